Background: an optimization exercise with open tools, aiming at small area. Do not read the settings as production practice. At most, simulation tests tie the RTL to the original design; equivalence was not proved. The runs stand in the order in which they began. Some may have run side by side, so a run need not build on the results above it, and the first need not be the original design. Some runs may be left out. An edit can pass the tests and still lose a function that they never use. No functional check of the RTL was part of runs 3, 4, 11, 17, 18 and 20. Power figures rest on the tool's default switching activity, not on a simulated workload.

## flow/run.sh

```bash
#!/bin/bash
# synth_recipe.tcl (not shown) runs the flow's synth.tcl, then flattens the netlist and writes it again
# the make line also repeats each setting of config.mk as NAME=value (left out here)
make -C /OpenROAD-flow-scripts/flow DESIGN_CONFIG=/design/flow/config.mk WORK_HOME=/design/flow/orfs CLKGATE_MAP_FILE= SYNTH_SCRIPT=/design/flow/synth_recipe.tcl finish
```

## flow/design.v

```verilog
`default_nettype none
package timetag_pkg;
	typedef enum logic [7:0] {
		DET_ENABLE   = 8'h01,
		SEQ_RUN      = 8'h02,
		SEQ_INIT     = 8'h03,
		SEQ_TIMING_0 = 8'h10,
		SEQ_TIMING_1 = 8'h11,
		SEQ_TIMING_2 = 8'h12,
		SEQ_TIMING_3 = 8'h13
	} reg_addr_e;
	typedef enum logic {
		REC_PHOTON = 1'b0,
		REC_LASER  = 1'b1
	} rec_kind_e;
	typedef struct packed {
		logic [31-4:0] reserved;
		logic [4-1:0]  mask;
	} reg_mask_t;
	typedef struct packed {
		logic [15:0] high_count;
		logic [15:0] low_count;
	} reg_timing_t;
	typedef union packed {
		reg_mask_t   mask_view;
		reg_timing_t timing_view;
	} reg_value_u;
endpackage
`default_nettype wire
`timescale 1ns/1ps
`default_nettype none
module cmd_parser (
	input  wire                     clk,
	input  wire                     rst,
	input  wire [7:0]               cmd_data,
	input  wire                     cmd_wr,
	output logic                    reg_wr,
	output logic [7:0]              reg_addr,
	output logic [31:0]             reg_value
);
	localparam logic [7:0] MAX_LEN = 8'd5;
	typedef enum logic [2:0] {
		st_hunt,
		st_len,
		st_addr,
		st_value,
		st_skip
	} state_t;
	state_t      state;
	logic [7:0]  remain;
	logic [1:0]  byte_idx;
	logic [31:0] value_q;
	logic        last_byte;
	assign last_byte = (remain == 8'd1);
	assign reg_value = value_q;
	always_ff @(posedge clk) begin
		if (rst) begin
			state <= st_hunt;
			remain <= 8'd0;
			byte_idx <= 2'd0;
			reg_wr <= 1'b0;
		end else begin
			reg_wr <= 1'b0;
			if (cmd_wr) begin
				case (state)
					st_hunt: begin
						if (cmd_data == 8'hAA)
							state <= st_len;
					end
					st_len: begin
						remain <= cmd_data;
						if (cmd_data == 8'd0)
							state <= st_hunt;
						else if (cmd_data > MAX_LEN)
							state <= st_skip;
						else
							state <= st_addr;
					end
					st_addr: begin
						remain <= remain - 8'd1;
						byte_idx <= 2'd0;
						if (last_byte) begin
							reg_wr <= 1'b1;
							state <= st_hunt;
						end else begin
							state <= st_value;
						end
					end
					st_value: begin
						remain <= remain - 8'd1;
						byte_idx <= byte_idx + 2'd1;
						if (last_byte) begin
							reg_wr <= 1'b1;
							state <= st_hunt;
						end
					end
					st_skip: begin
						remain <= remain - 8'd1;
						if (last_byte)
							state <= st_hunt;
					end
					default: state <= st_hunt;
				endcase
			end
		end
	end
	always_ff @(posedge clk) begin
		if (cmd_wr && state == st_addr) begin
			reg_addr <= cmd_data;
			value_q <= '0;
		end else if (cmd_wr && state == st_value) begin
			value_q[{byte_idx, 3'b000} +: 8] <= cmd_data;
		end
	end
endmodule
`default_nettype wire
`timescale 1ns/1ps
`default_nettype none
module photon_tagger (
	input  wire                          clk,
	input  wire                          rst,
	input  wire [4-1:0]       detectors,
	input  wire                          reg_wr,
	input  wire [7:0]                    reg_addr,
	input  wire [31:0]                   reg_value,
	output logic                         hit,
	output logic [4-1:0]      hit_mask
);
	localparam int DT_BITS = $clog2(8 + 1);
	logic [4-1:0] det_en;
	logic [4-1:0] sync_a;
	logic [4-1:0] sync_b;
	logic [4-1:0] det_prev;
	logic [4-1:0] tag;
	logic [DT_BITS-1:0]      dead [4];
	always_ff @(posedge clk) begin
		if (rst)
			det_en <= '0;
		else if (reg_wr && reg_addr == timetag_pkg::DET_ENABLE)
			det_en <= reg_value[4-1:0];
	end
	always_ff @(posedge clk) begin
		if (rst) begin
			sync_a <= '0;
			sync_b <= '0;
			det_prev <= '0;
		end else begin
			sync_a <= detectors;
			sync_b <= sync_a;
			det_prev <= sync_b;
		end
	end
	always_comb begin
		for (int i = 0; i < 4; i++)
			tag[i] = det_en[i] & sync_b[i] & ~det_prev[i] & (dead[i] == '0);
	end
	always_ff @(posedge clk) begin
		if (rst) begin
			hit <= 1'b0;
			hit_mask <= '0;
		end else begin
			hit <= |tag;
			hit_mask <= tag;
		end
	end
	always_ff @(posedge clk) begin
		for (int i = 0; i < 4; i++) begin
			if (rst)
				dead[i] <= '0;
			else if (tag[i])
				dead[i] <= DT_BITS'(8 - 1);
			else if (dead[i] != '0)
				dead[i] <= dead[i] - 1'b1;
		end
	end
endmodule
`default_nettype wire
`timescale 1ns/1ps
`default_nettype none
module pulse_seq (
	input  wire                          clk,
	input  wire                          rst,
	input  wire                          reg_wr,
	input  wire [7:0]                    reg_addr,
	input  wire [31:0]                   reg_value,
	output logic [4-1:0]      laser_en,
	output logic                         toggle
);
	localparam int IDX_BITS = $clog2(4);
	logic [4-1:0] run_mask;
	logic [4-1:0] run_next;
	logic [4-1:0] init_mask;
	logic [4-1:0] flip;
	logic [7:0]              timing_idx;
	logic [31:0]             timing [4];
	logic [15:0]             cnt [4];
	function automatic logic [15:0] period(logic [31:0] t, logic lvl);
		logic [15:0] count;
		count = lvl ? t[31:16] : t[15:0];
		period = count - 16'd1;
	endfunction
	assign run_next = (reg_wr && reg_addr == timetag_pkg::SEQ_RUN) ? reg_value[4-1:0] : run_mask;
	assign timing_idx = reg_addr - timetag_pkg::SEQ_TIMING_0;
	always_ff @(posedge clk) begin
		if (rst) begin
			run_mask <= '0;
			init_mask <= '0;
			for (int i = 0; i < 4; i++)
				timing[i] <= '0;
		end else begin
			run_mask <= run_next;
			if (reg_wr && reg_addr == timetag_pkg::SEQ_INIT)
				init_mask <= reg_value[4-1:0];
			if (reg_wr && timing_idx < 8'(4))
				timing[timing_idx[IDX_BITS-1:0]] <= reg_value;
		end
	end
	always_comb begin
		for (int i = 0; i < 4; i++)
			flip[i] = run_next[i] & run_mask[i] & (cnt[i] == 16'd0);
	end
	always_ff @(posedge clk) begin
		if (rst) begin
			laser_en <= '0;
			toggle <= 1'b0;
			for (int i = 0; i < 4; i++)
				cnt[i] <= 16'd0;
		end else begin
			toggle <= |flip;
			for (int i = 0; i < 4; i++) begin
				if (!(run_next[i] && run_mask[i])) begin
					laser_en[i] <= init_mask[i];
					cnt[i] <= period(timing[i], init_mask[i]);
				end else if (flip[i]) begin
					laser_en[i] <= ~laser_en[i];
					cnt[i] <= period(timing[i], ~laser_en[i]);
				end else begin
					cnt[i] <= cnt[i] - 16'd1;
				end
			end
		end
	end
endmodule
`default_nettype wire
`timescale 1ns/1ps
`default_nettype none
module record_merger (
	input  wire                    clk,
	input  wire                    rst,
	input  wire                    hit,
	input  wire [4-1:0] hit_mask,
	input  wire                    toggle,
	input  wire [4-1:0] laser_en,
	output logic                   rec_valid,
	output logic [31:0]            rec_data
);
	logic [26-1:0] ts;
	logic                    park_valid;
	logic                    park_take;
	logic [31:0]             park_data;
	logic [31:0]             photon_word;
	logic [31:0]             laser_word;
	function automatic logic [31:0] make_record(
		logic                      kind,
		logic [4-1:0]   mask,
		logic [26-1:0]   stamp
	);
		make_record = {kind, mask, 1'b0, stamp};
	endfunction
	assign photon_word = make_record(timetag_pkg::REC_PHOTON, hit_mask, ts);
	assign laser_word = make_record(timetag_pkg::REC_LASER, laser_en, ts);
	assign park_take = toggle & (hit | park_valid);
	always_ff @(posedge clk) begin
		if (rst) begin
			ts <= '0;
			rec_valid <= 1'b0;
			park_valid <= 1'b0;
		end else begin
			ts <= ts + 1'b1;
			rec_valid <= hit | toggle | park_valid;
			park_valid <= park_take | (park_valid & hit);
		end
	end
	always_ff @(posedge clk) begin
		if (park_take)
			park_data <= laser_word;
		if (hit)
			rec_data <= photon_word;
		else if (park_valid)
			rec_data <= park_data;
		else
			rec_data <= laser_word;
	end
endmodule
`default_nettype wire
`timescale 1ns/1ps
`default_nettype none
module timetag_top (
	input  wire                     clk,
	input  wire                     rst,
	input  wire [7:0]               cmd_data,
	input  wire                     cmd_wr,
	input  wire [4-1:0]  detectors,
	output logic [4-1:0] laser_en,
	output logic                    rec_valid,
	output logic [31:0]             rec_data
);
	logic                    reg_wr;
	logic [7:0]              reg_addr;
	logic [31:0]             reg_value;
	logic                    hit;
	logic [4-1:0] hit_mask;
	logic                    toggle;
	cmd_parser u_parser (
		.clk       (clk),
		.rst       (rst),
		.cmd_data  (cmd_data),
		.cmd_wr    (cmd_wr),
		.reg_wr    (reg_wr),
		.reg_addr  (reg_addr),
		.reg_value (reg_value)
	);
	photon_tagger u_tagger (
		.clk       (clk),
		.rst       (rst),
		.detectors (detectors),
		.reg_wr    (reg_wr),
		.reg_addr  (reg_addr),
		.reg_value (reg_value),
		.hit       (hit),
		.hit_mask  (hit_mask)
	);
	pulse_seq u_seq (
		.clk       (clk),
		.rst       (rst),
		.reg_wr    (reg_wr),
		.reg_addr  (reg_addr),
		.reg_value (reg_value),
		.laser_en  (laser_en),
		.toggle    (toggle)
	);
	record_merger u_merger (
		.clk       (clk),
		.rst       (rst),
		.hit       (hit),
		.hit_mask  (hit_mask),
		.toggle    (toggle),
		.laser_en  (laser_en),
		.rec_valid (rec_valid),
		.rec_data  (rec_data)
	);
endmodule
`default_nettype wire
```

## flow/constraint.sdc

```tcl
create_clock -name core_clock -period 5.0 [get_ports {clk}]
set_input_delay 1.0000 -clock core_clock [delete_from_list [all_inputs] [get_ports {clk}]]
set_output_delay 1.0000 -clock core_clock [all_outputs]
set_load 0.01 [all_outputs]
```

## flow/config.mk

```make
export PLATFORM = sky130hd
export DESIGN_NAME = timetag_top
export DESIGN_NICKNAME = timetag_top
export VERILOG_FILES = /design/flow/design.v
export SDC_FILE = /design/flow/constraint.sdc
export NUM_CORES = 4
export LEC_CHECK = 0
export CAP_MARGIN = 20
export CORE_MARGIN = 2
export CORE_UTILIZATION = 40
export SLEW_MARGIN = 20
```

==> impl_metrics.json, run 1 <==
{
  "status": "timing/DRC/antenna clean",
  "min_path_cells": 2,
  "post-synth-top-count-cell": "nor2_1",
  "fmax_mhz": 256,
  "start_util": 0.407,
  "syn_inst": 1818,
  "grt_overflow_total": 0,
  "dpl_worst_slack_ps": 1130,
  "critPathRequiredTime_ps": 5450,
  "p_comb_frac": 0.084,
  "port_buffers": 50,
  "syn_area_per_cell_um2": 9.94,
  "register_area_mm2": 0.00937,
  "wl_um": 46000,
  "syn_area_mm2": 0.0181,
  "yosys.area.top_type_share": 0.276,
  "cts_root_buf": "clkbuf_16",
  "drive_gt1_frac": 0.114,
  "grt_usage": 0.195,
  "die_area_mm2": 0.0469,
  "clkSlewWorstSetupHoldPaths_ps": 60,
  "num_vias": 13700,
  "drv_slew": 0,
  "rsz0062_at_grt": "false",
  "critPathMaxFanout": 42,
  "clk_latency_ps": 570,
  "setup_viol_count_final": 0,
  "area_growth_pct": 13.5,
  "synth_seq_cells": 385,
  "cts_hold_buf": 0,
  "period_needed_ps": 3910,
  "power.switching_mw": 1.73,
  "avgRoutedWirePerCell_um": 18.8,
  "coreArea_mm2": 0.0444,
  "post_cts_resized": 0,
  "n_antenna_cell": 0,
  "cts_tree": "built",
  "htreeDepth": 2,
  "vias_per_cell": 5.60,
  "post-route-period-util": 0.782,
  "internal_power_mw": 5.51,
  "critPathKind": "reg2reg",
  "tightest_slew_ps": 1110,
  "io_pins": 52,
  "drtIter0Drc": 1323,
  "ys_seq_area_frac": 0.519,
  "die_x_um": 217,
  "hold_path.class": "reg2reg",
  "rows": 77,
  "power_frac_seq": 0.488,
  "cts.sinks": 385,
  "gp_congestion": 0.870,
  "nNetsFinal": 1854,
  "dpl.hpwl_um": 31300,
  "synth-edff-count": 166,
  "max_cap_violations": 0,
  "p_per_area_mw_per_mm2": 353,
  "fin_ws_ps": 1090,
  "yosys_warnings": 6,
  "post-cts-setup-buffer-count": 0,
  "synth.area.top_cells": "edfxtp_1 28%, dfxtp_1 24%, nor2_1 6.0%, mux2_2 5.9%, mux2i_1 4.4%",
  "cp.arrival_ps": 4360,
  "syn_nets": 1849,
  "synthFlopType": "dfxtp_1",
  "cts_made_buffers": 42,
  "placed_cells": 2371,
  "ir_drop_v": 0.000202,
  "grt_pass1_wl_um": 72100,
  "fin_worst_skew_ps": 19.6,
  "clkPwrFrac": 0.429,
  "grt_max_degree": 81,
  "num-fill-cells": 4124,
  "ys_async_sr_fraction": 0,
  "grt_pass1_vias": 12800,
  "p_sw_frac": 0.239,
  "antenna_left": 0,
  "reg2reg_depth": 9,
  "fin_setup_tns_ps": 0,
  "die_y_um": 217,
  "end_kind": "register",
  "synth_top_cell_by_area": "edfxtp_1",
  "cp-start-kind": "register",
  "synth_commonest_cells": "288 x nor2_1, 219 x dfxtp_1, 166 x edfxtp_1",
  "ys_types": 71,
  "hold_violations": 0,
  "multi_input_area_mm2": 0.00811,
  "drtPass1Iterations": 6,
  "slew_headroom": 0.260,
  "cts_buffer_depth": 3,
  "drc": 0,
  "grt_antenna_before_repair": 0,
  "p_leak_nw": 7.19,
  "p_total_mw": 7.23,
  "post_layout_nonfiller_instances": 2447
}
metrics by stage:
step                      instance area [µm²]  hold WS, ps   util
final                                   20500          430  0.462
after floorplan                         18100          401      -
after global routing                    20500          454  0.462
after CTS                               20500          434  0.461
after detailed placement                19100          423  0.430
after global placement                  19100          424  0.430
critical path, stage by stage (launching register included):
cell and delay, ps:
edfxtp_1 440, nand2b_2 650, o41ai_4 900, nor2_1 100, a21oi_1 190, ha_1 200, o21ai_2 80, or4_4 480
or4_1 430, mux2_1 310
routing by layer:
layer,vias to the layer above,global-route usage,share of wire
met5,-,0,0
met4,0,0.0662,0.027
met3,69,0.0330,0.059
met2,390,0.306,0.45
met1,6625,0.273,0.46
li1,6608,-,-
cells in the final DEF (no fill, tap or decap), types with 12 or more instances in the layout:
master / count
and2_1: 14
xor2_1: 27
or3_1: 19
ha_1: 16
a31oi_1: 20
nor2_1: 287
nor4_1: 23
o21ai_0: 50
mux2i_1: 80
dfxtp_1: 219
edfxtp_1: 166
nor2b_1: 22
inv_1: 57
mux2_2: 94
a21oi_1: 108
xnor2_1: 32
nand4_1: 12
a22oi_1: 26
a311oi_1: 26
a211oi_1: 41
clkdlybuf4s50_1: 49
nand3_1: 30
nor3_1: 69
buf_4: 28
nand2_1: 120
clkbuf_16: 42
power by group through the flow:
stage	sequential, mW	combinational, mW	clock [mW]
2_1_floorplan	3.56	0.462	0
3_3_place_gp	3.59	0.580	0
3_5_place_dp	3.59	0.600	0
4_1_cts	3.52	0.605	3.17
5_1_grt	3.54	0.683	3.30
6_report	3.53	0.605	3.10
worst paths after layout:
| check | slack [ps] | startpoint | to |
|---|---|---|---|
| min reg2reg | 430 | u_tagger.hit_mask[3]$_SDFF_PP0_ | u_merger.rec_data[30]$_DFF_P_ |
| min | 430 | u_tagger.hit_mask[3]$_SDFF_PP0_ | u_merger.rec_data[30]$_DFF_P_ |
| max | 1090 | u_parser.reg_addr[0]$_DFFE_PP_ | u_seq.cnt[0][14]$_SDFF_PP0_ |
| max reg2reg | 1090 | u_parser.reg_addr[0]$_DFFE_PP_ | u_seq.cnt[0][14]$_SDFF_PP0_ |
cell families after synthesis:
kind of cell             Yosys count  synth area share
buffers and inverters            173            0.0379
adder cells (fa/ha/maj)           16            0.0111
other                              1          0.000208
AO/OA/AOI/OAI                    350             0.131
XOR/XNOR                          59            0.0286
multiplexers                     175             0.104
AND/OR/NAND/NOR                  659             0.169
flip-flops                       385             0.519
layout make-up:
| cell class | count | share of cell area |
|---|---|---|
| inverters | 57 | 0.0104 |
| flip-flops and latches | 385 | 0.457 |
| repair buffers | 77 | 0.0342 |
| clock buffers | 50 | 0.0537 |
| clock inverters | 26 | 0.0133 |
| well taps | 592 | 0.0361 |
| multi-input cells | 1260 | 0.395 |
registers in the layout (all words and copies together), names as in the netlist, 8 cells and up:
name and flops:
u_merger.rec_data 31, u_parser.reg_addr 8, u_parser.value_q 32, u_seq.cnt 64
u_seq.timing 128, u_parser.remain 8, u_merger.park_data 30, u_merger.ts 26
u_tagger.dead 16
==> run 2: changes to the inputs <==
==> flow/design.v (replaced) <==
`default_nettype none
package timetag_pkg;
	typedef enum logic [7:0] {
		DET_ENABLE   = 8'h01,
		SEQ_RUN      = 8'h02,
		SEQ_INIT     = 8'h03,
		SEQ_TIMING_0 = 8'h10,
		SEQ_TIMING_1 = 8'h11,
		SEQ_TIMING_2 = 8'h12,
		SEQ_TIMING_3 = 8'h13
	} reg_addr_e;
	typedef enum logic {
		REC_PHOTON = 1'b0,
		REC_LASER  = 1'b1
	} rec_kind_e;
	typedef struct packed {
		logic [31-4:0] reserved;
		logic [4-1:0]  mask;
	} reg_mask_t;
	typedef struct packed {
		logic [15:0] high_count;
		logic [15:0] low_count;
	} reg_timing_t;
	typedef union packed {
		reg_mask_t   mask_view;
		reg_timing_t timing_view;
	} reg_value_u;
endpackage
`default_nettype wire
`timescale 1ns/1ps
`default_nettype none
module cmd_parser (
	input  wire                     clk,
	input  wire                     rst,
	input  wire [7:0]               cmd_data,
	input  wire                     cmd_wr,
	output logic                    reg_wr,
	output logic [2:0]              reg_code,
	output logic [31:0]             reg_value
);
	localparam logic [7:0] MAX_LEN = 8'd5;
	localparam logic [2:0] ST_HUNT  = 3'd0;
	localparam logic [2:0] ST_LEN   = 3'd1;
	localparam logic [2:0] ST_ADDR  = 3'd2;
	localparam logic [2:0] ST_VALUE = 3'd3;
	localparam logic [2:0] ST_SKIP  = 3'd4;
	logic [2:0]  state;
	logic [7:0]  remain;
	logic [1:0]  byte_idx;
	logic        last_byte;
	logic        in_addr;
	logic        in_value;
	logic [7:0]  vbyte;
	logic [2:0]  code;
	assign last_byte = (remain == 8'd1);
	assign in_addr  = cmd_wr & (state == ST_ADDR);
	assign in_value = cmd_wr & (state == ST_VALUE);
	assign code = (cmd_data[7:5] == 3'd0 && cmd_data[3:2] == 2'd0) ? {cmd_data[4], cmd_data[1:0]} : 3'd0;
	always_ff @(posedge clk) begin
		if (rst) begin
			state <= ST_HUNT;
			reg_wr <= 1'b0;
		end else begin
			reg_wr <= (in_addr | in_value) & last_byte;
			if (cmd_wr) begin
				case (state)
					ST_HUNT: begin
						if (cmd_data == 8'hAA)
							state <= ST_LEN;
					end
					ST_LEN: begin
						if (cmd_data == 8'd0)
							state <= ST_HUNT;
						else if (cmd_data > MAX_LEN)
							state <= ST_SKIP;
						else
							state <= ST_ADDR;
					end
					ST_ADDR: state <= last_byte ? ST_HUNT : ST_VALUE;
					ST_VALUE, ST_SKIP: begin
						if (last_byte)
							state <= ST_HUNT;
					end
					default: state <= ST_HUNT;
				endcase
			end
		end
	end
	always_ff @(posedge clk) begin
		if (cmd_wr) begin
			if (state == ST_LEN)
				remain <= cmd_data;
			else
				remain <= remain - 8'd1;
		end
		if (in_addr)
			byte_idx <= 2'd0;
		else if (in_value)
			byte_idx <= byte_idx + 2'd1;
	end
	assign vbyte = in_addr ? 8'd0 : cmd_data;
	always_ff @(posedge clk) begin
		if (in_addr)
			reg_code <= code;
		for (int k = 0; k < 4; k++)
			if (in_addr | (in_value & (byte_idx == 2'(k))))
				reg_value[8*k +: 8] <= vbyte;
	end
endmodule
`default_nettype wire
`timescale 1ns/1ps
`default_nettype none
module photon_tagger (
	input  wire                          clk,
	input  wire                          rst,
	input  wire [4-1:0]       detectors,
	input  wire                          wr_det,
	input  wire [4-1:0]       wr_mask,
	output logic                         hit,
	output logic [4-1:0]      hit_mask
);
	logic [4-1:0] det_en;
	logic [4-1:0] sync_a;
	logic [4-1:0] sync_b;
	logic [4-1:0] det_prev;
	logic [4-1:0] tag;
	logic [2:0]              dead [4];
	always_ff @(posedge clk) begin
		if (rst)
			det_en <= '0;
		else if (wr_det)
			det_en <= wr_mask;
	end
	always_ff @(posedge clk) begin
		if (rst) begin
			sync_a <= '0;
			sync_b <= '0;
			det_prev <= '0;
		end else begin
			sync_a <= detectors;
			sync_b <= sync_a;
			det_prev <= sync_b;
		end
	end
	always_comb begin
		for (int i = 0; i < 4; i++) begin
			tag[i] = det_en[i] & sync_b[i] & ~det_prev[i] & (dead[i] == 3'd0);
			hit_mask[i] = (dead[i] == 3'd7);
		end
	end
	assign hit = |hit_mask;
	always_ff @(posedge clk) begin
		for (int i = 0; i < 4; i++) begin
			if (rst)
				dead[i] <= 3'd0;
			else if (tag[i])
				dead[i] <= 3'd7;
			else if (dead[i] != 3'd0)
				dead[i] <= dead[i] - 3'd1;
		end
	end
endmodule
`default_nettype wire
`timescale 1ns/1ps
`default_nettype none
module pulse_seq (
	input  wire                          clk,
	input  wire                          rst,
	input  wire                          wr_run,
	input  wire                          wr_init,
	input  wire [4-1:0]       wr_timing,
	input  wire [31:0]                   reg_value,
	output logic [4-1:0]      laser_en,
	output logic                         toggle
);
	logic [4-1:0] run_mask;
	logic [4-1:0] run_next;
	logic [4-1:0] init_mask;
	logic [4-1:0] active;
	logic [4-1:0] flip;
	logic [4-1:0] load;
	logic [4-1:0] lvl;
	logic [31:0]             wvalue;
	logic [31:0]             timing [4];
	logic [15:0]             cnt [4];
	assign run_next = wr_run ? reg_value[4-1:0] : run_mask;
	assign wvalue = rst ? 32'd0 : reg_value;
	always_ff @(posedge clk) begin
		if (rst) begin
			run_mask <= '0;
			init_mask <= '0;
		end else begin
			run_mask <= run_next;
			if (wr_init)
				init_mask <= reg_value[4-1:0];
		end
		for (int i = 0; i < 4; i++)
			if (rst | wr_timing[i])
				timing[i] <= wvalue;
	end
	always_comb begin
		for (int i = 0; i < 4; i++) begin
			active[i] = run_next[i] & run_mask[i];
			flip[i] = active[i] & (cnt[i] == 16'd1);
			load[i] = ~active[i] | flip[i];
			lvl[i] = active[i] ? ~laser_en[i] : init_mask[i];
		end
	end
	always_ff @(posedge clk) begin
		if (rst) begin
			laser_en <= '0;
			toggle <= 1'b0;
		end else begin
			toggle <= |flip;
			for (int i = 0; i < 4; i++)
				if (load[i])
					laser_en[i] <= lvl[i];
		end
		for (int i = 0; i < 4; i++) begin
			if (load[i])
				cnt[i] <= lvl[i] ? timing[i][31:16] : timing[i][15:0];
			else
				cnt[i] <= cnt[i] - 16'd1;
		end
	end
endmodule
`default_nettype wire
`timescale 1ns/1ps
`default_nettype none
module record_merger (
	input  wire                    clk,
	input  wire                    rst,
	input  wire                    hit,
	input  wire [4-1:0] hit_mask,
	input  wire                    toggle,
	input  wire [4-1:0] laser_en,
	output logic                   rec_valid,
	output logic [31:0]            rec_data
);
	logic [26-1:0] stamp;
	logic [26-1:0] ts;
	logic                    park_valid;
	logic                    park_take;
	logic [4-1:0] park_mask;
	logic [2:0]              park_low;
	logic                    out_kind;
	logic [2:0]              out_low;
	logic [4-1:0] out_mask;
	logic                    borrow;
	logic [26-1:0] out_stamp;
	assign ts = stamp + 1'b1;
	assign park_take = toggle & (hit | park_valid);
	always_ff @(posedge clk) begin
		if (rst) begin
			stamp <= '1;
			rec_valid <= 1'b0;
			park_valid <= 1'b0;
		end else begin
			stamp <= ts;
			rec_valid <= hit | toggle | park_valid;
			park_valid <= park_take | (park_valid & hit);
		end
	end
	always_ff @(posedge clk) begin
		if (park_take) begin
			park_mask <= laser_en;
			park_low <= ts[2:0];
		end
		out_kind <= ~hit;
		out_low <= (~hit & park_valid) ? park_low : ts[2:0];
		if (hit)
			out_mask <= hit_mask;
		else if (park_valid)
			out_mask <= park_mask;
		else
			out_mask <= laser_en;
	end
	assign borrow = (out_low > stamp[2:0]);
	assign out_stamp[2:0] = out_low;
	assign out_stamp[26-1:3] = stamp[26-1:3] - borrow;
	assign rec_data = {out_kind, out_mask, 1'b0, out_stamp};
endmodule
`default_nettype wire
`timescale 1ns/1ps
`default_nettype none
module timetag_top (
	input  wire                     clk,
	input  wire                     rst,
	input  wire [7:0]               cmd_data,
	input  wire                     cmd_wr,
	input  wire [4-1:0]  detectors,
	output logic [4-1:0] laser_en,
	output logic                    rec_valid,
	output logic [31:0]             rec_data
);
	logic                    reg_wr;
	logic [2:0]              reg_code;
	logic [31:0]             reg_value;
	logic                    wr_det;
	logic                    wr_run;
	logic                    wr_init;
	logic [4-1:0] wr_timing;
	logic                    hit;
	logic [4-1:0] hit_mask;
	logic                    toggle;
	cmd_parser u_parser (
		.clk       (clk),
		.rst       (rst),
		.cmd_data  (cmd_data),
		.cmd_wr    (cmd_wr),
		.reg_wr    (reg_wr),
		.reg_code  (reg_code),
		.reg_value (reg_value)
	);
	assign wr_det  = reg_wr & (reg_code == 3'd1);
	assign wr_run  = reg_wr & (reg_code == 3'd2);
	assign wr_init = reg_wr & (reg_code == 3'd3);
	always_comb
		for (int i = 0; i < 4; i++)
			wr_timing[i] = reg_wr & (reg_code == 3'(4 + i));
	photon_tagger u_tagger (
		.clk       (clk),
		.rst       (rst),
		.detectors (detectors),
		.wr_det    (wr_det),
		.wr_mask   (reg_value[4-1:0]),
		.hit       (hit),
		.hit_mask  (hit_mask)
	);
	pulse_seq u_seq (
		.clk       (clk),
		.rst       (rst),
		.wr_run    (wr_run),
		.wr_init   (wr_init),
		.wr_timing (wr_timing),
		.reg_value (reg_value),
		.laser_en  (laser_en),
		.toggle    (toggle)
	);
	record_merger u_merger (
		.clk       (clk),
		.rst       (rst),
		.hit       (hit),
		.hit_mask  (hit_mask),
		.toggle    (toggle),
		.laser_en  (laser_en),
		.rec_valid (rec_valid),
		.rec_data  (rec_data)
	);
endmodule
`default_nettype wire
==> run 2 against run 1 <==
Against the previous run: largest cell class unchanged; non-clock buffer count down 14; still clean; maximum frequency decreased by 19%; wire length down 29%; sequential power is 9.1% lower; cell count down 27%; count of clock-buffer cells in the layout rose by 4; combinational power is 53% higher; die area shrank 20%; flip-flop and latch count down 60; utilization down 0.26 points.
==> impl_metrics.json, run 2 <==
{
  "port_buffers": 50,
  "cts_tree": "built",
  "drtIter0Drc": 568,
  "yosys.area.top_type_share": 0.372,
  "htreeDepth": 2,
  "clk_latency_ps": 530,
  "post-synth-top-count-cell": "edfxtp_1",
  "num_vias": 9548,
  "end_kind": "output pin",
  "yosys_warnings": 8,
  "reg2reg_from": "u_parser.reg_code[2]$_SDFFCE_PN0P_",
  "hold_path.class": "reg2reg",
  "timing.hold.ws_ps": 436,
  "p_leak_nw": 5.72,
  "nNetsFinal": 1345,
  "setup_viol_count_final": 0,
  "rows": 69,
  "rsz0062_at_grt": "false",
  "avgRoutedWirePerCell_um": 18.4,
  "cp.arrival_ps": 3810,
  "ys_async_sr_fraction": 0,
  "mostFrequentLayoutCell": "edfxtp_1",
  "start_util": 0.404,
  "rr_endpoint": "u_seq.cnt[1][4]$_DFF_P_",
  "period_needed_ps": 4810,
  "ir_drop_v": 0.000231,
  "gp_congestion": 0.807,
  "hold_violations": 0,
  "met3_usage": 0.0256,
  "synthFlopType": "edfxtp_1",
  "drv_slew": 0,
  "grt_max_degree": 79,
  "grt_antenna_before_repair": 0,
  "grt_pass1_wl_um": 51700,
  "top_usage_layer": "met2",
  "cp-start-kind": "register",
  "critPathMaxFanout": 6,
  "drtPass1Iterations": 4,
  "die_x_um": 193,
  "synth_top_cell_by_area": "edfxtp_1",
  "grt_pass1_vias": 9284,
  "vias_per_cell": 5.34,
  "antenna_left": 0,
  "grt_usage": 0.174,
  "max_cap_violations": 0,
  "placed_cells": 1719,
  "cp-endpoint": "rec_data[23]",
  "drive_gt1_frac": 0.0747,
  "grt_overflow_total": 0,
  "syn_area_mm2": 0.0144,
  "reg2reg_slack_ps": 1880,
  "critPathRequiredTime_ps": 4000,
  "fmax_mhz": 208,
  "synth_commonest_cells": "178 x edfxtp_1, 147 x dfxtp_1, 109 x nand2_1",
  "final_cell_mix": "178 x edfxtp_1, 146 x dfxtp_1, 107 x nand2_1, 80 x a21oi_1, 77 x nor2_1",
  "cts_root_buf": "clkbuf_16",
  "status": "timing/DRC/antenna clean",
  "reg2reg_depth": 5,
  "fin_setup_tns_ps": 0,
  "largest-register": "u_seq.timing",
  "largest_registers": "u_seq.timing: 128 flops, u_seq.cnt: 64 flops, u_parser.reg_value: 32 flops",
  "synth-edff-count": 178,
  "cts.sinks": 325,
  "syn_area_per_cell_um2": 11.3,
  "die_area_mm2": 0.0374,
  "cp-startpoint": "u_merger.stamp[1]$_SDFF_PP1_",
  "wl_um": 32900,
  "ys_types": 71,
  "ys_seq_area_frac": 0.578,
  "critPathKind": "reg2out",
  "cts_buffer_depth": 3,
  "die_y_um": 193,
  "dpl.hpwl_um": 21000,
  "tightest_slew_ps": 1160,
  "globalRouteMet2Util": 0.294,
  "syn_inst": 1266,
  "drc": 0,
  "fin_worst_skew_ps": 21.6,
  "post-route-period-util": 0.961,
  "n_antenna_cell": 0,
  "cts_made_buffers": 36,
  "syn_nets": 1313,
  "post_layout_nonfiller_instances": 1787,
  "io_pins": 52,
  "grt.met1_usage": 0.232,
  "dpl_worst_slack_ps": 663,
  "coreArea_mm2": 0.0355,
  "synth.area.top_cells": "edfxtp_1 37%, dfxtp_1 21%, mux2i_1 3.8%, nand2_1 2.9%, xor2_1 2.8%",
  "area_growth_pct": 13.5,
  "p_per_area_mw_per_mm2": 404,
  "synth_seq_cells": 325,
  "slew_headroom": 0.228,
  "largest_reg_flops": 128,
  "clkSlewWorstSetupHoldPaths_ps": 60,
  "fin_ws_ps": 193
}
run 2: changes by cell type in the layout (fill, tap and decap cells not counted), sizes merged, moves of 28 or more:
cell and delta:
dfxtp -72, nor2b +39, nor3 -37, a21oi -28, mux2 -91, nor2 -211
a211oi -34
run 2: how the worst min path moves through the flow:
| stage | startpoint | endpoint | cells past startpoint |
|---|---|---|---|
| final | u_tagger.sync_a[3]$_SDFF_PP0_ | u_tagger.sync_b[3]$_SDFF_PP0_ | 1 |
| after global placement | u_tagger.sync_a[3]$_SDFF_PP0_ | u_tagger.sync_b[3]$_SDFF_PP0_ | 1 |
| after floorplan | u_tagger.sync_a[0]$_SDFF_PP0_ | u_tagger.sync_b[0]$_SDFF_PP0_ | 1 |
| after detailed placement | u_tagger.sync_a[3]$_SDFF_PP0_ | u_tagger.sync_b[3]$_SDFF_PP0_ | 1 |
| after CTS | u_tagger.sync_a[3]$_SDFF_PP0_ | u_tagger.sync_b[3]$_SDFF_PP0_ | 1 |
| after global routing | u_tagger.sync_a[0]$_SDFF_PP0_ | u_tagger.sync_b[0]$_SDFF_PP0_ | 1 |
run 2: kinds of logic (layout without fill, tap and decap cells):
group / Yosys count / after routing / share of synthesized area
buffers and inverters: 107 / 167 / 0.0344
multiplexers: 59 / 59 / 0.0418
XOR/XNOR: 91 / 91 / 0.0555
other: 1 / 1 / 0.000261
AND/OR/NAND/NOR: 420 / 420 / 0.158
adder cells (fa/ha/maj): 32 / 32 / 0.0279
AO/OA/AOI/OAI: 231 / 231 / 0.104
flip-flops: 325 / 325 / 0.578
run 2: repair_timing:
item / 4_1_cts / 5_1_grt
hold endpoints to repair: 0 / 0
endpoints found under the setup margin: 0 / 4
setup buffers: 0 / 2
gates resized for setup: 0 / 6
hold buffers: 0 / 0
run 2: power breakdown:
group,total [mW],switching (mW),internal [mW]
Combinational,0.923,0.486,0.437
Sequential,3.21,0.201,3.01
Clock,2.45,1.06,1.39
Total,6.58,1.75,4.83
run 2: per-layer routing:
| layer | part of all wire | routed length, µm |
|---|---|---|
| met2 | 0.48 | 15900 |
| met1 | 0.46 | 15100 |
| met3 | 0.034 | 1130 |
| met5 | 0 | 0 |
| met4 | 0.021 | 702 |
run 2: layout make-up:
type,instances,area (µm²)
Fill cell,3223,19200
Sequential cell,325,8290
Multi-Input combinational cell,834,5600
Clock buffer,54,990
Timing Repair Buffer,63,598
Tap cell,461,577
Inverter,38,143
Clock inverter,12,92.6
run 2: critical path, cell delays in order (launching register included):
cell and delay, ps:
dfxtp_1 380, inv_1 60, ha_1 290, a21o_1 120, a21oi_1 70, a31oi_1 220
ha_1 220, or3b_4 410, nor4_4 320, nand2_2 200, nor4_2 280, xor2_1 170
clkdlybuf4s50_1 550
run 2: per-stage QoR:
stage / util / total power [mW] / instance area [µm²]
6_report: 0.459 / 6.58 / 16300
5_1_grt: 0.459 / 6.90 / 16300
4_1_cts: 0.458 / 6.63 / 16200
3_5_place_dp: 0.427 / 4.18 / 15200
3_3_place_gp: 0.427 / 4.16 / 15200
2_1_floorplan: - / 3.87 / 14400
==> run 3: changes to the inputs <==
--- a/flow/design.v
+++ b/flow/design.v
@@ -153,8 +153,5 @@
 		for (int i = 0; i < 4; i++) begin
-			if (rst)
-				dead[i] <= 3'd0;
-			else if (tag[i])
-				dead[i] <= 3'd7;
-			else if (dead[i] != 3'd0)
-				dead[i] <= dead[i] - 3'd1;
+			dead[i][0] <= ~rst & (tag[i] | (~dead[i][0] & (dead[i][1] | dead[i][2])));
+			dead[i][1] <= ~rst & (tag[i] | (dead[i][1] ^ ~dead[i][0]) & (dead[i][0] | dead[i][2]));
+			dead[i][2] <= ~rst & (tag[i] | (dead[i][2] & (dead[i][1] | dead[i][0])));
 		end
@@ -184,3 +181,2 @@
 	logic [31:0]             timing [4];
-	logic [15:0]             cnt [4];
 	assign run_next = wr_run ? reg_value[4-1:0] : run_mask;
@@ -200,2 +196,6 @@
 	end
+	logic [15:0] ncnt [4];
+	logic [15:0] ninc [4];
+	logic [4-1:0] s_hi;
+	logic [4-1:0] s_lo;
 	always_comb begin
@@ -203,5 +203,8 @@
 			active[i] = run_next[i] & run_mask[i];
-			flip[i] = active[i] & (cnt[i] == 16'd1);
+			flip[i] = active[i] & (ncnt[i] == 16'hFFFE);
 			load[i] = ~active[i] | flip[i];
 			lvl[i] = active[i] ? ~laser_en[i] : init_mask[i];
+			s_hi[i] = load[i] & lvl[i];
+			s_lo[i] = load[i] & ~lvl[i];
+			ninc[i] = ncnt[i] + 16'd1;
 		end
@@ -218,8 +221,6 @@
 		end
-		for (int i = 0; i < 4; i++) begin
-			if (load[i])
-				cnt[i] <= lvl[i] ? timing[i][31:16] : timing[i][15:0];
-			else
-				cnt[i] <= cnt[i] - 16'd1;
-		end
+		for (int i = 0; i < 4; i++)
+			ncnt[i] <= ~(({16{s_hi[i]}} & timing[i][31:16]) |
+			             ({16{s_lo[i]}} & timing[i][15:0]) |
+			             ({16{~load[i]}} & ~ninc[i]));
 	end
--- a/flow/config.mk
+++ b/flow/config.mk
@@ -10,2 +10,3 @@
 export CORE_UTILIZATION = 40
+export CTS_BUF_LIST = sky130_fd_sc_hd__clkbuf_4
 export SLEW_MARGIN = 20
==> run 3 against run 2 <==
Against the previous run: non-clock buffer count down 5; total power is 3.9% lower; clock power barely moved; worst setup slack better by 53 ps; critical endpoint is now rec_data[24].
==> impl_metrics.json, run 3 <==
{
  "status": "timing/DRC/antenna clean",
  "grt_pass1_vias": 9441,
  "die_area_mm2": 0.0375,
  "htreeDepth": 3,
  "die_x_um": 194,
  "slew_headroom": 0.297,
  "reg2reg_from": "u_parser.reg_code[2]$_SDFFCE_PN0P_",
  "drtIter0Drc": 555,
  "reg2reg_slack_ps": 2060,
  "io_pins": 52,
  "largest_registers": "u_seq.timing: 128 flops, u_seq.ncnt: 64 flops, u_parser.reg_value: 32 flops",
  "mostFrequentLayoutCell": "edfxtp_1",
  "wl_met1_um": 15600,
  "post-route-period-util": 0.951,
  "vias_per_cell": 5.14,
  "cp-start-kind": "register",
  "cts_tree": "built",
  "avgRoutedWirePerCell_um": 17.5,
  "ir_drop_v": 0.000316,
  "fin_setup_tns_ps": 0,
  "dpl.hpwl_um": 21400,
  "period_needed_ps": 4750,
  "setup_viol_count_final": 0,
  "nNetsFinal": 1378,
  "grt_max_degree": 62,
  "syn_area_per_cell_um2": 11.6,
  "area_growth_pct": 14.6,
  "critPathMaxFanout": 5,
  "critPathKind": "reg2out",
  "wl_met3_um": 1510,
  "fmax_mhz": 210,
  "post-synth-top-count-cell": "edfxtp_1",
  "grt_overflow_total": 0,
  "rsz0062_at_grt": "false",
  "yosys.area.top_type_share": 0.372,
  "num-fill-cells": 3301,
  "cts_buffer_depth": 3,
  "grt_antenna_before_repair": 3,
  "tightest_slew_ps": 1050,
  "start_util": 0.405,
  "synth.area.top_cells": "edfxtp_1 37%, dfxtp_1 20%, mux2i_1 4.2%, xor2_1 3.5%, mux2_2 3.3%",
  "hold_path.class": "reg2reg",
  "rr_endpoint": "u_seq.ncnt[0][15]$_DFF_P_",
  "antenna_left": 0,
  "dr_wl_met2_um": 14800,
  "drive_gt1_frac": 0.160,
  "rows": 69,
  "cp.arrival_ps": 3750,
  "synthFlopType": "edfxtp_1",
  "gp_congestion": 0.794,
  "p_leak_nw": 5.99,
  "grt_pass1_wl_um": 51200,
  "worstHoldStart": "u_tagger.sync_b[1]$_SDFF_PP0_",
  "yosys_warnings": 9,
  "final_cell_mix": "178 x edfxtp_1, 146 x dfxtp_1, 136 x clkbuf_4, 90 x nand2_1, 60 x mux2i_1",
  "drtPass1Iterations": 5,
  "synth_top_cell_by_area": "edfxtp_1",
  "max_cap_violations": 0,
  "syn_nets": 1287,
  "syn_area_mm2": 0.0144,
  "critPathRequiredTime_ps": 4000,
  "top_layer": "met4",
  "port_buffers": 50,
  "syn_inst": 1244,
  "post_cts_resized": 1,
  "fin_worst_skew_ps": 74.0,
  "cts_made_buffers": 89,
  "p_per_area_mw_per_mm2": 384,
  "ys_async_sr_fraction": 0,
  "drc": 0,
  "drv_slew": 0,
  "end_kind": "output pin",
  "cts_hold_buf": 0,
  "ys_types": 70,
  "hold_violations": 0,
  "p_total_mw": 6.32,
  "die_y_um": 194,
  "min_path_cells": 1,
  "num_vias": 9625,
  "largest-register": "u_seq.timing",
  "cts.sinks": 325,
  "post-cts-setup-buffer-count": 0,
  "largest_reg_flops": 128,
  "cts_root_buf": "clkbuf_4",
  "whs_endpoint": "u_tagger.det_prev[1]$_SDFF_PP0_",
  "wl_um": 32700,
  "reg2reg_depth": 5,
  "synth_commonest_cells": "178 x edfxtp_1, 147 x dfxtp_1, 91 x nand2_1",
  "ys_seq_area_frac": 0.577,
  "coreArea_mm2": 0.0355,
  "clk_latency_ps": 740,
  "synth_seq_cells": 325,
  "grt_usage": 0.174,
  "synth-edff-count": 178,
  "clkSlewWorstSetupHoldPaths_ps": 70
}
[run 3: changes by cell type in the layout (fill, tap and decap cells not counted), sizes merged, moves of 15 or more]
cell / delta
nand3: +21
mux2: +38
nand2b: +15
a22oi: -42
a21oi: -27
a221oi: -15
clkbuf: +82
clkinv: +16
nor2: -22
nand2: -18
[run 3: worst max-delay path by stage]
stage                   end  slack (ps)                    startpoint  cells past startpoint
4_1_cts        rec_data[25]         120  u_merger.stamp[1]$_SDFF_PP1_                     13
3_5_place_dp   rec_data[25]         780  u_merger.stamp[1]$_SDFF_PP1_                     13
5_1_grt        rec_data[16]           1  u_merger.stamp[1]$_SDFF_PP1_                     12
2_1_floorplan  rec_data[20]        1590  u_merger.stamp[1]$_SDFF_PP1_                     11
6_report       rec_data[24]         250  u_merger.stamp[1]$_SDFF_PP1_                     12
3_3_place_gp   rec_data[25]         870  u_merger.stamp[1]$_SDFF_PP1_                     13
[run 3: area by class of cell]
class	count	area [µm²]	area share
Tap cell	461	577	0.0350
Antenna cell	1	2.50	0.000152
Sequential cell	325	8290	0.503
Multi-Input combinational cell	813	5670	0.344
Clock inverter	29	164	0.00995
Inverter	48	180	0.0109
Clock buffer	136	1020	0.0620
Timing Repair Buffer	58	564	0.0343
[run 3: where the power goes]
group | switching (mW) | internal (mW) | total (mW)
logic | 0.390 | 0.371 | 0.762
registers | 0.166 | 2.96 | 3.13
clock network | 1.12 | 1.30 | 2.43
total | 1.68 | 4.64 | 6.32
[run 3: critical path, stage by stage (launching register included)]
cell and delay, ps:
dfxtp_1 380, inv_1 60, ha_1 290, a21o_1 100, a21oi_1 50, a31oi_1 180
ha_2 220, nand2b_1 90, or3_4 370, or4_4 480, nor3_2 140, xor2_1 160
clkdlybuf4s50_1 550
[run 3: kinds of logic after synthesis]
group                      after synthesis  synth area share
DFF                                    325             0.577
muxes                                  105            0.0776
xor gates and xnor gates               103            0.0628
other                                    1          0.000261
AOI/OAI and AO/OA                      165            0.0726
adders and majority gates               28            0.0244
and+or+nand+nor                        411             0.155
buffers and inverters                  106            0.0305
[run 3: layer usage]
metal / vias to the layer above / track usage
met5: - / 0
met3: 63 / 0.0340
met4: 0 / 0.0693
met2: 220 / 0.269
li1: 4718 / -
met1: 4624 / 0.240
[run 3: through the flow]
step	utilization	std cells	cell area [µm²]	setup WS, ps	hold WS [ps]
floorplan	-	1244	14400	1590	414
global placement	0.430	1704	15200	872	441
detailed placement	0.430	1705	15300	778	430
CTS	0.463	1870	16400	122	446
global route	0.464	1871	16500	1.14	456
finish	0.464	1871	16500	246	447
==> run 4: changes to the inputs <==
--- a/flow/config.mk
+++ b/flow/config.mk
@@ -10,3 +10,4 @@
 export CORE_UTILIZATION = 40
-export CTS_BUF_LIST = sky130_fd_sc_hd__clkbuf_4
+export CTS_CLUSTER_DIAMETER = 100
+export CTS_CLUSTER_SIZE = 24
 export SLEW_MARGIN = 20
==> run 4 against run 3 <==
Against the previous run: still clean; sequential power about the same; die area did not move; first-iteration DRC count increased by 11%; maximum frequency up 3.2%; total power decreased by 15%; sequential share of layout area is 2.3 points higher; cell count down 7.3%; non-clock buffer count unchanged; critical endpoint is now rec_data[25].
==> impl_metrics.json, run 4 <==
{
  "reg2reg_slack_ps": 2030,
  "ys_seq_area_frac": 0.577,
  "end_kind": "output pin",
  "p_leak_nw": 5.51,
  "clk_latency_ps": 510,
  "hold_violations": 0,
  "status": "timing/DRC/antenna clean",
  "grt_overflow_total": 0,
  "post_layout_nonfiller_instances": 1734,
  "grt_max_degree": 62,
  "drc": 0,
  "rows": 69,
  "syn_nets": 1287,
  "drtPass1Iterations": 5,
  "cp-endpoint": "rec_data[25]",
  "largest-register": "u_seq.timing",
  "p_per_area_mw_per_mm2": 342,
  "synth_comb_area_leader": "simple AND/OR/NAND/NOR gates",
  "cp.arrival_ps": 3610,
  "dpl.hpwl_um": 21400,
  "grt_pass1_wl_um": 49500,
  "die_x_um": 194,
  "final_cell_mix": "178 x edfxtp_1, 147 x dfxtp_1, 91 x nand2_1, 60 x mux2i_1, 58 x xor2_1",
  "critPathKind": "reg2out",
  "fmax_mhz": 217,
  "mostFrequentLayoutCell": "edfxtp_1",
  "fin_worst_skew_ps": 13.3,
  "yosys.area.top_type_share": 0.372,
  "cts_buffer_depth": 3,
  "yosys_warnings": 9,
  "post-synth-top-count-cell": "edfxtp_1",
  "coreArea_mm2": 0.0355,
  "period_needed_ps": 4610,
  "die_area_mm2": 0.0375,
  "synth_seq_cells": 325,
  "grt_pass1_vias": 8716,
  "drtIter0Drc": 615,
  "reg2reg_depth": 5,
  "grt_antenna_before_repair": 2,
  "avgRoutedWirePerCell_um": 18.2,
  "cts_root_buf": "clkbuf_16",
  "gp_congestion": 0.794,
  "drive_gt1_frac": 0.0738,
  "syn_area_per_cell_um2": 11.6,
  "ys_async_sr_fraction": 0,
  "ir_drop_v": 0.000213,
  "fin_setup_tns_ps": 0,
  "clkSlewWorstSetupHoldPaths_ps": 100,
  "slew_headroom": 0.340,
  "synthFlopType": "edfxtp_1",
  "antenna_left": 0,
  "synth-adder-area-share": 0.0244,
  "tightest_slew_ps": 988,
  "placed_cells": 1705,
  "synth_commonest_cells": "178 x edfxtp_1, 147 x dfxtp_1, 91 x nand2_1",
  "reg2reg_from": "u_parser.reg_code[2]$_SDFFCE_PN0P_",
  "io_pins": 52,
  "wl_um": 31600,
  "setup_viol_count_final": 0,
  "ys_types": 70,
  "critPathMaxFanout": 6,
  "rr_endpoint": "u_seq.ncnt[0][15]$_DFF_P_",
  "cp-startpoint": "u_merger.stamp[1]$_SDFF_PP1_",
  "largest_reg_flops": 128,
  "synth.area.top_cells": "edfxtp_1 37%, dfxtp_1 20%, mux2i_1 4.2%, xor2_1 3.5%, mux2_2 3.3%",
  "largest_registers": "u_seq.timing: 128 flops, u_seq.ncnt: 64 flops, u_parser.reg_value: 32 flops",
  "synthMuxAreaShare": 0.0776,
  "cts.sinks": 325,
  "syn_area_mm2": 0.0144,
  "max_cap_violations": 0,
  "critPathRequiredTime_ps": 4000,
  "num-fill-cells": 3318,
  "cts_made_buffers": 17,
  "vias_per_cell": 5.25,
  "cp-start-kind": "register",
  "start_util": 0.405,
  "synth_top_cell_by_area": "edfxtp_1",
  "yosys.area_share.simple": 0.155,
  "num_vias": 9103,
  "cts_tree": "built",
  "die_y_um": 194,
  "synth_compound_area_frac": 0.0726,
  "hold_path.class": "reg2reg",
  "rsz0062_at_grt": "false",
  "cts_hold_buf": 0,
  "nNetsFinal": 1306,
  "synth-edff-count": 178,
  "drv_slew": 0,
  "htreeDepth": 1,
  "post-route-period-util": 0.921,
  "syn_inst": 1244,
  "synthXorXnorAreaFrac": 0.0628,
  "area_growth_pct": 9.56,
  "port_buffers": 50,
  "n_antenna_cell": 0,
  "grt_usage": 0.166
}
[run 4: worst min-delay path by stage]
stage                                              from  cells after the start                               to
after global routing      u_tagger.sync_b[3]$_SDFF_PP0_                      1  u_tagger.det_prev[3]$_SDFF_PP0_
after floorplan           u_tagger.sync_a[0]$_SDFF_PP0_                      1    u_tagger.sync_b[0]$_SDFF_PP0_
final                     u_tagger.sync_a[2]$_SDFF_PP0_                      1    u_tagger.sync_b[2]$_SDFF_PP0_
after CTS                 u_tagger.sync_a[2]$_SDFF_PP0_                      1    u_tagger.sync_b[2]$_SDFF_PP0_
after detailed placement  u_tagger.sync_a[2]$_SDFF_PP0_                      1    u_tagger.sync_b[2]$_SDFF_PP0_
after global placement    u_tagger.sync_a[2]$_SDFF_PP0_                      1    u_tagger.sync_b[2]$_SDFF_PP0_
[run 4: cells by family after synthesis]
group,count (synthesis)
adder cells (fa/ha/maj),28
flip-flops,325
other,1
multiplexers,105
AO/OA/AOI/OAI,165
buffers and inverters,106
AND/OR/NAND/NOR,411
XOR/XNOR,103
[run 4: layout make-up]
type	instances	area (µm²)	share of cell area
tap	461	577	0.0366
sequential	325	8290	0.526
timing repair buffer	58	562	0.0357
multi-input combinational	813	5650	0.359
clock inverter	1	11.3	0.000715
clock buffer	28	477	0.0303
inverter	48	180	0.0114
[run 4: repair_timing]
action,in CTS,in global routing
setup endpoints to repair,0,5
gates resized for setup,0,1
setup buffers,0,0
[run 4: power breakdown]
part           total (mW)  internal (mW)  switching, mW  leakage, nW
Clock                1.50          0.666          0.839        0.235
Combinational       0.761          0.372          0.389         2.28
Sequential           3.12           2.96          0.164         3.00
Total                5.39           4.00           1.39         5.51
[run 4: critical path, cell delays in order, from the launching register on]
cell and delay [ps]:
dfxtp_1 390, inv_1 60, ha_1 290, a21o_1 100
a21oi_1 50, a31oi_1 170, ha_1 200, ha_1 210
inv_1 80, nor3_2 250, nand2_1 230, nor4_1 340
xor2_1 180, clkdlybuf4s50_1 550
[run 4: through the flow]
| stage | hold WS, ps | utilization | cell area, µm² | total power [mW] | setup slack (ps) |
|---|---|---|---|---|---|
| after floorplan | 414 | - | 14400 | 3.66 | 1590 |
| after global placement | 441 | 0.430 | 15200 | 3.94 | 872 |
| after detailed placement | 430 | 0.430 | 15300 | 3.95 | 778 |
| after CTS | 452 | 0.444 | 15700 | 5.44 | 208 |
| after global routing | 477 | 0.444 | 15700 | 5.64 | 44.7 |
| final | 449 | 0.444 | 15700 | 5.39 | 393 |
[run 4: routing by layer]
| metal | track usage | wire length, µm |
|---|---|---|
| met1 | 0.247 | 15500 |
| met3 | 0.0148 | 1180 |
| met2 | 0.266 | 14400 |
| met4 | 0.0345 | 522 |
| met5 | 0 | 0 |
==> run 5: changes to the inputs <==
--- a/flow/design.v
+++ b/flow/design.v
@@ -134,11 +134,5 @@
 	always_ff @(posedge clk) begin
-		if (rst) begin
-			sync_a <= '0;
-			sync_b <= '0;
-			det_prev <= '0;
-		end else begin
-			sync_a <= detectors;
-			sync_b <= sync_a;
-			det_prev <= sync_b;
-		end
+		sync_a <= detectors;
+		sync_b <= sync_a;
+		det_prev <= sync_b;
 	end
@@ -251,3 +245,12 @@
 	logic [26-1:0] out_stamp;
-	assign ts = stamp + 1'b1;
+	logic [26:0]   icy;
+	logic [26-3:0] bcy;
+	logic [26-4:0] out_hi;
+	always_comb begin
+		icy[0] = 1'b1;
+		for (int b = 0; b < 26; b++) begin
+			ts[b] = stamp[b] ^ icy[b];
+			icy[b+1] = icy[b] & stamp[b];
+		end
+	end
 	assign park_take = toggle & (hit | park_valid);
@@ -279,4 +282,25 @@
 	assign borrow = (out_low > stamp[2:0]);
-	assign out_stamp[2:0] = out_low;
-	assign out_stamp[26-1:3] = stamp[26-1:3] - borrow;
+	assign out_stamp = {out_hi, out_low};
+	localparam int HI = 26 - 3;
+	localparam int NG = (HI + 3) / 4;
+	logic [NG-1:0] gz;
+	logic [NG-1:0] gb;
+	always_comb begin
+		for (int g = 0; g < NG; g++) begin
+			gz[g] = 1'b1;
+			for (int b = 4 * g; b < 4 * g + 4 && b < HI; b++)
+				gz[g] = gz[g] & ~stamp[3 + b];
+		end
+		for (int g = 0; g < NG; g++) begin
+			gb[g] = 1'b1;
+			for (int h = 0; h < g; h++)
+				gb[g] = gb[g] & gz[h];
+		end
+		for (int b = 0; b < HI; b++) begin
+			bcy[b] = gb[b / 4];
+			for (int c = 4 * (b / 4); c < b; c++)
+				bcy[b] = bcy[b] & ~stamp[3 + c];
+			out_hi[b] = stamp[3 + b] ^ (borrow & bcy[b]);
+		end
+	end
 	assign rec_data = {out_kind, out_mask, 1'b0, out_stamp};
==> flow/flow/run.sh (new file) <==
#!/bin/bash
# Layout flow: the standard ORFS flow with an area-oriented ABC mapping
# script, a coarser clock tree and small port buffers. Every other step is
# the standard one.
set -euo pipefail
HERE=$PWD
FLOWDIR=$HERE/flow

# Synthesis script: the standard flow's, with the final ABC call using our script
{
	head -n 1 synth_recipe.tcl
	cat <<'TCL'
proc abc {args} {
  set i [lsearch -exact $args -script]
  if { $i >= 0 } { lset args [expr {$i + 1}] $::env(MY_ABC_SCRIPT) }
  yosys abc {*}$args
}
TCL
	tail -n +2 synth_recipe.tcl
} > my_synth.tcl
export MY_ABC_SCRIPT=$FLOWDIR/abc_area.script

MAKELINE=$(grep '^make ' standard.sh)
MAKELINE=${MAKELINE//SYNTH_SCRIPT=$HERE\/synth_recipe.tcl/SYNTH_SCRIPT=$HERE\/my_synth.tcl}
MAKELINE=${MAKELINE%\"\$\{@:-finish\}\"}
echo "$MAKELINE" > make_cmd.txt

EXTRA=()
if [[ -f $FLOWDIR/extra.sh ]]; then source $FLOWDIR/extra.sh; fi

eval "$MAKELINE" '"${EXTRA[@]}"' finish > make.log 2>&1

RES=$(sed -n 's/.*WORK_HOME=\([^ ]*\).*/\1/p' make_cmd.txt)/results/sky130hd/timetag_top/base
: # left out here: write the final layout as DEF
==> flow/flow/abc_area.script (new file) <==
strash
dch -f
amap
&get -n
&st
&dch -f
&nf -a
&put
topo
stime -c
dnsize -c
==> flow/flow/extra.sh (new file) <==
EXTRA=(
	"ADDER_MAP_FILE="
	"CTS_ARGS=-sink_clustering_enable -repair_clock_nets -sink_clustering_size 24 -sink_clustering_max_diameter 100 -dont_use_dummy_load"
	"BUFFER_PORTS_ARGS=-buffer_cell sky130_fd_sc_hd__buf_1"
)
==> flow/standard.sh (new file) <==
#!/bin/bash
# synth_recipe.tcl (not shown) runs the flow's synth.tcl, then flattens the netlist and writes it again
# the make line also repeats each setting of config.mk as NAME=value (left out here)
make -C /OpenROAD-flow-scripts/flow DESIGN_CONFIG=/design/flow/config.mk WORK_HOME=/design/flow/orfs CLKGATE_MAP_FILE= SYNTH_SCRIPT=/design/flow/synth_recipe.tcl "${@:-finish}"
--- a/flow/config.mk
+++ b/flow/config.mk
@@ -10,4 +10,2 @@
 export CORE_UTILIZATION = 40
-export CTS_CLUSTER_DIAMETER = 100
-export CTS_CLUSTER_SIZE = 24
 export SLEW_MARGIN = 20
removed: flow/run.sh
==> run 5 against run 4 <==
Against the previous run: cell count shrank 18%; total power down 7.1%; utilization is 0.76 points higher; sequential share of layout area up 9.0 points; clock skew grew 18 ps; non-clock buffer count is 10 higher; clock power down 7%; wire length is 14% lower.
==> impl_metrics.json, run 5 <==
{
  "status": "timing/DRC/antenna clean",
  "drtIter0Drc": 894,
  "cts_root_buf": "clkbuf_16",
  "final_cell_mix": "178 x edfxtp_1, 147 x dfxtp_1, 76 x nor2_1, 74 x nand2_1, 49 x buf_1",
  "mostFrequentLayoutCell": "edfxtp_1",
  "period_needed_ps": 4720,
  "grt_pass1_wl_um": 42200,
  "nNetsFinal": 1045,
  "clkPwrFrac": 0.280,
  "fmax_mhz": 212,
  "largest_reg_flops": 128,
  "critPathMaxFanout": 7,
  "fin_setup_tns_ps": 0,
  "die_x_um": 178,
  "dpl.hpwl_um": 17900,
  "largest_registers": "u_seq.timing: 128 flops, u_seq.ncnt: 64 flops, u_parser.reg_value: 32 flops",
  "syn_inst": 945,
  "post-route-period-util": 0.943,
  "wl_um": 27200,
  "grt_antenna_before_repair": 0,
  "synth_seq_cells": 325,
  "antenna_left": 0,
  "p_leak_nw": 4.55,
  "synth-edff-count": 178,
  "grt_pass1_vias": 7371,
  "internal_power_mw": 3.79,
  "p_per_area_mw_per_mm2": 372,
  "grt_usage": 0.175,
  "yosys_warnings": 9,
  "cts.sinks": 325,
  "slew_headroom": 0.338,
  "end_kind": "output pin",
  "clkSlewWorstSetupHoldPaths_ps": 90,
  "cts_buffer_depth": 3,
  "drv_slew": 0,
  "rows": 63,
  "rsz0062_at_grt": "false",
  "p_total_mw": 5.01,
  "timing.hold.ws_ps": 319,
  "post-synth-top-count-cell": "edfxtp_1",
  "ir_drop_v": 0.000242,
  "globalRouteMet2Util": 0.280,
  "synth_commonest_cells": "178 x edfxtp_1, 147 x dfxtp_1, 77 x nor2_1",
  "syn_nets": 960,
  "htreeDepth": 1,
  "cts_made_buffers": 17,
  "critPathKind": "reg2out",
  "die_y_um": 178,
  "ys_types": 42,
  "post_cts_resized": 1,
  "gp_congestion": 0.797,
  "die_area_mm2": 0.0318,
  "syn_area_mm2": 0.0122,
  "largest-register": "u_seq.timing",
  "power.switching_mw": 1.21,
  "grt.met1_usage": 0.255,
  "post-cts-setup-buffer-count": 0,
  "port_buffers": 50,
  "cts_hold_buf": 0,
  "drtPass1Iterations": 6,
  "num_vias": 7727,
  "fin_worst_skew_ps": 31.2,
  "max_cap_violations": 0,
  "cp-start-kind": "register",
  "synth_top_cell_by_area": "edfxtp_1",
  "io_pins": 52,
  "start_util": 0.408,
  "setup_viol_count_final": 0,
  "hold_violations": 0,
  "grt_overflow_total": 0,
  "syn_area_per_cell_um2": 12.9,
  "top_usage_layer": "met2",
  "clk_latency_ps": 510,
  "drc": 0,
  "yosys.area.top_type_share": 0.440,
  "grt_max_degree": 73,
  "critPathRequiredTime_ps": 4000,
  "ys_seq_area_frac": 0.682,
  "vias_per_cell": 5.45,
  "coreArea_mm2": 0.0298,
  "ys_async_sr_fraction": 0,
  "avgRoutedWirePerCell_um": 19.2,
  "n_antenna_cell": 0,
  "synth.area.top_cells": "edfxtp_1 44%, dfxtp_1 24%, a222oi_1 4.0%, xnor2_1 3.2%, nor2_1 2.4%",
  "synthFlopType": "edfxtp_1",
  "p_comb_frac": 0.090,
  "cp.arrival_ps": 3720,
  "cts_tree": "built",
  "p_sw_frac": 0.242,
  "tightest_slew_ps": 984,
  "hold_path.class": "reg2reg",
  "met3_usage": 0.0200,
  "drive_gt1_frac": 0.0447,
  "area_growth_pct": 10.7,
  "power_frac_seq": 0.629
}
[run 5: cell types whose count changed in the layout (fill, tap and decap cells not counted), sizes merged, moves of 24 or more]
cell	before	now
xor2	58	32
ha	28	0
inv	48	0
nand2b	30	4
mux2	42	2
buf	9	67
a222oi	0	48
clkinv	1	25
clkdlybuf4s50	49	0
mux2i	63	12
[run 5: kinds of logic after synthesis]
| family | count (synthesis) | share of synthesized area |
|---|---|---|
| simple gates | 320 | 0.132 |
| mux | 14 | 0.0117 |
| xor+xnor | 76 | 0.0548 |
| other cells | 1 | 0.000309 |
| flops | 325 | 0.682 |
| compound gates | 182 | 0.110 |
| buf+inv | 27 | 0.00896 |
[run 5: metrics by stage]
stage | utilization | area, µm² | instances | setup slack (ps)
global placement | 0.436 | 13000 | 1400 | 604
CTS | 0.450 | 13400 | 1418 | 64.8
global route | 0.451 | 13400 | 1418 | 34.9
finish | 0.451 | 13400 | 1418 | 285
floorplan | - | 12200 | 945 | 873
detailed placement | 0.436 | 13000 | 1401 | 541
[run 5: area by class of cell]
| class | count | area [µm²] |
|---|---|---|
| Tap cell | 390 | 488 |
| Fill cell | 2750 | 16300 |
| Timing Repair Buffer | 68 | 328 |
| Sequential cell | 325 | 8290 |
| Clock buffer | 17 | 425 |
| Multi-Input combinational cell | 593 | 3820 |
| Inverter | 25 | 93.8 |
[run 5: power by group through the flow]
stage / sequential, mW / combinational, mW / clock, mW
2_1_floorplan: 3.17 / 0.321 / 0
3_3_place_gp: 3.20 / 0.446 / 0
3_5_place_dp: 3.20 / 0.452 / 0
4_1_cts: 3.14 / 0.456 / 1.44
5_1_grt: 3.18 / 0.512 / 1.53
6_report: 3.15 / 0.451 / 1.40
[run 5: final timing paths]
kind	end	slack, ps	start	depth (start not counted)
worst max-delay path	rec_data[25]	280	u_merger.stamp[9]$_SDFF_PP1_	10
worst min-delay path	u_tagger.det_prev[3]$_DFF_P_	320	u_tagger.sync_b[3]$_DFF_P_	0
worst max register to register	u_merger.stamp[24]$_SDFF_PP1_	1460	u_merger.stamp[0]$_SDFF_PP1_	10
worst min register to register	u_tagger.det_prev[3]$_DFF_P_	320	u_tagger.sync_b[3]$_DFF_P_	0
[run 5: layer usage]
metal | vias to the layer above | part of all wire
li1 | 3747 | -
met1 | 3803 | 0.48
met2 | 148 | 0.46
met3 | 29 | 0.046
met4 | 0 | 0.019
met5 | - | 0
[run 5: critical path, cell delays in order (launching register included)]
cell and delay (ps):
dfxtp_1 380, or4_1 570, nor3_2 160, nand4_1 190, nand2b_2 280, or4_4 470, or4_4 490, nor4_4 180
nor2b_1 190, xor2_1 140, buf_1 160
==> run 6: changes to the inputs <==
==> flow/flow/abc_area.script (replaced) <==
strash
dch -f
amap
topo
stime -c
dnsize -c
--- a/flow/config.mk
+++ b/flow/config.mk
@@ -9,3 +9,3 @@
 export CORE_MARGIN = 2
-export CORE_UTILIZATION = 40
+export CORE_UTILIZATION = 60
 export SLEW_MARGIN = 20
==> run 6 against run 5 <==
Against the previous run: global-route usage rose by 7.1 points; synthesized area decreased by 0.31%; die area down 33%; critical path depth up 10; sequential power is 4% lower; sequential share of layout area up 0.89 points; synthesized cell count increased by 13%; largest cell class unchanged; maximum frequency is 5.5% higher; count of clock-buffer cells in the layout stayed put; combinational power fell by 24%; still clean on timing, DRC and antenna; cell count about the same.
==> impl_metrics.json, run 6 <==
{
  "end_kind": "output pin",
  "post_layout_nonfiller_instances": 1419,
  "yosys.area.top_type_share": 0.441,
  "grt_pass1_wl_um": 40800,
  "synth_top_cell_by_area": "edfxtp_1",
  "syn_area_per_cell_um2": 11.4,
  "synth-edff-count": 178,
  "drv_slew": 0,
  "final_util": 0.674,
  "cts.sinks": 325,
  "fin_setup_tns_ps": 0,
  "critPathMaxFanout": 4,
  "cp.arrival_ps": 3470,
  "synth-adder-area-share": 0,
  "cts_tree": "built",
  "max_cap_violations": 0,
  "cts_buffer_depth": 3,
  "htreeDepth": 1,
  "synth_seq_cells": 325,
  "dpl_worst_slack_ps": 875,
  "syn_area_mm2": 0.0121,
  "clkSlewWorstSetupHoldPaths_ps": 90,
  "syn_inst": 1065,
  "syn_nets": 1080,
  "min_path_cells": 0,
  "critPathRequiredTime_ps": 4000,
  "mostFrequentLayoutCell": "nor2_1",
  "hold_path.class": "reg2reg",
  "final_area_mm2": 0.0133,
  "die_x_um": 146,
  "vias_per_cell": 5.86,
  "synthXorXnorAreaFrac": 0.000723,
  "slew_headroom": 0.404,
  "die_area_mm2": 0.0213,
  "synth_compound_area_frac": 0.137,
  "ys_async_sr_fraction": 0,
  "dpl.hpwl_um": 17500,
  "coreArea_mm2": 0.0197,
  "port_buffers": 50,
  "timing.hold.ws_ps": 333,
  "gp_congestion": 0.830,
  "fin_worst_skew_ps": 33.8,
  "avgRoutedWirePerCell_um": 18.4,
  "fmax_mhz": 224,
  "grt_pass1_vias": 7580,
  "area_growth_pct": 9.42,
  "num_vias": 8311,
  "grt_antenna_before_repair": 0,
  "drive_gt1_frac": 0.0408,
  "synth_commonest_cells": "182 x nor2_1, 178 x edfxtp_1, 147 x dfxtp_1",
  "reg2reg_depth": 26,
  "tightest_slew_ps": 892,
  "synth.area.top_cells": "edfxtp_1 44%, dfxtp_1 24%, nor2_1 5.6%, o21ai_0 3.2%, clkinv_1 3.2%",
  "drtPass1Iterations": 7,
  "rows": 51,
  "critPathKind": "reg2out",
  "nNetsFinal": 1170,
  "io_pins": 52,
  "p_per_area_mw_per_mm2": 356,
  "largest_reg_flops": 128,
  "grt_usage": 0.245,
  "cts_root_buf": "clkbuf_16",
  "antenna_left": 0,
  "cts_hold_buf": 0,
  "cp-start-kind": "register",
  "yosys.area_share.simple": 0.145,
  "start_util": 0.616,
  "ir_drop_v": 0.000244,
  "p_leak_nw": 4.67,
  "period_needed_ps": 4470,
  "status": "timing/DRC/antenna clean",
  "ys_seq_area_frac": 0.684,
  "ys_types": 42,
  "synthFlopType": "edfxtp_1",
  "dpl_cell_area_mm2": 0.0128,
  "drtIter0Drc": 722,
  "rsz0062_at_grt": "false",
  "largest-register": "u_seq.timing",
  "cts_made_buffers": 17,
  "final_cell_mix": "181 x nor2_1, 178 x edfxtp_1, 147 x dfxtp_1, 102 x clkinv_1, 85 x nand2_1",
  "grt_max_degree": 38,
  "yosys_warnings": 9,
  "synth_comb_area_leader": "simple AND/OR/NAND/NOR gates",
  "p_total_mw": 4.72,
  "drc": 0,
  "largest_registers": "u_seq.timing: 128 flops, u_seq.ncnt: 64 flops, u_parser.reg_value: 32 flops",
  "clk_latency_ps": 510,
  "grt_overflow_total": 0,
  "placed_cells": 1400,
  "setup_viol_count_final": 0,
  "fin_ws_ps": 529,
  "wl_um": 26100,
  "die_y_um": 146,
  "hold_violations": 0,
  "post-route-period-util": 0.894,
  "synthMuxAreaShare": 0,
  "post-synth-top-count-cell": "nor2_1"
}
==> run 6: cell types whose count changed in the layout (fill, tap and decap cells not counted), sizes merged, moves of 12 or more <==
cell    before  now
a222oi      48   35
clkinv      25  102
nor2        77  182
o21ai       36   77
xor2        32    0
and2        20    0
mux2i       12    0
xnor2       44    1
a21oi       32   48
==> run 6: where the power goes <==
part           switching, mW  internal [mW]  total, mW
registers             0.0690           2.94       3.01
clock network          0.759          0.611       1.37
logic                  0.223          0.120      0.343
total                   1.05           3.67       4.72
==> run 6: cell families (layout without fill, tap and decap cells) <==
logic type | after synthesis | count (layout)
AND/OR/NAND/NOR | 390 | 390
flip-flops | 325 | 325
XOR/XNOR | 1 | 1
AO/OA/AOI/OAI | 244 | 244
buffers and inverters | 104 | 192
other | 1 | 2
==> run 6: layout make-up <==
cell class | count | area [µm²]
timing repair buffer | 73 | 362
sequential | 325 | 8290
fill | 1582 | 6400
clock buffer | 17 | 425
multi-input combinational | 636 | 3460
tap | 265 | 332
inverter | 102 | 383
antenna | 1 | 2.50
==> run 6: routing by layer <==
layer,share of wire,vias to the layer above,global-route usage
li1,-,4064,-
met1,0.44,3930,0.342
met2,0.47,275,0.402
met3,0.066,42,0.0369
met4,0.030,0,0.0786
met5,0,-,0
==> run 6: path summary, 6_finish.rpt <==
kind | startpoint | endpoint | slack [ps]
worst max-delay path | u_merger.stamp[2]$_SDFF_PP1_ | rec_data[11] | 530
worst min-delay path | u_tagger.sync_a[3]$_DFF_P_ | u_tagger.sync_b[3]$_DFF_P_ | 330
worst max register to register | u_merger.stamp[0]$_SDFF_PP1_ | u_merger.stamp[24]$_SDFF_PP1_ | 930
worst min register to register | u_tagger.sync_a[3]$_DFF_P_ | u_tagger.sync_b[3]$_DFF_P_ | 330
==> run 6: critical path: stages, from the launching register on <==
cell	delay, ps
dfxtp_1	340
nor2b_1	140
o32ai_2	340
clkinv_1	150
nor2_2	120
clkinv_1	80
nor2_1	140
clkinv_1	100
nor2_1	130
clkinv_1	90
nor2_1	140
clkinv_1	100
nor2_1	140
clkinv_1	100
nor2_1	130
clkinv_1	100
nor2_1	160
nand2_1	110
nor2_1	120
a21o_1	100
buf_1	140
==> run 6: repair_timing <==
action / 4_1_cts / 5_1_grt
gates resized for setup: 0 / 2
setup endpoints to repair: 0 / 4
setup buffers: 0 / 1
==> run 7: changes to the inputs <==
==> flow/flow/abc_area.script (replaced) <==
strash
dc2
dch
amap -F 10 -A 10
topo
stime -c
dnsize -c
--- a/flow/config.mk
+++ b/flow/config.mk
@@ -7,5 +7,5 @@
 export LEC_CHECK = 0
-export CAP_MARGIN = 20
+export CAP_MARGIN = 0
 export CORE_MARGIN = 2
 export CORE_UTILIZATION = 60
-export SLEW_MARGIN = 20
+export SLEW_MARGIN = 0
==> run 7 against run 6 <==
Against the previous run: clock power about the same; non-clock buffer count down 3; combinational power down 15%; critical path type unchanged; die area down 1.0%.
==> impl_metrics.json, run 7 <==
{
  "status": "timing/DRC/antenna clean",
  "dpl_worst_slack_ps": 826,
  "cp-start-kind": "register",
  "n_antenna_cell": 0,
  "drv_slew": 0,
  "fin_setup_tns_ps": 0,
  "grt_usage": 0.219,
  "cts_root_buf": "clkbuf_16",
  "drc": 0,
  "port_buffers": 50,
  "die_x_um": 145,
  "post_cts_resized": 0,
  "critPathKind": "reg2out",
  "p_per_area_mw_per_mm2": 356,
  "fin_ws_ps": 481,
  "drtIter0Drc": 725,
  "p_leak_nw": 4.60,
  "post-cts-setup-buffer-count": 0,
  "ir_drop_v": 0.000203,
  "num_vias": 7817,
  "num-fill-cells": 1535,
  "synth.area.top_cells": "edfxtp_1 45%, dfxtp_1 25%, a222oi_1 5.2%, o21ai_0 4.0%, nor2_1 4.0%",
  "synth_top_cell_by_area": "edfxtp_1",
  "hold_path.class": "reg2reg",
  "max_cap_violations": 0,
  "hold_violations": 0,
  "synth-edff-count": 178,
  "largest-register": "u_seq.timing",
  "ys_types": 38,
  "tightest_slew_ps": 1090,
  "largest_registers": "u_seq.timing: 128 flops, u_seq.ncnt: 64 flops, u_parser.reg_value: 32 flops",
  "cts_buffer_depth": 3,
  "io_pins": 52,
  "grt_pass1_vias": 7151,
  "clk_latency_ps": 500,
  "clkSlewWorstSetupHoldPaths_ps": 90,
  "syn_area_per_cell_um2": 11.7,
  "grt_pass1_wl_um": 37100,
  "drive_gt1_frac": 0.0388,
  "grt_antenna_before_repair": 0,
  "drtPass1Iterations": 5,
  "cts.sinks": 325,
  "post-route-period-util": 0.904,
  "vias_per_cell": 5.69,
  "multi_input_area_mm2": 0.00324,
  "ys_async_sr_fraction": 0,
  "fmax_mhz": 221,
  "cts_tree": "built",
  "critPathMaxFanout": 3,
  "syn_inst": 1024,
  "synthFlopType": "edfxtp_1",
  "period_needed_ps": 4520,
  "reg2reg_from": "u_merger.stamp[2]$_SDFF_PP1_",
  "final_cell_mix": "178 x edfxtp_1, 147 x dfxtp_1, 124 x clkinv_1, 123 x nor2_1, 97 x o21ai_0",
  "yosys_warnings": 9,
  "cts_made_buffers": 17,
  "synth_commonest_cells": "178 x edfxtp_1, 147 x dfxtp_1, 127 x nor2_1",
  "antenna_left": 0,
  "ys_seq_area_frac": 0.691,
  "fin_worst_skew_ps": 29.7,
  "cp.arrival_ps": 3520,
  "coreArea_mm2": 0.0195,
  "wl_um": 23000,
  "critPathRequiredTime_ps": 4000,
  "post-synth-top-count-cell": "edfxtp_1",
  "rsz0062_at_grt": "false",
  "syn_nets": 1039,
  "cp-startpoint": "u_merger.out_low[2]$_DFF_P_",
  "syn_area_mm2": 0.0120,
  "cts_hold_buf": 0,
  "slew_headroom": 0.265,
  "rows": 51,
  "avgRoutedWirePerCell_um": 16.8,
  "yosys.area.top_type_share": 0.446,
  "htreeDepth": 1,
  "worstHoldStart": "u_tagger.sync_a[3]$_DFF_P_",
  "mostFrequentLayoutCell": "edfxtp_1",
  "gp_congestion": 0.812,
  "area_growth_pct": 9.14,
  "start_util": 0.614,
  "register_area_mm2": 0.00829,
  "die_area_mm2": 0.0211,
  "grt_overflow_total": 0,
  "setup_viol_count_final": 0,
  "end_kind": "output pin",
  "grt_max_degree": 57,
  "largest_reg_flops": 128,
  "nNetsFinal": 1126,
  "die_y_um": 145,
  "synth_seq_cells": 325,
  "dpl.hpwl_um": 16600
}
==> run 7: cell families after synthesis <==
group,count (synthesis),synth area share
xor+xnor,1,0.000731
flops,325,0.691
compound gates,251,0.146
buf+inv,126,0.0401
simple gates,320,0.121
other cells,1,0.000313
==> run 7: path summary, 6_finish.rpt <==
| kind | to | slack (ps) | cells past startpoint |
|---|---|---|---|
| worst max-delay path | rec_data[14] | 480 | 22 |
| worst min-delay path | u_tagger.sync_b[3]$_DFF_P_ | 320 | 0 |
| worst max register to register | u_merger.stamp[25]$_SDFF_PP1_ | 1310 | 25 |
| worst min register to register | u_tagger.sync_b[3]$_DFF_P_ | 320 | 0 |
==> run 7: critical path, cell delays in order (launching register included) <==
cell and delay, ps:
dfxtp_1 350, clkinv_1 80, nand2_1 60, o21ai_0 70, o22a_1 190, nor2_1 140, clkinv_1 100, nor2_1 130
clkinv_1 130, nor2_1 150, clkinv_1 100, nor2_1 130, clkinv_1 120, nor2_1 130, nand2_1 90, nor2_1 160
nand2_1 110, nor2_1 160, nand2_1 100, nor2_1 170, nor2_1 60, a21oi_1 120, buf_1 170
==> run 7: per-stage QoR <==
step                       util  instances  hold slack (ps)  cell area [µm²]  total power, mW
after global routing      0.670       1374              326            13100             4.86
after CTS                 0.669       1374              327            13100             4.70
after detailed placement  0.648       1357              312            12600             3.35
after global placement    0.648       1357              310            12600             3.34
final                     0.670       1374              322            13100             4.66
after floorplan               -       1024              310            12000             3.25
==> run 7: power breakdown <==
group          switching (mW)  total (mW)  internal, mW
combinational           0.189       0.293         0.104
clock                   0.756        1.37         0.611
sequential             0.0682        3.00          2.93
total                    1.01        4.66          3.64
==> run 7: area by class of cell <==
class	instances	share of cell area
Clock buffer	17	0.0325
Multi-Input combinational cell	573	0.247
Inverter	124	0.0356
Tap cell	265	0.0253
Sequential cell	325	0.633
Timing Repair Buffer	70	0.0259
==> run 7: routing by layer <==
layer | track usage | share of wire | vias up
li1 | - | - | 3951
met1 | 0.324 | 0.47 | 3668
met2 | 0.352 | 0.46 | 171
met3 | 0.0295 | 0.047 | 27
met4 | 0.0495 | 0.016 | 0
met5 | 0 | 0 | -
==> run 8: changes to the inputs <==
==> flow/flow/extra.sh (replaced) <==
EXTRA=(
	"ADDER_MAP_FILE="
	"CTS_ARGS=-sink_clustering_enable -repair_clock_nets -sink_clustering_size 16 -sink_clustering_max_diameter 60 -dont_use_dummy_load -buf_list sky130_fd_sc_hd__clkbuf_8"
	"BUFFER_PORTS_ARGS=-buffer_cell sky130_fd_sc_hd__buf_1"
)
==> run 8 against run 7 <==
Against the previous run: clock skew rose by 6.8 ps; highest routed layer unchanged; maximum frequency rose by 0.92%; hold slack got worse by 39 ps; first-iteration DRC count rose by 3.2%; global-route usage rose by 0.10 points; utilization fell by 0.35 points; critical path type unchanged; synthesized area did not move; still clean on timing, DRC and antenna; count of clock-buffer cells in the layout rose by 8.
==> impl_metrics.json, run 8 <==
{
  "final_area_mm2": 0.0130,
  "drive_gt1_frac": 0.0501,
  "critPathMaxStageDelay_ps": 360,
  "n_antenna_cell": 0,
  "ir_drop_v": 0.000241,
  "drtIter0Drc": 748,
  "cpLargestDelayFamily": "simple AND/OR/NAND/NOR gates",
  "path_common_cell": "nor2_1",
  "p_per_area_mw_per_mm2": 345,
  "wl_um": 23200,
  "grt_pass1_vias": 7259,
  "fin_setup_tns_ps": 0,
  "mostFrequentLayoutCell": "edfxtp_1",
  "dpl.hpwl_um": 16600,
  "nNetsFinal": 1135,
  "final_cell_mix": "178 x edfxtp_1, 147 x dfxtp_1, 123 x clkinv_1, 121 x nor2_1, 97 x o21ai_0",
  "num_vias": 7898,
  "htreeDepth": 1,
  "p_sw_frac": 0.225,
  "path_depth": 22,
  "synthFlopType": "edfxtp_1",
  "end_kind": "output pin",
  "coreArea_mm2": 0.0195,
  "syn_nets": 1039,
  "area_growth_pct": 8.58,
  "avgRoutedWirePerCell_um": 16.8,
  "grt_antenna_before_repair": 0,
  "grt_usage": 0.220,
  "hold_violations": 0,
  "cts_hold_buf": 0,
  "synth_commonest_cells": "178 x edfxtp_1, 147 x dfxtp_1, 127 x nor2_1",
  "reg2reg_depth": 25,
  "synth_seq_cells": 325,
  "gp_congestion": 0.812,
  "syn_inst": 1024,
  "path_buf_inv": 6,
  "grt_pass1_wl_um": 37300,
  "die_y_um": 145,
  "p_total_mw": 4.49,
  "drv_slew": 0,
  "cp_cell_sequence": "clkinv_1 > nand2_1 > o21ai_0 > o22a_1 > nor2_1 > clkinv_1 > nor2_1 > inv_2 > nor2_1 > clkinv_1 > nor2_1 > clkinv_1 > nor2_1 > nand2_1 > nor2_1 > nand2_1 > nor2_1 > nand2_1 > nor2_2 > nor2_1 > a21oi_1 > buf_1",
  "hold_path.class": "reg2reg",
  "synth_comb_area_leader": "compound AO/OA/AOI/OAI gates",
  "antenna_left": 0,
  "cts_made_buffers": 25,
  "power.switching_mw": 1.01,
  "syn_area_mm2": 0.0120,
  "num-fill-cells": 1549,
  "post-synth-top-count-cell": "edfxtp_1",
  "die_x_um": 145,
  "synth-adder-area-share": 0,
  "cts_root_buf": "clkbuf_8",
  "yosys_warnings": 9,
  "yosys.area.top_type_share": 0.446,
  "synth_compound_area_frac": 0.146,
  "largest-register": "u_seq.timing",
  "cts.sinks": 325,
  "grt_overflow_total": 0,
  "synth.area.top_cells": "edfxtp_1 45%, dfxtp_1 25%, a222oi_1 5.2%, o21ai_0 4.0%, nor2_1 4.0%",
  "vias_per_cell": 5.71,
  "post-route-period-util": 0.896,
  "placed_cells": 1357,
  "ys_seq_area_frac": 0.691,
  "rsz0062_at_grt": "false",
  "synthMuxAreaShare": 0,
  "fin_worst_skew_ps": 36.5,
  "fin_ws_ps": 522,
  "critPathMaxFanout": 3,
  "cts_tree": "built",
  "cp_slowest_cell": "dfxtp_1",
  "p_leak_nw": 4.58,
  "post_layout_nonfiller_instances": 1383,
  "ys_async_sr_fraction": 0,
  "cp-start-kind": "register",
  "port_buffers": 50,
  "p_comb_frac": 0.065,
  "dpl_cell_area_mm2": 0.0126,
  "setup_viol_count_final": 0,
  "cp.arrival_ps": 3480,
  "yosys.area_share.simple": 0.121,
  "fmax_mhz": 223,
  "synthXorXnorAreaFrac": 0.000730,
  "min_path_cells": 0,
  "slew_headroom": 0.278,
  "drtPass1Iterations": 5,
  "clkPwrFrac": 0.267,
  "die_area_mm2": 0.0211,
  "max_cap_violations": 0,
  "power_frac_seq": 0.668,
  "syn_area_per_cell_um2": 11.7,
  "largest_registers": "u_seq.timing: 128 flops, u_seq.ncnt: 64 flops, u_parser.reg_value: 32 flops",
  "critPathRequiredTime_ps": 4000,
  "largest_reg_flops": 128,
  "period_needed_ps": 4480,
  "cts_buffer_depth": 3,
  "clkSlewWorstSetupHoldPaths_ps": 90,
  "ys_types": 38,
  "synth_top_cell_by_area": "edfxtp_1",
  "rows": 51,
  "start_util": 0.614,
  "internal_power_mw": 3.48,
  "synth-edff-count": 178,
  "grt_max_degree": 57,
  "clk_latency_ps": 550,
  "dpl_worst_slack_ps": 826,
  "drc": 0,
  "status": "timing/DRC/antenna clean",
  "tightest_slew_ps": 1070,
  "critPathKind": "reg2out",
  "io_pins": 52
}
[run 8: cell families (layout without fill, tap and decap cells)]
kind of cell | Yosys count | count (layout)
buffers and inverters | 126 | 220
XOR/XNOR | 1 | 1
flip-flops | 325 | 325
other | 1 | 1
AND/OR/NAND/NOR | 320 | 320
AO/OA/AOI/OAI | 251 | 251
[run 8: through the flow]
step	util	hold WS, ps
finish	0.667	283
global route	0.667	291
CTS	0.665	278
detailed placement	0.648	312
global placement	0.648	310
floorplan	-	310
[run 8: final timing paths]
path / start / endpoint / slack, ps
hold / removal: u_tagger.sync_a[2]$_DFF_P_ / u_tagger.sync_b[2]$_DFF_P_ / 280
setup / recovery: u_merger.out_low[2]$_DFF_P_ / rec_data[14] / 520
hold reg to reg: u_tagger.sync_a[2]$_DFF_P_ / u_tagger.sync_b[2]$_DFF_P_ / 280
setup reg to reg: u_merger.stamp[2]$_SDFF_PP1_ / u_merger.stamp[25]$_SDFF_PP1_ / 1250
[run 8: metal layers]
metal | vias up | global-route usage | part of all wire
met5 | - | 0 | 0
met4 | 0 | 0.0525 | 0.021
li1 | 3962 | - | -
met2 | 197 | 0.353 | 0.46
met3 | 37 | 0.0348 | 0.056
met1 | 3702 | 0.321 | 0.46
[run 8: repair_timing]
action | 4_1_cts | 5_1_grt
setup buffers | 0 | 1
endpoints found under the setup margin | 0 | 4
resized for setup | 0 | 9
[run 8: layout make-up]
class                   instances  area, µm²  area share
multi-input cells             573       3240       0.249
repair buffers                 71        348      0.0267
flip-flops and latches        325       8290       0.637
clock buffers                  25        344      0.0264
inverters                     124        465      0.0358
well taps                     265        332      0.0255
[run 8: power by group through the flow]
stage          logic (mW)  clock network (mW)  registers, mW
2_1_floorplan       0.205                   0           3.04
3_3_place_gp        0.291                   0           3.05
3_5_place_dp        0.296                   0           3.06
4_1_cts             0.297                1.25           3.00
5_1_grt             0.338                1.34           3.01
6_report            0.294                1.20           3.00
==> run 9: changes to the inputs <==
==> flow/flow/abc_area.script (replaced) <==
strash
dch
amap -F 10 -A 10
topo
stime -c
dnsize -c
==> flow/flow/extra.sh (replaced) <==
EXTRA=(
	"ADDER_MAP_FILE="
	"CTS_ARGS=-sink_clustering_enable -repair_clock_nets -sink_clustering_size 24 -sink_clustering_max_diameter 100 -dont_use_dummy_load"
	"BUFFER_PORTS_ARGS=-buffer_cell sky130_fd_sc_hd__buf_1"
)
==> run 9 against run 8 <==
Against the previous run: via count is 0.99% higher; register-to-register slack worse by 370 ps; combinational power grew 2%; first-iteration DRC count is 15% higher; wire length up 2.4%; synthesized cell count shrank 0.68%; largest cell class unchanged; worst setup slack lost 230 ps; count of clock-buffer cells in the layout down 8; hold slack gained 52 ps; design area rose by 1.2%.
==> impl_metrics.json, run 9 <==
{
  "status": "timing/DRC/antenna clean",
  "largest_registers": "u_seq.timing: 128 flops, u_seq.ncnt: 64 flops, u_parser.reg_value: 32 flops",
  "end_kind": "output pin",
  "grt_overflow_total": 0,
  "syn_area_mm2": 0.0119,
  "avgRoutedWirePerCell_um": 17.3,
  "start_util": 0.612,
  "coreArea_mm2": 0.0195,
  "grt_pass1_vias": 7382,
  "synth_commonest_cells": "178 x edfxtp_1, 147 x dfxtp_1, 126 x nor2_1",
  "wl_um": 23800,
  "synth.area.top_cells": "edfxtp_1 45%, dfxtp_1 25%, a222oi_1 5.1%, nor2_1 4.0%, clkinv_1 3.8%",
  "largest-register": "u_seq.timing",
  "rr_endpoint": "u_merger.stamp[25]$_SDFF_PP1_",
  "final_cell_mix": "178 x edfxtp_1, 146 x dfxtp_1, 122 x clkinv_1, 118 x nor2_1, 90 x o21ai_0",
  "critPathMaxFanout": 4,
  "period_needed_ps": 4710,
  "grt_pass1_wl_um": 37500,
  "vias_per_cell": 5.79,
  "gp_congestion": 0.852,
  "rsz0062_at_grt": "false",
  "clk_latency_ps": 500,
  "ir_drop_v": 0.000245,
  "fmax_mhz": 212,
  "die_y_um": 145,
  "htreeDepth": 1,
  "grt_usage": 0.222,
  "port_buffers": 50,
  "grt_max_degree": 65,
  "tightest_slew_ps": 1070,
  "yosys_warnings": 9,
  "ys_seq_area_frac": 0.694,
  "critPathKind": "reg2out",
  "reg2reg_depth": 25,
  "drive_gt1_frac": 0.0584,
  "cts_buffer_depth": 3,
  "yosys.area.top_type_share": 0.448,
  "ys_types": 35,
  "post_layout_nonfiller_instances": 1378,
  "cts_hold_buf": 0,
  "max_cap_violations": 0,
  "io_pins": 52,
  "rows": 51,
  "slew_headroom": 0.278,
  "post-synth-top-count-cell": "edfxtp_1",
  "num_vias": 7976,
  "cts.sinks": 325,
  "syn_inst": 1017,
  "syn_nets": 1032,
  "ys_async_sr_fraction": 0,
  "fin_worst_skew_ps": 28.2,
  "cts_made_buffers": 17,
  "antenna_left": 0,
  "drtPass1Iterations": 6,
  "die_area_mm2": 0.0210,
  "clkSlewWorstSetupHoldPaths_ps": 90,
  "p_leak_nw": 4.62,
  "placed_cells": 1356,
  "whs_endpoint": "u_tagger.sync_b[2]$_DFF_P_",
  "synthFlopType": "edfxtp_1",
  "reg2reg_from": "u_merger.stamp[0]$_SDFF_PP1_",
  "drtIter0Drc": 860,
  "post-route-period-util": 0.941,
  "critPathRequiredTime_ps": 4000,
  "drv_slew": 0,
  "cts_tree": "built",
  "mostFrequentLayoutCell": "edfxtp_1",
  "synth_top_cell_by_area": "edfxtp_1",
  "synth-edff-count": 178,
  "die_x_um": 145,
  "cts_root_buf": "clkbuf_16",
  "cp.arrival_ps": 3710,
  "p_total_mw": 4.68,
  "setup_viol_count_final": 0,
  "drc": 0,
  "cp-start-kind": "register",
  "grt_antenna_before_repair": 0,
  "synth_seq_cells": 325,
  "nNetsFinal": 1130,
  "largest_reg_flops": 128,
  "reg2reg_slack_ps": 880,
  "syn_area_per_cell_um2": 11.7,
  "p_per_area_mw_per_mm2": 355,
  "fin_ws_ps": 294,
  "fin_setup_tns_ps": 0,
  "min_path_cells": 0,
  "worstHoldStart": "u_tagger.sync_a[2]$_DFF_P_",
  "hold_path.class": "reg2reg",
  "n_antenna_cell": 0,
  "final_util": 0.675,
  "dpl.hpwl_um": 16700,
  "dpl_worst_slack_ps": 379,
  "hold_violations": 0,
  "area_growth_pct": 10.3
}
==> run 9: changes by cell type after synthesis, sizes merged, moves of 5 or more <==
cell / delta
o221a: -8
o21ai: -7
a22oi: +15
a21oi: +5
==> run 9: where the power goes <==
part | leakage (nW) | switching [mW] | internal [mW]
combinational | 1.41 | 0.194 | 0.106
sequential | 3.00 | 0.0706 | 2.93
clock | 0.209 | 0.765 | 0.611
total | 4.62 | 1.03 | 3.65
==> run 9: logic make-up after synthesis <==
kind of cell | synth area share
AO/OA/AOI/OAI | 0.146
XOR/XNOR | 0.000734
buffers and inverters | 0.0396
flip-flops | 0.694
other | 0.000314
AND/OR/NAND/NOR | 0.119
==> run 9: cell type report <==
| cell class | instances | area (µm²) |
|---|---|---|
| Clock buffer | 17 | 425 |
| Fill cell | 1557 | 6350 |
| Inverter | 122 | 458 |
| Multi-Input combinational cell | 568 | 3250 |
| Sequential cell | 325 | 8290 |
| Tap cell | 265 | 332 |
| Timing Repair Buffer | 81 | 423 |
==> run 9: critical path, stage by stage (launching register included) <==
cell and delay [ps]:
dfxtp_1 340, clkinv_1 70, a22oi_1 60, nor2_1 100, a21oi_1 70, nor2_2 170, nand2_2 100, nor2_4 120
nand3_1 90, or4_4 460, nor2_4 150, nand2_2 90, nor2_4 140, nand2_2 90, nor2_4 130, nand2_2 90
nor2_4 130, nand2_2 90, nor2_4 120, nand2_1 90, nor2_2 140, nand2_1 90, o21ai_0 140, buf_2 150
==> run 9: worst max path at each step <==
stage	startpoint	to	depth (start not counted)	slack [ps]
final	u_merger.stamp[0]$_SDFF_PP1_	rec_data[25]	23	290
after global routing	u_merger.stamp[1]$_SDFF_PP1_	rec_data[25]	23	8
after CTS	u_merger.stamp[0]$_SDFF_PP1_	rec_data[25]	23	30
after detailed placement	u_merger.stamp[0]$_SDFF_PP1_	rec_data[25]	23	380
after global placement	u_merger.stamp[0]$_SDFF_PP1_	rec_data[25]	23	460
after floorplan	u_merger.out_low[1]$_DFF_P_	rec_data[25]	21	730
==> run 9: repair_timing <==
item	in CTS	in global routing
setup endpoints to repair	3	5
pin swaps	0	9
setup buffers	0	5
gates resized for setup	5	18
gates cloned	0	0
==> run 9: layer usage <==
layer / track usage / part of all wire / routed length (µm) / vias to the layer above
li1: - / - / - / 3941
met2: 0.359 / 0.46 / 11000 / 203
met4: 0.0529 / 0.018 / 432 / 0
met1: 0.324 / 0.46 / 11000 / 3802
met5: 0 / 0 / 0 / -
met3: 0.0280 / 0.056 / 1340 / 30
==> run 9: metrics by stage <==
step                area [µm²]  hold WS (ps)
floorplan                11900           310
global placement         12600           310
detailed placement       12600           313
CTS                      13100           334
global route             13200           342
finish                   13200           335
==> run 10: changes to the inputs <==
==> flow/flow/abc_area.script (replaced) <==
strash
dc2
dch
amap -F 10 -A 10
topo
stime -c
dnsize -c
==> flow/flow/extra.sh (replaced) <==
EXTRA=(
	"ADDER_MAP_FILE="
	"CTS_ARGS=-sink_clustering_enable -repair_clock_nets -sink_clustering_size 16 -sink_clustering_max_diameter 60 -dont_use_dummy_load -buf_list sky130_fd_sc_hd__clkbuf_8"
	"BUFFER_PORTS_ARGS=-buffer_cell sky130_fd_sc_hd__buf_1"
)
--- a/flow/config.mk
+++ b/flow/config.mk
@@ -10,2 +10,3 @@
 export CORE_UTILIZATION = 60
+export GPL_TIMING_DRIVEN = 0
 export SLEW_MARGIN = 0
==> run 10 against run 9 <==
Against the previous run: critical endpoint is now rec_data[14]; largest power group unchanged; via count is 3.7% lower; highest routed layer unchanged; synthesized cell count is 0.69% higher; design area is 1.8% lower; worst setup slack better by 230 ps; critical path depth is 1 lower; sequential power hardly changed; still clean; wire length is 7.1% lower; synthesized area is 0.40% higher; non-clock buffer count is 27 lower; count of clock-buffer cells in the layout is 8 higher; clock skew is 27 ps higher; largest cell class unchanged; flip-flop and latch count stayed put.
==> impl_metrics.json, run 10 <==
{
  "ys_types": 38,
  "final_cell_mix": "178 x edfxtp_1, 147 x dfxtp_1, 123 x clkinv_1, 119 x nor2_1, 97 x o21ai_0",
  "gp_congestion": 0.787,
  "synth_seq_cells": 325,
  "p_leak_nw": 4.52,
  "cts.sinks": 325,
  "whs_endpoint": "u_tagger.sync_b[3]$_DFF_P_",
  "avgRoutedWirePerCell_um": 16.2,
  "coreArea_mm2": 0.0195,
  "drv_slew": 0,
  "critPathKind": "reg2out",
  "fmax_mhz": 223,
  "end_kind": "output pin",
  "io_pins": 52,
  "reg2reg_slack_ps": 750,
  "setup_viol_count_final": 0,
  "min_path_cells": 0,
  "status": "timing/DRC/antenna clean",
  "synth.area.top_cells": "edfxtp_1 45%, dfxtp_1 25%, a222oi_1 5.2%, o21ai_0 4.0%, nor2_1 4.0%",
  "grt_pass1_wl_um": 35900,
  "syn_nets": 1039,
  "die_y_um": 145,
  "post-route-period-util": 0.896,
  "cts_root_buf": "clkbuf_8",
  "hold_violations": 0,
  "path_common_cell": "nor2_1",
  "syn_area_mm2": 0.0120,
  "die_area_mm2": 0.0211,
  "tightest_slew_ps": 1320,
  "vias_per_cell": 5.62,
  "grt_antenna_before_repair": 0,
  "post-synth-top-count-cell": "edfxtp_1",
  "slew_headroom": 0.115,
  "cts_made_buffers": 25,
  "mostFrequentLayoutCell": "edfxtp_1",
  "drtPass1Iterations": 5,
  "antenna_left": 0,
  "cp_cell_sequence": "clkinv_1 > nand2_1 > o21ai_0 > o22a_1 > nor2_2 > clkinv_1 > nor2_1 > inv_2 > nor2_1 > clkinv_1 > nor2_1 > clkinv_1 > nor2_1 > nand2_1 > nor2_2 > nand2_1 > nor2_2 > nand2_1 > nor2_1 > nor2_1 > a21oi_1 > buf_1",
  "rows": 51,
  "post_cts_resized": 0,
  "dpl.hpwl_um": 16200,
  "grt_usage": 0.210,
  "final_area_mm2": 0.0129,
  "synth_top_cell_by_area": "edfxtp_1",
  "grt_overflow_total": 0,
  "nNetsFinal": 1118,
  "critPathRequiredTime_ps": 4000,
  "ir_drop_v": 0.000211,
  "grt_max_degree": 54,
  "drtIter0Drc": 676,
  "ys_async_sr_fraction": 0,
  "die_x_um": 145,
  "cp_slowest_cell": "dfxtp_1",
  "cts_buffer_depth": 3,
  "timing.hold.ws_ps": 331,
  "yosys.area.top_type_share": 0.446,
  "critPathMaxStageDelay_ps": 350,
  "cp-startpoint": "u_merger.out_low[2]$_DFF_P_",
  "post-cts-setup-buffer-count": 0,
  "fin_worst_skew_ps": 54.7,
  "worstHoldStart": "u_tagger.sync_a[3]$_DFF_P_",
  "cts_tree": "built",
  "start_util": 0.614,
  "dpl_cell_area_mm2": 0.0125,
  "hold_path.class": "reg2reg",
  "cp.arrival_ps": 3480,
  "synth_commonest_cells": "178 x edfxtp_1, 147 x dfxtp_1, 127 x nor2_1",
  "drive_gt1_frac": 0.0372,
  "clkSlewWorstSetupHoldPaths_ps": 100,
  "cts_hold_buf": 0,
  "synthFlopType": "edfxtp_1",
  "grt_pass1_vias": 7199,
  "largest-register": "u_seq.timing",
  "fin_setup_tns_ps": 0,
  "rr_endpoint": "u_seq.ncnt[0][5]$_DFF_P_",
  "syn_area_per_cell_um2": 11.7,
  "ys_seq_area_frac": 0.691,
  "critPathMaxFanout": 3,
  "n_antenna_cell": 0,
  "max_cap_violations": 0,
  "largest_registers": "u_seq.timing: 128 flops, u_seq.ncnt: 64 flops, u_parser.reg_value: 32 flops",
  "cp-start-kind": "register",
  "largest_reg_flops": 128,
  "wl_um": 22100,
  "reg2reg_depth": 7,
  "synth-edff-count": 178,
  "syn_inst": 1024,
  "htreeDepth": 1,
  "drc": 0,
  "num_vias": 7681,
  "port_buffers": 50,
  "area_growth_pct": 7.89,
  "period_needed_ps": 4480,
  "clk_latency_ps": 540,
  "reg2reg_from": "u_parser.reg_code[1]$_SDFFCE_PN0P_",
  "p_per_area_mw_per_mm2": 347,
  "yosys_warnings": 9
}
[run 10: changes by cell type after synthesis, sizes merged, moves of 5 or more]
cell / previous run / this run
a22oi: 18 / 3
o21ai: 90 / 97
o221a: 0 / 8
a21oi: 36 / 31
[run 10: per-layer routing]
metal,wire length (µm),GRT usage,part of all wire
met1,10500,0.306,0.47
met2,10100,0.343,0.46
met3,1200,0.0254,0.054
met4,354,0.0461,0.016
met5,0,0,0
[run 10: cells by family after synthesis]
family,Yosys count,share of synthesized area
DFF,325,0.691
AOI/OAI and AO/OA,251,0.146
buffers and inverters,126,0.0401
other,1,0.000313
xor gates and xnor gates,1,0.000731
and+or+nand+nor,320,0.121
[run 10: how the worst max path moves through the flow]
stage | slack, ps | end | cells after the start
global route | -0.1 | rec_data[25] | 22
global placement | -1400 | u_seq.timing[1][9]$_DFFE_PP_ | 3
finish | 520 | rec_data[14] | 22
CTS | 150 | rec_data[25] | 22
detailed placement | 760 | rec_data[25] | 22
floorplan | 1280 | rec_data[25] | 21
[run 10: layout make-up]
cell class / instances / area [µm²]
Tap cell: 265 / 332
Multi-Input combinational cell: 573 / 3260
Timing Repair Buffer: 52 / 236
Inverter: 124 / 465
Fill cell: 1545 / 6590
Sequential cell: 325 / 8290
Clock buffer: 25 / 344
Buffer: 2 / 15.0
[run 10: critical path: cells and delay by family (launching register included)]
kind / cells / cell delay, ps
buffers and inverters: 6 / 640
DFF: 1 / 350
and+or+nand+nor: 13 / 1530
AOI/OAI and AO/OA: 3 / 420
[run 10: through the flow]
step / std cells / setup WS (ps) / util / power (mW)
after global placement: 1339 / -1400 / 0.641 / 3.34
after floorplan: 1024 / 1280 / - / 3.25
after CTS: 1365 / 153 / 0.659 / 4.53
after detailed placement: 1340 / 759 / 0.642 / 3.35
after global routing: 1366 / -0.106 / 0.663 / 4.68
final: 1366 / 522 / 0.663 / 4.49
[run 10: where the power goes]
part | total (mW) | internal [mW] | switching, mW
clock network | 1.20 | 0.447 | 0.749
logic | 0.292 | 0.105 | 0.187
registers | 3.00 | 2.93 | 0.0686
==> run 11: changes to the inputs <==
--- a/flow/design.v
+++ b/flow/design.v
@@ -138,6 +138,8 @@
 	end
+	logic [4-1:0] fb;
 	always_comb begin
 		for (int i = 0; i < 4; i++) begin
-			tag[i] = det_en[i] & sync_b[i] & ~det_prev[i] & (dead[i] == 3'd0);
-			hit_mask[i] = (dead[i] == 3'd7);
+			tag[i] = det_en[i] & sync_b[i] & ~det_prev[i] & (dead[i] == 3'b000);
+			hit_mask[i] = (dead[i] == 3'b001);
+			fb[i] = (~dead[i][2] & dead[i][0]) | (dead[i][2] & dead[i][1] & ~dead[i][0]);
 		end
@@ -146,7 +148,4 @@
 	always_ff @(posedge clk) begin
-		for (int i = 0; i < 4; i++) begin
-			dead[i][0] <= ~rst & (tag[i] | (~dead[i][0] & (dead[i][1] | dead[i][2])));
-			dead[i][1] <= ~rst & (tag[i] | (dead[i][1] ^ ~dead[i][0]) & (dead[i][0] | dead[i][2]));
-			dead[i][2] <= ~rst & (tag[i] | (dead[i][2] & (dead[i][1] | dead[i][0])));
-		end
+		for (int i = 0; i < 4; i++)
+			dead[i] <= rst ? 3'b000 : {dead[i][1:0], fb[i] | tag[i]};
 	end
==> run 11 against run 10 <==
Against the previous run: still clean on timing, DRC and antenna; die area fell by 0.68%; wire length rose by 5.6%; non-clock buffer count fell by 1; sequential share of layout area rose by 0.58 points; via count rose by 0.39%; clock skew fell by 18 ps; worst setup slack improved by 43 ps; clock power barely moved; cell count fell by 1.3%; critical path type unchanged.
==> impl_metrics.json, run 11 <==
{
  "status": "timing/DRC/antenna clean",
  "multi_input_area_mm2": 0.00320,
  "fin_worst_skew_ps": 36.6,
  "grt_antenna_before_repair": 0,
  "coreArea_mm2": 0.0195,
  "tightest_slew_ps": 1360,
  "die_y_um": 145,
  "max_cap_violations": 0,
  "fin_setup_tns_ps": 0,
  "timing.hold.ws_ps": 336,
  "grt_pass1_vias": 6913,
  "dpl_cell_area_mm2": 0.0125,
  "clkPwrFrac": 0.265,
  "die_area_mm2": 0.0210,
  "synthFlopType": "edfxtp_1",
  "grt_usage": 0.221,
  "p_total_mw": 4.48,
  "drv_slew": 0,
  "n_antenna_cell": 0,
  "cts_root_buf": "clkbuf_8",
  "rsz0062_at_grt": "false",
  "cts_hold_buf": 0,
  "dpl.hpwl_um": 16300,
  "largest_reg_flops": 128,
  "power.switching_mw": 1.02,
  "synth.area.top_cells": "edfxtp_1 45%, dfxtp_1 25%, a222oi_1 5.2%, nor2_1 4.1%, o21ai_0 4.0%",
  "post-route-period-util": 0.887,
  "reg2reg_from": "u_parser.reg_code[1]$_SDFFCE_PN0P_",
  "critPathMaxFanout": 3,
  "final_util": 0.659,
  "fin_ws_ps": 566,
  "p_leak_nw": 4.47,
  "rows": 51,
  "drive_gt1_frac": 0.0416,
  "drtIter0Drc": 758,
  "hold_path.class": "reg2reg",
  "final_area_mm2": 0.0128,
  "placed_cells": 1324,
  "hold_violations": 0,
  "power_frac_seq": 0.669,
  "yosys_warnings": 9,
  "min_path_cells": 0,
  "synth_top_cell_by_area": "edfxtp_1",
  "start_util": 0.612,
  "gp_congestion": 0.809,
  "slew_headroom": 0.0908,
  "ys_types": 36,
  "cp-start-kind": "register",
  "clk_latency_ps": 560,
  "yosys.area.top_type_share": 0.449,
  "drtPass1Iterations": 8,
  "worstHoldStart": "u_tagger.sync_a[1]$_DFF_P_",
  "clkSlewWorstSetupHoldPaths_ps": 90,
  "mostFrequentLayoutCell": "edfxtp_1",
  "cp.arrival_ps": 3430,
  "largest-register": "u_seq.timing",
  "port_buffers": 50,
  "htreeDepth": 1,
  "p_per_area_mw_per_mm2": 350,
  "io_pins": 52,
  "ys_async_sr_fraction": 0,
  "syn_inst": 1008,
  "cts_made_buffers": 24,
  "grt_pass1_wl_um": 35600,
  "cts_tree": "built",
  "reg2reg_depth": 7,
  "setup_viol_count_final": 0,
  "internal_power_mw": 3.47,
  "synth_commonest_cells": "178 x edfxtp_1, 147 x dfxtp_1, 131 x nor2_1",
  "fmax_mhz": 226,
  "cts_buffer_depth": 3,
  "final_cell_mix": "178 x edfxtp_1, 147 x dfxtp_1, 120 x nor2_1, 118 x clkinv_1, 95 x o21ai_0",
  "dpl_worst_slack_ps": 560,
  "synth_seq_cells": 325,
  "area_growth_pct": 7.68,
  "critPathRequiredTime_ps": 4000,
  "period_needed_ps": 4430,
  "register_area_mm2": 0.00829,
  "drc": 0,
  "p_sw_frac": 0.227,
  "ys_seq_area_frac": 0.696,
  "syn_area_per_cell_um2": 11.8,
  "largest_registers": "u_seq.timing: 128 flops, u_seq.ncnt: 64 flops, u_parser.reg_value: 32 flops",
  "die_x_um": 145,
  "num_vias": 7711,
  "vias_per_cell": 5.72,
  "avgRoutedWirePerCell_um": 17.3,
  "critPathKind": "reg2out",
  "syn_area_mm2": 0.0119,
  "cp-startpoint": "u_merger.out_low[2]$_DFF_P_",
  "post_layout_nonfiller_instances": 1348,
  "synth-edff-count": 178,
  "antenna_left": 0,
  "grt_max_degree": 52,
  "wl_um": 23300,
  "grt_overflow_total": 0,
  "p_comb_frac": 0.066,
  "end_kind": "output pin",
  "ir_drop_v": 0.000237,
  "post-synth-top-count-cell": "edfxtp_1",
  "nNetsFinal": 1100,
  "cts.sinks": 325,
  "num-fill-cells": 1506,
  "syn_nets": 1023
}
run 11: cell types whose count changed in the layout (fill, tap and decap cells not counted), sizes merged, moves of 5 or more:
| cell | previous run | this run |
|---|---|---|
| nor3 | 13 | 22 |
| o21a | 7 | 1 |
| clkinv | 123 | 118 |
| nor2b | 44 | 39 |
run 11: worst max-delay path, cell delays in order (launching register included):
cell and delay (ps):
dfxtp_1 340, clkinv_1 80, nand2_1 60, o21ai_0 70
o22a_2 230, nor2_2 110, clkinv_1 80, nor2_1 120
clkinv_1 150, nor2_1 150, clkinv_1 90, nor2_1 140
clkinv_1 110, nor2_1 120, nand2_1 100, nor2_2 120
nand2_1 110, nor2_2 130, nand2_1 110, nor2_2 130
nor2_1 50, a21oi_1 110, buf_1 160
run 11: kinds of logic (layout without fill, tap and decap cells):
group,count (synthesis),in the layout,synth area share
DFF,325,325,0.696
buffers and inverters,120,195,0.0385
other,1,1,0.000315
and+or+nand+nor,315,315,0.118
AOI/OAI and AO/OA,247,247,0.147
run 11: routing by layer:
layer  up-vias  global-route usage  part of all wire
li1       3894                   -                 -
met1      3608               0.320              0.47
met2       181               0.361              0.46
met3        28              0.0293             0.053
met4         0              0.0521             0.017
met5         -                   0                 0
run 11: what timing repair did:
item | 4_1_cts | 5_1_grt
resized for setup | 0 | 11
hold endpoints to repair | 0 | 0
setup endpoints to repair | 0 | 5
setup buffers | 0 | 0
run 11: layout make-up:
type | instances | area share
buffer | 2 | 0.00117
clock buffer | 24 | 0.0258
inverter | 118 | 0.0345
multi-input combinational | 563 | 0.250
sequential | 325 | 0.646
tap | 265 | 0.0259
timing repair buffer | 51 | 0.0163
run 11: path summary, 6_finish.rpt:
path	to	slack, ps
setup / recovery	rec_data[14]	570
hold / removal	u_tagger.sync_b[1]$_DFF_P_	340
setup reg to reg	u_seq.ncnt[0][0]$_DFF_P_	700
hold reg to reg	u_tagger.sync_b[1]$_DFF_P_	340
run 11: power groups by stage:
stage / Sequential, mW / Clock (mW) / Combinational [mW]
6_report: 3.00 / 1.19 / 0.294
3_5_place_dp: 3.06 / 0 / 0.296
5_1_grt: 3.01 / 1.32 / 0.335
3_3_place_gp: 3.05 / 0 / 0.287
2_1_floorplan: 3.04 / 0 / 0.205
4_1_cts: 3.00 / 1.23 / 0.297
==> run 12: changes to the inputs <==
--- a/flow/design.v
+++ b/flow/design.v
@@ -100,3 +100,3 @@
 	end
-	assign vbyte = in_addr ? 8'd0 : cmd_data;
+	assign vbyte = (in_addr | rst) ? 8'd0 : cmd_data;
 	always_ff @(posedge clk) begin
@@ -105,3 +105,3 @@
 		for (int k = 0; k < 4; k++)
-			if (in_addr | (in_value & (byte_idx == 2'(k))))
+			if (in_addr | rst | (in_value & (byte_idx == 2'(k))))
 				reg_value[8*k +: 8] <= vbyte;
@@ -172,6 +172,7 @@
 	logic [4-1:0] lvl;
-	logic [31:0]             wvalue;
 	logic [31:0]             timing [4];
 	assign run_next = wr_run ? reg_value[4-1:0] : run_mask;
-	assign wvalue = rst ? 32'd0 : reg_value;
+	logic rst_d;
+	always_ff @(posedge clk)
+		rst_d <= rst;
 	always_ff @(posedge clk) begin
@@ -186,4 +187,4 @@
 		for (int i = 0; i < 4; i++)
-			if (rst | wr_timing[i])
-				timing[i] <= wvalue;
+			if (rst_d | wr_timing[i])
+				timing[i] <= reg_value;
 	end
==> run 12 against run 11 <==
Against the previous run: synthesized area fell by 1.3%; design area fell by 1.3%; clock skew fell by 5.7 ps; largest power group unchanged.
==> impl_metrics.json, run 12 <==
{
  "largest_reg_flops": 128,
  "dpl_cell_area_mm2": 0.0123,
  "critPathMaxFanout": 3,
  "grt_usage": 0.226,
  "power_frac_seq": 0.676,
  "num-fill-cells": 1497,
  "critPathKind": "reg2out",
  "fin_setup_tns_ps": 0,
  "drv_slew": 0,
  "largest-register": "u_seq.timing",
  "p_total_mw": 4.61,
  "post-synth-top-count-cell": "edfxtp_1",
  "cp.arrival_ps": 3500,
  "ir_drop_v": 0.000254,
  "dpl.hpwl_um": 16000,
  "start_util": 0.608,
  "rsz0062_at_grt": "false",
  "p_comb_frac": 0.064,
  "final_area_mm2": 0.0126,
  "wl_um": 23200,
  "syn_area_per_cell_um2": 11.9,
  "syn_nets": 999,
  "post-route-period-util": 0.899,
  "cp-start-kind": "register",
  "syn_area_mm2": 0.0118,
  "clk_latency_ps": 540,
  "cts_hold_buf": 0,
  "post_layout_nonfiller_instances": 1324,
  "p_leak_nw": 4.38,
  "io_pins": 52,
  "p_sw_frac": 0.228,
  "drc": 0,
  "tightest_slew_ps": 1370,
  "ys_seq_area_frac": 0.707,
  "final_cell_mix": "178 x edfxtp_1, 148 x dfxtp_1, 129 x clkinv_1, 119 x nor2_1, 100 x o21ai_0",
  "nNetsFinal": 1076,
  "cts_buffer_depth": 3,
  "post_cts_resized": 0,
  "clkPwrFrac": 0.260,
  "synthFlopType": "edfxtp_1",
  "p_per_area_mw_per_mm2": 365,
  "synth-edff-count": 178,
  "largest_registers": "u_seq.timing: 128 flops, u_seq.ncnt: 64 flops, u_parser.reg_value: 32 flops",
  "hold_violations": 0,
  "placed_cells": 1299,
  "grt_overflow_total": 0,
  "num_vias": 7685,
  "gp_congestion": 0.876,
  "drtPass1Iterations": 6,
  "synth_commonest_cells": "178 x edfxtp_1, 148 x dfxtp_1, 129 x clkinv_1",
  "fmax_mhz": 222,
  "mostFrequentLayoutCell": "edfxtp_1",
  "grt_max_degree": 42,
  "critPathRequiredTime_ps": 4000,
  "grt_pass1_vias": 6838,
  "period_needed_ps": 4500,
  "coreArea_mm2": 0.0193,
  "vias_per_cell": 5.80,
  "drive_gt1_frac": 0.0378,
  "synth_seq_cells": 326,
  "multi_input_area_mm2": 0.00298,
  "die_y_um": 144,
  "register_area_mm2": 0.00831,
  "area_growth_pct": 7.59,
  "max_cap_violations": 0,
  "status": "timing/DRC/antenna clean",
  "synth_top_cell_by_area": "edfxtp_1",
  "yosys.area.top_type_share": 0.455,
  "antenna_left": 0,
  "cts.sinks": 326,
  "power.switching_mw": 1.05,
  "grt_antenna_before_repair": 0,
  "port_buffers": 50,
  "end_kind": "output pin",
  "htreeDepth": 1,
  "drtIter0Drc": 699,
  "post-cts-setup-buffer-count": 0,
  "setup_viol_count_final": 0,
  "synth.area.top_cells": "edfxtp_1 45%, dfxtp_1 25%, a222oi_1 5.2%, o21ai_0 4.3%, clkinv_1 4.1%",
  "grt_pass1_wl_um": 35800,
  "yosys_warnings": 9,
  "ys_types": 38,
  "clkSlewWorstSetupHoldPaths_ps": 90,
  "die_area_mm2": 0.0207,
  "cts_tree": "built",
  "die_x_um": 144,
  "cts_made_buffers": 25,
  "n_antenna_cell": 0,
  "rows": 51,
  "avgRoutedWirePerCell_um": 17.5,
  "fin_worst_skew_ps": 30.9,
  "ys_async_sr_fraction": 0,
  "syn_inst": 984,
  "slew_headroom": 0.0814,
  "hold_path.class": "reg2reg",
  "internal_power_mw": 3.56,
  "cts_root_buf": "clkbuf_8"
}
## run 12: power groups by stage
stage          clock (mW)  combinational (mW)  sequential [mW]
2_1_floorplan           0               0.216             3.13
3_3_place_gp            0               0.292             3.17
3_5_place_dp            0               0.297             3.18
4_1_cts              1.23               0.299             3.12
5_1_grt              1.33               0.343             3.14
6_report             1.20               0.295             3.12
## run 12: metrics by stage
step,setup WS [ps],util,hold slack (ps)
6_report,504,0.654,335
5_1_grt,16.9,0.654,343
4_1_cts,237,0.653,335
3_5_place_dp,677,0.635,313
3_3_place_gp,741,0.635,310
2_1_floorplan,1280,-,310
## run 12: area by class of cell
cell class	count	share of cell area
plain buffers	2	0.00119
multi-input cells	527	0.235
repair buffers	50	0.0149
well taps	265	0.0262
flip-flops and latches	326	0.657
clock buffers	25	0.0272
inverters	129	0.0383
## run 12: final timing paths
kind | from | endpoint | slack, ps | cells after the start
min | u_tagger.sync_a[3]$_DFF_P_ | u_tagger.sync_b[3]$_DFF_P_ | 340 | 0
max | u_merger.out_low[2]$_DFF_P_ | rec_data[25] | 500 | 22
max reg2reg | u_parser.reg_code[1]$_SDFFCE_PN0P_ | u_seq.ncnt[2][5]$_DFF_P_ | 860 | 7
min reg2reg | u_tagger.sync_a[3]$_DFF_P_ | u_tagger.sync_b[3]$_DFF_P_ | 340 | 0
## run 12: per-layer routing
layer,track usage,up-vias,wire (µm)
met2,0.355,193,10600
met1,0.346,3644,11000
met5,0,-,0
met3,0.0265,23,1320
met4,0.0428,0,265
li1,-,3825,-
## run 12: cell families after synthesis
group / Yosys count / synth area share
flops: 326 / 0.707
simple gates: 279 / 0.101
compound gates: 247 / 0.150
buf+inv: 131 / 0.0425
other cells: 1 / 0.000319
## run 12: critical path: stages (launching register included)
cell	delay [ps]
dfxtp_1	350
clkinv_1	90
nand2_1	60
o21ai_0	70
o22a_1	180
nor2_1	120
clkinv_1	90
nor2_1	140
clkinv_1	140
nor3_2	170
nand2_1	140
nor2_4	120
nand2_1	90
nor2_1	170
nand2_1	120
nor2_2	130
nand2_1	110
nor2_2	120
nand2_1	100
nor2_2	130
nor2_1	50
a21oi_1	100
clkbuf_2	140
==> run 13: changes to the inputs <==
==> flow/flow/extra.sh (replaced) <==
EXTRA=(
	"ADDER_MAP_FILE="
	"CTS_ARGS=-sink_clustering_enable -repair_clock_nets -sink_clustering_size 16 -sink_clustering_max_diameter 60 -dont_use_dummy_load -buf_list {sky130_fd_sc_hd__clkbuf_4 sky130_fd_sc_hd__clkbuf_8}"
	"BUFFER_PORTS_ARGS=-buffer_cell sky130_fd_sc_hd__buf_1"
)
==> run 13 against run 12 <==
Against the previous run: still clean on timing, DRC and antenna; utilization is the same; sequential power is essentially flat; critical path depth is the same; sequential share of layout area is the same; combinational power is essentially flat; cell count is the same; clock power is essentially flat; synthesized cell count is the same.
==> impl_metrics.json, run 13 <==
{
  "status": "timing/DRC/antenna clean",
  "post-synth-top-count-cell": "edfxtp_1",
  "synth_compound_area_frac": 0.150,
  "syn_inst": 984,
  "critPathMaxFanout": 3,
  "drtIter0Drc": 699,
  "port_buffers": 50,
  "reg2reg_depth": 7,
  "antenna_left": 0,
  "cts_root_buf": "clkbuf_8",
  "power.switching_mw": 1.05,
  "critPathRequiredTime_ps": 4000,
  "drive_gt1_frac": 0.0378,
  "end_kind": "output pin",
  "io_pins": 52,
  "largest_reg_flops": 128,
  "register_area_mm2": 0.00831,
  "yosys.area.top_type_share": 0.455,
  "largest-register": "u_seq.timing",
  "start_util": 0.608,
  "drv_slew": 0,
  "die_y_um": 144,
  "vias_per_cell": 5.80,
  "cts_made_buffers": 25,
  "tightest_slew_ps": 1370,
  "rr_endpoint": "u_seq.ncnt[2][5]$_DFF_P_",
  "cts_tree": "built",
  "hold_path.class": "reg2reg",
  "synth-edff-count": 178,
  "avgRoutedWirePerCell_um": 17.5,
  "multi_input_area_mm2": 0.00298,
  "worstHoldStart": "u_tagger.sync_a[3]$_DFF_P_",
  "grt_antenna_before_repair": 0,
  "setup_viol_count_final": 0,
  "syn_area_mm2": 0.0118,
  "syn_area_per_cell_um2": 11.9,
  "clkSlewWorstSetupHoldPaths_ps": 90,
  "cts.sinks": 326,
  "slew_headroom": 0.0814,
  "post-route-period-util": 0.899,
  "drc": 0,
  "synth-adder-area-share": 0,
  "fin_setup_tns_ps": 0,
  "whs_endpoint": "u_tagger.sync_b[3]$_DFF_P_",
  "wl_um": 23200,
  "period_needed_ps": 4500,
  "area_growth_pct": 7.59,
  "ys_seq_area_frac": 0.707,
  "drtPass1Iterations": 6,
  "cp-start-kind": "register",
  "cts_buffer_depth": 3,
  "grt_pass1_wl_um": 35800,
  "synth_top_cell_by_area": "edfxtp_1",
  "reg2reg_slack_ps": 860,
  "die_area_mm2": 0.0207,
  "die_x_um": 144,
  "synth_commonest_cells": "178 x edfxtp_1, 148 x dfxtp_1, 129 x clkinv_1",
  "p_comb_frac": 0.064,
  "grt_max_degree": 42,
  "p_sw_frac": 0.228,
  "syn_nets": 999,
  "ys_types": 38,
  "num-fill-cells": 1497,
  "grt_usage": 0.226,
  "synthFlopType": "edfxtp_1",
  "largest_registers": "u_seq.timing: 128 flops, u_seq.ncnt: 64 flops, u_parser.reg_value: 32 flops",
  "final_util": 0.654,
  "max_cap_violations": 0,
  "ir_drop_v": 0.000254,
  "fmax_mhz": 222,
  "hold_violations": 0,
  "reg2reg_from": "u_parser.reg_code[1]$_SDFFCE_PN0P_",
  "yosys.area_share.simple": 0.101,
  "grt_overflow_total": 0,
  "synth.area.top_cells": "edfxtp_1 45%, dfxtp_1 25%, a222oi_1 5.2%, o21ai_0 4.3%, clkinv_1 4.1%",
  "synthXorXnorAreaFrac": 0,
  "synth_comb_area_leader": "compound AO/OA/AOI/OAI gates",
  "yosys_warnings": 9,
  "coreArea_mm2": 0.0193,
  "clkPwrFrac": 0.260,
  "final_cell_mix": "178 x edfxtp_1, 148 x dfxtp_1, 129 x clkinv_1, 119 x nor2_1, 100 x o21ai_0",
  "critPathKind": "reg2out",
  "rows": 51,
  "synthMuxAreaShare": 0,
  "rsz0062_at_grt": "false",
  "cp.arrival_ps": 3500,
  "htreeDepth": 1,
  "p_per_area_mw_per_mm2": 365,
  "grt_pass1_vias": 6838,
  "n_antenna_cell": 0,
  "ys_async_sr_fraction": 0,
  "clk_latency_ps": 540,
  "post-cts-setup-buffer-count": 0,
  "nNetsFinal": 1076,
  "fin_worst_skew_ps": 30.9,
  "num_vias": 7685,
  "synth_seq_cells": 326,
  "internal_power_mw": 3.56,
  "dpl.hpwl_um": 16000,
  "mostFrequentLayoutCell": "edfxtp_1",
  "p_leak_nw": 4.38,
  "gp_congestion": 0.876,
  "min_path_cells": 0,
  "power_frac_seq": 0.676
}
[run 13: layout make-up]
type | instances | share of cell area
flip-flops and latches | 326 | 0.657
well taps | 265 | 0.0262
clock buffers | 25 | 0.0272
plain buffers | 2 | 0.00119
repair buffers | 50 | 0.0149
multi-input cells | 527 | 0.235
inverters | 129 | 0.0383
[run 13: worst max-delay path by stage]
stage                                      from                          endpoint  slack (ps)  cells after the start
finish              u_merger.out_low[2]$_DFF_P_                      rec_data[25]         500                     22
global route        u_merger.out_low[2]$_DFF_P_                      rec_data[25]          20                     22
CTS                 u_merger.out_low[2]$_DFF_P_                      rec_data[25]         240                     22
detailed placement                          rst   u_parser.reg_value[6]$_DFFE_PP_         680                      3
global placement                            rst  u_parser.reg_value[22]$_DFFE_PP_         740                      3
floorplan           u_merger.out_low[2]$_DFF_P_                      rec_data[25]        1280                     21
[run 13: power groups by stage]
stage,registers (mW),clock network [mW],logic [mW]
after floorplan,3.13,0,0.216
after global placement,3.17,0,0.292
after detailed placement,3.18,0,0.297
after CTS,3.12,1.23,0.299
after global routing,3.14,1.33,0.343
final,3.12,1.20,0.295
[run 13: worst max-delay path, cell delays in order, from the launching register on]
cell and delay [ps]:
dfxtp_1 350, clkinv_1 90, nand2_1 60, o21ai_0 70, o22a_1 180, nor2_1 120
clkinv_1 90, nor2_1 140, clkinv_1 140, nor3_2 170, nand2_1 140, nor2_4 120
nand2_1 90, nor2_1 170, nand2_1 120, nor2_2 130, nand2_1 110, nor2_2 120
nand2_1 100, nor2_2 130, nor2_1 50, a21oi_1 100, clkbuf_2 140
[run 13: cell families after synthesis]
group	count (synthesis)
other	1
flip-flops	326
buffers and inverters	131
AO/OA/AOI/OAI	247
AND/OR/NAND/NOR	279
[run 13: stage by stage]
| stage | cell area [µm²] | hold WS [ps] | instances | power [mW] | setup slack [ps] |
|---|---|---|---|---|---|
| 2_1_floorplan | 11800 | 310 | 984 | 3.35 | 1280 |
| 3_3_place_gp | 12300 | 310 | 1299 | 3.46 | 741 |
| 3_5_place_dp | 12300 | 313 | 1299 | 3.47 | 677 |
| 4_1_cts | 12600 | 335 | 1324 | 4.65 | 237 |
| 5_1_grt | 12600 | 343 | 1324 | 4.81 | 16.9 |
| 6_report | 12600 | 335 | 1324 | 4.61 | 504 |
[run 13: repair_timing]
item,CTS,global route
setup endpoints to repair,0,3
resized for setup,0,7
hold buffers,0,0
[run 13: per-layer routing]
metal	part of all wire	GRT usage	vias up	wire, µm
met3	0.057	0.0265	23	1320
li1	-	-	3825	-
met2	0.46	0.355	193	10600
met1	0.48	0.346	3644	11000
met4	0.011	0.0428	0	265
met5	0	0	-	0
==> run 14: changes to the inputs <==
==> flow/flow/extra.sh (replaced) <==
EXTRA=(
	"ADDER_MAP_FILE="
	"CTS_ARGS=-sink_clustering_enable -repair_clock_nets -sink_clustering_size 10 -sink_clustering_max_diameter 50 -dont_use_dummy_load -buf_list sky130_fd_sc_hd__clkbuf_4"
	"BUFFER_PORTS_ARGS=-buffer_cell sky130_fd_sc_hd__buf_1"
)
==> run 14 against run 13 <==
Against the previous run: synthesized area did not move; synthesized cell count stayed put; count of clock-buffer cells in the layout up 15; critical path depth shrank 1; still clean; cell count is 1.3% higher; wire length increased by 0.93%.
==> impl_metrics.json, run 14 <==
{
  "cp-start-kind": "register",
  "reg2reg_slack_ps": 1010,
  "num_vias": 7688,
  "hold_path.class": "reg2reg",
  "start_util": 0.608,
  "path_common_cell": "nor2_1",
  "worstHoldStart": "u_tagger.sync_a[1]$_DFF_P_",
  "grt_pass1_wl_um": 36200,
  "die_area_mm2": 0.0207,
  "area_growth_pct": 7.41,
  "htreeDepth": 2,
  "slew_headroom": 0.0941,
  "grt_usage": 0.230,
  "critPathMaxFanout": 3,
  "end_kind": "output pin",
  "reg2reg_from": "u_parser.reg_code[1]$_SDFFCE_PN0P_",
  "final_area_mm2": 0.0126,
  "final_util": 0.653,
  "period_needed_ps": 4460,
  "post-synth-top-count-cell": "edfxtp_1",
  "power.switching_mw": 1.07,
  "port_buffers": 50,
  "post-route-period-util": 0.893,
  "cts.sinks": 326,
  "max_cap_violations": 0,
  "ys_seq_area_frac": 0.707,
  "syn_area_mm2": 0.0118,
  "cp_cell_sequence": "clkinv_1 > nand2_1 > o21ai_0 > o22a_1 > nor2_1 > clkinv_1 > nor2_1 > inv_2 > nor2_1 > clkinv_1 > nor2_1 > clkinv_1 > nor2_1 > nand2_1 > nor2_1 > clkinv_1 > nor3_1 > clkinv_1 > nor2_1 > o22ai_1 > buf_1",
  "cts_root_buf": "clkbuf_4",
  "gp_congestion": 0.876,
  "grt_overflow_total": 0,
  "ys_async_sr_fraction": 0,
  "clkSlewWorstSetupHoldPaths_ps": 100,
  "critPathKind": "reg2out",
  "synth_commonest_cells": "178 x edfxtp_1, 148 x dfxtp_1, 129 x clkinv_1",
  "yosys.area.top_type_share": 0.455,
  "p_per_area_mw_per_mm2": 361,
  "critPathMaxStageDelay_ps": 360,
  "p_total_mw": 4.56,
  "die_y_um": 144,
  "final_cell_mix": "178 x edfxtp_1, 148 x dfxtp_1, 128 x clkinv_1, 119 x nor2_1, 100 x o21ai_0",
  "dpl_cell_area_mm2": 0.0123,
  "p_leak_nw": 4.41,
  "drive_gt1_frac": 0.0540,
  "drv_slew": 0,
  "syn_inst": 984,
  "rsz0062_at_grt": "false",
  "ys_types": 38,
  "cts_tree": "built",
  "vias_per_cell": 5.73,
  "dpl_worst_slack_ps": 677,
  "grt_pass1_vias": 6968,
  "io_pins": 52,
  "syn_area_per_cell_um2": 11.9,
  "grt_max_degree": 42,
  "largest-register": "u_seq.timing",
  "synthFlopType": "edfxtp_1",
  "tightest_slew_ps": 1350,
  "drtPass1Iterations": 6,
  "rr_endpoint": "u_seq.ncnt[0][2]$_DFF_P_",
  "cts_made_buffers": 40,
  "antenna_left": 0,
  "avgRoutedWirePerCell_um": 17.4,
  "fmax_mhz": 224,
  "fin_ws_ps": 535,
  "syn_nets": 999,
  "synth_top_cell_by_area": "edfxtp_1",
  "post-cts-setup-buffer-count": 0,
  "reg2reg_depth": 7,
  "mostFrequentLayoutCell": "edfxtp_1",
  "largest_reg_flops": 128,
  "hold_violations": 0,
  "rows": 51,
  "drc": 0,
  "synth-edff-count": 178,
  "largest_registers": "u_seq.timing: 128 flops, u_seq.ncnt: 64 flops, u_parser.reg_value: 32 flops",
  "yosys_warnings": 9,
  "drtIter0Drc": 743,
  "nNetsFinal": 1092,
  "fin_worst_skew_ps": 51.0,
  "p_sw_frac": 0.236,
  "dpl.hpwl_um": 16000,
  "grt_antenna_before_repair": 1,
  "synth.area.top_cells": "edfxtp_1 45%, dfxtp_1 25%, a222oi_1 5.2%, o21ai_0 4.3%, clkinv_1 4.1%",
  "die_x_um": 144,
  "fin_setup_tns_ps": 0,
  "coreArea_mm2": 0.0193,
  "status": "timing/DRC/antenna clean",
  "clk_latency_ps": 620,
  "whs_endpoint": "u_tagger.sync_b[1]$_DFF_P_",
  "p_comb_frac": 0.065,
  "cp_slowest_cell": "dfxtp_1",
  "min_path_cells": 0,
  "cts_buffer_depth": 3,
  "wl_um": 23400,
  "ir_drop_v": 0.000192,
  "clkPwrFrac": 0.251,
  "setup_viol_count_final": 0,
  "power_frac_seq": 0.684,
  "critPathRequiredTime_ps": 4000,
  "synth_seq_cells": 326,
  "cp.arrival_ps": 3460,
  "internal_power_mw": 3.48
}
-- run 14: layout make-up --
type | count | area (µm²)
Antenna cell | 1 | 2.50
Clock buffer | 40 | 300
Inverter | 129 | 484
Tap cell | 265 | 332
Timing Repair Buffer | 51 | 200
Multi-Input combinational cell | 527 | 2990
Buffer | 2 | 15.0
Sequential cell | 326 | 8310
Fill cell | 1521 | 6710
-- run 14: power groups by stage --
stage	sequential (mW)	clock, mW	combinational [mW]
CTS	3.12	1.18	0.299
global route	3.14	1.28	0.343
detailed placement	3.18	0	0.297
global placement	3.17	0	0.292
finish	3.12	1.14	0.296
floorplan	3.13	0	0.216
-- run 14: cell families after synthesis --
group,count (synthesis),synth area share
other,1,0.000319
buffers and inverters,131,0.0425
flip-flops,326,0.707
AO/OA/AOI/OAI,247,0.150
AND/OR/NAND/NOR,279,0.101
-- run 14: how the worst max path moves through the flow --
stage,startpoint,endpoint,slack (ps),depth (start not counted)
after detailed placement,rst,u_parser.reg_value[6]$_DFFE_PP_,680,3
after global placement,rst,u_parser.reg_value[22]$_DFFE_PP_,740,3
after global routing,u_merger.out_low[2]$_DFF_P_,rec_data[14],30,22
after floorplan,u_merger.out_low[2]$_DFF_P_,rec_data[25],1280,21
final,u_merger.out_low[2]$_DFF_P_,rec_data[13],540,21
after CTS,u_merger.out_low[2]$_DFF_P_,rec_data[25],130,22
-- run 14: metrics by stage --
step | std cells | hold slack (ps)
after floorplan | 984 | 310
after global placement | 1299 | 310
after detailed placement | 1299 | 313
after CTS | 1339 | 334
after global routing | 1341 | 348
final | 1341 | 330
-- run 14: critical path: cells and delay by family (launching register included) --
family | cells | cell delay [ps]
simple gates | 10 | 1290
buf+inv | 8 | 850
flops | 1 | 360
compound gates | 3 | 340
-- run 14: metal layers --
layer,share of wire,track usage
met1,0.48,0.342
met2,0.45,0.357
met3,0.053,0.0381
met4,0.015,0.0578
met5,0,0
-- run 14: repair_timing --
action,4_1_cts,5_1_grt
hold buffers,0,0
resized for setup,0,10
endpoints found under the setup margin,0,7
==> run 15: changes to the inputs <==
==> flow/flow/extra.sh (replaced) <==
EXTRA=(
	"ADDER_MAP_FILE="
	"CTS_ARGS=-sink_clustering_enable -repair_clock_nets -sink_clustering_size 16 -sink_clustering_max_diameter 60 -dont_use_dummy_load -buf_list sky130_fd_sc_hd__clkbuf_8"
	"BUFFER_PORTS_ARGS=-buffer_cell sky130_fd_sc_hd__buf_1"
)
--- a/flow/config.mk
+++ b/flow/config.mk
@@ -9,3 +9,3 @@
 export CORE_MARGIN = 2
-export CORE_UTILIZATION = 60
+export CORE_UTILIZATION = 70
 export GPL_TIMING_DRIVEN = 0
==> run 15 against run 14 <==
Against the previous run: still clean on timing, DRC and antenna; clock skew decreased by 27 ps; sequential share of layout area increased by 0.27 points; utilization increased by 11 points; die area decreased by 14%; via count increased by 0.92%; non-clock buffer count decreased by 1; combinational power about the same; design area decreased by 0.41%; hold slack improved by 8.6 ps; worst setup slack got worse by 43 ps; global-route usage increased by 2.7 points; critical endpoint is now rec_data[25]; largest cell class unchanged; highest routed layer unchanged.
==> impl_metrics.json, run 15 <==
{
  "syn_inst": 984,
  "synth_top_cell_by_area": "edfxtp_1",
  "synth.area.top_cells": "edfxtp_1 45%, dfxtp_1 25%, a222oi_1 5.2%, o21ai_0 4.3%, clkinv_1 4.1%",
  "post-route-period-util": 0.902,
  "syn_area_per_cell_um2": 11.9,
  "cpLargestDelayFamily": "simple AND/OR/NAND/NOR gates",
  "area_growth_pct": 6.97,
  "drive_gt1_frac": 0.0350,
  "num_vias": 7759,
  "largest_registers": "u_seq.timing: 128 flops, u_seq.ncnt: 64 flops, u_parser.reg_value: 32 flops",
  "cp_slowest_cell": "dfxtp_1",
  "synthXorXnorAreaFrac": 0,
  "hold_violations": 0,
  "setup_viol_count_final": 0,
  "grt_pass1_vias": 7248,
  "fmax_mhz": 222,
  "grt_overflow_total": 0,
  "grt_antenna_before_repair": 0,
  "yosys.area.top_type_share": 0.455,
  "hold_path.class": "reg2reg",
  "drtIter0Drc": 949,
  "syn_nets": 999,
  "yosys.area_share.simple": 0.101,
  "placed_cells": 1254,
  "period_needed_ps": 4510,
  "mostFrequentLayoutCell": "edfxtp_1",
  "rows": 47,
  "n_antenna_cell": 0,
  "port_buffers": 50,
  "drc": 0,
  "met3_usage": 0.0415,
  "ys_types": 38,
  "wl_um": 22900,
  "dpl.hpwl_um": 15800,
  "antenna_left": 0,
  "vias_per_cell": 6.07,
  "rsz0062_at_grt": "false",
  "critPathRequiredTime_ps": 4000,
  "fin_ws_ps": 492,
  "cts_root_buf": "clkbuf_8",
  "nNetsFinal": 1075,
  "p_leak_nw": 4.39,
  "yosys_warnings": 9,
  "critPathKind": "reg2out",
  "end_kind": "output pin",
  "ys_seq_area_frac": 0.707,
  "cp_cell_sequence": "clkinv_1 > nand2_1 > o21ai_0 > o22a_1 > nor2_1 > clkinv_1 > nor2_1 > inv_2 > nor3_4 > nand2_1 > nor2_2 > nand2_1 > nor2_2 > nand2_1 > nor2_1 > nand2_1 > nor2_2 > nand2_1 > nor2_2 > nor2_1 > a21oi_1 > buf_1",
  "critPathMaxFanout": 3,
  "synth_seq_cells": 326,
  "grt_usage": 0.257,
  "cts.sinks": 326,
  "post_cts_resized": 0,
  "cts_hold_buf": 0,
  "synth_compound_area_frac": 0.150,
  "final_area_mm2": 0.0126,
  "clk_latency_ps": 550,
  "grt.met1_usage": 0.377,
  "clkSlewWorstSetupHoldPaths_ps": 90,
  "synthMuxAreaShare": 0,
  "tightest_slew_ps": 1400,
  "p_per_area_mw_per_mm2": 365,
  "dpl_cell_area_mm2": 0.0122,
  "final_cell_mix": "178 x edfxtp_1, 148 x dfxtp_1, 128 x clkinv_1, 119 x nor2_1, 102 x o21ai_0",
  "path_common_cell": "nand2_1",
  "syn_area_mm2": 0.0118,
  "grt_pass1_wl_um": 35800,
  "post_layout_nonfiller_instances": 1278,
  "synth-edff-count": 178,
  "ys_async_sr_fraction": 0,
  "max_cap_violations": 0,
  "io_pins": 52,
  "final_util": 0.761,
  "largest-register": "u_seq.timing",
  "fin_worst_skew_ps": 24.0,
  "htreeDepth": 1,
  "start_util": 0.712,
  "gp_congestion": 0.843,
  "synthFlopType": "edfxtp_1",
  "dpl_worst_slack_ps": 774,
  "die_area_mm2": 0.0178,
  "synth_comb_area_leader": "compound AO/OA/AOI/OAI gates",
  "grt_max_degree": 42,
  "cts_tree": "built",
  "coreArea_mm2": 0.0165,
  "p_total_mw": 4.60,
  "synth-adder-area-share": 0,
  "post-cts-setup-buffer-count": 0,
  "cts_made_buffers": 24,
  "largest_reg_flops": 128,
  "slew_headroom": 0.0640,
  "synth_commonest_cells": "178 x edfxtp_1, 148 x dfxtp_1, 129 x clkinv_1",
  "cp.arrival_ps": 3510,
  "die_y_um": 134,
  "ir_drop_v": 0.000348,
  "avgRoutedWirePerCell_um": 17.9,
  "timing.hold.ws_ps": 339,
  "cp-start-kind": "register",
  "cts_buffer_depth": 3,
  "critPathMaxStageDelay_ps": 360,
  "drv_slew": 0,
  "status": "timing/DRC/antenna clean",
  "fin_setup_tns_ps": 0,
  "top_usage_layer": "met2",
  "drtPass1Iterations": 6,
  "post-synth-top-count-cell": "edfxtp_1",
  "die_x_um": 134,
  "globalRouteMet2Util": 0.410,
  "path_buf_inv": 4
}
[run 15: cell counts after synthesis]
No cell type changed its count.
[run 15: path summary, 6_finish.rpt]
kind	cells after the start	to	startpoint	slack (ps)
worst min register to register	0	u_tagger.sync_b[2]$_DFF_P_	u_tagger.sync_a[2]$_DFF_P_	340
worst min-delay path	0	u_tagger.sync_b[2]$_DFF_P_	u_tagger.sync_a[2]$_DFF_P_	340
worst max-delay path	22	rec_data[25]	u_merger.out_low[2]$_DFF_P_	490
worst max register to register	7	u_seq.ncnt[0][5]$_DFF_P_	u_parser.reg_code[1]$_SDFFCE_PN0P_	870
[run 15: metal layers]
layer	wire length (µm)	part of all wire	vias up
li1	-	-	3802
met1	10200	0.45	3678
met2	10500	0.46	250
met3	1700	0.074	29
met4	407	0.018	0
met5	0	0	-
[run 15: cell type report]
type                    count  area [µm²]
clock buffers              24         330
well taps                 220         275
plain buffers               2        15.0
multi-input cells         527        2980
repair buffers             50         188
inverters                 129         484
fillers                  1120        3950
flip-flops and latches    326        8310
[run 15: kinds of logic (layout without fill, tap and decap cells)]
kind of cell / count (synthesis) / after routing
DFF: 326 / 326
AOI/OAI and AO/OA: 247 / 247
other: 1 / 1
and+or+nand+nor: 279 / 279
buffers and inverters: 131 / 205
[run 15: worst reg2reg max path: cells and delay by family, from the launching register on]
family                 cells  cell delay, ps
AO/OA/AOI/OAI              2             840
buffers and inverters      2             510
flip-flops                 1             420
AND/OR/NAND/NOR            3            2150
[run 15: where the power goes]
part           switching (mW)  total (mW)  internal, mW
Combinational           0.188       0.296         0.108
Clock                   0.749        1.18         0.431
Sequential              0.116        3.12          3.00
Total                    1.05        4.60          3.54
==> run 16: changes to the inputs <==
--- a/flow/design.v
+++ b/flow/design.v
@@ -115,2 +115,3 @@
 	input  wire                          rst,
+	input  wire                          rst_d,
 	input  wire [4-1:0]       detectors,
@@ -128,5 +129,3 @@
 	always_ff @(posedge clk) begin
-		if (rst)
-			det_en <= '0;
-		else if (wr_det)
+		if (rst_d | wr_det)
 			det_en <= wr_mask;
@@ -149,3 +148,3 @@
 		for (int i = 0; i < 4; i++)
-			dead[i] <= rst ? 3'b000 : {dead[i][1:0], fb[i] | tag[i]};
+			dead[i] <= rst ? 3'b101 : {dead[i][1:0], fb[i] | tag[i]};
 	end
@@ -158,2 +157,3 @@
 	input  wire                          rst,
+	input  wire                          rst_d,
 	input  wire                          wr_run,
@@ -174,5 +174,2 @@
 	assign run_next = wr_run ? reg_value[4-1:0] : run_mask;
-	logic rst_d;
-	always_ff @(posedge clk)
-		rst_d <= rst;
 	always_ff @(posedge clk) begin
@@ -330,2 +327,5 @@
 	logic                    toggle;
+	logic                    rst_d;
+	always_ff @(posedge clk)
+		rst_d <= rst;
 	cmd_parser u_parser (
@@ -348,2 +348,3 @@
 		.rst       (rst),
+		.rst_d     (rst_d),
 		.detectors (detectors),
@@ -357,2 +358,3 @@
 		.rst       (rst),
+		.rst_d     (rst_d),
 		.wr_run    (wr_run),
==> flow/flow/extra.sh (replaced) <==
EXTRA=(
	"ADDER_MAP_FILE="
	"CTS_ARGS=-sink_clustering_enable -repair_clock_nets -sink_clustering_size 10 -sink_clustering_max_diameter 50 -dont_use_dummy_load -buf_list sky130_fd_sc_hd__clkbuf_4"
	"BUFFER_PORTS_ARGS=-buffer_cell sky130_fd_sc_hd__buf_1"
)
--- a/flow/config.mk
+++ b/flow/config.mk
@@ -9,3 +9,3 @@
 export CORE_MARGIN = 2
-export CORE_UTILIZATION = 70
+export CORE_UTILIZATION = 60
 export GPL_TIMING_DRIVEN = 0
==> run 16 against run 15 <==
Against the previous run: synthesized cell count fell by 1.7%; total power rose by 0.47%; wire length rose by 4.4%; combinational power rose by 9.1%; critical path type unchanged; largest power group unchanged.
==> impl_metrics.json, run 16 <==
{
  "cp-start-kind": "register",
  "max_cap_violations": 0,
  "synth_top_cell_by_area": "edfxtp_1",
  "grt_usage": 0.241,
  "hold_violations": 0,
  "syn_inst": 967,
  "drv_slew": 0,
  "end_kind": "output pin",
  "cts_root_buf": "clkbuf_4",
  "grt_overflow_total": 0,
  "post-route-period-util": 0.892,
  "final_cell_mix": "182 x edfxtp_1, 144 x dfxtp_1, 118 x nor2_1, 114 x clkinv_1, 98 x o21ai_0",
  "mostFrequentLayoutCell": "edfxtp_1",
  "synth_seq_cells": 326,
  "grt_max_degree": 33,
  "area_growth_pct": 7.45,
  "num-fill-cells": 1560,
  "critPathMaxFanout": 3,
  "gp_congestion": 0.833,
  "cts_tree": "built",
  "nNetsFinal": 1076,
  "coreArea_mm2": 0.0193,
  "syn_area_per_cell_um2": 12.1,
  "clk_latency_ps": 650,
  "synthFlopType": "edfxtp_1",
  "die_x_um": 144,
  "num_vias": 7702,
  "cts.sinks": 326,
  "grt_antenna_before_repair": 1,
  "ys_seq_area_frac": 0.712,
  "cts_buffer_depth": 3,
  "synth-edff-count": 182,
  "fin_worst_skew_ps": 49.7,
  "multi_input_area_mm2": 0.00296,
  "htreeDepth": 2,
  "wl_um": 23900,
  "yosys_warnings": 9,
  "critPathKind": "reg2out",
  "cts_hold_buf": 0,
  "largest_reg_flops": 128,
  "register_area_mm2": 0.00835,
  "syn_nets": 982,
  "syn_area_mm2": 0.0117,
  "tightest_slew_ps": 1350,
  "start_util": 0.606,
  "cts_made_buffers": 39,
  "rows": 51,
  "slew_headroom": 0.100,
  "setup_viol_count_final": 0,
  "critPathRequiredTime_ps": 4000,
  "drtIter0Drc": 754,
  "port_buffers": 50,
  "largest-register": "u_seq.timing",
  "ys_types": 37,
  "yosys.area.top_type_share": 0.466,
  "timing.hold.ws_ps": 340,
  "hold_path.class": "reg2reg",
  "period_needed_ps": 4460,
  "largest_registers": "u_seq.timing: 128 flops, u_seq.ncnt: 64 flops, u_parser.reg_value: 32 flops",
  "avgRoutedWirePerCell_um": 18.0,
  "synth_commonest_cells": "182 x edfxtp_1, 144 x dfxtp_1, 127 x nor2_1",
  "fmax_mhz": 224,
  "grt_pass1_wl_um": 37700,
  "vias_per_cell": 5.81,
  "placed_cells": 1282,
  "dpl.hpwl_um": 15900,
  "ys_async_sr_fraction": 0,
  "synth.area.top_cells": "edfxtp_1 47%, dfxtp_1 25%, a222oi_1 5.2%, o21ai_0 4.2%, nor2_1 4.1%",
  "cp.arrival_ps": 3460,
  "p_leak_nw": 4.40,
  "ir_drop_v": 0.000224,
  "drc": 0,
  "post_layout_nonfiller_instances": 1325,
  "die_y_um": 144,
  "clkSlewWorstSetupHoldPaths_ps": 100,
  "status": "timing/DRC/antenna clean",
  "drtPass1Iterations": 6,
  "io_pins": 52,
  "antenna_left": 0,
  "drive_gt1_frac": 0.0595,
  "p_per_area_mw_per_mm2": 367,
  "post-synth-top-count-cell": "edfxtp_1",
  "grt_pass1_vias": 7149,
  "die_area_mm2": 0.0207
}
## run 16: cell types whose count changed after synthesis, sizes merged, moves of 6 or more
cell and delta:
a21o +7, a31oi +7, clkinv -14, nand2 -13, o221a -6
## run 16: cell families after synthesis
kind of cell    synth area share
simple gates              0.0988
other cells             0.000320
buf+inv                   0.0381
compound gates             0.150
flops                      0.712
## run 16: path summary, 6_finish.rpt
kind | cells after the start | slack (ps) | from | end
setup / recovery | 22 | 540 | u_merger.out_low[2]$_DFF_P_ | rec_data[25]
hold / removal | 0 | 340 | u_tagger.sync_a[3]$_DFF_P_ | u_tagger.sync_b[3]$_DFF_P_
setup reg to reg | 8 | 950 | u_parser.reg_code[2]$_SDFFCE_PN0P_ | u_seq.ncnt[2][5]$_DFF_P_
hold reg to reg | 0 | 340 | u_tagger.sync_a[3]$_DFF_P_ | u_tagger.sync_b[3]$_DFF_P_
## run 16: layout make-up
cell class,count,share of cell area
well taps,265,0.0263
multi-input cells,524,0.235
clock buffers,39,0.0233
flip-flops and latches,326,0.663
plain buffers,2,0.00119
diodes,1,0.000199
repair buffers,53,0.0168
inverters,115,0.0343
## run 16: report_power, final
| part | switching [mW] | total (mW) | internal [mW] |
|---|---|---|---|
| sequential | 0.128 | 3.15 | 3.02 |
| clock | 0.780 | 1.14 | 0.361 |
| combinational | 0.202 | 0.323 | 0.121 |
| total | 1.11 | 4.62 | 3.51 |
## run 16: repair_timing
action,in CTS,in global routing
setup endpoints to repair,0,5
setup buffers,0,0
gates resized for setup,0,10
## run 16: layer usage
metal	track usage	vias to the layer above	wire, µm
met5	0	-	0
met4	0.0769	0	585
met3	0.0407	44	1320
met2	0.389	230	11100
met1	0.337	3614	10800
li1	-	3814	-
## run 16: critical path, cell delays in order, from the launching register on
cell and delay (ps):
dfxtp_1 350, clkinv_1 80, nand2_1 60, o21ai_0 70
o22a_1 170, nor2_1 130, clkinv_1 110, nor2_2 120
inv_2 70, nor3_2 140, nand2_1 120, nor2_2 120
nand2_1 90, nor2_1 170, nand2_1 130, nor2_2 140
nand2_1 110, nor2_2 120, nand2_1 100, nor2_2 130
nor2_1 50, a21oi_1 100, buf_1 160
## run 16: through the flow
| step | setup slack (ps) | TNS [ps] | instance area [µm²] | power [mW] | utilization |
|---|---|---|---|---|---|
| global route | -15.7 | -15.7 | 12600 | 4.83 | 0.651 |
| detailed placement | 701 | 0 | 12200 | 3.54 | 0.633 |
| CTS | 140 | 0 | 12500 | 4.66 | 0.648 |
| finish | 540 | 0 | 12600 | 4.62 | 0.651 |
| floorplan | 1280 | 0 | 11700 | 3.40 | - |
| global placement | 741 | 0 | 12200 | 3.53 | 0.633 |
==> run 17: changes to the inputs <==
--- a/flow/design.v
+++ b/flow/design.v
@@ -278,24 +278,10 @@
 	end
-	assign borrow = (out_low > stamp[2:0]);
+	always_ff @(posedge clk)
+		borrow <= ~hit & park_valid & (park_low > ts[2:0]);
 	assign out_stamp = {out_hi, out_low};
-	localparam int HI = 26 - 3;
-	localparam int NG = (HI + 3) / 4;
-	logic [NG-1:0] gz;
-	logic [NG-1:0] gb;
 	always_comb begin
-		for (int g = 0; g < NG; g++) begin
-			gz[g] = 1'b1;
-			for (int b = 4 * g; b < 4 * g + 4 && b < HI; b++)
-				gz[g] = gz[g] & ~stamp[3 + b];
-		end
-		for (int g = 0; g < NG; g++) begin
-			gb[g] = 1'b1;
-			for (int h = 0; h < g; h++)
-				gb[g] = gb[g] & gz[h];
-		end
-		for (int b = 0; b < HI; b++) begin
-			bcy[b] = gb[b / 4];
-			for (int c = 4 * (b / 4); c < b; c++)
-				bcy[b] = bcy[b] & ~stamp[3 + c];
-			out_hi[b] = stamp[3 + b] ^ (borrow & bcy[b]);
+		bcy[0] = borrow;
+		for (int b = 3; b < 26; b++) begin
+			out_hi[b-3] = stamp[b] ^ bcy[b-3];
+			bcy[b-2] = bcy[b-3] & ~stamp[b];
 		end
==> flow/flow/abc_area.script (replaced) <==
strash
dc2
dch
amap -F 10 -A 10
strash
dch
amap -F 10 -A 10
topo
stime -c
dnsize -c
--- a/flow/config.mk
+++ b/flow/config.mk
@@ -9,3 +9,3 @@
 export CORE_MARGIN = 2
-export CORE_UTILIZATION = 60
+export CORE_UTILIZATION = 75
 export GPL_TIMING_DRIVEN = 0
==> run 17 against run 16 <==
Against the previous run: the flow now stops in detailed placement; synthesized cell count decreased by 0.83%; synthesized area shrank 0.58%.
==> impl_metrics.json, run 17 <==
{
  "status": "did not finish",
  "stop_stage": "detailed placement",
  "tool.error": "[ERROR DPL-0033] detailed placement checks failed during check placement.",
  "post-synth-top-count-cell": "edfxtp_1",
  "port_buffers": 50,
  "die_y_um": 129,
  "synth_top_cell_by_area": "edfxtp_1",
  "yosys_warnings": 9,
  "ys_seq_area_frac": 0.718,
  "dpl.hpwl_um": 15300,
  "syn_area_per_cell_um2": 12.1,
  "syn_nets": 974,
  "io_pins": 52,
  "synthFlopType": "edfxtp_1",
  "synth_commonest_cells": "182 x edfxtp_1, 145 x dfxtp_1, 120 x nor2_1",
  "start_util": 0.766,
  "ys_types": 36,
  "yosys.area.top_type_share": 0.469,
  "synth_seq_cells": 327,
  "synth.area.top_cells": "edfxtp_1 47%, dfxtp_1 25%, a222oi_1 5.4%, o21ai_0 4.6%, nor2_1 3.9%",
  "syn_inst": 959,
  "synth-edff-count": 182,
  "rows": 45,
  "ys_async_sr_fraction": 0,
  "die_x_um": 129,
  "syn_area_mm2": 0.0117,
  "gp_congestion": 0.802
}
## run 17: changes by cell type after synthesis, sizes merged, moves of 3 or more
cell,delta
a31o,-5
o221a,-3
nand2,+8
a21oi,-4
nor3,-7
a221oi,-3
o21ai,+8
o22ai,+9
nor2,-7
a211oi,+3
## run 17: how the worst max path moves through the flow
stage | start | cells past startpoint | end | slack, ps
3_3_place_gp | u_merger.stamp[3]$_SDFF_PP1_ | 26 | rec_data[25] | 560
2_1_floorplan | u_merger.stamp[3]$_SDFF_PP1_ | 25 | rec_data[25] | 900
## run 17: power groups by stage
| stage | Clock, mW | Sequential (mW) | Combinational [mW] |
|---|---|---|---|
| global placement | 0 | 3.21 | 0.324 |
| floorplan | 0 | 3.18 | 0.248 |
## run 17: cell families after synthesis
family / count (synthesis) / share of synthesized area
flip-flops: 327 / 0.718
buffers and inverters: 116 / 0.0380
AND/OR/NAND/NOR: 260 / 0.0943
AO/OA/AOI/OAI: 255 / 0.149
other: 1 / 0.000322
## run 17: stage by stage
stage	worst slack [ps]	total power, mW	cells
after floorplan	900	3.43	959
after global placement	562	3.54	1197
==> run 18: changes to the inputs <==
--- a/flow/config.mk
+++ b/flow/config.mk
@@ -9,3 +9,3 @@
 export CORE_MARGIN = 2
-export CORE_UTILIZATION = 75
+export CORE_UTILIZATION = 70
 export GPL_TIMING_DRIVEN = 0
==> run 18 against run 17 <==
Against the previous run: the run now finishes clean; synthesized cell count stayed put; synthesized area did not move.
==> impl_metrics.json, run 18 <==
{
  "cts_buffer_depth": 3,
  "drive_gt1_frac": 0.0766,
  "p_leak_nw": 4.49,
  "cp.arrival_ps": 3750,
  "drtIter0Drc": 946,
  "dpl.hpwl_um": 15500,
  "cpLargestDelayFamily": "simple AND/OR/NAND/NOR gates",
  "post_layout_nonfiller_instances": 1279,
  "port_buffers": 50,
  "ir_drop_v": 0.000274,
  "cts_hold_buf": 0,
  "final_cell_mix": "182 x edfxtp_1, 145 x dfxtp_1, 114 x clkinv_1, 108 x nor2_1, 103 x o21ai_0",
  "yosys.area.top_type_share": 0.469,
  "hold_path.class": "reg2reg",
  "die_x_um": 133,
  "syn_nets": 974,
  "coreArea_mm2": 0.0164,
  "synth_commonest_cells": "182 x edfxtp_1, 145 x dfxtp_1, 120 x nor2_1",
  "wl_um": 22900,
  "die_y_um": 133,
  "syn_area_mm2": 0.0117,
  "fin_setup_tns_ps": 0,
  "met3_usage": 0.0540,
  "ys_async_sr_fraction": 0,
  "drtPass1Iterations": 8,
  "placed_cells": 1232,
  "reg2reg_slack_ps": 1000,
  "post-synth-top-count-cell": "edfxtp_1",
  "syn_inst": 959,
  "clkSlewWorstSetupHoldPaths_ps": 90,
  "path_depth": 26,
  "end_kind": "output pin",
  "p_comb_frac": 0.076,
  "p_per_area_mw_per_mm2": 366,
  "power_frac_seq": 0.681,
  "clk_latency_ps": 640,
  "fin_worst_skew_ps": 56.5,
  "path_buf_inv": 3,
  "vias_per_cell": 6.12,
  "drv_slew": 0,
  "gp_congestion": 0.816,
  "cts.sinks": 327,
  "cp-endpoint": "rec_data[24]",
  "globalRouteMet2Util": 0.401,
  "drc": 0,
  "cp_slowest_cell": "dfxtp_1",
  "syn_area_per_cell_um2": 12.1,
  "p_sw_frac": 0.240,
  "clkPwrFrac": 0.243,
  "ys_types": 36,
  "status": "timing/DRC/antenna clean",
  "period_needed_ps": 4750,
  "io_pins": 52,
  "critPathRequiredTime_ps": 4000,
  "hold_violations": 0,
  "largest_registers": "u_seq.timing: 128 flops, u_seq.ncnt: 64 flops, u_parser.reg_value: 32 flops",
  "critPathMaxFanout": 4,
  "grt_max_degree": 36,
  "synthFlopType": "edfxtp_1",
  "die_area_mm2": 0.0177,
  "setup_viol_count_final": 0,
  "path_common_cell": "nor2_4",
  "synth.area.top_cells": "edfxtp_1 47%, dfxtp_1 25%, a222oi_1 5.4%, o21ai_0 4.6%, nor2_1 3.9%",
  "rr_endpoint": "u_merger.stamp[25]$_SDFF_PP1_",
  "grt_pass1_vias": 7249,
  "slew_headroom": 0.0554,
  "rows": 47,
  "dpl_worst_slack_ps": 346,
  "synth_seq_cells": 327,
  "tightest_slew_ps": 1410,
  "synth_top_cell_by_area": "edfxtp_1",
  "yosys_warnings": 9,
  "reg2reg_depth": 27,
  "grt.met1_usage": 0.387,
  "mostFrequentLayoutCell": "edfxtp_1",
  "critPathMaxStageDelay_ps": 310,
  "grt_overflow_total": 0,
  "fmax_mhz": 210,
  "start_util": 0.710,
  "largest-register": "u_seq.timing",
  "htreeDepth": 2,
  "cp-startpoint": "u_merger.stamp[3]$_SDFF_PP1_",
  "power.switching_mw": 1.12,
  "synth-edff-count": 182,
  "cts_tree": "built",
  "grt_usage": 0.261,
  "nNetsFinal": 1075,
  "num_vias": 7831,
  "post-route-period-util": 0.950,
  "top_usage_layer": "met2",
  "avgRoutedWirePerCell_um": 17.9,
  "grt_pass1_wl_um": 36100,
  "largest_reg_flops": 128,
  "cp-start-kind": "register",
  "area_growth_pct": 8.99,
  "cts_root_buf": "clkbuf_4",
  "reg2reg_from": "u_merger.stamp[0]$_SDFF_PP1_",
  "internal_power_mw": 3.53,
  "antenna_left": 0,
  "grt_antenna_before_repair": 0,
  "fin_ws_ps": 248,
  "critPathKind": "reg2out",
  "cts_made_buffers": 39,
  "max_cap_violations": 0,
  "ys_seq_area_frac": 0.718
}
run 18: cell counts after synthesis:
No cell type changed its count.
run 18: kinds of logic (layout without fill, tap and decap cells):
kind of cell           after synthesis  count (layout)  synth area share
AND/OR/NAND/NOR                    260             260            0.0943
flip-flops                         327             327             0.718
other                                1               2          0.000322
buffers and inverters              116             215            0.0380
AO/OA/AOI/OAI                      255             255             0.149
run 18: layout make-up:
class                           instances  area [µm²]
Fill cell                            1053        3710
Inverter                              114         428
Clock buffer                           39         293
Tap cell                              220         275
Sequential cell                       327        8370
Multi-Input combinational cell        516        3010
Timing Repair Buffer                   60         304
Antenna cell                            1        2.50
Buffer                                  2        15.0
run 18: power groups by stage:
stage / Sequential [mW] / Clock, mW / Combinational [mW]
after global placement: 3.21 / 0 / 0.325
after CTS: 3.16 / 1.15 / 0.347
after detailed placement: 3.22 / 0 / 0.346
after floorplan: 3.18 / 0 / 0.248
final: 3.17 / 1.13 / 0.354
after global routing: 3.19 / 1.25 / 0.402
run 18: metrics by stage:
stage	instance area, µm²	hold slack, ps	power, mW	util
2_1_floorplan	11700	310	3.43	-
3_3_place_gp	12100	311	3.54	0.738
3_5_place_dp	12200	312	3.56	0.745
4_1_cts	12500	313	4.66	0.764
5_1_grt	12700	300	4.84	0.774
6_report	12700	321	4.65	0.774
run 18: how the worst min path moves through the flow:
stage / to / startpoint / slack [ps] / cells after the start
after floorplan: u_tagger.sync_b[0]$_DFF_P_ / u_tagger.sync_a[0]$_DFF_P_ / 310 / 0
after global placement: u_tagger.sync_b[1]$_DFF_P_ / u_tagger.sync_a[1]$_DFF_P_ / 310 / 0
after detailed placement: u_tagger.sync_b[1]$_DFF_P_ / u_tagger.sync_a[1]$_DFF_P_ / 310 / 0
after CTS: u_tagger.sync_b[2]$_DFF_P_ / u_tagger.sync_a[2]$_DFF_P_ / 310 / 0
after global routing: u_tagger.sync_b[2]$_DFF_P_ / u_tagger.sync_a[2]$_DFF_P_ / 300 / 0
final: u_tagger.sync_b[2]$_DFF_P_ / u_tagger.sync_a[2]$_DFF_P_ / 320 / 0
run 18: what timing repair did:
| item | in CTS | in global routing |
|---|---|---|
| gates resized for setup | 10 | 29 |
| pin swaps | 0 | 16 |
| endpoints found under the setup margin | 4 | 4 |
| gates cloned | 0 | 0 |
| setup buffers | 0 | 7 |
run 18: routing by layer:
metal | share of wire | routed length (µm) | vias to the layer above
li1 | - | - | 3793
met1 | 0.44 | 10100 | 3702
met2 | 0.46 | 10500 | 297
met3 | 0.083 | 1890 | 39
met4 | 0.018 | 405 | 0
met5 | 0 | 0 | -
==> run 19: changes to the inputs <==
--- a/flow/design.v
+++ b/flow/design.v
@@ -278,10 +278,24 @@
 	end
-	always_ff @(posedge clk)
-		borrow <= ~hit & park_valid & (park_low > ts[2:0]);
+	assign borrow = (out_low > stamp[2:0]);
 	assign out_stamp = {out_hi, out_low};
+	localparam int HI = 26 - 3;
+	localparam int NG = (HI + 3) / 4;
+	logic [NG-1:0] gz;
+	logic [NG-1:0] gb;
 	always_comb begin
-		bcy[0] = borrow;
-		for (int b = 3; b < 26; b++) begin
-			out_hi[b-3] = stamp[b] ^ bcy[b-3];
-			bcy[b-2] = bcy[b-3] & ~stamp[b];
+		for (int g = 0; g < NG; g++) begin
+			gz[g] = 1'b1;
+			for (int b = 4 * g; b < 4 * g + 4 && b < HI; b++)
+				gz[g] = gz[g] & ~stamp[3 + b];
+		end
+		for (int g = 0; g < NG; g++) begin
+			gb[g] = 1'b1;
+			for (int h = 0; h < g; h++)
+				gb[g] = gb[g] & gz[h];
+		end
+		for (int b = 0; b < HI; b++) begin
+			bcy[b] = gb[b / 4];
+			for (int c = 4 * (b / 4); c < b; c++)
+				bcy[b] = bcy[b] & ~stamp[3 + c];
+			out_hi[b] = stamp[3 + b] ^ (borrow & bcy[b]);
 		end
==> flow/flow/abc_area.script (replaced) <==
strash
dc2
dch
amap -F 10 -A 10
topo
stime -c
dnsize -c
--- a/flow/config.mk
+++ b/flow/config.mk
@@ -9,3 +9,3 @@
 export CORE_MARGIN = 2
-export CORE_UTILIZATION = 70
+export CORE_UTILIZATION = 75
 export GPL_TIMING_DRIVEN = 0
==> run 19 against run 18 <==
Against the previous run: still clean; combinational power is 8.8% lower; synthesized area rose by 0.58%; clock power hardly changed; register-to-register slack worse by 520 ps; cell count shrank 0.86%; hold slack got worse by 7.9 ps; global-route usage is 1.6 points higher; worst setup slack improved by 190 ps; first-iteration DRC count fell by 2.0%; flip-flop and latch count decreased by 1; largest power group unchanged.
==> impl_metrics.json, run 19 <==
{
  "status": "timing/DRC/antenna clean",
  "setup_viol_count_final": 0,
  "tightest_slew_ps": 1360,
  "dpl_worst_slack_ps": 620,
  "drtPass1Iterations": 8,
  "cts_buffer_depth": 3,
  "grt_overflow_total": 0,
  "yosys_warnings": 9,
  "internal_power_mw": 3.50,
  "clk_latency_ps": 630,
  "cts_root_buf": "clkbuf_4",
  "io_pins": 52,
  "met3_usage": 0.0470,
  "power.switching_mw": 1.08,
  "antenna_left": 0,
  "ys_async_sr_fraction": 0,
  "end_kind": "output pin",
  "drive_gt1_frac": 0.0473,
  "grt_usage": 0.277,
  "grt_pass1_vias": 7172,
  "grt_pass1_wl_um": 35300,
  "synthFlopType": "edfxtp_1",
  "yosys.area.top_type_share": 0.466,
  "drc": 0,
  "synth_commonest_cells": "182 x edfxtp_1, 144 x dfxtp_1, 127 x nor2_1",
  "syn_inst": 967,
  "final_area_mm2": 0.0125,
  "critPathMaxFanout": 3,
  "cts_made_buffers": 38,
  "grt_antenna_before_repair": 1,
  "start_util": 0.768,
  "max_cap_violations": 0,
  "cts_tree": "built",
  "cp-start-kind": "register",
  "min_path_cells": 0,
  "syn_nets": 982,
  "mostFrequentLayoutCell": "edfxtp_1",
  "hold_path.class": "reg2reg",
  "post-synth-top-count-cell": "edfxtp_1",
  "fin_worst_skew_ps": 58.1,
  "rsz0062_at_grt": "false",
  "avgRoutedWirePerCell_um": 17.9,
  "cp.arrival_ps": 3560,
  "p_leak_nw": 4.40,
  "synth.area.top_cells": "edfxtp_1 47%, dfxtp_1 25%, a222oi_1 5.2%, o21ai_0 4.2%, nor2_1 4.1%",
  "ys_types": 37,
  "ys_seq_area_frac": 0.712,
  "synth_seq_cells": 326,
  "largest_registers": "u_seq.timing: 128 flops, u_seq.ncnt: 64 flops, u_parser.reg_value: 32 flops",
  "slew_headroom": 0.0891,
  "die_y_um": 129,
  "synth-edff-count": 182,
  "ir_drop_v": 0.000308,
  "worstHoldStart": "u_tagger.sync_a[2]$_DFF_P_",
  "num_vias": 7945,
  "reg2reg_depth": 8,
  "p_sw_frac": 0.236,
  "p_total_mw": 4.58,
  "placed_cells": 1228,
  "port_buffers": 50,
  "grt_max_degree": 33,
  "largest_reg_flops": 128,
  "post-route-period-util": 0.913,
  "synth_top_cell_by_area": "edfxtp_1",
  "fmax_mhz": 219,
  "drv_slew": 0,
  "top_usage_layer": "met2",
  "period_needed_ps": 4560,
  "wl_um": 22700,
  "syn_area_mm2": 0.0117,
  "clkSlewWorstSetupHoldPaths_ps": 110,
  "hold_violations": 0,
  "clkPwrFrac": 0.241,
  "die_x_um": 129,
  "dpl.hpwl_um": 15800,
  "cts.sinks": 326,
  "reg2reg_from": "u_parser.reg_code[2]$_SDFFCE_PN0P_",
  "largest-register": "u_seq.timing",
  "cp-startpoint": "u_merger.out_low[2]$_DFF_P_",
  "syn_area_per_cell_um2": 12.1,
  "coreArea_mm2": 0.0153,
  "htreeDepth": 2,
  "critPathKind": "reg2out",
  "final_cell_mix": "182 x edfxtp_1, 144 x dfxtp_1, 125 x nor2_1, 114 x clkinv_1, 99 x o21ai_0",
  "critPathRequiredTime_ps": 4000,
  "drtIter0Drc": 927,
  "nNetsFinal": 1073,
  "fin_setup_tns_ps": 0,
  "die_area_mm2": 0.0166,
  "globalRouteMet2Util": 0.442,
  "gp_congestion": 0.830,
  "vias_per_cell": 6.27,
  "grt.met1_usage": 0.397,
  "post-cts-setup-buffer-count": 0,
  "p_comb_frac": 0.071,
  "dpl_cell_area_mm2": 0.0122,
  "fin_ws_ps": 436,
  "area_growth_pct": 6.52,
  "post_layout_nonfiller_instances": 1268,
  "p_per_area_mw_per_mm2": 367,
  "power_frac_seq": 0.688,
  "rows": 45
}
==> run 19: cell types whose count changed after synthesis, sizes merged, moves of 4 or more <==
cell | before | now
a21oi | 21 | 25
nor3 | 11 | 18
o22ai | 20 | 11
nand2 | 85 | 77
o21ai | 107 | 99
nor2 | 120 | 127
a31o | 0 | 5
==> run 19: worst max-delay path: stages (launching register included) <==
cell and delay, ps:
dfxtp_1 340, clkinv_1 80, nand2_1 60, o21ai_0 70
o22a_1 180, nor2_1 140, clkinv_1 100, nor2_1 150
inv_2 80, nor3_4 130, nand2_1 100, nor2_1 160
nand2_1 110, nor2_1 160, nand2_1 100, nor2_1 150
nand2_1 100, nor2_1 150, nand2_1 110, nor2_2 140
nor2_1 50, a21oi_1 110, buf_1 160
==> run 19: layer usage <==
layer	up-vias	share of wire	routed length, µm
met3	56	0.078	1770
met2	318	0.47	10600
met1	3762	0.43	9760
met4	0	0.025	565
met5	-	0	0
li1	3809	-	-
==> run 19: layout make-up <==
cell class,instances,area [µm²]
Tap cell,211,264
Antenna cell,1,2.50
Sequential cell,326,8350
Buffer,2,15.0
Timing Repair Buffer,51,194
Clock buffer,38,285
Multi-Input combinational cell,524,2940
Fill cell,888,2780
Inverter,115,432
==> run 19: timing repair <==
action,4_1_cts,5_1_grt
hold buffers,0,0
endpoints found under the setup margin,0,3
hold endpoints to repair,0,0
resized for setup,0,5
==> run 19: logic make-up (layout without fill, tap and decap cells) <==
logic type             count (synthesis)  in the layout  synth area share
flip-flops                           326            326             0.712
other                                  1              2          0.000320
AND/OR/NAND/NOR                      271            271            0.0988
buffers and inverters                117            206            0.0381
AO/OA/AOI/OAI                        252            252             0.150
==> run 19: power by group through the flow <==
stage          combinational (mW)  clock (mW)  sequential [mW]
2_1_floorplan               0.236           0             3.16
3_3_place_gp                0.312           0             3.20
3_5_place_dp                0.323           0             3.21
4_1_cts                     0.325        1.12             3.15
5_1_grt                     0.373        1.21             3.17
6_report                    0.323        1.10             3.15
==> run 19: final timing paths <==
check	to	slack, ps
setup / recovery	rec_data[25]	440
hold / removal	u_tagger.sync_b[2]$_DFF_P_	310
hold reg to reg	u_tagger.sync_b[2]$_DFF_P_	310
setup reg to reg	u_seq.ncnt[2][1]$_DFF_P_	480
==> run 19: per-stage QoR <==
stage / hold slack (ps) / utilization
final: 313 / 0.818
after global routing: 323 / 0.818
after CTS: 296 / 0.816
after detailed placement: 312 / 0.798
after global placement: 310 / 0.798
after floorplan: 310 / -
==> run 20: changes to the inputs <==
--- a/flow/design.v
+++ b/flow/design.v
@@ -278,24 +278,10 @@
 	end
-	assign borrow = (out_low > stamp[2:0]);
+	always_ff @(posedge clk)
+		borrow <= ~hit & park_valid & (park_low > ts[2:0]);
 	assign out_stamp = {out_hi, out_low};
-	localparam int HI = 26 - 3;
-	localparam int NG = (HI + 3) / 4;
-	logic [NG-1:0] gz;
-	logic [NG-1:0] gb;
 	always_comb begin
-		for (int g = 0; g < NG; g++) begin
-			gz[g] = 1'b1;
-			for (int b = 4 * g; b < 4 * g + 4 && b < HI; b++)
-				gz[g] = gz[g] & ~stamp[3 + b];
-		end
-		for (int g = 0; g < NG; g++) begin
-			gb[g] = 1'b1;
-			for (int h = 0; h < g; h++)
-				gb[g] = gb[g] & gz[h];
-		end
-		for (int b = 0; b < HI; b++) begin
-			bcy[b] = gb[b / 4];
-			for (int c = 4 * (b / 4); c < b; c++)
-				bcy[b] = bcy[b] & ~stamp[3 + c];
-			out_hi[b] = stamp[3 + b] ^ (borrow & bcy[b]);
+		bcy[0] = borrow;
+		for (int b = 3; b < 26; b++) begin
+			out_hi[b-3] = stamp[b] ^ bcy[b-3];
+			bcy[b-2] = bcy[b-3] & ~stamp[b];
 		end
==> run 20 against run 19 <==
Against the previous run: critical path depth increased by 4; register-to-register slack improved by 160 ps; hold slack improved by 26 ps; synthesized cell count decreased by 1.9%; maximum frequency decreased by 3.0%; cell count decreased by 2.4%; count of clock-buffer cells in the layout increased by 1; synthesized area decreased by 0.20%; largest power group unchanged; sequential share of layout area decreased by 0.66 points.
==> impl_metrics.json, run 20 <==
{
  "status": "timing/DRC/antenna clean",
  "syn_nets": 964,
  "reg2reg_from": "u_parser.reg_wr$_SDFF_PP0_",
  "fmax_mhz": 213,
  "cts_tree": "built",
  "drv_slew": 0,
  "cts_root_buf": "clkbuf_4",
  "drive_gt1_frac": 0.0773,
  "grt_antenna_before_repair": 1,
  "antenna_left": 0,
  "final_area_mm2": 0.0126,
  "synth-edff-count": 182,
  "critPathMaxFanout": 4,
  "num-fill-cells": 829,
  "fin_ws_ps": 294,
  "ys_types": 38,
  "synth_top_cell_by_area": "edfxtp_1",
  "hold_violations": 0,
  "vias_per_cell": 6.41,
  "die_y_um": 129,
  "cts_made_buffers": 39,
  "worstHoldStart": "u_tagger.sync_a[2]$_DFF_P_",
  "rows": 45,
  "cpLargestDelayFamily": "simple AND/OR/NAND/NOR gates",
  "post-synth-top-count-cell": "edfxtp_1",
  "timing.hold.ws_ps": 339,
  "grt_pass1_vias": 7422,
  "cts_hold_buf": 0,
  "ir_drop_v": 0.000315,
  "post-route-period-util": 0.941,
  "die_x_um": 129,
  "grt_usage": 0.285,
  "path_common_cell": "nor2_4",
  "synth_seq_cells": 327,
  "largest_registers": "u_seq.timing: 128 flops, u_seq.ncnt: 64 flops, u_parser.reg_value: 32 flops",
  "max_cap_violations": 0,
  "rr_endpoint": "u_seq.ncnt[3][7]$_DFF_P_",
  "ys_seq_area_frac": 0.716,
  "die_area_mm2": 0.0166,
  "port_buffers": 50,
  "p_per_area_mw_per_mm2": 368,
  "drc": 0,
  "clk_latency_ps": 630,
  "cp_slowest_cell": "dfxtp_2",
  "area_growth_pct": 8.08,
  "ys_async_sr_fraction": 0,
  "gp_congestion": 0.839,
  "final_cell_mix": "182 x edfxtp_1, 144 x dfxtp_1, 108 x clkinv_1, 106 x nor2_1, 99 x o21ai_0",
  "path_buf_inv": 2,
  "tightest_slew_ps": 1370,
  "cp.arrival_ps": 3710,
  "synth_commonest_cells": "182 x edfxtp_1, 145 x dfxtp_1, 117 x nor2_1",
  "end_kind": "output pin",
  "path_depth": 26,
  "critPathMaxStageDelay_ps": 330,
  "reg2reg_slack_ps": 640,
  "drtIter0Drc": 931,
  "synth.area.top_cells": "edfxtp_1 47%, dfxtp_1 25%, a222oi_1 5.4%, o21ai_0 4.2%, nor2_1 3.8%",
  "grt_pass1_wl_um": 36200,
  "num_vias": 7933,
  "io_pins": 52,
  "period_needed_ps": 4710,
  "syn_area_per_cell_um2": 12.3,
  "clkSlewWorstSetupHoldPaths_ps": 100,
  "cp-startpoint": "u_merger.stamp[3]$_SDFF_PP1_",
  "wl_um": 23400,
  "fin_setup_tns_ps": 0,
  "critPathRequiredTime_ps": 4000,
  "synthFlopType": "edfxtp_1",
  "p_leak_nw": 4.56,
  "coreArea_mm2": 0.0152,
  "slew_headroom": 0.0862,
  "yosys_warnings": 9,
  "hold_path.class": "reg2reg",
  "dpl.hpwl_um": 16600,
  "critPathKind": "reg2out",
  "start_util": 0.769,
  "setup_viol_count_final": 0,
  "mostFrequentLayoutCell": "edfxtp_1",
  "drtPass1Iterations": 9,
  "syn_area_mm2": 0.0117,
  "fin_worst_skew_ps": 56.4,
  "cp-start-kind": "register",
  "largest-register": "u_seq.timing",
  "dpl_cell_area_mm2": 0.0121,
  "nNetsFinal": 1065,
  "cts.sinks": 327,
  "htreeDepth": 2,
  "largest_reg_flops": 128,
  "avgRoutedWirePerCell_um": 18.9,
  "cts_buffer_depth": 3,
  "dpl_worst_slack_ps": 402,
  "grt_overflow_total": 0,
  "cp-endpoint": "rec_data[25]",
  "yosys.area.top_type_share": 0.467,
  "grt_max_degree": 33,
  "syn_inst": 949,
  "reg2reg_depth": 9
}
==> run 20: cell types whose count changed in the layout (fill, tap and decap cells not counted), sizes merged, moves of 3 or more <==
cell,previous run,this run
nor2,127,117
buf,52,60
clkinv,114,108
nor3,18,14
a21oi,25,22
==> run 20: repair_timing <==
action / CTS / global route
setup buffers: 0 / 9
gates resized for setup: 9 / 35
pin swaps: 0 / 22
setup endpoints to repair: 3 / 5
==> run 20: routing by layer <==
layer  GRT usage  up-vias  wire length (µm)
met5           0        -                 0
met3      0.0520       62              2170
li1            -     3779                 -
met2       0.463      387             11200
met4       0.107        0               617
met1       0.392     3705              9420
==> run 20: worst min-delay path by stage <==
stage	to	slack, ps	depth (start not counted)
2_1_floorplan	u_tagger.sync_b[0]$_DFF_P_	310	0
3_3_place_gp	u_tagger.sync_b[3]$_DFF_P_	310	0
3_5_place_dp	u_tagger.sync_b[2]$_DFF_P_	320	0
4_1_cts	u_tagger.sync_b[1]$_DFF_P_	340	0
5_1_grt	u_tagger.sync_b[1]$_DFF_P_	340	0
6_report	u_tagger.sync_b[2]$_DFF_P_	340	0
==> run 20: power by group <==
| group | switching, mW | leakage [nW] | internal (mW) | total (mW) |
|---|---|---|---|---|
| clock network | 0.754 | 0.179 | 0.361 | 1.11 |
| registers | 0.135 | 3.02 | 3.04 | 3.17 |
| logic | 0.225 | 1.36 | 0.131 | 0.356 |
| total | 1.11 | 4.56 | 3.53 | 4.65 |
==> run 20: cell type report <==
| class | count | area [µm²] | share of cell area |
|---|---|---|---|
| plain buffers | 2 | 15.0 | 0.00119 |
| clock buffers | 39 | 293 | 0.0232 |
| well taps | 188 | 235 | 0.0186 |
| inverters | 109 | 409 | 0.0324 |
| repair buffers | 60 | 263 | 0.0208 |
| diodes | 1 | 2.50 | 0.000198 |
| flip-flops and latches | 327 | 8370 | 0.662 |
| multi-input cells | 511 | 3050 | 0.242 |
==> run 20: kinds of logic (layout without fill, tap and decap cells) <==
group | count (synthesis) | in the layout | share of synthesized area
simple gates | 253 | 253 | 0.0923
other cells | 1 | 2 | 0.000321
compound gates | 256 | 256 | 0.155
xor+xnor | 1 | 1 | 0.000749
buf+inv | 111 | 210 | 0.0363
flops | 327 | 327 | 0.716
==> run 20: per-stage QoR <==
stage | instances | total power, mW | util
6_report | 1237 | 4.65 | 0.831
5_1_grt | 1237 | 4.83 | 0.831
4_1_cts | 1226 | 4.64 | 0.818
3_5_place_dp | 1187 | 3.57 | 0.797
3_3_place_gp | 1187 | 3.53 | 0.797
2_1_floorplan | 949 | 3.43 | -
==> run 21: changes to the inputs <==
--- a/flow/design.v
+++ b/flow/design.v
@@ -54,3 +54,3 @@
 	logic [2:0]  code;
-	assign last_byte = (remain == 8'd1);
+	assign last_byte = (remain[2:0] == 3'd1) && (state != ST_SKIP || remain[7:3] == 5'd0);
 	assign in_addr  = cmd_wr & (state == ST_ADDR);
@@ -88,2 +88,3 @@
 	end
+	assign byte_idx = remain[4:3];
 	always_ff @(posedge clk) begin
@@ -92,2 +93,4 @@
 				remain <= cmd_data;
+			else if (state == ST_VALUE)
+				remain <= {remain[7:5], remain[4:3] + 2'd1, remain[2:0] - 3'd1};
 			else
@@ -95,6 +98,2 @@
 		end
-		if (in_addr)
-			byte_idx <= 2'd0;
-		else if (in_value)
-			byte_idx <= byte_idx + 2'd1;
 	end
@@ -278,10 +277,24 @@
 	end
-	always_ff @(posedge clk)
-		borrow <= ~hit & park_valid & (park_low > ts[2:0]);
+	assign borrow = (out_low > stamp[2:0]);
 	assign out_stamp = {out_hi, out_low};
+	localparam int HI = 26 - 3;
+	localparam int NG = (HI + 3) / 4;
+	logic [NG-1:0] gz;
+	logic [NG-1:0] gb;
 	always_comb begin
-		bcy[0] = borrow;
-		for (int b = 3; b < 26; b++) begin
-			out_hi[b-3] = stamp[b] ^ bcy[b-3];
-			bcy[b-2] = bcy[b-3] & ~stamp[b];
+		for (int g = 0; g < NG; g++) begin
+			gz[g] = 1'b1;
+			for (int b = 4 * g; b < 4 * g + 4 && b < HI; b++)
+				gz[g] = gz[g] & ~stamp[3 + b];
+		end
+		for (int g = 0; g < NG; g++) begin
+			gb[g] = 1'b1;
+			for (int h = 0; h < g; h++)
+				gb[g] = gb[g] & gz[h];
+		end
+		for (int b = 0; b < HI; b++) begin
+			bcy[b] = gb[b / 4];
+			for (int c = 4 * (b / 4); c < b; c++)
+				bcy[b] = bcy[b] & ~stamp[3 + c];
+			out_hi[b] = stamp[3 + b] ^ (borrow & bcy[b]);
 		end
==> run 21 against run 20 <==
Against the previous run: cell count up 0.73%; synthesized cell count up 2.1%; critical path type unchanged; clock skew down 14 ps; flip-flop and latch count down 3; sequential share of layout area up 0.59 points; combinational power down 7.6%; clock power about the same; design area down 1.6%; first-iteration DRC count down 6.7%; worst setup slack better by 190 ps; count of clock-buffer cells in the layout down 1; synthesized area about the same.
==> impl_metrics.json, run 21 <==
{
  "status": "timing/DRC/antenna clean",
  "p_per_area_mw_per_mm2": 366,
  "cts_tree": "built",
  "syn_area_mm2": 0.0117,
  "cts_buffer_depth": 3,
  "clk_latency_ps": 630,
  "n_antenna_cell": 0,
  "avgRoutedWirePerCell_um": 18.3,
  "grt_usage": 0.286,
  "critPathMaxStageDelay_ps": 350,
  "reg2reg_slack_ps": 910,
  "tightest_slew_ps": 1380,
  "cts_root_buf": "clkbuf_4",
  "max_cap_violations": 0,
  "syn_inst": 969,
  "cts_made_buffers": 38,
  "ys_types": 38,
  "largest-register": "u_seq.timing",
  "wl_um": 22800,
  "area_growth_pct": 6.31,
  "dpl_cell_area_mm2": 0.0121,
  "synth.area.top_cells": "edfxtp_1 47%, dfxtp_1 24%, a222oi_1 5.4%, nor2_1 4.1%, o21ai_0 4.0%",
  "fin_setup_tns_ps": 0,
  "post_cts_resized": 0,
  "final_area_mm2": 0.0124,
  "synthFlopType": "edfxtp_1",
  "setup_viol_count_final": 0,
  "start_util": 0.769,
  "vias_per_cell": 6.30,
  "cts_hold_buf": 0,
  "ys_async_sr_fraction": 0,
  "post-route-period-util": 0.904,
  "nNetsFinal": 1075,
  "period_needed_ps": 4520,
  "die_x_um": 129,
  "grt_pass1_wl_um": 36300,
  "slew_headroom": 0.0809,
  "drc": 0,
  "largest_registers": "u_seq.timing: 128 flops, u_seq.ncnt: 64 flops, u_parser.reg_value: 32 flops",
  "grt_antenna_before_repair": 0,
  "cp-start-kind": "register",
  "gp_congestion": 0.844,
  "num-fill-cells": 908,
  "critPathMaxFanout": 3,
  "largest_reg_flops": 128,
  "syn_nets": 984,
  "clkSlewWorstSetupHoldPaths_ps": 100,
  "cp.arrival_ps": 3520,
  "cp_cell_sequence": "clkinv_1 > nand2_1 > o21ai_0 > o22a_1 > nor2_1 > clkinv_1 > nor2_1 > inv_2 > nor2_1 > clkinv_1 > nor2_1 > clkinv_1 > nor2_1 > nand2_1 > nor2_1 > clkinv_1 > nor3_1 > clkinv_1 > nor2_1 > o22ai_1 > buf_1",
  "syn_area_per_cell_um2": 12.1,
  "die_y_um": 129,
  "grt_overflow_total": 0,
  "drv_slew": 0,
  "io_pins": 52,
  "synth-edff-count": 182,
  "dpl.hpwl_um": 15900,
  "final_cell_mix": "182 x edfxtp_1, 142 x dfxtp_1, 123 x nor2_1, 118 x clkinv_1, 94 x o21ai_0",
  "fmax_mhz": 221,
  "fin_worst_skew_ps": 42.9,
  "multi_input_area_mm2": 0.00295,
  "port_buffers": 50,
  "grt_pass1_vias": 7337,
  "post-cts-setup-buffer-count": 0,
  "ys_seq_area_frac": 0.710,
  "dpl_worst_slack_ps": 741,
  "htreeDepth": 2,
  "coreArea_mm2": 0.0152,
  "final_util": 0.818,
  "critPathKind": "reg2out",
  "grt_max_degree": 33,
  "cts.sinks": 324,
  "antenna_left": 0,
  "path_common_cell": "nor2_1",
  "synth_seq_cells": 324,
  "ir_drop_v": 0.000329,
  "drive_gt1_frac": 0.0482,
  "yosys.area.top_type_share": 0.467,
  "rows": 45,
  "drtIter0Drc": 869,
  "num_vias": 7855,
  "end_kind": "output pin",
  "yosys_warnings": 9,
  "fin_ws_ps": 481,
  "drtPass1Iterations": 7,
  "hold_violations": 0,
  "die_area_mm2": 0.0166,
  "post-synth-top-count-cell": "edfxtp_1",
  "critPathRequiredTime_ps": 4000,
  "rsz0062_at_grt": "false",
  "hold_path.class": "reg2reg",
  "synth_commonest_cells": "182 x edfxtp_1, 142 x dfxtp_1, 127 x nor2_1",
  "p_leak_nw": 4.35,
  "register_area_mm2": 0.00831,
  "synth_top_cell_by_area": "edfxtp_1",
  "cp_slowest_cell": "dfxtp_1",
  "mostFrequentLayoutCell": "edfxtp_1"
}
## run 21: cell types whose count changed after synthesis, moves of 5 or more
cell      delta
nor2_1      +10
clkinv_1    +10
a21o_1       -6
o21ai_0      -5
nand2_1      +6
## run 21: critical path: cells and delay by family, from the launching register on
kind,cells,cell delay (ps)
AO/OA/AOI/OAI,3,330
flip-flops,1,350
AND/OR/NAND/NOR,10,1340
buffers and inverters,8,880
## run 21: logic make-up after synthesis
family,count (synthesis),synth area share
xor+xnor,1,0.000749
compound gates,248,0.149
buf+inv,121,0.0395
simple gates,274,0.0998
other cells,1,0.000321
flops,324,0.710
## run 21: power breakdown
| part | switching [mW] | internal, mW |
|---|---|---|
| Combinational | 0.207 | 0.121 |
| Clock | 0.740 | 0.353 |
| Sequential | 0.122 | 3.01 |
| Total | 1.07 | 3.48 |
## run 21: stage by stage
stage | hold slack, ps | cells | power [mW]
global placement | 310 | 1207 | 3.49
global route | 337 | 1246 | 4.75
finish | 338 | 1246 | 4.55
CTS | 335 | 1245 | 4.58
detailed placement | 315 | 1207 | 3.51
floorplan | 310 | 969 | 3.38
## run 21: cell type report
class,count,area share
Multi-Input combinational cell,524,0.237
Sequential cell,324,0.668
Timing Repair Buffer,51,0.0156
Buffer,2,0.00121
Clock buffer,38,0.0229
Inverter,119,0.0359
Tap cell,188,0.0189
## run 21: final timing paths
kind | from | end | depth (start not counted)
min reg2reg | u_tagger.sync_a[2]$_DFF_P_ | u_tagger.sync_b[2]$_DFF_P_ | 0
max | u_merger.out_low[2]$_DFF_P_ | rec_data[13] | 21
max reg2reg | u_parser.reg_code[2]$_SDFFCE_PN0P_ | u_seq.ncnt[1][6]$_DFF_P_ | 9
min | u_tagger.sync_a[2]$_DFF_P_ | u_tagger.sync_b[2]$_DFF_P_ | 0
## run 21: metal layers
metal | share of wire | GRT usage | vias up
met5 | 0 | 0 | -
met4 | 0.026 | 0.0902 | 0
met3 | 0.065 | 0.0499 | 52
met2 | 0.49 | 0.472 | 306
met1 | 0.42 | 0.396 | 3679
li1 | - | - | 3818

-- re-timing with driven ports --
The flow's constraints put no driver on any port. The routed layouts listed below were extracted and timed again, unchanged, in two steps. Step 1: set_driving_cell puts a clkbuf_16 on clk and a buf_2 on each other input, an assumption about the parent block. Step 2 also shifts input and output timing later by t, the mid clock arrival at the registers, as if the neighbouring blocks saw the same clock. Slacks: ideal ports / drivers / drivers and shift; pairs: ideal ports / drivers.
run | shift t [ns] | slack for setup (ns) | worst hold slack (ns)
run 1 | 0.613 | 1.091 / 1.091 / 1.091 | 0.430 / 0.430 / 0.430
run 2 | 0.576 | 0.193 / 0.139 / 0.715 | 0.436 / 0.436 / 0.436
run 3 | 0.752 | 0.246 / 0.201 / 0.954 | 0.447 / 0.447 / 0.447
run 4 | 0.546 | 0.393 / 0.345 / 0.891 | 0.449 / 0.449 / 0.449
run 5 | 0.542 | 0.285 / 0.235 / 0.777 | 0.319 / 0.319 / 0.319
run 6 | 0.538 | 0.529 / 0.481 / 0.934 | 0.333 / 0.333 / 0.333
run 7 | 0.528 | 0.481 / 0.435 / 0.963 | 0.322 / 0.322 / 0.322
run 8 | 0.579 | 0.522 / 0.482 / 1.061 | 0.283 / 0.283 / 0.283
run 9 | 0.532 | 0.294 / 0.248 / 0.781 | 0.335 / 0.335 / 0.335
run 10 | 0.566 | 0.522 / 0.479 / 0.753 | 0.331 / 0.331 / 0.331
run 11 | 0.583 | 0.566 / 0.522 / 0.702 | 0.336 / 0.336 / 0.336
run 12 | 0.571 | 0.504 / 0.462 / 0.843 | 0.335 / 0.335 / 0.335
run 13 | 0.571 | 0.504 / 0.462 / 0.843 | 0.335 / 0.335 / 0.335
run 14 | 0.645 | 0.535 / 0.496 / 0.812 | 0.330 / 0.330 / 0.330
run 15 | 0.577 | 0.492 / 0.453 / 0.863 | 0.339 / 0.339 / 0.339
run 16 | 0.664 | 0.540 / 0.500 / 0.946 | 0.340 / 0.340 / 0.340
run 18 | 0.653 | 0.248 / 0.214 / 0.867 | 0.321 / 0.321 / 0.321
run 19 | 0.642 | 0.436 / 0.398 / 0.482 | 0.313 / 0.313 / 0.313
run 20 | 0.646 | 0.294 / 0.256 / 0.638 | 0.339 / 0.339 / 0.339
run 21 | 0.644 | 0.481 / 0.445 / 0.908 | 0.338 / 0.338 / 0.338
After both steps setup and hold are still met in every run listed.
